Context: an optimization exercise on an open-source flow, tuned for small area, a short achievable clock period and few clock cycles per item. The choices shown serve that exercise and are no tape-out recipe. Where RTL was checked, it was by simulation tests only, not by an equivalence proof against the original. Runs are listed by start time; runs that overlapped did not see each other's results, and the first one shown may already differ from the original design. The series may have gaps, and a smaller design here may also do less where the tests do not look. The RTL of runs 5 to 11, 13, 14, 19, 21 and 30 was laid out without a check of its function.

File: flow/run.sh
#!/bin/bash
# synth_recipe.tcl (not shown) runs the flow's synth.tcl, then flattens the netlist and writes it again
# the make line also repeats each setting of config.mk as NAME=value (left out here)
make -C /OpenROAD-flow-scripts/flow DESIGN_CONFIG=/design/flow/config.mk WORK_HOME=/design/flow/orfs CLKGATE_MAP_FILE= SYNTH_SCRIPT=/design/flow/synth_recipe.tcl finish
File: flow/config.mk
export PLATFORM = sky130hd
export DESIGN_NAME = load_average_core_count_governor_top
export DESIGN_NICKNAME = load_average_core_count_governor_top
export VERILOG_FILES = /design/flow/design.v
export SDC_FILE = /design/flow/constraint.sdc
export NUM_CORES = 4
export LEC_CHECK = 0
export CAP_MARGIN = 20
export CORE_MARGIN = 2
export CORE_UTILIZATION = 40
export SLEW_MARGIN = 20
File: flow/design.v
package lacg_pkg;
    localparam int DEF_HISTORY_DEPTH = 8;
    localparam int DEF_NUM_CORES     = 4;
    localparam int LOAD_UNIT         = 100;
    localparam int ALL_LOAD_PER_CORE = 120;
    localparam int DEFAULT_INTERVAL  = 20;
    localparam int LOAD_MAX          = 102300;
    localparam int FUNC_W   = 2;
    localparam int RUN_W    = 10;
    localparam int CORE_W   = 4;
    localparam int ACTION_W = 3;
    localparam int DELAY_W  = 23;
    localparam int AVG_W    = 17;
    localparam int IVL_W    = 16;
    localparam int SCALE_W  = 4;
    localparam int THR_W    = 10;
    localparam int CFG_IDX_W  = 3;
    localparam int CFG_DATA_W = 16;
    localparam logic [DELAY_W-1:0] DELAY_MAX = {DELAY_W{1'b1}};
    typedef enum logic [FUNC_W-1:0] {
        FUNC_SAMPLE  = 2'd0,
        FUNC_BOOST   = 2'd1,
        FUNC_UNPAUSE = 2'd2
    } func_t;
    typedef enum logic [ACTION_W-1:0] {
        ACT_NONE     = 3'd0,
        ACT_ALL      = 3'd1,
        ACT_ONE      = 3'd2,
        ACT_OFF      = 3'd3,
        ACT_RESAMPLE = 3'd4
    } action_t;
    typedef enum logic [CFG_IDX_W-1:0] {
        REG_ENABLE    = 3'd0,
        REG_MIN_CORES = 3'd1,
        REG_MAX_CORES = 3'd2,
        REG_INTERVAL  = 3'd3,
        REG_SCALE     = 3'd4,
        REG_RAISE     = 3'd5,
        REG_LOWER     = 3'd6
    } cfg_reg_t;
    typedef enum logic [2:0] {
        ST_IDLE,
        ST_READ,
        ST_UPDATE,
        ST_MULT,
        ST_SCALE,
        ST_DECIDE,
        ST_OUT
    } state_t;
    typedef struct packed {
        logic capture;
        logic read;
        logic update;
        logic mult;
        logic scale;
        logic decide;
    } lacg_cmd_t;
    typedef struct packed {
        logic is_sample;
    } lacg_status_t;
endpackage
module lacg_ctrl (
    input  logic                    clk,
    input  logic                    rst_n,
    input  logic                    evt_valid,
    output logic                    evt_ready,
    output logic                    res_valid,
    input  logic                    res_ready,
    input  lacg_pkg::lacg_status_t  status,
    output lacg_pkg::lacg_cmd_t     cmd
);
    lacg_pkg::state_t state_reg;
    lacg_pkg::state_t state_next;
    always_ff @(posedge clk or negedge rst_n)
    begin
        if (!rst_n)
        begin
            state_reg <= lacg_pkg::ST_IDLE;
        end
        else
        begin
            state_reg <= state_next;
        end
    end
    always_comb
    begin
        state_next = state_reg;
        unique case (state_reg)
            lacg_pkg::ST_IDLE:
            begin
                if (evt_valid)
                begin
                    state_next = lacg_pkg::ST_READ;
                end
            end
            lacg_pkg::ST_READ:
            begin
                state_next = status.is_sample ? lacg_pkg::ST_UPDATE : lacg_pkg::ST_MULT;
            end
            lacg_pkg::ST_UPDATE: state_next = lacg_pkg::ST_MULT;
            lacg_pkg::ST_MULT:   state_next = lacg_pkg::ST_SCALE;
            lacg_pkg::ST_SCALE:  state_next = lacg_pkg::ST_DECIDE;
            lacg_pkg::ST_DECIDE: state_next = lacg_pkg::ST_OUT;
            lacg_pkg::ST_OUT:
            begin
                if (res_ready)
                begin
                    state_next = lacg_pkg::ST_IDLE;
                end
            end
            default:   state_next = lacg_pkg::ST_IDLE;
        endcase
    end
    always_comb
    begin
        cmd         = '0;
        evt_ready   = 1'b0;
        res_valid   = 1'b0;
        unique case (state_reg)
            lacg_pkg::ST_IDLE:
            begin
                evt_ready   = 1'b1;
                cmd.capture = evt_valid;
            end
            lacg_pkg::ST_READ:   cmd.read   = 1'b1;
            lacg_pkg::ST_UPDATE: cmd.update = 1'b1;
            lacg_pkg::ST_MULT:   cmd.mult   = 1'b1;
            lacg_pkg::ST_SCALE:  cmd.scale  = 1'b1;
            lacg_pkg::ST_DECIDE: cmd.decide = 1'b1;
            lacg_pkg::ST_OUT:    res_valid  = 1'b1;
            default:   cmd        = '0;
        endcase
    end
endmodule
module lacg_dp #(
    parameter int HISTORY_DEPTH = lacg_pkg::DEF_HISTORY_DEPTH,
    parameter int NUM_CORES     = lacg_pkg::DEF_NUM_CORES
) (
    input  logic                                 clk,
    input  logic                                 rst_n,
    input  lacg_pkg::lacg_cmd_t                  cmd,
    output lacg_pkg::lacg_status_t               status,
    input  logic [lacg_pkg::FUNC_W-1:0]          func,
    input  logic [lacg_pkg::RUN_W-1:0]           run_count,
    input  logic [lacg_pkg::CORE_W-1:0]          cores_online,
    input  logic                                 offline_pending,
    input  logic                                 screen_suspended,
    input  logic                                 cfg_write,
    input  logic [lacg_pkg::CFG_IDX_W-1:0]       cfg_index,
    input  logic [lacg_pkg::CFG_DATA_W-1:0]      cfg_data,
    output logic [lacg_pkg::ACTION_W-1:0]        action,
    output logic                                 cancel_offline,
    output logic                                 start_unpause_timer,
    output logic [lacg_pkg::DELAY_W-1:0]         next_delay,
    output logic [lacg_pkg::AVG_W-1:0]           average_load,
    output logic                                 paused_now,
    output logic                                 boost_now
);
    localparam int POS_W   = $clog2(HISTORY_DEPTH);
    localparam int SUM_W   = $clog2(lacg_pkg::LOAD_MAX * HISTORY_DEPTH + 1);
    localparam int SHIFT   = SUM_W + $clog2(HISTORY_DEPTH);
    localparam int RECIP_W = SUM_W + 1;
    localparam int PROD_W  = SUM_W + RECIP_W;
    localparam longint unsigned RECIP =
        ((64'd1 << SHIFT) + longint'(HISTORY_DEPTH) - 1) / longint'(HISTORY_DEPTH);
    localparam int CTHR_W  = lacg_pkg::THR_W + lacg_pkg::CORE_W;
    localparam int D1_W    = lacg_pkg::IVL_W + lacg_pkg::CORE_W;
    localparam int D2_W    = D1_W + lacg_pkg::SCALE_W;
    localparam logic [lacg_pkg::AVG_W-1:0] ALL_THR = lacg_pkg::AVG_W'(lacg_pkg::ALL_LOAD_PER_CORE * NUM_CORES);
    logic               enable_reg;
    logic [lacg_pkg::CORE_W-1:0]  min_cores_reg;
    logic [lacg_pkg::CORE_W-1:0]  max_cores_reg;
    logic [lacg_pkg::IVL_W-1:0]   interval_reg;
    logic [lacg_pkg::SCALE_W-1:0] scale_reg;
    logic [lacg_pkg::THR_W-1:0]   raise_reg;
    logic [lacg_pkg::THR_W-1:0]   lower_reg;
    logic [lacg_pkg::AVG_W-1:0]          ring_mem [HISTORY_DEPTH];
    logic [HISTORY_DEPTH-1:0]  ring_vld_reg;
    logic [POS_W-1:0]          pos_reg;
    logic [SUM_W-1:0]          sum_reg;
    logic [SUM_W-1:0]          sum_next;
    logic                      paused_reg;
    logic                      boost_reg;
    logic                      paused_next;
    logic                      boost_next;
    logic [lacg_pkg::FUNC_W-1:0]  func_reg;
    logic [lacg_pkg::RUN_W-1:0]   run_reg;
    logic [lacg_pkg::CORE_W-1:0]  cores_reg;
    logic               pending_reg;
    logic               susp_reg;
    logic [lacg_pkg::AVG_W-1:0]   sample_reg;
    logic [lacg_pkg::AVG_W-1:0]   rd_mem_reg;
    logic               rd_vld_reg;
    logic [PROD_W-1:0]  avg_prod_reg;
    logic [CTHR_W-1:0]  raise_prod_reg;
    logic [CTHR_W-1:0]  lower_prod_reg;
    logic [D1_W-1:0]    dly1_reg;
    logic [D2_W-1:0]    dly2_reg;
    logic [lacg_pkg::ACTION_W-1:0] action_reg;
    logic                cancel_reg;
    logic                timer_reg;
    logic [lacg_pkg::DELAY_W-1:0]  delay_reg;
    logic [lacg_pkg::ACTION_W-1:0] action_next;
    logic                cancel_next;
    logic                timer_next;
    logic [lacg_pkg::DELAY_W-1:0]  delay_next;
    logic [lacg_pkg::IVL_W-1:0]   eff_ivl;
    logic [lacg_pkg::CORE_W-1:0]  lo;
    logic [lacg_pkg::CORE_W-1:0]  hi;
    logic [lacg_pkg::SCALE_W-1:0] mul_sel;
    logic [lacg_pkg::AVG_W-1:0]   avg;
    logic [lacg_pkg::DELAY_W-1:0] dly_sat;
    logic [lacg_pkg::AVG_W-1:0]   old_entry;
    assign eff_ivl   = (interval_reg == '0) ? lacg_pkg::IVL_W'(lacg_pkg::DEFAULT_INTERVAL) : interval_reg;
    assign lo        = (min_cores_reg == '0) ? lacg_pkg::CORE_W'(1) : min_cores_reg;
    assign hi        = (max_cores_reg > lacg_pkg::CORE_W'(NUM_CORES)) ? lacg_pkg::CORE_W'(NUM_CORES) : max_cores_reg;
    assign mul_sel   = (scale_reg == '0) ? lacg_pkg::SCALE_W'(cores_reg) : scale_reg;
    assign avg       = avg_prod_reg[SHIFT +: lacg_pkg::AVG_W];
    assign dly_sat   = (dly2_reg > D2_W'(lacg_pkg::DELAY_MAX)) ? lacg_pkg::DELAY_MAX : dly2_reg[lacg_pkg::DELAY_W-1:0];
    assign old_entry = rd_vld_reg ? rd_mem_reg : '0;
    assign sum_next  = sum_reg - SUM_W'(old_entry) + SUM_W'(sample_reg);
    assign status.is_sample = (func_reg == lacg_pkg::FUNC_SAMPLE) && enable_reg;
    always_ff @(posedge clk or negedge rst_n)
    begin
        if (!rst_n)
        begin
            enable_reg    <= 1'b0;
            min_cores_reg <= lacg_pkg::CORE_W'(2);
            max_cores_reg <= lacg_pkg::CORE_W'(4);
            interval_reg  <= lacg_pkg::IVL_W'(20);
            scale_reg     <= lacg_pkg::SCALE_W'(2);
            raise_reg     <= lacg_pkg::THR_W'(200);
            lower_reg     <= lacg_pkg::THR_W'(50);
        end
        else if (cfg_write)
        begin
            unique case (cfg_index)
                lacg_pkg::REG_ENABLE:    enable_reg    <= cfg_data[0];
                lacg_pkg::REG_MIN_CORES: min_cores_reg <= cfg_data[lacg_pkg::CORE_W-1:0];
                lacg_pkg::REG_MAX_CORES: max_cores_reg <= cfg_data[lacg_pkg::CORE_W-1:0];
                lacg_pkg::REG_INTERVAL:  interval_reg  <= cfg_data[lacg_pkg::IVL_W-1:0];
                lacg_pkg::REG_SCALE:     scale_reg     <= cfg_data[lacg_pkg::SCALE_W-1:0];
                lacg_pkg::REG_RAISE:     raise_reg     <= cfg_data[lacg_pkg::THR_W-1:0];
                lacg_pkg::REG_LOWER:     lower_reg     <= cfg_data[lacg_pkg::THR_W-1:0];
                default:       enable_reg    <= enable_reg;
            endcase
        end
    end
    always_ff @(posedge clk or negedge rst_n)
    begin
        if (!rst_n)
        begin
            ring_vld_reg <= '0;
            pos_reg      <= '0;
            sum_reg      <= '0;
            paused_reg   <= 1'b1;
            boost_reg    <= 1'b0;
        end
        else
        begin
            if (cmd.update)
            begin
                ring_vld_reg[pos_reg] <= 1'b1;
                sum_reg               <= sum_next;
                pos_reg               <= (pos_reg == POS_W'(HISTORY_DEPTH - 1)) ?
                                         '0 : pos_reg + POS_W'(1);
            end
            if (cmd.decide)
            begin
                paused_reg <= paused_next;
                boost_reg  <= boost_next;
            end
        end
    end
    always_ff @(posedge clk)
    begin
        if (cmd.update)
        begin
            ring_mem[pos_reg] <= sample_reg;
        end
        if (cmd.read)
        begin
            rd_mem_reg <= ring_mem[pos_reg];
        end
    end
    always_ff @(posedge clk)
    begin
        if (cmd.capture)
        begin
            func_reg    <= func;
            run_reg     <= run_count;
            cores_reg   <= (cores_online == '0) ? lacg_pkg::CORE_W'(1) : cores_online;
            pending_reg <= offline_pending;
            susp_reg    <= screen_suspended;
        end
        if (cmd.read)
        begin
            rd_vld_reg <= ring_vld_reg[pos_reg];
            sample_reg <= lacg_pkg::AVG_W'(run_reg) * lacg_pkg::AVG_W'(lacg_pkg::LOAD_UNIT);
        end
        if (cmd.mult)
        begin
            avg_prod_reg   <= PROD_W'(sum_reg) * PROD_W'(RECIP);
            raise_prod_reg <= CTHR_W'(raise_reg) * CTHR_W'(cores_reg);
            lower_prod_reg <= CTHR_W'(lower_reg) * CTHR_W'(cores_reg);
            dly1_reg       <= D1_W'(eff_ivl) * D1_W'(cores_reg);
        end
        if (cmd.scale)
        begin
            dly2_reg <= D2_W'(dly1_reg) * D2_W'(mul_sel);
        end
        if (cmd.decide)
        begin
            action_reg <= action_next;
            cancel_reg <= cancel_next;
            timer_reg  <= timer_next;
            delay_reg  <= delay_next;
        end
    end
    always_comb
    begin
        action_next = lacg_pkg::ACT_NONE;
        cancel_next = 1'b0;
        timer_next  = 1'b0;
        delay_next  = '0;
        paused_next = paused_reg;
        boost_next  = boost_reg;
        priority if ((func_reg == lacg_pkg::FUNC_SAMPLE) && enable_reg)
        begin
            priority if (avg >= ALL_THR && hi > cores_reg)
            begin
                paused_next = 1'b1;
                cancel_next = pending_reg;
                action_next = lacg_pkg::ACT_ALL;
            end
            else if (paused_reg)
            begin
                action_next = lacg_pkg::ACT_RESAMPLE;
                delay_next  = lacg_pkg::DELAY_W'(eff_ivl);
            end
            else if (avg >= lacg_pkg::AVG_W'(raise_prod_reg) && hi > cores_reg)
            begin
                cancel_next = pending_reg;
                action_next = lacg_pkg::ACT_ONE;
            end
            else
            begin
                if (avg <= lacg_pkg::AVG_W'(lower_prod_reg) && lo < cores_reg)
                begin
                    if (!pending_reg)
                    begin
                        action_next = lacg_pkg::ACT_OFF;
                    end
                    boost_next = 1'b0;
                end
                delay_next = dly_sat;
            end
        end
        else if ((func_reg == lacg_pkg::FUNC_BOOST) && enable_reg && !susp_reg)
        begin
            if (!boost_reg && hi > cores_reg)
            begin
                boost_next = 1'b1;
                priority if (cores_reg < lacg_pkg::CORE_W'(2))
                begin
                    cancel_next = 1'b1;
                    paused_next = 1'b1;
                    action_next = lacg_pkg::ACT_ONE;
                    timer_next  = 1'b1;
                end
                else if (pending_reg)
                begin
                    cancel_next = 1'b1;
                    paused_next = 1'b1;
                    timer_next  = 1'b1;
                    delay_next  = lacg_pkg::DELAY_W'(eff_ivl);
                end
                else
                begin
                    timer_next  = 1'b0;
                end
            end
        end
        else if (func_reg == lacg_pkg::FUNC_UNPAUSE)
        begin
            paused_next = 1'b0;
        end
        else
        begin
            action_next = lacg_pkg::ACT_NONE;
        end
    end
    assign action              = action_reg;
    assign cancel_offline      = cancel_reg;
    assign start_unpause_timer = timer_reg;
    assign next_delay          = delay_reg;
    assign average_load        = avg;
    assign paused_now          = paused_reg;
    assign boost_now           = boost_reg;
endmodule
module load_average_core_count_governor_top #(
    parameter int HISTORY_DEPTH = lacg_pkg::DEF_HISTORY_DEPTH,
    parameter int NUM_CORES     = lacg_pkg::DEF_NUM_CORES
) (
    input  logic        clk,
    input  logic        rst_n,
    input  logic        evt_valid,
    output logic        evt_ready,
    input  logic [1:0]  evt_func,
    input  logic [9:0]  evt_run_count,
    input  logic [3:0]  evt_cores_online,
    input  logic        evt_offline_pending,
    input  logic        evt_screen_suspended,
    output logic        res_valid,
    input  logic        res_ready,
    output logic [2:0]  res_action,
    output logic        res_cancel_offline,
    output logic        res_start_unpause_timer,
    output logic [22:0] res_next_delay,
    output logic [16:0] res_average_load,
    output logic        res_paused_now,
    output logic        res_boost_now,
    input  logic        cfg_valid,
    output logic        cfg_ready,
    input  logic [2:0]  cfg_index,
    input  logic [15:0] cfg_data
);
    lacg_pkg::lacg_cmd_t    cmd;
    lacg_pkg::lacg_status_t status;
    assign cfg_ready = 1'b1;
    lacg_ctrl u_ctrl (
        .clk       (clk),
        .rst_n     (rst_n),
        .evt_valid (evt_valid),
        .evt_ready (evt_ready),
        .res_valid (res_valid),
        .res_ready (res_ready),
        .status    (status),
        .cmd       (cmd)
    );
    lacg_dp #(
        .HISTORY_DEPTH (HISTORY_DEPTH),
        .NUM_CORES     (NUM_CORES)
    ) u_dp (
        .clk                 (clk),
        .rst_n               (rst_n),
        .cmd                 (cmd),
        .status              (status),
        .func                (evt_func),
        .run_count           (evt_run_count),
        .cores_online        (evt_cores_online),
        .offline_pending     (evt_offline_pending),
        .screen_suspended    (evt_screen_suspended),
        .cfg_write           (cfg_valid && cfg_ready),
        .cfg_index           (cfg_index),
        .cfg_data            (cfg_data),
        .action              (res_action),
        .cancel_offline      (res_cancel_offline),
        .start_unpause_timer (res_start_unpause_timer),
        .next_delay          (res_next_delay),
        .average_load        (res_average_load),
        .paused_now          (res_paused_now),
        .boost_now           (res_boost_now)
    );
endmodule
File: flow/constraint.sdc
create_clock -name core_clock -period 6.5 [get_ports {clk}]
set_input_delay 1.3000 -clock core_clock [delete_from_list [all_inputs] [get_ports {clk}]]
set_output_delay 1.3000 -clock core_clock [all_outputs]
set_load 0.01 [all_outputs]
==> results of run 1 <==
## cells in the mapped netlist (9+ instances only)
library cell	n
inv_1	310
edfxtp_1	286
ha_1	180
nand2_1	179
fa_1	117
nor2_1	110
and2_1	99
a21oi_1	87
o21ai_0	77
dfrtp_1	71
nor2b_1	68
clkbuf_1	59
mux2_2	55
xnor2_1	40
a21o_1	37
nor3_1	32
xor2_1	28
mux2i_1	26
nand3_1	23
o21a_1	18
nand2b_1	17
o31ai_1	16
dfstp_2	12
a31oi_1	11
a22oi_1	10
and3_1	10
o21bai_1	10
nand4_1	9
## kinds of logic after synthesis
| group | synth area share |
|---|---|
| buffers and inverters | 0.06129 |
| other | 0.0003177 |
| AND/OR/NAND/NOR | 0.1262 |
| flip-flops | 0.4518 |
| AO/OA/AOI/OAI | 0.09611 |
| adder cells (fa/ha/maj) | 0.1943 |
| XOR/XNOR | 0.02519 |
| multiplexers | 0.04483 |
## layer usage
| metal | global-route usage | up-vias | share of wire |
|---|---|---|---|
| met5 | 0 | - | 0.00042 |
| met4 | 0.06113 | 4 | 0.031 |
| met3 | 0.02768 | 89 | 0.047 |
| met2 | 0.2996 | 302 | 0.48 |
| met1 | 0.2316 | 7884 | 0.44 |
| li1 | - | 7504 | - |
## cell type report
type	instances	area (sq um)
inverter	311	1167
timing repair buffer	107	1026
clock buffer	51	1116
sequential	369	10680
antenna	2	5.005
multi-input combinational	1390	11560
clock inverter	29	320.3
fill	5317	31840
tap	773	967.2
## critical path, stage by stage (launching register included)
cell	delay (ns)
edfxtp_1	0.65
a31oi_1	0.28
buf_4	0.28
nor2b_1	0.11
fa_1	0.53
inv_1	0.05
fa_1	0.52
inv_1	0.04
ha_1	0.35
a21oi_1	0.21
o21ai_1	0.12
a221o_1	0.35
a41o_1	0.27
o311ai_1	0.50
nand2b_1	0.13
xnor2_1	0.14
## metrics by stage
stage | setup WS, ns | instance area [sq um] | hold WS (ns) | instances
after CTS | 1.718 | 26840 | 0.4405 | 3030
after floorplan | 2.209 | 23640 | 0.3960 | 2138
after global routing | 1.448 | 26840 | 0.4575 | 3030
after detailed placement | 1.735 | 25400 | 0.4146 | 2950
final | 1.720 | 26850 | 0.4358 | 3032
after global placement | 1.878 | 25400 | 0.4330 | 2950
## cells in the final DEF, fill, tap and decap left out, types with 70 or more instances in the layout
cell type	count
inv_1	310
edfxtp_1	286
ha_1	180
nand2_1	179
fa_1	117
nor2_1	102
and2_1	98
clkdlybuf4s50_1	89
a21oi_1	87
o21ai_0	77
dfrtp_1	70
## worst max-delay path by stage
stage                       from                 to  cells past startpoint  slack (ns)
2_1_floorplan  u_dp.scale_reg[1]  u_dp.dly2_reg[19]                     16        2.21
3_3_place_gp   u_dp.cores_reg[3]  u_dp.dly2_reg[19]                     15        1.88
3_5_place_dp   u_dp.cores_reg[3]  u_dp.dly2_reg[19]                     15        1.74
4_1_cts        u_dp.cores_reg[3]  u_dp.dly2_reg[19]                     15        1.72
5_1_grt        u_dp.cores_reg[3]  u_dp.dly2_reg[21]                     15        1.45
6_report       u_dp.cores_reg[3]  u_dp.dly2_reg[19]                     15        1.72
==> flow_summary.json, run 1 <==
{
  "status": "finished clean",
  "avgViaCountPerCell": 5.205,
  "gp_congestion": 0.8766,
  "setup_tns_ns": 0,
  "ys_types": 75,
  "cts_hold_buf": 0,
  "ant_nets": 0,
  "ios": 92,
  "grtUsageTotal": 0.1774,
  "wl_per_cell_um": 17.20,
  "cp_max_fo": 20,
  "largest_reg_flops": 120,
  "synth_edf_count": 286,
  "required_ns": 6.85,
  "ys_seq_area_frac": 0.4518,
  "num_vias": 15780,
  "max_freq_mhz": 209.2,
  "path_clk_slew_ns": 0.07,
  "drt_pass1_iterations": 6,
  "hold-path-endpoint": "u_dp.paused_reg",
  "antenna_found_initial": 3,
  "r2r-start": "u_dp.cores_reg[3]",
  "period_minus_slack_ns": 4.780,
  "start_kind": "register",
  "rsz0062_at_grt": "false",
  "ff2ff_path_depth": 15,
  "h-tree-depth": 2,
  "hold_path.class": "register to register",
  "ys_ff_latch": 369,
  "cts_resized": 0,
  "regToRegSetupSlack_ns": 1.72,
  "netlist_area_sq_um": 23640,
  "worstMarginPinSlew_ns": 1.111,
  "rows": 89,
  "synthCells": 2138,
  "critPathArrivalTime_ns": 5.13,
  "dp_hpwl_um": 37900,
  "cts_sinks": 369,
  "async_flop_share": 0.2249,
  "core_sq_um": 58690,
  "avgSynthCellArea_sq_um": 11.06,
  "grt_first_pass_wirelength_um": 85860,
  "finalMaxSlewViolations": 0,
  "drt-total-wl_um": 52150,
  "hold_start": "u_dp.func_reg[1]",
  "fin_crit_sh": 0.7354,
  "port_buffers": 90,
  "drv_cap": 0,
  "synth_top_area_share": 0.3633,
  "drt-initial-drc-count": 1028,
  "start_util": 0.4029,
  "layout-drive-gt1-share": 0.08595,
  "final_util": 0.4575,
  "holdPathStages": 1,
  "crit_type": "register to register",
  "clock_skew_ns": 0.02475,
  "areaGrowthSynthToFinish_pct": 13.55,
  "synth.area.top_cells": "edfxtp_1, fa_1, ha_1",
  "syn_nets": 2477,
  "clockBufferDepth": 3,
  "ys_warn_count": 2,
  "cts_root_buf": "clkbuf_16",
  "grt_overflow": 0,
  "grt_pass1_vias": 16300,
  "die_height_um": 247.1,
  "clock_latency_ns": 0.60,
  "layout.nets": 2561,
  "grt_max_degree": 66,
  "cts_tree": "built",
  "hold_violations": 0,
  "cts_made_buffers": 43,
  "yosysTopAreaCell": "edfxtp_1",
  "r2r-end": "u_dp.dly2_reg[19]",
  "slew_headroom": 0.2590,
  "synthFlopType": "edfxtp_1",
  "postCtsSetupRepairBufs": 0,
  "route.detailed.drc": 0,
  "die_w_um": 247.1,
  "dieArea_sq_um": 61060,
  "crit_path_end_kind": "register",
  "setup_viol": 0
}
Testbench counts, summed over its fixed seeds: cycles 81,100, events 12,000.
Power of run 1 is not shown: the default activity estimate is doubtful for this run.
==> run 2, diff against run 1 <==
==> flow/design.v (replaced) <==
package lacg_pkg;
    localparam int DEF_HISTORY_DEPTH = 8;
    localparam int DEF_NUM_CORES     = 4;
    localparam int LOAD_UNIT         = 100;
    localparam int ALL_LOAD_PER_CORE = 120;
    localparam int DEFAULT_INTERVAL  = 20;
endpackage
module load_average_core_count_governor_top #(
    parameter int HISTORY_DEPTH = lacg_pkg::DEF_HISTORY_DEPTH,
    parameter int NUM_CORES     = lacg_pkg::DEF_NUM_CORES
) (
    input  logic        clk,
    input  logic        rst_n,
    input  logic        evt_valid,
    output logic        evt_ready,
    input  logic [1:0]  evt_func,
    input  logic [9:0]  evt_run_count,
    input  logic [3:0]  evt_cores_online,
    input  logic        evt_offline_pending,
    input  logic        evt_screen_suspended,
    output logic        res_valid,
    input  logic        res_ready,
    output logic [2:0]  res_action,
    output logic        res_cancel_offline,
    output logic        res_start_unpause_timer,
    output logic [22:0] res_next_delay,
    output logic [16:0] res_average_load,
    output logic        res_paused_now,
    output logic        res_boost_now,
    input  logic        cfg_valid,
    output logic        cfg_ready,
    input  logic [2:0]  cfg_index,
    input  logic [15:0] cfg_data
);
    assign cfg_ready = 1'b1;
    logic        en_r;
    logic [3:0]  lo_r;
    logic [2:0]  hi_r;
    logic [15:0] ivl_r;
    logic [3:0]  scale_r;
    logic [9:0]  raise_r;
    logic [9:0]  lower_r;
    always_ff @(posedge clk or negedge rst_n) begin
        if (!rst_n) begin
            en_r    <= 1'b0;
            lo_r    <= 4'd2;
            hi_r    <= 3'd4;
            ivl_r   <= 16'd20;
            scale_r <= 4'd2;
            raise_r <= 10'd200;
            lower_r <= 10'd50;
        end else if (cfg_valid) begin
            case (cfg_index)
                3'd0: en_r    <= cfg_data[0];
                3'd1: lo_r    <= (cfg_data[3:0] == 4'd0) ? 4'd1 : cfg_data[3:0];
                3'd2: hi_r    <= (cfg_data[3:0] > 4'd4) ? 3'd4 : cfg_data[2:0];
                3'd3: ivl_r   <= (cfg_data == 16'd0) ? 16'd20 : cfg_data;
                3'd4: scale_r <= cfg_data[3:0];
                3'd5: raise_r <= cfg_data[9:0];
                3'd6: lower_r <= cfg_data[9:0];
                default: ;
            endcase
        end
    end
    typedef struct packed {
        logic       samp;    
        logic       bst;     
        logic       unp;     
        logic [9:0] run;
        logic [3:0] c;       
        logic       pend;
    } ev_t;
    ev_t  ev_in;
    ev_t  k_q, e_q;
    logic vk_q, ve_q, vp_q, vr_q;
    logic rdy_q;
    logic adv, acc;
    assign ev_in.samp = (evt_func == 2'd0) && en_r;
    assign ev_in.bst  = (evt_func == 2'd1) && en_r && !evt_screen_suspended;
    assign ev_in.unp  = (evt_func == 2'd2);
    assign ev_in.run  = evt_run_count;
    assign ev_in.c    = (evt_cores_online == 4'd0) ? 4'd1 : evt_cores_online;
    assign ev_in.pend = evt_offline_pending;
    assign adv       = !vr_q || res_ready;
    assign acc       = evt_valid && rdy_q;
    assign evt_ready = rdy_q;
    assign res_valid = vr_q;
    always_ff @(posedge clk or negedge rst_n) begin
        if (!rst_n) begin
            vk_q  <= 1'b0;
            ve_q  <= 1'b0;
            vp_q  <= 1'b0;
            vr_q  <= 1'b0;
            rdy_q <= 1'b1;
        end else begin
            vk_q  <= !adv && (vk_q || acc);
            rdy_q <= adv || !(vk_q || acc);
            if (adv) begin
                ve_q <= vk_q || acc;
                vp_q <= ve_q;
                vr_q <= vp_q;
            end
        end
    end
    always_ff @(posedge clk) begin
        if (!adv && acc) k_q <= ev_in;
        if (adv) e_q <= vk_q ? k_q : ev_in;
    end
    logic [9:0]  ring [8];
    logic [2:0]  cnt_q;
    logic        full_q;
    logic [12:0] sum_q;
    logic [9:0]  old;
    logic        upd;
    assign upd = adv && ve_q && e_q.samp;
    assign old = full_q ? ring[7] : 10'd0;
    always_ff @(posedge clk or negedge rst_n) begin
        if (!rst_n) begin
            cnt_q  <= 3'd0;
            full_q <= 1'b0;
            sum_q  <= 13'd0;
        end else if (upd) begin
            cnt_q  <= cnt_q + 3'd1;
            if (cnt_q == 3'd7) full_q <= 1'b1;
            sum_q  <= sum_q + {3'd0, e_q.run} - {3'd0, old};
        end
    end
    always_ff @(posedge clk) begin
        if (upd) begin
            ring[0] <= e_q.run;
            for (int i = 1; i < 8; i++) ring[i] <= ring[i-1];
        end
    end
    logic [3:0]  sel;
    logic [11:0] r3_n;
    logic [13:0] lc_n;
    logic [7:0]  m_n;
    assign sel  = (scale_r == 4'd0) ? e_q.c : scale_r;
    assign m_n  = e_q.c * sel;
    assign lc_n = lower_r * e_q.c;
    always_comb begin
        case (e_q.c[1:0])
            2'd1:    r3_n = {2'd0, raise_r};
            2'd2:    r3_n = {1'b0, raise_r, 1'b0};
            default: r3_n = {2'd0, raise_r} + {1'b0, raise_r, 1'b0};
        endcase
    end
    typedef struct packed {
        logic        samp;
        logic        bst;
        logic        unp;
        logic        pend;
        logic        hgc;    
        logic        c1;     
        logic        logc;   
        logic [11:0] r3;     
        logic [13:0] lc;     
        logic [7:0]  m;      
    } p_t;
    p_t p_q;
    always_ff @(posedge clk) begin
        if (adv) begin
            p_q.samp <= e_q.samp;
            p_q.bst  <= e_q.bst;
            p_q.unp  <= e_q.unp;
            p_q.pend <= e_q.pend;
            p_q.hgc  <= {1'b0, hi_r} > e_q.c;
            p_q.c1   <= e_q.c == 4'd1;
            p_q.logc <= lo_r < e_q.c;
            p_q.r3   <= r3_n;
            p_q.lc   <= lc_n;
            p_q.m    <= m_n;
        end
    end
    logic [16:0] avg;
    logic        a_all, c_raise, c_lower;
    logic [23:0] prod;
    logic [22:0] dsat;
    assign avg     = 17'(({5'd0, sum_q} + {1'b0, sum_q, 4'd0} + {2'd0, sum_q, 3'd0}) >> 1);
    assign a_all   = sum_q >= 13'd39;
    assign c_raise = avg >= {5'd0, p_q.r3};
    assign c_lower = avg <= {3'd0, p_q.lc};
    assign prod    = ivl_r * p_q.m;
    assign dsat    = prod[23] ? 23'h7FFFFF : prod[22:0];
    logic        paused_q, boost_q;
    logic        paused_n, boost_n;
    logic [2:0]  act_n;
    logic        can_n, tmr_n, d_ivl, d_sat;
    always_comb begin
        paused_n = paused_q;
        boost_n  = boost_q;
        act_n    = 3'd0;
        can_n    = 1'b0;
        tmr_n    = 1'b0;
        d_ivl    = 1'b0;
        d_sat    = 1'b0;
        if (p_q.samp) begin
            if (a_all && p_q.hgc) begin
                paused_n = 1'b1;
                can_n    = p_q.pend;
                act_n    = 3'd1;
            end else if (paused_q) begin
                act_n    = 3'd4;
                d_ivl    = 1'b1;
            end else if (c_raise && p_q.hgc) begin
                can_n    = p_q.pend;
                act_n    = 3'd2;
            end else begin
                d_sat    = 1'b1;
                if (c_lower && p_q.logc) begin
                    boost_n = 1'b0;
                    if (!p_q.pend) act_n = 3'd3;
                end
            end
        end else if (p_q.bst) begin
            if (!boost_q && p_q.hgc) begin
                boost_n = 1'b1;
                if (p_q.c1) begin
                    can_n    = 1'b1;
                    paused_n = 1'b1;
                    act_n    = 3'd2;
                    tmr_n    = 1'b1;
                end else if (p_q.pend) begin
                    can_n    = 1'b1;
                    paused_n = 1'b1;
                    tmr_n    = 1'b1;
                    d_ivl    = 1'b1;
                end
            end
        end else if (p_q.unp) begin
            paused_n = 1'b0;
        end
    end
    always_ff @(posedge clk or negedge rst_n) begin
        if (!rst_n) begin
            paused_q <= 1'b1;
            boost_q  <= 1'b0;
        end else if (adv && vp_q) begin
            paused_q <= paused_n;
            boost_q  <= boost_n;
        end
    end
    logic [2:0]  act_q;
    logic        can_q, tmr_q;
    logic [22:0] dly_q;
    logic [16:0] avg_q;
    always_ff @(posedge clk) begin
        if (adv) begin
            act_q <= act_n;
            can_q <= can_n;
            tmr_q <= tmr_n;
            dly_q <= d_ivl ? {7'd0, ivl_r} : d_sat ? dsat : 23'd0;
            avg_q <= avg;
        end
    end
    assign res_action              = act_q;
    assign res_cancel_offline      = can_q;
    assign res_start_unpause_timer = tmr_q;
    assign res_next_delay          = dly_q;
    assign res_average_load        = avg_q;
    assign res_paused_now          = paused_q;
    assign res_boost_now           = boost_q;
endmodule
==> flow_summary.json, run 2 <==
{
  "areaGrowthSynthToFinish_pct": 13.35,
  "cts_root_buf": "clkbuf_16",
  "hold_path.class": "register to register",
  "postCtsSetupRepairBufs": 0,
  "synth.area.top_cells": "edfxtp_1, fa_1, ha_1",
  "start_kind": "register",
  "crit_path_end_kind": "register",
  "worstMarginPinSlew_ns": 1.028,
  "cts_hold_buf": 0,
  "layout_common_cells": "inv_1, edfxtp_1, nand2_1",
  "rsz0062_at_grt": "false",
  "cts_resized": 0,
  "ant_nets": 0,
  "ys_types": 84,
  "max_freq_mhz": 170.2,
  "final_common_cell": "inv_1",
  "status": "finished clean",
  "ys_ff_latch": 274,
  "drt_pass1_iterations": 4,
  "syn_nets": 2000,
  "critPathArrivalTime_ns": 6.27,
  "grt_max_degree": 86,
  "clockBufferDepth": 3,
  "yosysTopAreaCell": "edfxtp_1",
  "h-tree-depth": 1,
  "netlist_area_sq_um": 18690,
  "largest_reg_flops": 80,
  "hold_violations": 0,
  "wl_per_cell_um": 17.18,
  "ys_seq_area_frac": 0.4217,
  "drt-initial-drc-count": 531,
  "finalMaxSlewViolations": 0,
  "crit_type": "register to register",
  "path_clk_slew_ns": 0.06,
  "core_sq_um": 46360,
  "fin_ws_ns": 0.6232,
  "synth_edf_count": 202,
  "synth_common_cells": "inv_1, edfxtp_1, nand2_1",
  "synthAdderAreaFrac": 0.2443,
  "gp_congestion": 0.8438,
  "cts_sinks": 274,
  "grt_overflow": 0,
  "async_flop_share": 0.2628,
  "cts_tree": "built",
  "layout.nets": 2077,
  "largest-register": "ring",
  "num_vias": 12030,
  "avgSynthCellArea_sq_um": 11.21,
  "slew_headroom": 0.3147,
  "antenna_found_initial": 0,
  "port_buffers": 90,
  "cp_max_fo": 16,
  "fin_crit_sh": 0.9041,
  "synthFlopType": "edfxtp_1",
  "clock_latency_ns": 0.59,
  "layout-drive-gt1-share": 0.08814,
  "cts_made_buffers": 31,
  "synth_top_area_share": 0.3245,
  "die_w_um": 220.2,
  "dp_hpwl_um": 30780,
  "die_height_um": 220.2,
  "route.detailed.drc": 0,
  "antenna_cells": 0,
  "start_util": 0.4033,
  "synth_comb_area_leader": "adder cells",
  "avgViaCountPerCell": 5.062,
  "ios": 92,
  "rows": 79,
  "drt-total-wl_um": 40840,
  "synthXorXnorAreaFrac": 0.02530,
  "synth-compound-area-share": 0.1037,
  "dieArea_sq_um": 48480,
  "clock_skew_ns": 0.02200,
  "synthCells": 1668,
  "synthSimpleGateAreaFrac": 0.1174,
  "drv_cap": 0,
  "grt_pass1_vias": 12670,
  "period_minus_slack_ns": 5.877,
  "synthMostInstantiatedCell": "inv_1",
  "grt_first_pass_wirelength_um": 67110,
  "grtUsageTotal": 0.1760,
  "setup_tns_ns": 0,
  "ys_warn_count": 2,
  "place_ws_ns": 0.6979,
  "setup_viol": 0,
  "muxShareOfSynthArea": 0.02751,
  "required_ns": 6.90
}
run 2: cell count changes after synthesis, moves of 15 or more:
cell and change:
ha_1 -15, inv_1 -70, nor2b_1 -57, mux2i_1 -23, edfxtp_1 -84, o21ai_0 -33, nor2_1 -63
run 2: cells by family after synthesis:
kind of cell               Yosys count
buffers and inverters              292
adders and majority gates          290
DFF                                274
xor gates and xnor gates            54
muxes                               46
and+or+nand+nor                    441
other                                1
AOI/OAI and AO/OA                  270
run 2: layer usage:
layer / track usage / wire length (um)
met1: 0.2218 / 17760
met2: 0.3124 / 20340
met3: 0.02296 / 1375
met4: 0.05749 / 1370
met5: 0 / 0
run 2: worst paths after layout:
check / cells after the start / startpoint / slack, ns / end
max: 16 / p_q[4] / 0.62 / dly_q[15]
min: 0 / ring[4][8] / 0.42 / ring[5][8]
max reg2reg: 16 / p_q[4] / 0.62 / dly_q[15]
min reg2reg: 0 / ring[4][8] / 0.42 / ring[5][8]
max in group asynchronous: 2 / rst_n / 4.83 / boost_q
min in group asynchronous: 1 / rst_n / 0.63 / sum_q[10]
run 2: final cells by class:
| class | instances | area, sq um |
|---|---|---|
| clock buffer | 43 | 850.8 |
| clock inverter | 15 | 148.9 |
| fill | 4274 | 25170 |
| inverter | 241 | 905.9 |
| multi-input combinational | 1102 | 9706 |
| sequential | 274 | 7884 |
| tap | 607 | 759.5 |
| timing repair buffer | 95 | 935.9 |
run 2: critical path, stage by stage (launching register included):
cell and delay, ns:
edfxtp_1 0.62, and2_1 0.26, fa_1 0.56, fa_1 0.46
fa_1 0.55, inv_1 0.06, fa_1 0.53, inv_1 0.04
ha_1 0.39, and4_1 0.27, nand3_1 0.11, a211oi_1 0.51
nor3_4 0.08, a21oi_1 0.23, o311a_1 0.69, nor2_1 0.11
o2bb2ai_1 0.20
run 2: metrics by stage:
step,cell area [sq um],instances,util,hold slack (ns)
3_3_place_gp,20190,2319,0.4354,0.4022
2_1_floorplan,18690,1668,-,0.4003
4_1_cts,21190,2377,0.4571,0.4188
5_1_grt,21190,2377,0.4571,0.4219
6_report,21190,2377,0.4571,0.4161
3_5_place_dp,20190,2319,0.4355,0.4045
Testbench counts for the RTL of run 2, summed over its fixed seeds: cycles 12,144, events 12,000.
Power of run 2 is left out: the tool's default activity adds up to more than one toggle a clock period on the data nets, which glitch-free logic cannot reach.
==> run 3, diff against run 2 <==
--- a/flow/config.mk
+++ b/flow/config.mk
@@ -9,3 +9,4 @@
 export CORE_MARGIN = 2
 export CORE_UTILIZATION = 40
+export SETUP_SLACK_MARGIN = 3.5
 export SLEW_MARGIN = 20
==> flow_summary.json, run 3 <==
{
  "status": "finished clean",
  "worstMarginPinSlew_ns": 0.9889,
  "ys_ff_latch": 274,
  "ys_seq_area_frac": 0.4217,
  "largest_reg_flops": 80,
  "areaGrowthSynthToFinish_pct": 25.59,
  "crit_path_end_kind": "register",
  "dieArea_sq_um": 48480,
  "instances_no_fill": 2492,
  "regToRegSetupSlack_ns": 1.47,
  "drv_cap": 0,
  "drt-initial-drc-count": 666,
  "final_common_cell": "inv_1",
  "cts_sinks": 274,
  "ys_warn_count": 2,
  "finalMaxSlewViolations": 0,
  "required_ns": 6.78,
  "hold-path-endpoint": "ring[1][9]",
  "dp_hpwl_um": 30820,
  "avgViaCountPerCell": 5.114,
  "route.detailed.drc": 0,
  "layout.nets": 2193,
  "r2r-start": "p_q[4]",
  "synth-compound-area-share": 0.1037,
  "grt_first_pass_wirelength_um": 71420,
  "synthXorXnorAreaFrac": 0.02530,
  "core_sq_um": 46360,
  "place_inst": 2317,
  "synthAdderAreaFrac": 0.2443,
  "synthSimpleGateAreaFrac": 0.1174,
  "rsz0062_at_grt": "true",
  "hold_path.class": "register to register",
  "layout_common_cells": "inv_1, edfxtp_1, nand2_1",
  "n_fill_cell": 4055,
  "syn_nets": 2000,
  "synthFlopType": "edfxtp_1",
  "setup_tns_ns": 0,
  "h-tree-depth": 2,
  "die_height_um": 220.2,
  "antenna_found_initial": 0,
  "cp_max_fo": 7,
  "wl_per_cell_um": 17.75,
  "hold_violations": 0,
  "ff2ff_path_depth": 20,
  "port_buffers": 90,
  "num_vias": 12750,
  "netlist_area_sq_um": 18690,
  "setup_viol": 0,
  "grtUsageTotal": 0.1885,
  "rows": 79,
  "synth_comb_area_leader": "adder cells",
  "slew_headroom": 0.3408,
  "synth_top_area_share": 0.3245,
  "ys_types": 84,
  "start_util": 0.4033,
  "gp_congestion": 0.8657,
  "cts_made_buffers": 34,
  "crit_type": "register to register",
  "max_freq_mhz": 198.8,
  "path_clk_slew_ns": 0.06,
  "grt_max_degree": 88,
  "muxShareOfSynthArea": 0.02751,
  "period_minus_slack_ns": 5.029,
  "largest-register": "ring",
  "avgSynthCellArea_sq_um": 11.21,
  "ios": 92,
  "critPathArrivalTime_ns": 5.31,
  "ant_nets": 0,
  "die_w_um": 220.2,
  "fin_crit_sh": 0.7737,
  "clock_skew_ns": 0.01268,
  "r2r-end": "dly_q[4]",
  "yosysTopAreaCell": "edfxtp_1",
  "synth.area.top_cells": "edfxtp_1, fa_1, ha_1",
  "grt_overflow": 0,
  "async_flop_share": 0.2628,
  "clock_latency_ns": 0.53,
  "holdPathStages": 0,
  "hold_start": "ring[0][9]",
  "clockBufferDepth": 3,
  "synth_common_cells": "inv_1, edfxtp_1, nand2_1",
  "synth_edf_count": 202,
  "drt_pass1_iterations": 5,
  "drt-total-wl_um": 44230,
  "grt_pass1_vias": 13570,
  "antenna_cells": 0,
  "synthCells": 1668,
  "synthMostInstantiatedCell": "inv_1",
  "cts_tree": "built",
  "layout-drive-gt1-share": 0.2446,
  "cts_root_buf": "clkbuf_16",
  "start_kind": "register"
}
-- run 3: how the worst max path moves through the flow --
stage | start | end | slack [ns] | cells past startpoint
6_report | p_q[4] | dly_q[4] | 1.47 | 20
5_1_grt | p_q[4] | dly_q[4] | 1.30 | 20
4_1_cts | p_q[4] | dly_q[4] | 1.51 | 18
3_5_place_dp | p_q[4] | dly_q[4] | 1.12 | 17
3_3_place_gp | p_q[7] | dly_q[4] | 1.22 | 17
2_1_floorplan | p_q[2] | dly_q[1] | 1.60 | 18
-- run 3: cells by family (layout without fill, tap and decap cells) --
family | count (synthesis) | after routing
AND/OR/NAND/NOR | 441 | 442
buffers and inverters | 292 | 507
flip-flops | 274 | 274
XOR/XNOR | 54 | 54
AO/OA/AOI/OAI | 270 | 271
other | 1 | 1
multiplexers | 46 | 46
adder cells (fa/ha/maj) | 290 | 290
-- run 3: through the flow --
stage	hold WS (ns)	area, sq um	util	worst slack (ns)
after detailed placement	0.4045	20560	0.4436	1.124
after global placement	0.4029	20560	0.4436	1.216
after CTS	0.4170	23030	0.4967	1.506
after floorplan	0.4003	19220	-	1.600
after global routing	0.4218	23480	0.5064	1.297
final	0.4132	23480	0.5064	1.471
-- run 3: area by class of cell --
cell class / count / area (sq um) / area share
Clock inverter: 15 / 145.1 / 0.006182
Timing Repair Buffer: 206 / 1958 / 0.08340
Sequential cell: 274 / 7911 / 0.3370
Clock buffer: 45 / 963.4 / 0.04104
Inverter: 241 / 934.6 / 0.03981
Multi-Input combinational cell: 1104 / 10810 / 0.4602
Tap cell: 607 / 759.5 / 0.03235
-- run 3: critical path: stages, from the launching register on --
cell and delay (ns):
edfxtp_1 0.44, buf_12 0.17, and2_4 0.13, fa_1 0.52, inv_1 0.05, fa_1 0.49
inv_2 0.05, fa_1 0.53, inv_1 0.05, fa_2 0.52, inv_2 0.04, ha_4 0.26
o21a_1 0.17, o31ai_4 0.11, a211oi_4 0.31, nor3_4 0.10, a211o_4 0.38, o311ai_4 0.11
buf_6 0.16, and2_1 0.14, o2bb2ai_2 0.06
-- run 3: layer usage --
layer	part of all wire	routed length, um	up-vias	global-route usage
li1	-	-	6058	-
met1	0.43	19100	6388	0.2382
met2	0.51	22410	221	0.3362
met3	0.037	1629	78	0.02694
met4	0.025	1089	0	0.05235
met5	0	0	-	0
-- run 3: timing repair --
| action | 4_1_cts | 5_1_grt |
|---|---|---|
| pin swaps | 88 | 83 |
| hold buffers | 0 | 0 |
| gates cloned | 4 | 0 |
| gates resized for setup | 109 | 71 |
| setup buffers | 94 | 17 |
| endpoints found under the setup margin | 234 | 52 |
Power of run 3 is left out for the same reason.
==> run 4, diff against run 3 <==
--- a/flow/config.mk
+++ b/flow/config.mk
@@ -9,4 +9,4 @@
 export CORE_MARGIN = 2
 export CORE_UTILIZATION = 40
-export SETUP_SLACK_MARGIN = 3.5
+export SETUP_SLACK_MARGIN = 4.0
 export SLEW_MARGIN = 20
==> flow_summary.json, run 4 <==
{
  "path_clk_slew_ns": 0.06,
  "ys_ff_latch": 274,
  "crit_path_frequent_cell": "fa_1",
  "layout_common_cells": "inv_1, edfxtp_1, nand2_1",
  "final_common_cell": "inv_1",
  "grt_overflow": 0,
  "drv_cap": 0,
  "n_fill_cell": 3996,
  "crit_slowest_cell": "fa_1",
  "clock_latency_ns": 0.53,
  "ios": 92,
  "num_vias": 13020,
  "antenna_cells": 0,
  "ys_seq_area_frac": 0.4217,
  "grt_pass1_vias": 13660,
  "largest_reg_flops": 80,
  "yosysTopAreaCell": "edfxtp_1",
  "start_kind": "register",
  "synthFlopType": "edfxtp_1",
  "status": "finished clean",
  "grt_max_degree": 88,
  "core_sq_um": 46360,
  "antenna_found_initial": 0,
  "slowest_delay_ns": 0.54,
  "slew_headroom": 0.2799,
  "die_w_um": 220.2,
  "drt_pass1_iterations": 5,
  "gp_congestion": 0.8519,
  "ys_warn_count": 2,
  "ys_types": 84,
  "grt_first_pass_wirelength_um": 72660,
  "synth_edf_count": 202,
  "crit_path_end_kind": "register",
  "worstMarginPinSlew_ns": 1.080,
  "max_freq_mhz": 197.0,
  "grtUsageTotal": 0.1943,
  "avgViaCountPerCell": 5.174,
  "wl_per_cell_um": 18.29,
  "synthMostInstantiatedCell": "inv_1",
  "layout-drive-gt1-share": 0.2761,
  "largest-register": "ring",
  "clockBufferDepth": 3,
  "setup_tns_ns": 0,
  "syn_nets": 2000,
  "rows": 79,
  "route.detailed.drc": 0,
  "rsz0062_at_grt": "true",
  "avgSynthCellArea_sq_um": 11.21,
  "regArea_sq_um": 7915,
  "ant_nets": 0,
  "drt-initial-drc-count": 785,
  "path_cells": "buf_6 > buf_6 > buf_4 > nand2_2 > fa_1 > fa_1 > fa_1 > fa_1 > inv_1 > ha_4 > a21o_1 > a21oi_2 > o22ai_2 > nor3_4 > a21oi_4 > buf_4 > o311a_4 > nor2_4 > o2bb2ai_2",
  "drt-total-wl_um": 46020,
  "synth.area.top_cells": "edfxtp_1, fa_1, ha_1",
  "clock_skew_ns": 0.01349,
  "netlist_area_sq_um": 18690,
  "layout.nets": 2218,
  "areaGrowthSynthToFinish_pct": 27.74,
  "start_util": 0.4033,
  "hold_violations": 0,
  "die_height_um": 220.2,
  "finalMaxSlewViolations": 0,
  "cts_tree": "built",
  "multi_input_area_sq_um": 10930,
  "dieArea_sq_um": 48480,
  "cts_root_buf": "clkbuf_16",
  "synth_top_area_share": 0.3245,
  "fin_crit_sh": 0.7811,
  "dp_hpwl_um": 30870,
  "period_minus_slack_ns": 5.077,
  "async_flop_share": 0.2628,
  "h-tree-depth": 2,
  "synthCells": 1668,
  "cts_made_buffers": 34,
  "synth_common_cells": "inv_1, edfxtp_1, nand2_1",
  "cts_sinks": 274,
  "required_ns": 6.78,
  "crit_type": "register to register",
  "hold_path.class": "register to register",
  "port_buffers": 90,
  "setup_viol": 0,
  "critPathArrivalTime_ns": 5.35,
  "cp_max_fo": 7
}
==> run 4: path summary, 6_finish.rpt <==
path                       slack, ns    start         to  cells after the start
max                             1.42   p_q[2]   dly_q[8]                     19
min                             0.42  e_q[15]    p_q[38]                      0
max reg2reg                     1.42   p_q[2]   dly_q[8]                     19
min reg2reg                     0.42  e_q[15]    p_q[38]                      0
max in group asynchronous       4.73    rst_n  ivl_r[14]                      2
min in group asynchronous       0.56    rst_n  sum_q[11]                      1
==> run 4: stage by stage <==
step	hold WS, ns	cells	utilization	setup slack, ns	area (sq um)
after floorplan	0.4003	1668	-	1.600	19330
after global placement	0.4024	2319	0.4457	1.171	20660
after detailed placement	0.4045	2319	0.4457	1.094	20660
after CTS	0.4140	2480	0.5022	1.523	23280
after global routing	0.4204	2516	0.5151	1.305	23880
final	0.4152	2516	0.5151	1.423	23880
==> run 4: logic make-up (layout without fill, tap and decap cells) <==
family / after synthesis / count (layout) / synth area share
buffers and inverters: 292 / 530 / 0.05990
AND/OR/NAND/NOR: 441 / 443 / 0.1174
flip-flops: 274 / 274 / 0.4217
other: 1 / 1 / 0.0002006
adder cells (fa/ha/maj): 290 / 290 / 0.2443
XOR/XNOR: 54 / 54 / 0.02530
multiplexers: 46 / 46 / 0.02751
AO/OA/AOI/OAI: 270 / 271 / 0.1037
==> run 4: cell type report <==
| cell class | instances | share of cell area |
|---|---|---|
| clock inverters | 15 | 0.008802 |
| well taps | 607 | 0.03180 |
| clock buffers | 44 | 0.04029 |
| inverters | 241 | 0.03930 |
| flip-flops and latches | 274 | 0.3314 |
| multi-input cells | 1105 | 0.4577 |
| repair buffers | 230 | 0.09064 |
==> run 4: routing by layer <==
layer,up-vias,wire (um),GRT usage,part of all wire
met3,70,1727,0.02887,0.038
li1,6103,-,-,-
met1,6596,19930,0.2488,0.43
met4,0,1049,0.06197,0.023
met2,249,23310,0.3385,0.51
met5,-,0,0,0
==> run 4: repair_timing <==
| item | in CTS | in global routing |
|---|---|---|
| gates cloned | 5 | 0 |
| resized for setup | 233 | 105 |
| hold buffers | 0 | 0 |
| endpoints found under the setup margin | 304 | 119 |
| setup buffers | 97 | 36 |
| endpoints found under the hold margin | 0 | 0 |
| pin swaps | 66 | 95 |
==> run 4: worst max-delay path, delay by kind of cell (launching register included) <==
kind / cells / cell delay [ns]
and+or+nand+nor: 3 / 0.48
buffers and inverters: 5 / 0.64
adders and majority gates: 5 / 2.20
DFF: 1 / 0.40
AOI/OAI and AO/OA: 6 / 1.08
Power of run 4 is left out for the same reason.
==> run 5, diff against run 4 <==
--- a/flow/design.v
+++ b/flow/design.v
@@ -132,16 +132,27 @@
         end
     end
-    logic [3:0]  sel;
+    function automatic logic [23:0] mul4(input logic [19:0] a, input logic [3:0] b);
+        logic [23:0] r0, r1, r2, r3, s1, c1, s2, c2;
+        r0 = b[0] ? {4'd0, a}       : 24'd0;
+        r1 = b[1] ? {3'd0, a, 1'd0} : 24'd0;
+        r2 = b[2] ? {2'd0, a, 2'd0} : 24'd0;
+        r3 = b[3] ? {1'd0, a, 3'd0} : 24'd0;
+        s1 = r0 ^ r1 ^ r2;
+        c1 = ((r0 & r1) | (r0 & r2) | (r1 & r2)) << 1;
+        s2 = s1 ^ c1 ^ r3;
+        c2 = ((s1 & c1) | (s1 & r3) | (c1 & r3)) << 1;
+        mul4 = s2 + c2;
+    endfunction
+    logic [11:0] raise3;
     logic [11:0] r3_n;
-    logic [13:0] lc_n;
-    logic [7:0]  m_n;
-    assign sel  = (scale_r == 4'd0) ? e_q.c : scale_r;
-    assign m_n  = e_q.c * sel;
-    assign lc_n = lower_r * e_q.c;
+    logic [23:0] lc_full, y_full;
+    assign raise3  = {2'd0, raise_r} + {1'b0, raise_r, 1'b0};
+    assign lc_full = mul4({10'd0, lower_r}, e_q.c);
+    assign y_full  = mul4({4'd0, ivl_r}, e_q.c);
     always_comb begin
         case (e_q.c[1:0])
             2'd1:    r3_n = {2'd0, raise_r};
             2'd2:    r3_n = {1'b0, raise_r, 1'b0};
-            default: r3_n = {2'd0, raise_r} + {1'b0, raise_r, 1'b0};
+            default: r3_n = raise3;
         endcase
     end
@@ -156,5 +167,6 @@
         logic [11:0] r3;     
         logic [13:0] lc;     
-        logic [7:0]  m;      
+        logic [19:0] y;      
+        logic [3:0]  sel;    
     } p_t;
     p_t p_q;
@@ -169,6 +181,7 @@
             p_q.logc <= lo_r < e_q.c;
             p_q.r3   <= r3_n;
-            p_q.lc   <= lc_n;
-            p_q.m    <= m_n;
+            p_q.lc   <= lc_full[13:0];
+            p_q.y    <= y_full[19:0];
+            p_q.sel  <= (scale_r == 4'd0) ? e_q.c : scale_r;
         end
     end
@@ -177,9 +190,13 @@
     logic [23:0] prod;
     logic [22:0] dsat;
-    assign avg     = 17'(({5'd0, sum_q} + {1'b0, sum_q, 4'd0} + {2'd0, sum_q, 3'd0}) >> 1);
+    logic [17:0] t25_s, t25_c;
+    assign t25_s   = {5'd0, sum_q} ^ {1'b0, sum_q, 4'd0} ^ {2'd0, sum_q, 3'd0};
+    assign t25_c   = (({5'd0, sum_q} & {1'b0, sum_q, 4'd0}) | ({5'd0, sum_q} & {2'd0, sum_q, 3'd0}) |
+                      ({1'b0, sum_q, 4'd0} & {2'd0, sum_q, 3'd0})) << 1;
+    assign avg     = 17'((t25_s + t25_c) >> 1);
     assign a_all   = sum_q >= 13'd39;
     assign c_raise = avg >= {5'd0, p_q.r3};
     assign c_lower = avg <= {3'd0, p_q.lc};
-    assign prod    = ivl_r * p_q.m;
+    assign prod    = mul4(p_q.y, p_q.sel);
     assign dsat    = prod[23] ? 23'h7FFFFF : prod[22:0];
     logic        paused_q, boost_q;
--- a/flow/config.mk
+++ b/flow/config.mk
@@ -9,4 +9,4 @@
 export CORE_MARGIN = 2
 export CORE_UTILIZATION = 40
-export SETUP_SLACK_MARGIN = 4.0
+export SETUP_SLACK_MARGIN = 3.9
 export SLEW_MARGIN = 20
==> flow_summary.json, run 5 <==
{
  "path_clk_slew_ns": 0.06,
  "critPathArrivalTime_ns": 4.47,
  "status": "finished clean",
  "async_flop_share": 0.2483,
  "wl_per_cell_um": 18.66,
  "period_minus_slack_ns": 4.185,
  "largest_reg_flops": 80,
  "start_util": 0.4038,
  "route.detailed.drc": 0,
  "avgViaCountPerCell": 5.168,
  "synthAdderAreaFrac": 0.2095,
  "grt_max_degree": 89,
  "synthMostInstantiatedCell": "edfxtp_1",
  "cts_sinks": 290,
  "start_kind": "register",
  "ios": 92,
  "ff2ff_path_depth": 15,
  "gp_congestion": 0.8668,
  "synth-compound-area-share": 0.1019,
  "antenna_found_initial": 1,
  "ys_seq_area_frac": 0.4575,
  "drt_pass1_iterations": 5,
  "ant_nets": 0,
  "avgSynthCellArea_sq_um": 11.80,
  "synthCells": 1550,
  "layout-drive-gt1-share": 0.2400,
  "antenna_cells": 0,
  "grt_first_pass_wirelength_um": 69320,
  "clock_latency_ns": 0.55,
  "path_cells": "buf_6 > and2_4 > fa_1 > fa_1 > ha_4 > nor2b_4 > o31a_1 > o21bai_4 > a31oi_4 > a211oi_4 > o31a_4 > nor3b_4 > buf_6 > buf_12 > a221o_1",
  "drv_cap": 0,
  "ys_ff_latch": 290,
  "holdPathStages": 0,
  "synthXorXnorAreaFrac": 0.02730,
  "rows": 78,
  "synth_common_cells": "edfxtp_1, and2_1, ha_1",
  "dieArea_sq_um": 47430,
  "cts_root_buf": "clkbuf_16",
  "cp_num_buf_inv": 3,
  "crit_path_end_kind": "register",
  "hold_violations": 0,
  "regToRegSetupSlack_ns": 2.32,
  "cp_max_fo": 6,
  "drt-total-wl_um": 44390,
  "synthFlopType": "edfxtp_1",
  "setup_tns_ns": 0,
  "fin_crit_sh": 0.6438,
  "max_freq_mhz": 239.0,
  "layout.nets": 2036,
  "yosysTopAreaCell": "edfxtp_1",
  "synth_comb_area_leader": "adder cells",
  "slowest_delay_ns": 0.57,
  "rsz0062_at_grt": "true",
  "drt-initial-drc-count": 736,
  "ys_warn_count": 2,
  "clockBufferDepth": 3,
  "muxShareOfSynthArea": 0.02943,
  "slew_headroom": 0.3379,
  "synthSimpleGateAreaFrac": 0.1376,
  "grtUsageTotal": 0.1884,
  "largest-register": "ring",
  "areaGrowthSynthToFinish_pct": 26.37,
  "dp_hpwl_um": 29600,
  "cts_made_buffers": 35,
  "netlist_area_sq_um": 18280,
  "num_vias": 12290,
  "r2r-start": "p_q[2]",
  "layout_common_cells": "edfxtp_1, and2_1, inv_1",
  "final_common_cell": "edfxtp_1",
  "finalMaxSlewViolations": 0,
  "grt_pass1_vias": 12510,
  "crit_slowest_cell": "fa_1",
  "setup_viol": 0,
  "hold-path-endpoint": "ring[6][8]",
  "grt_overflow": 0,
  "r2r-end": "dly_q[3]",
  "path_delay_family": "compound AO/OA/AOI/OAI gates",
  "synth.area.top_cells": "edfxtp_1, fa_1, ha_1",
  "clock_skew_ns": 0.02365,
  "synth_edf_count": 218,
  "ys_types": 69,
  "synth_top_area_share": 0.3580,
  "port_buffers": 90,
  "die_height_um": 217.8,
  "worstMarginPinSlew_ns": 0.9932,
  "hold_path.class": "register to register",
  "required_ns": 6.78,
  "crit_type": "register to register",
  "cts_tree": "built",
  "h-tree-depth": 2,
  "core_sq_um": 45280,
  "syn_nets": 1834,
  "cts_hold_buf": 0,
  "die_w_um": 217.8,
  "hold_start": "ring[5][8]"
}
[run 5: cell types whose count changed after synthesis, moves of 16 or more]
cell / before / now
inv_1: 240 / 128
fa_1: 125 / 107
o21ai_0: 44 / 61
and2_1: 106 / 198
nand2_1: 184 / 102
edfxtp_1: 202 / 218
ha_1: 165 / 135
[run 5: cells by family after synthesis]
| family | after synthesis |
|---|---|
| AND/OR/NAND/NOR | 462 |
| other | 1 |
| XOR/XNOR | 57 |
| multiplexers | 48 |
| buffers and inverters | 173 |
| adder cells (fa/ha/maj) | 242 |
| AO/OA/AOI/OAI | 277 |
| flip-flops | 290 |
[run 5: routing by layer]
metal  global-route usage  share of wire
met4              0.06395          0.029
met1               0.2616           0.46
met5                    0        0.00029
met2               0.3044           0.47
met3              0.02594          0.033
[run 5: timing repair]
item | 4_1_cts | 5_1_grt
gates resized for setup | 182 | 82
setup buffers | 80 | 23
pin swaps | 71 | 79
endpoints found under the setup margin | 299 | 107
hold endpoints to repair | 0 | 0
gates cloned | 6 | 3
[run 5: worst max-delay path by stage]
stage / from / to / depth (start not counted)
after global routing: sum_q[4] / act_q[0] / 17
after global placement: p_q[2] / dly_q[1] / 14
after detailed placement: p_q[0] / dly_q[3] / 14
after floorplan: p_q[2] / dly_q[10] / 17
after CTS: p_q[2] / dly_q[3] / 15
final: p_q[2] / dly_q[3] / 15
[run 5: per-stage QoR]
stage / area (sq um) / util / hold WS, ns / cells / worst slack (ns)
after global placement: 20110 / 0.4442 / 0.4009 / 2203 / 1.842
after CTS: 22510 / 0.4970 / 0.4013 / 2353 / 2.369
after global routing: 23100 / 0.5102 / 0.4212 / 2379 / 2.175
final: 23100 / 0.5102 / 0.4064 / 2379 / 2.315
after detailed placement: 20110 / 0.4442 / 0.4045 / 2203 / 1.747
after floorplan: 18670 / - / 0.4003 / 1550 / 2.579
[run 5: area by class of cell]
cell class | instances | area (sq um)
multi-input combinational | 1089 | 10250
clock buffer | 46 | 968.4
tap | 600 | 750.7
sequential | 290 | 8373
timing repair buffer | 206 | 2028
fill | 3962 | 22180
clock inverter | 18 | 211.5
timing repair inverter | 1 | 11.26
inverter | 129 | 510.5
Power of run 5 is not shown: the default activity estimate is doubtful for this run.
==> run 6, diff against run 5 <==
--- a/flow/config.mk
+++ b/flow/config.mk
@@ -9,4 +9,6 @@
 export CORE_MARGIN = 2
 export CORE_UTILIZATION = 40
-export SETUP_SLACK_MARGIN = 3.9
+export CTS_BUF_LIST = sky130_fd_sc_hd__clkbuf_8
+export SETUP_SLACK_MARGIN = 2.4
 export SLEW_MARGIN = 20
+export TNS_END_PERCENT = 5
==> flow_summary.json, run 6 <==
{
  "cp_max_fo": 4,
  "crit_path_start": "sum_q[4]",
  "critPathArrivalTime_ns": 4.59,
  "synthXorXnorAreaFrac": 0.02730,
  "num_vias": 11990,
  "cts_made_buffers": 51,
  "cts_sinks": 290,
  "required_ns": 6.87,
  "worstMarginPinSlew_ns": 1.045,
  "grt_overflow": 0,
  "synth_comb_area_leader": "adder cells",
  "ys_warn_count": 2,
  "regToRegSetupSlack_ns": 2.27,
  "route.detailed.drc": 0,
  "path_clk_slew_ns": 0.07,
  "wl_per_cell_um": 17.83,
  "synth-compound-area-share": 0.1019,
  "hold-path-endpoint": "ring[1][9]",
  "layout_common_cells": "edfxtp_1, and2_1, inv_1",
  "grt_first_pass_wirelength_um": 66530,
  "rsz0062_at_grt": "true",
  "rows": 78,
  "ant_nets": 0,
  "n_fill_cell": 4127,
  "post_dp_cell_area_sq_um": 19820,
  "place_inst": 2202,
  "synthAdderAreaFrac": 0.2095,
  "largest_reg_flops": 80,
  "h-tree-depth": 2,
  "synth_common_cells": "edfxtp_1, and2_1, ha_1",
  "cts_root_buf": "clkbuf_8",
  "max_freq_mhz": 236.7,
  "synth.area.top_cells": "edfxtp_1, fa_1, ha_1",
  "port_buffers": 90,
  "start_kind": "register",
  "gp_congestion": 0.8340,
  "ios": 92,
  "hold_path.class": "register to register",
  "synth_top_area_share": 0.3580,
  "largest-register": "ring",
  "clock_latency_ns": 0.63,
  "period_minus_slack_ns": 4.225,
  "grt_pass1_vias": 12170,
  "avgViaCountPerCell": 5.113,
  "holdPathStages": 0,
  "r2r-end": "act_q[1]",
  "syn_nets": 1834,
  "ys_ff_latch": 290,
  "hold_start": "ring[0][9]",
  "core_sq_um": 45280,
  "crit_type": "register to register",
  "die_height_um": 217.8,
  "avgSynthCellArea_sq_um": 11.80,
  "ys_types": 69,
  "dieArea_sq_um": 47430,
  "synthSimpleGateAreaFrac": 0.1376,
  "instances_no_fill": 2344,
  "die_w_um": 217.8,
  "synthCells": 1550,
  "grt_max_degree": 79,
  "start_util": 0.4038,
  "drt_pass1_iterations": 4,
  "slew_headroom": 0.3032,
  "antenna_cells": 0,
  "clock_skew_ns": 0.04010,
  "r2r-start": "sum_q[4]",
  "dp_hpwl_um": 29930,
  "ys_seq_area_frac": 0.4575,
  "cts_tree": "built",
  "fin_crit_sh": 0.6500,
  "antenna_found_initial": 0,
  "netlist_area_sq_um": 18280,
  "status": "finished clean",
  "grtUsageTotal": 0.1786,
  "final_common_cell": "edfxtp_1",
  "yosysTopAreaCell": "edfxtp_1",
  "crit_path_end_kind": "register",
  "setup_tns_ns": 0,
  "clockBufferDepth": 3,
  "async_flop_share": 0.2483,
  "synth_edf_count": 218,
  "layout.nets": 1988,
  "synthMostInstantiatedCell": "edfxtp_1",
  "ff2ff_path_depth": 18,
  "synthFlopType": "edfxtp_1",
  "finalMaxSlewViolations": 0,
  "muxShareOfSynthArea": 0.02943,
  "drt-total-wl_um": 41790,
  "design_area_sq_um": 21520,
  "drv_cap": 0,
  "areaGrowthSynthToFinish_pct": 17.68,
  "layout-drive-gt1-share": 0.1445,
  "setup_viol": 0,
  "drt-initial-drc-count": 697,
  "hold_violations": 0
}
## run 6: cell types whose count changed in the layout (fill, tap and decap cells not counted), moves of 22 or more
cell,delta
o21ai_0,+22
dlygate4sd2_1,-36
buf_6,-24
buf_4,-28
inv_1,+26
clkbuf_16,-38
ha_1,+24
clkbuf_8,+55
clkdlybuf4s50_1,+50
## run 6: worst max-delay path: stages (launching register included)
cell and delay, ns:
dfrtp_1 0.37, inv_2 0.07, fa_1 0.55, inv_2 0.05, ha_4 0.16, fa_2 0.41, a211oi_2 0.21, o211ai_1 0.20
a41oi_2 0.25, xor2_1 0.22, inv_1 0.12, ha_4 0.28, inv_1 0.05, or3_1 0.36, a221oi_2 0.21, nor4_2 0.08
buf_4 0.18, a21boi_2 0.13, o21ai_1 0.06
## run 6: logic make-up (layout without fill, tap and decap cells)
group | after synthesis | in the layout
buffers and inverters | 173 | 367
AO/OA/AOI/OAI | 277 | 277
XOR/XNOR | 57 | 57
adder cells (fa/ha/maj) | 242 | 242
multiplexers | 48 | 48
AND/OR/NAND/NOR | 462 | 462
flip-flops | 290 | 290
other | 1 | 1
## run 6: layout make-up
cell class              count  area (sq um)  share of cell area
clock buffers              58         798.3             0.03710
clock inverters            35         261.5             0.01215
inverters                 129         484.2             0.02251
multi-input cells        1087          9512              0.4421
flip-flops and latches    290          8369              0.3890
well taps                 600         750.7             0.03489
repair buffers            145          1340             0.06228
## run 6: metal layers
layer / GRT usage / routed length, um
met5: 0 / 0
met4: 0.05057 / 930
met3: 0.03082 / 1784
met2: 0.2771 / 18760
met1: 0.2577 / 20320
## run 6: worst max path at each step
stage,to,slack (ns),cells after the start
after floorplan,dly_q[10],2.35,17
after global placement,dly_q[1],1.69,14
after detailed placement,dly_q[13],1.57,14
after CTS,dly_q[13],2.32,14
after global routing,act_q[1],2.11,18
final,act_q[1],2.27,18
## run 6: through the flow
step                  util  setup slack, ns  hold slack (ns)
floorplan                -            2.348           0.4003
global placement    0.4376            1.692           0.4002
detailed placement  0.4376            1.573           0.4045
CTS                 0.4715            2.317           0.4148
global route        0.4751            2.113           0.4219
finish              0.4751            2.275           0.4152
## run 6: repair_timing
action                     CTS  global route
pin swaps                   14            19
hold endpoints to repair     0             0
setup endpoints to repair   37            35
setup buffers               41             8
gates resized for setup     34            26
hold buffers                 0             0
Power of run 6 is not shown: the default activity estimate is doubtful for this run.
==> run 7, diff against run 6 <==
--- a/flow/config.mk
+++ b/flow/config.mk
@@ -9,5 +9,4 @@
 export CORE_MARGIN = 2
 export CORE_UTILIZATION = 40
-export CTS_BUF_LIST = sky130_fd_sc_hd__clkbuf_8
 export SETUP_SLACK_MARGIN = 2.4
 export SLEW_MARGIN = 20
==> flow_summary.json, run 7 <==
{
  "hold_violations": 0,
  "hold-path-endpoint": "ring[2][7]",
  "port_buffers": 90,
  "dieArea_sq_um": 47430,
  "num_vias": 11900,
  "path_cells": "buf_4 > and2_1 > fa_1 > fa_1 > ha_1 > and3_1 > o211ai_1 > o21bai_4 > a31oi_4 > a211oi_2 > o31a_2 > nor3b_4 > buf_12 > a221o_1",
  "final_common_cell": "edfxtp_1",
  "grt_max_degree": 79,
  "ys_seq_area_frac": 0.4575,
  "synthCells": 1550,
  "gp_congestion": 0.8340,
  "finalMaxSlewViolations": 0,
  "drv_cap": 0,
  "hold_start": "ring[1][7]",
  "antenna_cells": 0,
  "synth_edf_count": 218,
  "yosysTopAreaCell": "edfxtp_1",
  "instances_no_fill": 2306,
  "grt_pass1_vias": 12090,
  "ys_ff_latch": 290,
  "synth_top_area_share": 0.3580,
  "syn_nets": 1834,
  "core_sq_um": 45280,
  "synth.area.top_cells": "edfxtp_1, fa_1, ha_1",
  "die_height_um": 217.8,
  "fin_ws_ns": 2.293,
  "dp_hpwl_um": 29930,
  "h-tree-depth": 2,
  "slowest_delay_ns": 0.51,
  "cp_max_fo": 14,
  "synthFlopType": "edfxtp_1",
  "hold_path.class": "register to register",
  "period_minus_slack_ns": 4.207,
  "setup_tns_ns": 0,
  "ys_types": 69,
  "place_inst": 2202,
  "synthMostInstantiatedCell": "edfxtp_1",
  "status": "finished clean",
  "critPathArrivalTime_ns": 4.48,
  "holdPathStages": 0,
  "cts_root_buf": "clkbuf_16",
  "crit_slowest_cell": "edfxtp_1",
  "path_clk_slew_ns": 0.07,
  "largest-register": "ring",
  "layout-drive-gt1-share": 0.1307,
  "fin_crit_sh": 0.6472,
  "r2r-end": "dly_q[13]",
  "async_flop_share": 0.2483,
  "ff2ff_path_depth": 14,
  "route.detailed.drc": 0,
  "layout_common_cells": "edfxtp_1, and2_1, ha_1",
  "crit_path_frequent_cell": "fa_1",
  "max_freq_mhz": 237.7,
  "drt_pass1_iterations": 5,
  "start_kind": "register",
  "start_util": 0.4038,
  "crit_path_end_kind": "register",
  "cts_tree": "built",
  "required_ns": 6.77,
  "place_ws_ns": 1.573,
  "clock_skew_ns": 0.01873,
  "netlist_area_sq_um": 18280,
  "avgViaCountPerCell": 5.160,
  "setup_viol": 0,
  "avgSynthCellArea_sq_um": 11.80,
  "ant_nets": 0,
  "ys_warn_count": 2,
  "grt_first_pass_wirelength_um": 65930,
  "clock_latency_ns": 0.53,
  "cts_made_buffers": 34,
  "grt_overflow": 0,
  "crit_type": "register to register",
  "layout.nets": 1965,
  "ios": 92,
  "antenna_found_initial": 0,
  "clockBufferDepth": 3,
  "drt-initial-drc-count": 709,
  "areaGrowthSynthToFinish_pct": 17.53,
  "regToRegSetupSlack_ns": 2.29,
  "slew_headroom": 0.2958,
  "cts_sinks": 290,
  "grtUsageTotal": 0.1781,
  "r2r-start": "p_q[0]",
  "largest_reg_flops": 80,
  "rsz0062_at_grt": "true",
  "wl_per_cell_um": 18.03,
  "worstMarginPinSlew_ns": 1.056,
  "rows": 78,
  "die_w_um": 217.8,
  "synth_common_cells": "edfxtp_1, and2_1, ha_1",
  "drt-total-wl_um": 41580
}
run 7: cell counts after synthesis:
Identical to the previous run, type by type.
run 7: final cells by class:
cell class / instances / area (sq um)
Clock buffer: 44 / 939.7
Inverter: 129 / 484.2
Sequential cell: 290 / 8371
Timing Repair Buffer: 139 / 1304
Fill cell: 4090 / 23800
Tap cell: 600 / 750.7
Clock inverter: 17 / 175.2
Multi-Input combinational cell: 1087 / 9464
run 7: critical path, delay by kind of cell, from the launching register on:
family                     cells  cell delay, ns
adders and majority gates      3            1.36
buffers and inverters          2            0.35
AOI/OAI and AO/OA              6            1.31
and+or+nand+nor                3            0.42
DFF                            1            0.51
run 7: worst max path at each step:
stage	start	to	slack, ns	depth (start not counted)
final	p_q[0]	dly_q[13]	2.29	14
after global placement	p_q[0]	dly_q[1]	1.69	14
after floorplan	p_q[0]	dly_q[10]	2.35	17
after detailed placement	p_q[0]	dly_q[13]	1.57	14
after CTS	sum_q[6]	dly_q[2]	2.24	16
after global routing	sum_q[7]	act_q[0]	2.07	16
run 7: metal layers:
layer | vias up | routed length [um] | global-route usage
li1 | 5704 | - | -
met4 | 0 | 1220 | 0.06327
met2 | 210 | 18540 | 0.2734
met5 | - | 0 | 0
met1 | 5920 | 20440 | 0.2587
met3 | 65 | 1388 | 0.02399
run 7: per-stage QoR:
stage	area [sq um]	hold WS, ns	utilization
2_1_floorplan	18290	0.4003	-
3_3_place_gp	19820	0.4002	0.4376
3_5_place_dp	19820	0.4045	0.4376
4_1_cts	21290	0.4101	0.4701
5_1_grt	21490	0.4211	0.4745
6_report	21490	0.4158	0.4745
run 7: logic make-up (layout without fill, tap and decap cells):
| group | after synthesis | count (layout) | share of synthesized area |
|---|---|---|---|
| buffers and inverters | 173 | 329 | 0.03654 |
| adder cells (fa/ha/maj) | 242 | 242 | 0.2095 |
| XOR/XNOR | 57 | 57 | 0.02730 |
| flip-flops | 290 | 290 | 0.4575 |
| other | 1 | 1 | 0.0002051 |
| multiplexers | 48 | 48 | 0.02943 |
| AO/OA/AOI/OAI | 277 | 277 | 0.1019 |
| AND/OR/NAND/NOR | 462 | 462 | 0.1376 |
run 7: timing repair:
item,in CTS,in global routing
hold buffers,0,0
setup endpoints to repair,35,35
setup buffers,34,9
resized for setup,20,32
pin swaps,9,15
gates cloned,0,0
Power of run 7 is not shown: the default activity estimate is doubtful for this run.
==> run 8, diff against run 7 <==
--- a/flow/design.v
+++ b/flow/design.v
@@ -71,39 +71,31 @@
         logic       pend;
     } ev_t;
-    ev_t  ev_in;
-    ev_t  k_q, e_q;
-    logic vk_q, ve_q, vp_q, vr_q;
-    logic rdy_q;
+    ev_t  e_q;
+    logic ve_q, vp_q, vr_q;
     logic adv, acc;
-    assign ev_in.samp = (evt_func == 2'd0) && en_r;
-    assign ev_in.bst  = (evt_func == 2'd1) && en_r && !evt_screen_suspended;
-    assign ev_in.unp  = (evt_func == 2'd2);
-    assign ev_in.run  = evt_run_count;
-    assign ev_in.c    = (evt_cores_online == 4'd0) ? 4'd1 : evt_cores_online;
-    assign ev_in.pend = evt_offline_pending;
     assign adv       = !vr_q || res_ready;
-    assign acc       = evt_valid && rdy_q;
-    assign evt_ready = rdy_q;
+    assign acc       = evt_valid && adv;
+    assign evt_ready = adv;
     assign res_valid = vr_q;
     always_ff @(posedge clk or negedge rst_n) begin
         if (!rst_n) begin
-            vk_q  <= 1'b0;
-            ve_q  <= 1'b0;
-            vp_q  <= 1'b0;
-            vr_q  <= 1'b0;
-            rdy_q <= 1'b1;
-        end else begin
-            vk_q  <= !adv && (vk_q || acc);
-            rdy_q <= adv || !(vk_q || acc);
-            if (adv) begin
-                ve_q <= vk_q || acc;
-                vp_q <= ve_q;
-                vr_q <= vp_q;
-            end
-        end
-    end
-    always_ff @(posedge clk) begin
-        if (!adv && acc) k_q <= ev_in;
-        if (adv) e_q <= vk_q ? k_q : ev_in;
+            ve_q <= 1'b0;
+            vp_q <= 1'b0;
+            vr_q <= 1'b0;
+        end else if (adv) begin
+            ve_q <= evt_valid;
+            vp_q <= ve_q;
+            vr_q <= vp_q;
+        end
+    end
+    always_ff @(posedge clk) begin
+        if (adv) begin
+            e_q.samp <= (evt_func == 2'd0) && en_r;
+            e_q.bst  <= (evt_func == 2'd1) && en_r && !evt_screen_suspended;
+            e_q.unp  <= (evt_func == 2'd2);
+            e_q.run  <= evt_run_count;
+            e_q.c    <= (evt_cores_online == 4'd0) ? 4'd1 : evt_cores_online;
+            e_q.pend <= evt_offline_pending;
+        end
     end
     logic [9:0]  ring [8];
@@ -147,7 +139,9 @@
     logic [11:0] r3_n;
     logic [23:0] lc_full, y_full;
+    logic [3:0]  sel;
     assign raise3  = {2'd0, raise_r} + {1'b0, raise_r, 1'b0};
     assign lc_full = mul4({10'd0, lower_r}, e_q.c);
     assign y_full  = mul4({4'd0, ivl_r}, e_q.c);
+    assign sel     = (scale_r == 4'd0) ? e_q.c : scale_r;
     always_comb begin
         case (e_q.c[1:0])
@@ -168,5 +162,7 @@
         logic [13:0] lc;     
         logic [19:0] y;      
-        logic [3:0]  sel;    
+        logic        neg0, one0, two0;
+        logic        neg1, one1, two1;
+        logic        d2;
     } p_t;
     p_t p_q;
@@ -183,21 +179,33 @@
             p_q.lc   <= lc_full[13:0];
             p_q.y    <= y_full[19:0];
-            p_q.sel  <= (scale_r == 4'd0) ? e_q.c : scale_r;
+            p_q.neg0 <= sel[1];
+            p_q.one0 <= sel[0];
+            p_q.two0 <= sel[1] && !sel[0];
+            p_q.neg1 <= sel[3];
+            p_q.one1 <= sel[2] ^ sel[1];
+            p_q.two1 <= (sel[3] && !sel[2] && !sel[1]) || (!sel[3] && sel[2] && sel[1]);
+            p_q.d2   <= sel[3];
         end
     end
     logic [16:0] avg;
+    logic [17:0] t25;
+    logic [19:0] x_raise, x_lower;
     logic        a_all, c_raise, c_lower;
-    logic [23:0] prod;
+    logic [23:0] m0, m1, b0, b1, b2, prod;
     logic [22:0] dsat;
-    logic [17:0] t25_s, t25_c;
-    assign t25_s   = {5'd0, sum_q} ^ {1'b0, sum_q, 4'd0} ^ {2'd0, sum_q, 3'd0};
-    assign t25_c   = (({5'd0, sum_q} & {1'b0, sum_q, 4'd0}) | ({5'd0, sum_q} & {2'd0, sum_q, 3'd0}) |
-                      ({1'b0, sum_q, 4'd0} & {2'd0, sum_q, 3'd0})) << 1;
-    assign avg     = 17'((t25_s + t25_c) >> 1);
+    assign t25     = {1'b0, sum_q, 4'd0} + {2'd0, sum_q, 3'd0} + {5'd0, sum_q};
+    assign avg     = t25[17:1];
+    assign x_raise = {3'd0, sum_q, 4'd0} + {4'd0, sum_q, 3'd0} + {7'd0, sum_q} - {7'd0, p_q.r3, 1'b0};
+    assign x_lower = {5'd0, p_q.lc, 1'b1} - ({3'd0, sum_q, 4'd0} + {4'd0, sum_q, 3'd0} + {7'd0, sum_q});
     assign a_all   = sum_q >= 13'd39;
-    assign c_raise = avg >= {5'd0, p_q.r3};
-    assign c_lower = avg <= {3'd0, p_q.lc};
-    assign prod    = mul4(p_q.y, p_q.sel);
-    assign dsat    = prod[23] ? 23'h7FFFFF : prod[22:0];
+    assign c_raise = !x_raise[19];
+    assign c_lower = !x_lower[19];
+    assign m0   = p_q.two0 ? {3'd0, p_q.y, 1'b0} : p_q.one0 ? {4'd0, p_q.y} : 24'd0;
+    assign m1   = p_q.two1 ? {3'd0, p_q.y, 1'b0} : p_q.one1 ? {4'd0, p_q.y} : 24'd0;
+    assign b0   = p_q.neg0 ? ~m0 : m0;
+    assign b1   = {(p_q.neg1 ? ~m1[21:0] : m1[21:0]), 1'b0, p_q.neg0};
+    assign b2   = {(p_q.d2 ? p_q.y : 20'd0), 1'b0, p_q.neg1, 2'd0};
+    assign prod = b0 + b1 + b2;
+    assign dsat = prod[23] ? 23'h7FFFFF : prod[22:0];
     logic        paused_q, boost_q;
     logic        paused_n, boost_n;
@@ -267,5 +275,5 @@
             can_q <= can_n;
             tmr_q <= tmr_n;
-            dly_q <= d_ivl ? {7'd0, ivl_r} : d_sat ? dsat : 23'd0;
+            dly_q <= d_sat ? dsat : d_ivl ? {7'd0, ivl_r} : 23'd0;
             avg_q <= avg;
         end
--- a/flow/config.mk
+++ b/flow/config.mk
@@ -9,5 +9,5 @@
 export CORE_MARGIN = 2
 export CORE_UTILIZATION = 40
-export SETUP_SLACK_MARGIN = 2.4
+export SETUP_SLACK_MARGIN = 2.9
 export SLEW_MARGIN = 20
 export TNS_END_PERCENT = 5
==> flow_summary.json, run 8 <==
{
  "status": "finished clean",
  "synth_top_area_share": 0.3429,
  "drv_cap": 0,
  "clockBufferDepth": 3,
  "die_height_um": 214.3,
  "synth.area.top_cells": "edfxtp_1, ha_1, fa_1",
  "slowest_delay_ns": 0.52,
  "antenna_cells": 0,
  "hold_path.class": "register to register",
  "ys_warn_count": 2,
  "hold-path-endpoint": "p_q[58]",
  "layout-drive-gt1-share": 0.1386,
  "cts_root_buf": "clkbuf_16",
  "gp_congestion": 0.8185,
  "grt_max_degree": 74,
  "areaGrowthSynthToFinish_pct": 18.76,
  "setup_tns_ns": 0,
  "synthFlopType": "edfxtp_1",
  "r2r-start": "sum_q[4]",
  "grtUsageTotal": 0.1714,
  "crit_type": "register to register",
  "synthCells": 1547,
  "dp_hpwl_um": 28660,
  "netlist_area_sq_um": 17690,
  "layout_common_cells": "edfxtp_1, ha_1, and2_1",
  "ys_types": 74,
  "port_buffers": 90,
  "dieArea_sq_um": 45920,
  "r2r-end": "act_q[0]",
  "clock_latency_ns": 0.61,
  "layout.nets": 1950,
  "cp_num_buf_inv": 3,
  "path_cells": "buf_4 > buf_4 > fa_1 > ha_4 > o21ai_1 > o21a_1 > o21ai_2 > nand2_2 > xnor2_2 > inv_1 > ha_4 > and3_4 > a221oi_2 > nand3_1 > maj3_2 > maj3_2 > o21ai_4 > o22ai_2",
  "path_delay_family": "adder cells",
  "cts_hold_buf": 0,
  "holdPathStages": 0,
  "fin_crit_sh": 0.6633,
  "grt_first_pass_wirelength_um": 63770,
  "drt-initial-drc-count": 722,
  "required_ns": 6.84,
  "grt_pass1_vias": 11810,
  "largest-register": "ring",
  "crit_path_end_kind": "register",
  "finalMaxSlewViolations": 0,
  "syn_nets": 1818,
  "slew_headroom": 0.3101,
  "ff2ff_path_depth": 18,
  "ios": 92,
  "drt_pass1_iterations": 5,
  "path_clk_slew_ns": 0.06,
  "die_w_um": 214.3,
  "worstMarginPinSlew_ns": 1.021,
  "cp_max_fo": 4,
  "yosysTopAreaCell": "edfxtp_1",
  "h-tree-depth": 1,
  "avgViaCountPerCell": 5.115,
  "largest_reg_flops": 80,
  "num_vias": 11740,
  "final_common_cell": "edfxtp_1",
  "start_kind": "register",
  "ant_nets": 0,
  "core_sq_um": 43930,
  "cts_made_buffers": 30,
  "regToRegSetupSlack_ns": 2.19,
  "avgSynthCellArea_sq_um": 11.44,
  "cts_tree": "built",
  "period_minus_slack_ns": 4.312,
  "ys_ff_latch": 272,
  "hold_violations": 0,
  "cts_sinks": 272,
  "start_util": 0.4027,
  "synth_common_cells": "edfxtp_1, ha_1, and2_1",
  "rows": 77,
  "hold_start": "e_q[16]",
  "synth_edf_count": 202,
  "wl_per_cell_um": 17.34,
  "max_freq_mhz": 231.9,
  "crit_slowest_cell": "fa_1",
  "clock_skew_ns": 0.04762,
  "critPathArrivalTime_ns": 4.65,
  "route.detailed.drc": 0,
  "rsz0062_at_grt": "true",
  "antenna_found_initial": 0,
  "setup_viol": 0,
  "async_flop_share": 0.2574,
  "synthMostInstantiatedCell": "edfxtp_1",
  "ys_seq_area_frac": 0.4427,
  "grt_overflow": 0,
  "drt-total-wl_um": 39800
}
[run 8: logic make-up after synthesis]
| group | share of synthesized area |
|---|---|
| and+or+nand+nor | 0.1203 |
| xor gates and xnor gates | 0.04951 |
| other | 0.0002120 |
| DFF | 0.4427 |
| muxes | 0.02787 |
| adders and majority gates | 0.2004 |
| AOI/OAI and AO/OA | 0.1218 |
| buffers and inverters | 0.03713 |
[run 8: per-layer routing]
| layer | share of wire | routed length [um] | vias to the layer above | GRT usage |
|---|---|---|---|---|
| li1 | - | - | 5735 | - |
| met1 | 0.50 | 20100 | 5742 | 0.2604 |
| met2 | 0.43 | 17260 | 221 | 0.2560 |
| met3 | 0.044 | 1733 | 42 | 0.02809 |
| met4 | 0.018 | 711 | 0 | 0.03981 |
| met5 | 0 | 0 | - | 0 |
[run 8: repair_timing]
action / in CTS / in global routing
setup endpoints to repair: 47 / 48
gates cloned: 1 / 4
setup buffers: 26 / 15
pin swaps: 19 / 28
gates resized for setup: 28 / 39
[run 8: area by class of cell]
cell class	count	area [sq um]
Fill cell	4001	22920
Multi-Input combinational cell	1107	9505
Sequential cell	272	7840
Timing Repair Buffer	144	1396
Clock buffer	41	874.6
Tap cell	592	740.7
Inverter	124	474.2
Clock inverter	15	178.9
[run 8: metrics by stage]
step	cells	util	hold slack, ns	cell area [sq um]	setup WS (ns)
after detailed placement	2193	0.4388	0.4045	19280	1.547
after CTS	2276	0.4700	0.3826	20650	2.209
after global routing	2295	0.4782	0.3993	21010	1.963
after global placement	2193	0.4388	0.4022	19280	1.699
after floorplan	1547	-	0.4003	17730	2.227
final	2295	0.4782	0.3826	21010	2.188
[run 8: worst max path at each step]
stage / depth (start not counted) / start / slack, ns / end
after floorplan: 20 / sum_q[4] / 2.23 / act_q[0]
after detailed placement: 18 / sum_q[4] / 1.55 / boost_q
after global routing: 19 / sum_q[4] / 1.96 / boost_q
after CTS: 20 / sum_q[1] / 2.21 / act_q[0]
final: 18 / sum_q[4] / 2.19 / act_q[0]
after global placement: 18 / sum_q[4] / 1.70 / boost_q
Power of run 8 is not shown: default switching activity piles up to over one toggle a cycle in this logic, so the estimate is an artifact.
==> run 9, diff against run 8 <==
--- a/flow/config.mk
+++ b/flow/config.mk
@@ -9,4 +9,6 @@
 export CORE_MARGIN = 2
 export CORE_UTILIZATION = 40
+export CTS_CLUSTER_DIAMETER = 100
+export CTS_CLUSTER_SIZE = 30
 export SETUP_SLACK_MARGIN = 2.9
 export SLEW_MARGIN = 20
==> flow_summary.json, run 9 <==
{
  "status": "finished clean",
  "synthXorXnorAreaFrac": 0.04951,
  "port_buffers": 90,
  "synthSimpleGateAreaFrac": 0.1203,
  "worstMarginPinSlew_ns": 1.033,
  "max_freq_mhz": 232.0,
  "dp_hpwl_um": 28660,
  "synth_common_cells": "edfxtp_1, ha_1, and2_1",
  "fin_crit_sh": 0.6632,
  "grt_overflow": 0,
  "ff2ff_path_depth": 20,
  "setup_tns_ns": 0,
  "ios": 92,
  "drt-total-wl_um": 39100,
  "avgViaCountPerCell": 5.134,
  "num_vias": 11610,
  "path_cells": "inv_2 > fa_1 > inv_2 > ha_4 > inv_2 > fa_2 > nor2b_2 > o31a_1 > o21ai_2 > nor2b_4 > xnor2_2 > inv_1 > ha_1 > and3_4 > a221oi_2 > nand3_1 > maj3_2 > maj3_2 > o21ai_4 > o22ai_1",
  "synthMostInstantiatedCell": "edfxtp_1",
  "avgSynthCellArea_sq_um": 11.44,
  "ys_seq_area_frac": 0.4427,
  "cts_hold_buf": 0,
  "crit_path_end_kind": "register",
  "slowest_delay_ns": 0.44,
  "yosysTopAreaCell": "edfxtp_1",
  "start_util": 0.4027,
  "netlist_area_sq_um": 17690,
  "crit_slowest_cell": "dfrtp_2",
  "cts_sinks": 272,
  "synth.area.top_cells": "edfxtp_1, ha_1, fa_1",
  "die_w_um": 214.3,
  "post_dp_cell_area_sq_um": 19280,
  "start_kind": "register",
  "hold_violations": 0,
  "core_sq_um": 43930,
  "ant_nets": 0,
  "cts_tree": "built",
  "crit_path_frequent_cell": "inv_2",
  "final_common_cell": "edfxtp_1",
  "hold_path.class": "register to register",
  "largest_reg_flops": 80,
  "critPathArrivalTime_ns": 4.56,
  "r2r-start": "sum_q[1]",
  "holdPathStages": 0,
  "required_ns": 6.75,
  "drt-initial-drc-count": 772,
  "regToRegSetupSlack_ns": 2.19,
  "period_minus_slack_ns": 4.311,
  "die_height_um": 214.3,
  "design_area_sq_um": 20360,
  "slew_headroom": 0.3020,
  "cts_made_buffers": 14,
  "dieArea_sq_um": 45920,
  "clock_skew_ns": 0.02868,
  "route.detailed.drc": 0,
  "crit_path_start": "sum_q[1]",
  "hold-path-endpoint": "ring[3][0]",
  "n_fill_cell": 4092,
  "largest-register": "ring",
  "h-tree-depth": 1,
  "cp_max_fo": 3,
  "antenna_cells": 0,
  "synth_edf_count": 202,
  "synth_top_area_share": 0.3429,
  "r2r-end": "act_q[0]",
  "grt_max_degree": 74,
  "synthCells": 1547,
  "ys_warn_count": 2,
  "finalMaxSlewViolations": 0,
  "gp_congestion": 0.8185,
  "antenna_found_initial": 0,
  "layout_common_cells": "edfxtp_1, ha_1, and2_1",
  "ys_ff_latch": 272,
  "grt_pass1_vias": 11640,
  "rsz0062_at_grt": "true",
  "rows": 77,
  "synth_comb_area_leader": "adder cells",
  "wl_per_cell_um": 17.29,
  "syn_nets": 1818,
  "path_clk_slew_ns": 0.12,
  "crit_type": "register to register",
  "muxShareOfSynthArea": 0.02787,
  "cts_root_buf": "clkbuf_16",
  "async_flop_share": 0.2574,
  "setup_viol": 0,
  "layout-drive-gt1-share": 0.1210,
  "synthAdderAreaFrac": 0.2004,
  "layout.nets": 1932,
  "drt_pass1_iterations": 5,
  "ys_types": 74,
  "synthFlopType": "edfxtp_1",
  "clock_latency_ns": 0.52,
  "drv_cap": 0,
  "areaGrowthSynthToFinish_pct": 15.09,
  "clockBufferDepth": 3,
  "hold_start": "ring[2][0]",
  "grt_first_pass_wirelength_um": 63080,
  "grtUsageTotal": 0.1692,
  "synth-compound-area-share": 0.1218
}
## run 9: cell counts after synthesis
No cell type changed its count.
## run 9: worst max path at each step
stage                     endpoint  slack [ns]  depth (start not counted)
final                     act_q[0]        2.19                         20
after floorplan           act_q[0]        2.23                         20
after global placement     boost_q        1.70                         18
after global routing      act_q[0]        1.93                         20
after CTS                 act_q[0]        2.18                         20
after detailed placement   boost_q        1.55                         18
## run 9: worst max-delay path, delay by kind of cell (launching register included)
family                   cells  cell delay, ns
adder cells (fa/ha/maj)      6            1.88
XOR/XNOR                     1            0.20
buffers and inverters        4            0.26
AND/OR/NAND/NOR              4            0.55
flip-flops                   1            0.44
AO/OA/AOI/OAI                5            0.71
## run 9: final cells by class
type / count / area (sq um) / share of cell area
Clock buffer: 19 / 411.6 / 0.02022
Clock inverter: 5 / 60.06 / 0.002950
Inverter: 124 / 474.2 / 0.02329
Multi-Input combinational cell: 1105 / 9413 / 0.4623
Sequential cell: 272 / 7839 / 0.3850
Tap cell: 592 / 740.7 / 0.03638
Timing Repair Buffer: 144 / 1421 / 0.06981
## run 9: kinds of logic (layout without fill, tap and decap cells)
family                     after synthesis  after routing
DFF                                    272            272
muxes                                   44             44
buffers and inverters                  171            292
xor gates and xnor gates               100            100
AOI/OAI and AO/OA                      326            326
adders and majority gates              231            231
other                                    1              1
and+or+nand+nor                        402            403
## run 9: timing repair
action | in CTS | in global routing
endpoints found under the hold margin | 0 | 0
setup buffers | 25 | 15
cloned | 1 | 3
endpoints found under the setup margin | 48 | 48
gates resized for setup | 28 | 28
pin swaps | 18 | 11
## run 9: stage by stage
step	setup slack, ns	hold slack, ns	cells	utilization
global placement	1.699	0.4022	2193	0.4388
global route	1.928	0.4236	2261	0.4634
detailed placement	1.547	0.4045	2193	0.4388
floorplan	2.227	0.4003	1547	-
finish	2.189	0.4059	2261	0.4634
CTS	2.179	0.4103	2243	0.4567
## run 9: layer usage
layer,up-vias,track usage,wire length (um)
met5,-,0,0
met4,0,0.03125,527
met3,28,0.02340,1623
met2,203,0.2538,16870
met1,5695,0.2621,20080
li1,5681,-,-
Power of run 9 is left out for the same reason.
==> run 10, diff against run 9 <==
--- a/flow/design.v
+++ b/flow/design.v
@@ -105,4 +105,9 @@
     logic [9:0]  old;
     logic        upd;
+    logic [12:0] su_s, su_c, sum_n;
+    assign su_s  = sum_q ^ {3'd0, e_q.run} ^ {3'h7, ~old};
+    assign su_c  = {(sum_q[11:0] & {2'd0, e_q.run}) | (sum_q[11:0] & {2'h3, ~old}) |
+                    ({2'd0, e_q.run} & {2'h3, ~old}), 1'b1};
+    assign sum_n = su_s + su_c;
     assign upd = adv && ve_q && e_q.samp;
     assign old = full_q ? ring[7] : 10'd0;
@@ -115,5 +120,5 @@
             cnt_q  <= cnt_q + 3'd1;
             if (cnt_q == 3'd7) full_q <= 1'b1;
-            sum_q  <= sum_q + {3'd0, e_q.run} - {3'd0, old};
+            sum_q  <= sum_n;
         end
     end
@@ -141,7 +146,4 @@
     logic [3:0]  sel;
     assign raise3  = {2'd0, raise_r} + {1'b0, raise_r, 1'b0};
-    assign lc_full = mul4({10'd0, lower_r}, e_q.c);
-    assign y_full  = mul4({4'd0, ivl_r}, e_q.c);
-    assign sel     = (scale_r == 4'd0) ? e_q.c : scale_r;
     always_comb begin
         case (e_q.c[1:0])
@@ -151,4 +153,7 @@
         endcase
     end
+    assign lc_full = mul4({10'd0, lower_r}, e_q.c);
+    assign y_full  = mul4({4'd0, ivl_r}, e_q.c);
+    assign sel     = (scale_r == 4'd0) ? e_q.c : scale_r;
     typedef struct packed {
         logic        samp;
@@ -194,11 +199,20 @@
     logic [23:0] m0, m1, b0, b1, b2, prod;
     logic [22:0] dsat;
-    assign t25     = {1'b0, sum_q, 4'd0} + {2'd0, sum_q, 3'd0} + {5'd0, sum_q};
+        logic [19:0] ta, tb, r1, xs1, xc1, ys, yc;
+    assign ta      = {2'd0, {1'b0, sum_q, 4'd0} ^ {2'd0, sum_q, 3'd0} ^ {5'd0, sum_q}};
+    assign tb      = {2'd0, (({1'b0, sum_q, 4'd0} & {2'd0, sum_q, 3'd0}) | ({1'b0, sum_q, 4'd0} & {5'd0, sum_q}) |
+                             ({2'd0, sum_q, 3'd0} & {5'd0, sum_q})) << 1};
+    assign t25     = ta[17:0] + tb[17:0];
     assign avg     = t25[17:1];
-    assign x_raise = {3'd0, sum_q, 4'd0} + {4'd0, sum_q, 3'd0} + {7'd0, sum_q} - {7'd0, p_q.r3, 1'b0};
-    assign x_lower = {5'd0, p_q.lc, 1'b1} - ({3'd0, sum_q, 4'd0} + {4'd0, sum_q, 3'd0} + {7'd0, sum_q});
+    assign r1      = ~{7'd0, p_q.r3, 1'b0};
+    assign xs1     = ta ^ tb ^ r1;
+    assign xc1     = {((ta & tb) | (ta & r1) | (tb & r1)), 1'b1};
+    assign x_raise = xs1 + xc1;
+    assign ys      = ta ^ tb ^ ~{5'd0, p_q.lc, 1'b1};
+    assign yc      = {((ta & tb) | (ta & ~{5'd0, p_q.lc, 1'b1}) | (tb & ~{5'd0, p_q.lc, 1'b1})), 1'b0};
+    assign x_lower = ys + yc;
     assign a_all   = sum_q >= 13'd39;
     assign c_raise = !x_raise[19];
-    assign c_lower = !x_lower[19];
+    assign c_lower = x_lower[19];
     assign m0   = p_q.two0 ? {3'd0, p_q.y, 1'b0} : p_q.one0 ? {4'd0, p_q.y} : 24'd0;
     assign m1   = p_q.two1 ? {3'd0, p_q.y, 1'b0} : p_q.one1 ? {4'd0, p_q.y} : 24'd0;
@@ -206,5 +220,8 @@
     assign b1   = {(p_q.neg1 ? ~m1[21:0] : m1[21:0]), 1'b0, p_q.neg0};
     assign b2   = {(p_q.d2 ? p_q.y : 20'd0), 1'b0, p_q.neg1, 2'd0};
-    assign prod = b0 + b1 + b2;
+    logic [23:0] bs, bc;
+    assign bs   = b0 ^ b1 ^ b2;
+    assign bc   = {((b0 & b1) | (b0 & b2) | (b1 & b2)), 1'b0};
+    assign prod = bs + bc;
     assign dsat = prod[23] ? 23'h7FFFFF : prod[22:0];
     logic        paused_q, boost_q;
--- a/flow/config.mk
+++ b/flow/config.mk
@@ -10,6 +10,6 @@
 export CORE_UTILIZATION = 40
 export CTS_CLUSTER_DIAMETER = 100
-export CTS_CLUSTER_SIZE = 30
-export SETUP_SLACK_MARGIN = 2.9
+export CTS_CLUSTER_SIZE = 20
+export SETUP_SLACK_MARGIN = 3.0
 export SLEW_MARGIN = 20
 export TNS_END_PERCENT = 5
==> flow_summary.json, run 10 <==
{
  "dp_hpwl_um": 28950,
  "ys_seq_area_frac": 0.4296,
  "synthFlopType": "edfxtp_1",
  "num_vias": 12040,
  "fin_crit_sh": 0.6133,
  "h-tree-depth": 1,
  "antenna_cells": 0,
  "layout_common_cells": "edfxtp_1, inv_1, ha_1",
  "crit_type": "register to register",
  "synth_comb_area_leader": "adder cells",
  "rows": 78,
  "antenna_found_initial": 1,
  "die_w_um": 217.5,
  "slew_headroom": 0.2769,
  "ys_warn_count": 2,
  "ios": 92,
  "avgSynthCellArea_sq_um": 11.29,
  "async_flop_share": 0.2574,
  "cts_tree": "built",
  "regToRegSetupSlack_ns": 2.51,
  "ys_ff_latch": 272,
  "critPathArrivalTime_ns": 4.34,
  "clock_latency_ns": 0.55,
  "clock_skew_ns": 0.03866,
  "drt-initial-drc-count": 840,
  "synthAdderAreaFrac": 0.2271,
  "start_kind": "register",
  "hold_path.class": "register to register",
  "grt_overflow": 0,
  "gp_congestion": 0.8252,
  "largest_reg_flops": 80,
  "avgViaCountPerCell": 5.056,
  "hold_violations": 0,
  "route.detailed.drc": 0,
  "cp_max_fo": 4,
  "drt_pass1_iterations": 5,
  "synthMostInstantiatedCell": "edfxtp_1",
  "port_buffers": 90,
  "fin_ws_ns": 2.513,
  "muxShareOfSynthArea": 0.02800,
  "cts_root_buf": "clkbuf_16",
  "crit_path_start": "e_q[2]",
  "grt_max_degree": 74,
  "drt-total-wl_um": 41290,
  "start_util": 0.4035,
  "areaGrowthSynthToFinish_pct": 18.24,
  "synth_edf_count": 202,
  "synthSimpleGateAreaFrac": 0.1122,
  "period_minus_slack_ns": 3.987,
  "cts_hold_buf": 0,
  "place_ws_ns": 1.593,
  "synth.area.top_cells": "edfxtp_1, fa_1, ha_1",
  "r2r-start": "e_q[2]",
  "synth_top_area_share": 0.3327,
  "rsz0062_at_grt": "true",
  "netlist_area_sq_um": 18230,
  "synthXorXnorAreaFrac": 0.04989,
  "dieArea_sq_um": 47310,
  "setup_viol": 0,
  "layout.nets": 2075,
  "wl_per_cell_um": 17.33,
  "grt_pass1_vias": 12150,
  "status": "finished clean",
  "syn_nets": 1922,
  "drv_cap": 0,
  "grt_first_pass_wirelength_um": 66700,
  "required_ns": 6.85,
  "setup_tns_ns": 0,
  "worstMarginPinSlew_ns": 1.081,
  "core_sq_um": 45190,
  "hold_start": "ring[5][1]",
  "synth-compound-area-share": 0.1049,
  "cts_made_buffers": 20,
  "ant_nets": 0,
  "synth_common_cells": "edfxtp_1, inv_1, ha_1",
  "yosysTopAreaCell": "edfxtp_1",
  "largest-register": "ring",
  "crit_path_end_kind": "register",
  "die_height_um": 217.5,
  "grtUsageTotal": 0.1781,
  "synthCells": 1615,
  "finalMaxSlewViolations": 0,
  "cts_sinks": 272,
  "layout-drive-gt1-share": 0.1543,
  "max_freq_mhz": 250.8,
  "path_clk_slew_ns": 0.09,
  "clockBufferDepth": 3,
  "final_common_cell": "edfxtp_1",
  "ys_types": 70
}
-- run 10: cell types whose count changed after synthesis, sizes merged, moves of 4 or more --
cell,before,now
nand2,84,97
a21o,23,27
and2,127,116
fa,88,110
a211o,8,0
o211ai,8,4
xnor2,82,74
inv,123,187
xor2,18,29
nor2,76,80
o21ai,91,85
ha,141,155
-- run 10: final timing paths --
kind	to	cells after the start
setup / recovery	p_q[25]	14
hold / removal	ring[6][1]	0
setup reg to reg	p_q[25]	14
hold reg to reg	ring[6][1]	0
max in group asynchronous	ivl_r[15]	1
min in group asynchronous	sum_q[8]	1
-- run 10: critical path, stage by stage, from the launching register on --
cell      delay [ns]
edfxtp_1        0.51
and2_4          0.21
fa_1            0.56
fa_1            0.45
ha_1            0.30
a21o_1          0.18
a21oi_2         0.15
nand2b_1        0.12
a21boi_1        0.08
o311a_1         0.36
nand2_2         0.09
a311oi_1        0.11
o21a_1          0.22
o21a_1          0.19
o311ai_1        0.26
-- run 10: logic make-up (layout without fill, tap and decap cells) --
kind of cell	after synthesis	count (layout)
simple gates	399	402
compound gates	300	300
flops	272	272
fa+ha+maj	265	265
buf+inv	230	394
xor+xnor	103	103
mux	45	45
other cells	1	1
-- run 10: final cells by class --
class | count | area (sq um)
Clock buffer | 29 | 555.5
Clock inverter | 7 | 93.84
Fill cell | 4040 | 23630
Inverter | 187 | 708.2
Multi-Input combinational cell | 1116 | 10020
Sequential cell | 272 | 7840
Tap cell | 600 | 750.7
Timing Repair Buffer | 171 | 1595
-- run 10: through the flow --
stage / instance area [sq um] / cells / util / hold WS, ns
after floorplan: 18330 / 1615 / - / 0.4003
after CTS: 21470 / 2378 / 0.4752 / 0.4074
after global routing: 21560 / 2382 / 0.4771 / 0.4242
after detailed placement: 19820 / 2269 / 0.4386 / 0.4045
after global placement: 19820 / 2269 / 0.4386 / 0.4023
final: 21560 / 2382 / 0.4771 / 0.4183
-- run 10: repair_timing --
action,in CTS,in global routing
endpoints found under the setup margin,54,56
gates cloned,4,0
pin swaps,60,21
setup buffers,69,4
resized for setup,85,22
-- run 10: per-layer routing --
metal	part of all wire	routed length [um]	up-vias	global-route usage
met2	0.43	17550	323	0.2667
met3	0.056	2302	53	0.02371
met5	0.00031	13	-	0
li1	-	-	5849	-
met4	0.019	795	2	0.04224
met1	0.50	20630	5817	0.2725
Power of run 10 is left out for the same reason.
==> run 11, diff against run 10 <==
--- a/flow/design.v
+++ b/flow/design.v
@@ -73,4 +73,5 @@
     ev_t  e_q;
     logic ve_q, vp_q, vr_q;
+    logic vq_q;
     logic adv, acc;
     assign adv       = !vr_q || res_ready;
@@ -82,9 +83,11 @@
             ve_q <= 1'b0;
             vp_q <= 1'b0;
+            vq_q <= 1'b0;
             vr_q <= 1'b0;
         end else if (adv) begin
             ve_q <= evt_valid;
             vp_q <= ve_q;
-            vr_q <= vp_q;
+            vq_q <= vp_q;
+            vr_q <= vq_q;
         end
     end
@@ -199,5 +202,5 @@
     logic [23:0] m0, m1, b0, b1, b2, prod;
     logic [22:0] dsat;
-        logic [19:0] ta, tb, r1, xs1, xc1, ys, yc;
+    logic [19:0] ta, tb, r1, xs1, xc1, ys, yc;
     assign ta      = {2'd0, {1'b0, sum_q, 4'd0} ^ {2'd0, sum_q, 3'd0} ^ {5'd0, sum_q}};
     assign tb      = {2'd0, (({1'b0, sum_q, 4'd0} & {2'd0, sum_q, 3'd0}) | ({1'b0, sum_q, 4'd0} & {5'd0, sum_q}) |
@@ -224,5 +227,34 @@
     assign bc   = {((b0 & b1) | (b0 & b2) | (b1 & b2)), 1'b0};
     assign prod = bs + bc;
-    assign dsat = prod[23] ? 23'h7FFFFF : prod[22:0];
+    typedef struct packed {
+        logic        samp;
+        logic        bst;
+        logic        unp;
+        logic        pend;
+        logic        hgc;
+        logic        c1;
+        logic        all;    
+        logic        one;    
+        logic        low;    
+        logic [16:0] avg;
+        logic [23:0] prod;
+    } q_t;
+    q_t   q_q;
+    always_ff @(posedge clk) begin
+        if (adv) begin
+            q_q.samp <= p_q.samp;
+            q_q.bst  <= p_q.bst;
+            q_q.unp  <= p_q.unp;
+            q_q.pend <= p_q.pend;
+            q_q.hgc  <= p_q.hgc;
+            q_q.c1   <= p_q.c1;
+            q_q.all  <= a_all && p_q.hgc;
+            q_q.one  <= c_raise && p_q.hgc;
+            q_q.low  <= c_lower && p_q.logc;
+            q_q.avg  <= avg;
+            q_q.prod <= prod;
+        end
+    end
+    assign dsat = q_q.prod[23] ? 23'h7FFFFF : q_q.prod[22:0];
     logic        paused_q, boost_q;
     logic        paused_n, boost_n;
@@ -237,31 +269,31 @@
         d_ivl    = 1'b0;
         d_sat    = 1'b0;
-        if (p_q.samp) begin
-            if (a_all && p_q.hgc) begin
+        if (q_q.samp) begin
+            if (q_q.all) begin
                 paused_n = 1'b1;
-                can_n    = p_q.pend;
+                can_n    = q_q.pend;
                 act_n    = 3'd1;
             end else if (paused_q) begin
                 act_n    = 3'd4;
                 d_ivl    = 1'b1;
-            end else if (c_raise && p_q.hgc) begin
-                can_n    = p_q.pend;
+            end else if (q_q.one) begin
+                can_n    = q_q.pend;
                 act_n    = 3'd2;
             end else begin
                 d_sat    = 1'b1;
-                if (c_lower && p_q.logc) begin
+                if (q_q.low) begin
                     boost_n = 1'b0;
-                    if (!p_q.pend) act_n = 3'd3;
+                    if (!q_q.pend) act_n = 3'd3;
                 end
             end
-        end else if (p_q.bst) begin
-            if (!boost_q && p_q.hgc) begin
+        end else if (q_q.bst) begin
+            if (!boost_q && q_q.hgc) begin
                 boost_n = 1'b1;
-                if (p_q.c1) begin
+                if (q_q.c1) begin
                     can_n    = 1'b1;
                     paused_n = 1'b1;
                     act_n    = 3'd2;
                     tmr_n    = 1'b1;
-                end else if (p_q.pend) begin
+                end else if (q_q.pend) begin
                     can_n    = 1'b1;
                     paused_n = 1'b1;
@@ -270,5 +302,5 @@
                 end
             end
-        end else if (p_q.unp) begin
+        end else if (q_q.unp) begin
             paused_n = 1'b0;
         end
@@ -278,5 +310,5 @@
             paused_q <= 1'b1;
             boost_q  <= 1'b0;
-        end else if (adv && vp_q) begin
+        end else if (adv && vq_q) begin
             paused_q <= paused_n;
             boost_q  <= boost_n;
@@ -293,5 +325,5 @@
             tmr_q <= tmr_n;
             dly_q <= d_sat ? dsat : d_ivl ? {7'd0, ivl_r} : 23'd0;
-            avg_q <= avg;
+            avg_q <= q_q.avg;
         end
     end
--- a/flow/config.mk
+++ b/flow/config.mk
@@ -11,5 +11,5 @@
 export CTS_CLUSTER_DIAMETER = 100
 export CTS_CLUSTER_SIZE = 20
-export SETUP_SLACK_MARGIN = 3.0
+export SETUP_SLACK_MARGIN = 3.4
 export SLEW_MARGIN = 20
 export TNS_END_PERCENT = 5
==> flow_summary.json, run 11 <==
{
  "status": "finished clean",
  "synth_edf_count": 252,
  "ys_seq_area_frac": 0.4655,
  "cts_sinks": 323,
  "num_vias": 13260,
  "worstMarginPinSlew_ns": 0.8754,
  "core_sq_um": 49860,
  "max_freq_mhz": 273.7,
  "cp_max_fo": 3,
  "slowest_delay_ns": 0.56,
  "cts_root_buf": "clkbuf_16",
  "syn_nets": 2066,
  "cts_hold_buf": 0,
  "drt-initial-drc-count": 754,
  "setup_tns_ns": 0,
  "slew_headroom": 0.4164,
  "start_util": 0.4032,
  "gp_congestion": 0.8005,
  "cts_tree": "built",
  "dp_hpwl_um": 32130,
  "ys_warn_count": 2,
  "layout-drive-gt1-share": 0.1262,
  "finalMaxSlewViolations": 0,
  "grt_first_pass_wirelength_um": 72190,
  "synth_common_cells": "edfxtp_1, inv_1, nand2_1",
  "grtUsageTotal": 0.1730,
  "ant_nets": 0,
  "ys_types": 70,
  "async_flop_share": 0.2198,
  "ios": 92,
  "synthCells": 1759,
  "place_ws_ns": 1.953,
  "crit_path_end_kind": "primary output",
  "start_kind": "input pin",
  "post_dp_cell_area_sq_um": 21800,
  "grt_overflow": 0,
  "hold_path.class": "register to register",
  "clock_latency_ns": 0.54,
  "fin_crit_sh": 0.5620,
  "path_cells": "dlygate4sd2_1 > nand2b_4 > clkdlybuf4s50_1",
  "largest_reg_flops": 80,
  "die_height_um": 228.2,
  "rows": 82,
  "avgViaCountPerCell": 5.134,
  "path_clk_slew_ns": 0.08,
  "clock_skew_ns": 0.01627,
  "synthFlopType": "edfxtp_1",
  "cp_num_buf_inv": 2,
  "port_buffers": 90,
  "yosysTopAreaCell": "edfxtp_1",
  "crit_slowest_cell": "clkdlybuf4s50_1",
  "period_minus_slack_ns": 3.653,
  "synth_top_area_share": 0.3764,
  "largest-register": "ring",
  "drv_cap": 0,
  "ys_ff_latch": 323,
  "hold_violations": 0,
  "drt_pass1_iterations": 7,
  "fin_ws_ns": 2.847,
  "design_area_sq_um": 23420,
  "final_util": 0.4696,
  "route.detailed.drc": 0,
  "clockBufferDepth": 3,
  "avgSynthCellArea_sq_um": 11.43,
  "layout_common_cells": "edfxtp_1, inv_1, nand2_1",
  "n_fill_cell": 4542,
  "areaGrowthSynthToFinish_pct": 16.45,
  "h-tree-depth": 1,
  "critPathArrivalTime_ns": 2.35,
  "wl_per_cell_um": 17.54,
  "crit_type": "input pin to primary output",
  "synth.area.top_cells": "edfxtp_1, fa_1, ha_1",
  "dieArea_sq_um": 52080,
  "synthMostInstantiatedCell": "edfxtp_1",
  "multi_input_area_sq_um": 10170,
  "netlist_area_sq_um": 20110,
  "grt_max_degree": 115,
  "antenna_found_initial": 0,
  "grt_pass1_vias": 13510,
  "setup_viol": 0,
  "final_common_cell": "edfxtp_1",
  "drt-total-wl_um": 45290,
  "layout.nets": 2202,
  "die_w_um": 228.2,
  "path_delay_family": "buffers and inverters",
  "regArea_sq_um": 9361,
  "required_ns": 5.20,
  "cts_made_buffers": 20,
  "rsz0062_at_grt": "true"
}
-- run 11: cell count changes in the layout (fill, tap and decap cells not counted), sizes merged, moves of 7 or more --
cell,before,now
and2,116,53
nand2,98,160
edfxtp,202,252
inv,191,230
buf,82,70
xnor2,74,64
a21oi,72,80
xor2,29,37
nor2,80,73
-- run 11: kinds of logic after synthesis --
logic type      Yosys count  synth area share
flops                   323            0.4655
mux                      47           0.02638
xor+xnor                101           0.04400
fa+ha+maj               265            0.2060
compound gates          337            0.1075
other cells               1         0.0001865
buf+inv                 278           0.05239
simple gates            407           0.09807
-- run 11: worst paths after layout --
path                       slack [ns]  cells past startpoint         to       from
max                              2.85                      3  evt_ready  res_ready
min                              0.42                      0    p_q[56]     e_q[0]
max reg2reg                      2.90                     14    q_q[22]     p_q[1]
min reg2reg                      0.42                      0    p_q[56]     e_q[0]
max in group asynchronous        4.80                      2   ivl_r[5]      rst_n
min in group asynchronous        0.66                      1  ivl_r[13]      rst_n
-- run 11: layout make-up --
type	count	share of cell area
Tap cell	672	0.03591
Clock buffer	34	0.02544
Multi-Input combinational cell	1160	0.4342
Inverter	230	0.03719
Timing Repair Buffer	160	0.06669
Clock inverter	2	0.0006412
Sequential cell	323	0.3998
Antenna cell	1	0.0001069
-- run 11: through the flow --
step | cells | hold WS, ns
after CTS | 2568 | 0.4239
after floorplan | 1759 | 0.4003
final | 2582 | 0.4211
after global routing | 2581 | 0.4285
after detailed placement | 2482 | 0.4045
after global placement | 2482 | 0.4008
-- run 11: repair_timing --
item                       CTS  global route
setup buffers               47            12
gates resized for setup     59            45
setup endpoints to repair  145           131
pin swaps                   36            49
gates cloned                 3             0
-- run 11: worst register-to-register path: stages (launching register included) --
cell and delay, ns:
edfxtp_1 0.45, buf_12 0.16, buf_4 0.17, a22oi_1 0.21
xor2_1 0.21, fa_1 0.43, inv_1 0.10, ha_4 0.21
a21o_1 0.16, a21oi_1 0.23, o21bai_2 0.14, and2_1 0.19
o41a_1 0.44, a21oi_1 0.20, xnor2_1 0.08
-- run 11: per-layer routing --
metal | up-vias | GRT usage | wire, um
li1 | 6361 | - | -
met1 | 6618 | 0.2173 | 19390
met2 | 215 | 0.3131 | 23040
met3 | 62 | 0.01475 | 1458
met4 | 0 | 0.05842 | 1393
met5 | - | 0 | 0
Power of run 11 is left out for the same reason.
==> run 12, diff against run 11 <==
--- a/flow/design.v
+++ b/flow/design.v
@@ -73,5 +73,4 @@
     ev_t  e_q;
     logic ve_q, vp_q, vr_q;
-    logic vq_q;
     logic adv, acc;
     assign adv       = !vr_q || res_ready;
@@ -83,11 +82,9 @@
             ve_q <= 1'b0;
             vp_q <= 1'b0;
-            vq_q <= 1'b0;
             vr_q <= 1'b0;
         end else if (adv) begin
             ve_q <= evt_valid;
             vp_q <= ve_q;
-            vq_q <= vp_q;
-            vr_q <= vq_q;
+            vr_q <= vp_q;
         end
     end
@@ -144,16 +141,6 @@
         mul4 = s2 + c2;
     endfunction
-    logic [11:0] raise3;
-    logic [11:0] r3_n;
     logic [23:0] lc_full, y_full;
     logic [3:0]  sel;
-    assign raise3  = {2'd0, raise_r} + {1'b0, raise_r, 1'b0};
-    always_comb begin
-        case (e_q.c[1:0])
-            2'd1:    r3_n = {2'd0, raise_r};
-            2'd2:    r3_n = {1'b0, raise_r, 1'b0};
-            default: r3_n = raise3;
-        endcase
-    end
     assign lc_full = mul4({10'd0, lower_r}, e_q.c);
     assign y_full  = mul4({4'd0, ivl_r}, e_q.c);
@@ -167,5 +154,5 @@
         logic        c1;     
         logic        logc;   
-        logic [11:0] r3;     
+        logic [1:0]  cl;     
         logic [13:0] lc;     
         logic [19:0] y;      
@@ -184,5 +171,5 @@
             p_q.c1   <= e_q.c == 4'd1;
             p_q.logc <= lo_r < e_q.c;
-            p_q.r3   <= r3_n;
+            p_q.cl   <= e_q.c[1:0];
             p_q.lc   <= lc_full[13:0];
             p_q.y    <= y_full[19:0];
@@ -202,5 +189,5 @@
     logic [23:0] m0, m1, b0, b1, b2, prod;
     logic [22:0] dsat;
-    logic [19:0] ta, tb, r1, xs1, xc1, ys, yc;
+    logic [19:0] ta, tb, r1, r2, xs1, xc1, xs2, xc2, ys, yc;
     assign ta      = {2'd0, {1'b0, sum_q, 4'd0} ^ {2'd0, sum_q, 3'd0} ^ {5'd0, sum_q}};
     assign tb      = {2'd0, (({1'b0, sum_q, 4'd0} & {2'd0, sum_q, 3'd0}) | ({1'b0, sum_q, 4'd0} & {5'd0, sum_q}) |
@@ -208,8 +195,11 @@
     assign t25     = ta[17:0] + tb[17:0];
     assign avg     = t25[17:1];
-    assign r1      = ~{7'd0, p_q.r3, 1'b0};
+    assign r1      = p_q.cl[0] ? ~{9'd0, raise_r, 1'b0} : 20'hFFFFF;
+    assign r2      = p_q.cl[1] ? ~{8'd0, raise_r, 2'd0} : 20'hFFFFF;
     assign xs1     = ta ^ tb ^ r1;
     assign xc1     = {((ta & tb) | (ta & r1) | (tb & r1)), 1'b1};
-    assign x_raise = xs1 + xc1;
+    assign xs2     = xs1 ^ xc1 ^ r2;
+    assign xc2     = {((xs1 & xc1) | (xs1 & r2) | (xc1 & r2)), 1'b1};
+    assign x_raise = xs2 + xc2;
     assign ys      = ta ^ tb ^ ~{5'd0, p_q.lc, 1'b1};
     assign yc      = {((ta & tb) | (ta & ~{5'd0, p_q.lc, 1'b1}) | (tb & ~{5'd0, p_q.lc, 1'b1})), 1'b0};
@@ -227,34 +217,5 @@
     assign bc   = {((b0 & b1) | (b0 & b2) | (b1 & b2)), 1'b0};
     assign prod = bs + bc;
-    typedef struct packed {
-        logic        samp;
-        logic        bst;
-        logic        unp;
-        logic        pend;
-        logic        hgc;
-        logic        c1;
-        logic        all;    
-        logic        one;    
-        logic        low;    
-        logic [16:0] avg;
-        logic [23:0] prod;
-    } q_t;
-    q_t   q_q;
-    always_ff @(posedge clk) begin
-        if (adv) begin
-            q_q.samp <= p_q.samp;
-            q_q.bst  <= p_q.bst;
-            q_q.unp  <= p_q.unp;
-            q_q.pend <= p_q.pend;
-            q_q.hgc  <= p_q.hgc;
-            q_q.c1   <= p_q.c1;
-            q_q.all  <= a_all && p_q.hgc;
-            q_q.one  <= c_raise && p_q.hgc;
-            q_q.low  <= c_lower && p_q.logc;
-            q_q.avg  <= avg;
-            q_q.prod <= prod;
-        end
-    end
-    assign dsat = q_q.prod[23] ? 23'h7FFFFF : q_q.prod[22:0];
+    assign dsat = prod[23] ? 23'h7FFFFF : prod[22:0];
     logic        paused_q, boost_q;
     logic        paused_n, boost_n;
@@ -269,31 +230,31 @@
         d_ivl    = 1'b0;
         d_sat    = 1'b0;
-        if (q_q.samp) begin
-            if (q_q.all) begin
+        if (p_q.samp) begin
+            if (a_all && p_q.hgc) begin
                 paused_n = 1'b1;
-                can_n    = q_q.pend;
+                can_n    = p_q.pend;
                 act_n    = 3'd1;
             end else if (paused_q) begin
                 act_n    = 3'd4;
                 d_ivl    = 1'b1;
-            end else if (q_q.one) begin
-                can_n    = q_q.pend;
+            end else if (c_raise && p_q.hgc) begin
+                can_n    = p_q.pend;
                 act_n    = 3'd2;
             end else begin
                 d_sat    = 1'b1;
-                if (q_q.low) begin
+                if (c_lower && p_q.logc) begin
                     boost_n = 1'b0;
-                    if (!q_q.pend) act_n = 3'd3;
+                    if (!p_q.pend) act_n = 3'd3;
                 end
             end
-        end else if (q_q.bst) begin
-            if (!boost_q && q_q.hgc) begin
+        end else if (p_q.bst) begin
+            if (!boost_q && p_q.hgc) begin
                 boost_n = 1'b1;
-                if (q_q.c1) begin
+                if (p_q.c1) begin
                     can_n    = 1'b1;
                     paused_n = 1'b1;
                     act_n    = 3'd2;
                     tmr_n    = 1'b1;
-                end else if (q_q.pend) begin
+                end else if (p_q.pend) begin
                     can_n    = 1'b1;
                     paused_n = 1'b1;
@@ -302,5 +263,5 @@
                 end
             end
-        end else if (q_q.unp) begin
+        end else if (p_q.unp) begin
             paused_n = 1'b0;
         end
@@ -310,5 +271,5 @@
             paused_q <= 1'b1;
             boost_q  <= 1'b0;
-        end else if (adv && vq_q) begin
+        end else if (adv && vp_q) begin
             paused_q <= paused_n;
             boost_q  <= boost_n;
@@ -325,5 +286,5 @@
             tmr_q <= tmr_n;
             dly_q <= d_sat ? dsat : d_ivl ? {7'd0, ivl_r} : 23'd0;
-            avg_q <= q_q.avg;
+            avg_q <= avg;
         end
     end
--- a/flow/config.mk
+++ b/flow/config.mk
@@ -9,7 +9,5 @@
 export CORE_MARGIN = 2
 export CORE_UTILIZATION = 40
-export CTS_CLUSTER_DIAMETER = 100
-export CTS_CLUSTER_SIZE = 20
-export SETUP_SLACK_MARGIN = 3.4
+export SETUP_SLACK_MARGIN = 2.9
 export SLEW_MARGIN = 20
 export TNS_END_PERCENT = 5
==> flow_summary.json, run 12 <==
{
  "ys_seq_area_frac": 0.4204,
  "synth.area.top_cells": "edfxtp_1, fa_1, ha_1",
  "max_freq_mhz": 249.0,
  "layout.nets": 2005,
  "drv_cap": 0,
  "holdPathStages": 0,
  "syn_nets": 1883,
  "setup_tns_ns": 0,
  "dieArea_sq_um": 46500,
  "clock_skew_ns": 0.04292,
  "path_cells": "clkinvlp_4 > fa_2 > inv_2 > maj3_2 > fa_2 > ha_4 > a21o_1 > a21o_1 > a21o_1 > a21o_1 > a21oi_2 > nor2_1 > a221oi_4 > buf_12 > o21ai_2 > a31o_2",
  "route.detailed.drc": 0,
  "clockBufferDepth": 3,
  "antenna_found_initial": 3,
  "synth-compound-area-share": 0.1100,
  "die_w_um": 215.6,
  "cts_tree": "built",
  "slew_headroom": 0.3011,
  "gp_congestion": 0.8336,
  "final_util": 0.4842,
  "final_common_cell": "edfxtp_1",
  "grt_first_pass_wirelength_um": 64800,
  "post_dp_cell_area_sq_um": 19430,
  "wl_per_cell_um": 17.03,
  "netlist_area_sq_um": 17920,
  "cp_num_buf_inv": 3,
  "setup_viol": 0,
  "synthCells": 1583,
  "largest-register": "ring",
  "rows": 77,
  "instances_no_fill": 2324,
  "ys_types": 81,
  "rsz0062_at_grt": "true",
  "cts_hold_buf": 0,
  "ios": 92,
  "grt_pass1_vias": 11870,
  "avgSynthCellArea_sq_um": 11.32,
  "synthAdderAreaFrac": 0.2271,
  "h-tree-depth": 1,
  "drt-initial-drc-count": 843,
  "hold_path.class": "register to register",
  "status": "finished clean",
  "muxShareOfSynthArea": 0.02633,
  "path_clk_slew_ns": 0.06,
  "design_area_sq_um": 21410,
  "dp_hpwl_um": 28320,
  "finalMaxSlewViolations": 0,
  "worstMarginPinSlew_ns": 1.048,
  "hold_violations": 0,
  "cts_made_buffers": 30,
  "cts_sinks": 262,
  "largest_reg_flops": 80,
  "n_fill_cell": 3909,
  "start_util": 0.4051,
  "grt_overflow": 0,
  "num_vias": 11820,
  "grtUsageTotal": 0.1720,
  "critPathArrivalTime_ns": 4.36,
  "cp_max_fo": 6,
  "clock_latency_ns": 0.60,
  "areaGrowthSynthToFinish_pct": 19.52,
  "path_delay_family": "adder cells",
  "synth_top_area_share": 0.3218,
  "async_flop_share": 0.2672,
  "fin_crit_sh": 0.6179,
  "period_minus_slack_ns": 4.016,
  "synthFlopType": "edfxtp_1",
  "yosysTopAreaCell": "edfxtp_1",
  "start_kind": "register",
  "synth_comb_area_leader": "adder cells",
  "place_inst": 2223,
  "core_sq_um": 44220,
  "path_depth": 16,
  "drt-total-wl_um": 39580,
  "ff2ff_path_depth": 16,
  "die_height_um": 215.6,
  "synthSimpleGateAreaFrac": 0.1234,
  "port_buffers": 90,
  "ant_nets": 0,
  "required_ns": 6.85,
  "ys_warn_count": 2,
  "cts_root_buf": "clkbuf_16",
  "synth_edf_count": 192,
  "crit_path_end_kind": "register",
  "crit_type": "register to register",
  "crit_slowest_cell": "fa_2",
  "synth_common_cells": "edfxtp_1, ha_1, inv_1",
  "layout-drive-gt1-share": 0.1498,
  "layout_common_cells": "edfxtp_1, ha_1, and2_1",
  "synthMostInstantiatedCell": "edfxtp_1",
  "grt_max_degree": 88,
  "ys_ff_latch": 262,
  "slowest_delay_ns": 0.69,
  "crit_path_frequent_cell": "a21o_1",
  "synthXorXnorAreaFrac": 0.05084,
  "drt_pass1_iterations": 5,
  "avgViaCountPerCell": 5.086
}
==> run 12: cell count changes after synthesis, moves of 18 or more <==
| cell | previous run | this run |
|---|---|---|
| a21oi_1 | 80 | 57 |
| nand2_1 | 160 | 110 |
| edfxtp_1 | 252 | 192 |
| and2_1 | 53 | 138 |
| xor2_1 | 37 | 19 |
| xnor2_1 | 64 | 85 |
| inv_1 | 228 | 142 |
==> run 12: cell type report <==
class | instances | area (sq um) | share of cell area
Sequential cell | 262 | 7543 | 0.3523
Multi-Input combinational cell | 1129 | 10030 | 0.4686
Inverter | 144 | 551.8 | 0.02577
Timing Repair Buffer | 138 | 1330 | 0.06211
Tap cell | 592 | 740.7 | 0.03459
Antenna cell | 3 | 7.507 | 0.0003506
Clock inverter | 23 | 432.9 | 0.02022
Clock buffer | 33 | 772.0 | 0.03605
==> run 12: through the flow <==
stage / hold WS (ns) / worst slack, ns
after floorplan: 0.4003 / 2.504
after global placement: 0.4002 / 1.442
after detailed placement: 0.4045 / 1.321
after CTS: 0.4173 / 2.472
after global routing: 0.4189 / 2.333
final: 0.4142 / 2.484
==> run 12: path summary, 6_finish.rpt <==
| kind | start | endpoint | slack, ns |
|---|---|---|---|
| worst min register to register | ring[2][9] | ring[3][9] | 0.41 |
| max in group asynchronous | rst_n | sum_q[10] | 5.21 |
| min in group asynchronous | rst_n | raise_r[9] | 0.75 |
| worst max register to register | sum_q[6] | can_q | 2.48 |
| worst max-delay path | sum_q[6] | can_q | 2.48 |
| worst min-delay path | ring[2][9] | ring[3][9] | 0.41 |
==> run 12: kinds of logic (layout without fill, tap and decap cells) <==
family                     after synthesis  in the layout
AOI/OAI and AO/OA                      298            298
xor gates and xnor gates               104            104
adders and majority gates              261            261
buffers and inverters                  193            338
DFF                                    262            262
muxes                                   42             42
other                                    1              4
and+or+nand+nor                        422            423
==> run 12: timing repair <==
item / 4_1_cts / 5_1_grt
gates resized for setup: 65 / 34
pin swaps: 26 / 22
endpoints found under the setup margin: 54 / 54
setup buffers: 33 / 8
gates cloned: 0 / 1
==> run 12: routing by layer <==
metal	routed length [um]	vias to the layer above	track usage
met4	754	2	0.03448
met2	16880	241	0.2559
met5	16	-	0
li1	-	5750	-
met3	2096	45	0.02946
met1	19830	5783	0.2630
Testbench counts for the RTL of run 12, summed over its fixed seeds: cycles 12,144, events 12,000.
Power of run 12 is left out for the same reason.
==> run 13, diff against run 12 <==
==> flow/design.v: back to that of run 11 <==
--- a/flow/config.mk
+++ b/flow/config.mk
@@ -9,5 +9,7 @@
 export CORE_MARGIN = 2
 export CORE_UTILIZATION = 40
-export SETUP_SLACK_MARGIN = 2.9
+export CTS_CLUSTER_DIAMETER = 100
+export CTS_CLUSTER_SIZE = 30
+export SETUP_SLACK_MARGIN = 2.8
 export SLEW_MARGIN = 20
 export TNS_END_PERCENT = 5
==> flow_summary.json, run 13 <==
{
  "finalMaxSlewViolations": 0,
  "drt-total-wl_um": 43530,
  "crit_path_end_kind": "register",
  "slowest_delay_ns": 0.63,
  "layout.nets": 2180,
  "worstMarginPinSlew_ns": 1.016,
  "ys_warn_count": 2,
  "fin_crit_sh": 0.5721,
  "slew_headroom": 0.3230,
  "status": "finished clean",
  "rsz0062_at_grt": "true",
  "start_util": 0.4032,
  "final_common_cell": "edfxtp_1",
  "crit_slowest_cell": "fa_2",
  "route.detailed.drc": 0,
  "antenna_found_initial": 0,
  "avgSynthCellArea_sq_um": 11.43,
  "syn_nets": 2066,
  "cts_hold_buf": 0,
  "synth.area.top_cells": "edfxtp_1, fa_1, ha_1",
  "crit_path_frequent_cell": "nand3_2",
  "grtUsageTotal": 0.1688,
  "final_util": 0.4598,
  "drv_cap": 0,
  "synth_common_cells": "edfxtp_1, inv_1, nand2_1",
  "clock_latency_ns": 0.54,
  "fin_ws_ns": 2.781,
  "h-tree-depth": 1,
  "port_buffers": 90,
  "synthFlopType": "edfxtp_1",
  "max_freq_mhz": 268.9,
  "grt_pass1_vias": 13370,
  "layout_common_cells": "edfxtp_1, inv_1, nand2_1",
  "areaGrowthSynthToFinish_pct": 14.03,
  "grt_max_degree": 169,
  "ant_nets": 0,
  "ios": 92,
  "die_w_um": 228.2,
  "place_ws_ns": 1.466,
  "period_minus_slack_ns": 3.719,
  "grt_overflow": 0,
  "cts_made_buffers": 17,
  "avgViaCountPerCell": 5.137,
  "drt-initial-drc-count": 757,
  "synthCells": 1759,
  "async_flop_share": 0.2198,
  "ys_types": 70,
  "hold_violations": 0,
  "netlist_area_sq_um": 20110,
  "path_cells": "nand2_1 > fa_1 > fa_2 > inv_2 > ha_4 > a211o_1 > a21oi_2 > o211ai_1 > nand3_2 > o21ai_2 > or4b_2 > nand3_2",
  "num_vias": 13120,
  "required_ns": 6.91,
  "rows": 82,
  "die_height_um": 228.2,
  "core_sq_um": 49860,
  "path_clk_slew_ns": 0.10,
  "critPathArrivalTime_ns": 4.13,
  "start_kind": "register",
  "grt_first_pass_wirelength_um": 70740,
  "yosysTopAreaCell": "edfxtp_1",
  "cp_max_fo": 4,
  "setup_viol": 0,
  "clockBufferDepth": 3,
  "cts_sinks": 323,
  "drt_pass1_iterations": 5,
  "largest_reg_flops": 80,
  "clock_skew_ns": 0.02488,
  "dieArea_sq_um": 52080,
  "gp_congestion": 0.8423,
  "synthMostInstantiatedCell": "edfxtp_1",
  "antenna_cells": 0,
  "cts_tree": "built",
  "layout-drive-gt1-share": 0.09984,
  "hold_path.class": "register to register",
  "cts_root_buf": "clkbuf_16",
  "ys_seq_area_frac": 0.4655,
  "ys_ff_latch": 323,
  "synth_edf_count": 252,
  "regToRegSetupSlack_ns": 2.78,
  "largest-register": "ring",
  "synth_top_area_share": 0.3764,
  "crit_type": "register to register",
  "wl_per_cell_um": 17.04,
  "dp_hpwl_um": 31290,
  "setup_tns_ns": 0
}
run 13: worst paths after layout:
path / depth (start not counted) / endpoint / start
min reg2reg: 0 / avg_q[13] / q_q[37]
max reg2reg: 12 / p_q[25] / ivl_r[4]
min in group asynchronous: 1 / hi_r[1] / rst_n
max: 12 / p_q[25] / ivl_r[4]
max in group asynchronous: 1 / ivl_r[5] / rst_n
min: 0 / avg_q[13] / q_q[37]
run 13: cell families (layout without fill, tap and decap cells):
| logic type | Yosys count | in the layout | synth area share |
|---|---|---|---|
| multiplexers | 47 | 47 | 0.02638 |
| buffers and inverters | 278 | 402 | 0.05239 |
| other | 1 | 1 | 0.0001865 |
| XOR/XNOR | 101 | 101 | 0.04400 |
| flip-flops | 323 | 323 | 0.4655 |
| adder cells (fa/ha/maj) | 265 | 265 | 0.2060 |
| AO/OA/AOI/OAI | 337 | 337 | 0.1075 |
| AND/OR/NAND/NOR | 407 | 407 | 0.09807 |
run 13: final cells by class:
type	instances	area, sq um
clock buffers	23	469.2
fillers	4626	26930
clock inverters	6	115.1
inverters	230	867.1
flip-flops and latches	323	9363
well taps	672	840.8
multi-input cells	1158	9883
repair buffers	143	1390
run 13: metal layers:
layer  track usage  up-vias  routed length [um]
met3       0.02150       72                1604
met5             0        -                   0
li1              -     6307                   -
met4       0.06352        0                1600
met2        0.2979      216               21600
met1        0.2113     6529               18730
run 13: worst max-delay path: cells and delay by family (launching register included):
family | cells | cell delay (ns)
AOI/OAI and AO/OA | 4 | 0.73
adders and majority gates | 3 | 1.35
buffers and inverters | 1 | 0.05
DFF | 1 | 0.58
and+or+nand+nor | 4 | 0.89
run 13: repair_timing:
action | 4_1_cts | 5_1_grt
setup buffers | 40 | 3
hold endpoints to repair | 0 | 0
setup endpoints to repair | 39 | 24
pin swaps | 18 | 14
gates cloned | 1 | 0
resized for setup | 32 | 29
run 13: per-stage QoR:
step / hold WS [ns] / cells / cell area, sq um
final: 0.4189 / 2555 / 22930
after global routing: 0.4308 / 2555 / 22930
after CTS: 0.4164 / 2551 / 22800
after detailed placement: 0.4045 / 2481 / 21750
after global placement: 0.4017 / 2480 / 21740
after floorplan: 0.4003 / 1759 / 20140
Power of run 13 is left out for the same reason.
==> run 14, diff against run 13 <==
--- a/flow/design.v
+++ b/flow/design.v
@@ -81,10 +81,8 @@
     always_ff @(posedge clk or negedge rst_n) begin
         if (!rst_n) begin
-            ve_q <= 1'b0;
             vp_q <= 1'b0;
             vq_q <= 1'b0;
             vr_q <= 1'b0;
         end else if (adv) begin
-            ve_q <= evt_valid;
             vp_q <= ve_q;
             vq_q <= vp_q;
@@ -92,14 +90,11 @@
         end
     end
-    always_ff @(posedge clk) begin
-        if (adv) begin
-            e_q.samp <= (evt_func == 2'd0) && en_r;
-            e_q.bst  <= (evt_func == 2'd1) && en_r && !evt_screen_suspended;
-            e_q.unp  <= (evt_func == 2'd2);
-            e_q.run  <= evt_run_count;
-            e_q.c    <= (evt_cores_online == 4'd0) ? 4'd1 : evt_cores_online;
-            e_q.pend <= evt_offline_pending;
-        end
-    end
+    assign ve_q     = evt_valid;
+    assign e_q.samp = (evt_func == 2'd0) && en_r;
+    assign e_q.bst  = (evt_func == 2'd1) && en_r && !evt_screen_suspended;
+    assign e_q.unp  = (evt_func == 2'd2);
+    assign e_q.run  = evt_run_count;
+    assign e_q.c    = (evt_cores_online == 4'd0) ? 4'd1 : evt_cores_online;
+    assign e_q.pend = evt_offline_pending;
     logic [9:0]  ring [8];
     logic [2:0]  cnt_q;
--- a/flow/config.mk
+++ b/flow/config.mk
@@ -10,5 +10,5 @@
 export CORE_UTILIZATION = 40
 export CTS_CLUSTER_DIAMETER = 100
-export CTS_CLUSTER_SIZE = 30
+export CTS_CLUSTER_SIZE = 20
 export SETUP_SLACK_MARGIN = 2.8
 export SLEW_MARGIN = 20
==> flow_summary.json, run 14 <==
{
  "status": "finished clean",
  "synthFlopType": "edfxtp_1",
  "crit_type": "input pin to register",
  "path_cells": "buf_8 > nor3_4 > nor2_4 > inv_8 > nand2_4 > fa_1 > inv_1 > fa_1 > ha_1 > a21o_1 > a21oi_2 > o211ai_1 > a31o_4 > a21oi_2 > o21bai_1 > a21o_1 > xor2_1",
  "dp_hpwl_um": 30060,
  "crit_slowest_cell": "fa_1",
  "cts_root_buf": "clkbuf_16",
  "avgSynthCellArea_sq_um": 11.33,
  "avgViaCountPerCell": 5.089,
  "start_util": 0.4051,
  "required_ns": 6.80,
  "synth.area.top_cells": "edfxtp_1, fa_1, ha_1",
  "start_kind": "input pin",
  "ys_seq_area_frac": 0.4546,
  "synthSimpleGateAreaFrac": 0.1051,
  "use_met2": 0.2506,
  "final_util": 0.4620,
  "cts_hold_buf": 0,
  "yosysTopAreaCell": "edfxtp_1",
  "critPathArrivalTime_ns": 4.54,
  "ys_warn_count": 2,
  "drt_pass1_iterations": 5,
  "synth_edf_count": 234,
  "ios": 92,
  "ys_ff_latch": 304,
  "fin_crit_sh": 0.6532,
  "synth_top_area_share": 0.3633,
  "regArea_sq_um": 8793,
  "antenna_cells": 0,
  "finalMaxSlewViolations": 0,
  "multi_input_area_sq_um": 9910,
  "final_common_cell": "edfxtp_1",
  "clock_latency_ns": 0.54,
  "die_w_um": 223.9,
  "slowest_delay_ns": 0.49,
  "num_vias": 12430,
  "cts_sinks": 304,
  "setup_tns_ns": 0,
  "drt-initial-drc-count": 874,
  "cp_num_buf_inv": 3,
  "grt_max_degree": 89,
  "path_clk_slew_ns": 0.09,
  "grt_first_pass_wirelength_um": 66940,
  "path_delay_family": "adder cells",
  "synthAdderAreaFrac": 0.2128,
  "rsz0062_at_grt": "true",
  "wl_per_cell_um": 16.92,
  "areaGrowthSynthToFinish_pct": 14.04,
  "layout_common_cells": "edfxtp_1, inv_1, nand2_1",
  "cp_max_fo": 7,
  "cts_tree": "built",
  "rows": 80,
  "largest-register": "ring",
  "syn_nets": 2012,
  "dieArea_sq_um": 50130,
  "gp_congestion": 0.8382,
  "design_area_sq_um": 22060,
  "worstMarginPinSlew_ns": 1.046,
  "route.detailed.drc": 0,
  "synth_comb_area_leader": "adder cells",
  "core_sq_um": 47750,
  "grt_overflow": 0,
  "slew_headroom": 0.3028,
  "grt_use_met3": 0.01889,
  "layout-drive-gt1-share": 0.1039,
  "clock_skew_ns": 0.02026,
  "crit_path_end_kind": "register",
  "synthCells": 1707,
  "drt-total-wl_um": 41340,
  "max_freq_mhz": 235.5,
  "period_minus_slack_ns": 4.246,
  "ys_types": 69,
  "post_dp_cell_area_sq_um": 21010,
  "synth-compound-area-share": 0.1006,
  "async_flop_share": 0.2303,
  "synth_common_cells": "edfxtp_1, inv_1, nand2_1",
  "h-tree-depth": 1,
  "place_ws_ns": 0.7631,
  "muxShareOfSynthArea": 0.02840,
  "die_height_um": 223.9,
  "ant_nets": 0,
  "layout.nets": 2120,
  "grtUsageTotal": 0.1670,
  "synthXorXnorAreaFrac": 0.04935,
  "netlist_area_sq_um": 19340,
  "cts_made_buffers": 19,
  "synthMostInstantiatedCell": "edfxtp_1",
  "busiest_layer": "met1",
  "antenna_found_initial": 0,
  "drv_cap": 0,
  "hold_path.class": "register to register",
  "n_fill_cell": 4343,
  "clockBufferDepth": 3,
  "hold_violations": 0,
  "grt_pass1_vias": 12310,
  "largest_reg_flops": 80,
  "port_buffers": 90,
  "fin_ws_ns": 2.254,
  "setup_viol": 0,
  "met1_usage": 0.2589
}
==> run 14: changes by cell type after synthesis, sizes merged, moves of 7 or more <==
cell    previous run  this run
and2              53        73
a221oi            10         2
edfxtp           252       234
nor2              73        86
a21o              23        30
xnor2             64        73
inv              229       200
==> run 14: routing by layer <==
metal / share of wire / vias up / wire, um
li1: - / 6061 / -
met1: 0.51 / 6094 / 21180
met2: 0.43 / 236 / 17690
met3: 0.043 / 42 / 1758
met4: 0.017 / 0 / 706
met5: 0 / - / 0
==> run 14: per-stage QoR <==
step                      std cells  hold WS [ns]
after detailed placement       2379        0.4045
after CTS                      2438        0.4180
after floorplan                1707        0.4003
final                          2443        0.4147
after global routing           2443        0.4267
after global placement         2379        0.4017
==> run 14: cell type report <==
cell class                      count  share of cell area
Inverter                          202             0.03494
Clock buffer                       31             0.02405
Sequential cell                   304              0.3986
Clock inverter                      3            0.001361
Timing Repair Buffer              130             0.05661
Tap cell                          615             0.03488
Multi-Input combinational cell   1157              0.4492
Timing Repair inverter              1           0.0002836
==> run 14: worst paths after layout <==
kind	startpoint	slack [ns]	cells past startpoint	to
setup / recovery	evt_cores_online[1]	2.25	17	p_q[21]
setup reg to reg	p_q[6]	2.43	14	q_q[23]
hold reg to reg	ring[5][9]	0.41	0	ring[6][9]
min in group asynchronous	rst_n	0.89	1	ivl_r[15]
max in group asynchronous	rst_n	4.94	1	vq_q
hold / removal	ring[5][9]	0.41	0	ring[6][9]
==> run 14: what timing repair did <==
item	in CTS	in global routing
pin swaps	48	8
setup buffers	22	5
gates cloned	3	0
resized for setup	67	9
setup endpoints to repair	52	43
==> run 14: logic make-up after synthesis <==
| logic type | count (synthesis) |
|---|---|
| simple gates | 425 |
| compound gates | 308 |
| flops | 304 |
| fa+ha+maj | 263 |
| buf+inv | 248 |
| xor+xnor | 109 |
| mux | 49 |
| other cells | 1 |
==> run 14: worst reg2reg max path: cells and delay by family (launching register included) <==
| kind | cells | cell delay (ns) |
|---|---|---|
| XOR/XNOR | 2 | 0.36 |
| buffers and inverters | 3 | 0.75 |
| adder cells (fa/ha/maj) | 2 | 0.90 |
| AO/OA/AOI/OAI | 6 | 1.26 |
| AND/OR/NAND/NOR | 1 | 0.22 |
| flip-flops | 1 | 0.33 |
Power of run 14 is not shown: the default activity estimate is doubtful for this run.
==> run 15, diff against run 14 <==
--- a/flow/design.v
+++ b/flow/design.v
@@ -81,8 +81,10 @@
     always_ff @(posedge clk or negedge rst_n) begin
         if (!rst_n) begin
+            ve_q <= 1'b0;
             vp_q <= 1'b0;
             vq_q <= 1'b0;
             vr_q <= 1'b0;
         end else if (adv) begin
+            ve_q <= evt_valid;
             vp_q <= ve_q;
             vq_q <= vp_q;
@@ -90,11 +92,14 @@
         end
     end
-    assign ve_q     = evt_valid;
-    assign e_q.samp = (evt_func == 2'd0) && en_r;
-    assign e_q.bst  = (evt_func == 2'd1) && en_r && !evt_screen_suspended;
-    assign e_q.unp  = (evt_func == 2'd2);
-    assign e_q.run  = evt_run_count;
-    assign e_q.c    = (evt_cores_online == 4'd0) ? 4'd1 : evt_cores_online;
-    assign e_q.pend = evt_offline_pending;
+    always_ff @(posedge clk) begin
+        if (adv) begin
+            e_q.samp <= (evt_func == 2'd0) && en_r;
+            e_q.bst  <= (evt_func == 2'd1) && en_r && !evt_screen_suspended;
+            e_q.unp  <= (evt_func == 2'd2);
+            e_q.run  <= evt_run_count;
+            e_q.c    <= (evt_cores_online == 4'd0) ? 4'd1 : evt_cores_online;
+            e_q.pend <= evt_offline_pending;
+        end
+    end
     logic [9:0]  ring [8];
     logic [2:0]  cnt_q;
@@ -139,16 +144,6 @@
         mul4 = s2 + c2;
     endfunction
-    logic [11:0] raise3;
-    logic [11:0] r3_n;
     logic [23:0] lc_full, y_full;
     logic [3:0]  sel;
-    assign raise3  = {2'd0, raise_r} + {1'b0, raise_r, 1'b0};
-    always_comb begin
-        case (e_q.c[1:0])
-            2'd1:    r3_n = {2'd0, raise_r};
-            2'd2:    r3_n = {1'b0, raise_r, 1'b0};
-            default: r3_n = raise3;
-        endcase
-    end
     assign lc_full = mul4({10'd0, lower_r}, e_q.c);
     assign y_full  = mul4({4'd0, ivl_r}, e_q.c);
@@ -162,5 +157,5 @@
         logic        c1;     
         logic        logc;   
-        logic [11:0] r3;     
+        logic [1:0]  cl;     
         logic [13:0] lc;     
         logic [19:0] y;      
@@ -179,5 +174,5 @@
             p_q.c1   <= e_q.c == 4'd1;
             p_q.logc <= lo_r < e_q.c;
-            p_q.r3   <= r3_n;
+            p_q.cl   <= e_q.c[1:0];
             p_q.lc   <= lc_full[13:0];
             p_q.y    <= y_full[19:0];
@@ -197,5 +192,5 @@
     logic [23:0] m0, m1, b0, b1, b2, prod;
     logic [22:0] dsat;
-    logic [19:0] ta, tb, r1, xs1, xc1, ys, yc;
+    logic [19:0] ta, tb, r1, r2, xs1, xc1, xs2, xc2, ys, yc;
     assign ta      = {2'd0, {1'b0, sum_q, 4'd0} ^ {2'd0, sum_q, 3'd0} ^ {5'd0, sum_q}};
     assign tb      = {2'd0, (({1'b0, sum_q, 4'd0} & {2'd0, sum_q, 3'd0}) | ({1'b0, sum_q, 4'd0} & {5'd0, sum_q}) |
@@ -203,8 +198,11 @@
     assign t25     = ta[17:0] + tb[17:0];
     assign avg     = t25[17:1];
-    assign r1      = ~{7'd0, p_q.r3, 1'b0};
+    assign r1      = p_q.cl[0] ? ~{9'd0, raise_r, 1'b0} : 20'hFFFFF;
+    assign r2      = p_q.cl[1] ? ~{8'd0, raise_r, 2'd0} : 20'hFFFFF;
     assign xs1     = ta ^ tb ^ r1;
     assign xc1     = {((ta & tb) | (ta & r1) | (tb & r1)), 1'b1};
-    assign x_raise = xs1 + xc1;
+    assign xs2     = xs1 ^ xc1 ^ r2;
+    assign xc2     = {((xs1 & xc1) | (xs1 & r2) | (xc1 & r2)), 1'b1};
+    assign x_raise = xs2 + xc2;
     assign ys      = ta ^ tb ^ ~{5'd0, p_q.lc, 1'b1};
     assign yc      = {((ta & tb) | (ta & ~{5'd0, p_q.lc, 1'b1}) | (tb & ~{5'd0, p_q.lc, 1'b1})), 1'b0};
--- a/flow/config.mk
+++ b/flow/config.mk
@@ -8,8 +8,9 @@
 export CAP_MARGIN = 20
 export CORE_MARGIN = 2
-export CORE_UTILIZATION = 40
+export CORE_UTILIZATION = 60
 export CTS_CLUSTER_DIAMETER = 100
 export CTS_CLUSTER_SIZE = 20
-export SETUP_SLACK_MARGIN = 2.8
+export PLACE_DENSITY = 0.75
+export SETUP_SLACK_MARGIN = 3.0
 export SLEW_MARGIN = 20
 export TNS_END_PERCENT = 5
==> flow_summary.json, run 15 <==
{
  "num_vias": 12910,
  "ant_nets": 0,
  "drt-initial-drc-count": 1095,
  "wl_per_cell_um": 18.38,
  "path_clk_slew_ns": 0.09,
  "grt_pass1_vias": 12440,
  "worstMarginPinSlew_ns": 0.9357,
  "critPathArrivalTime_ns": 3.96,
  "start_util": 0.6058,
  "synth_top_area_share": 0.3715,
  "post_dp_cell_area_sq_um": 20920,
  "instances_no_fill": 2284,
  "rsz0062_at_grt": "true",
  "avgSynthCellArea_sq_um": 11.49,
  "crit_slowest_cell": "fa_1",
  "core_sq_um": 32290,
  "layout_common_cells": "edfxtp_1, inv_1, nand2_1",
  "largest-register": "ring",
  "grt_max_degree": 73,
  "n_fill_cell": 2365,
  "hold_violations": 0,
  "synth_edf_count": 242,
  "synthMostInstantiatedCell": "edfxtp_1",
  "final_common_cell": "edfxtp_1",
  "path_cells": "buf_4 > clkbuf_16 > nand2_1 > fa_1 > inv_1 > fa_1 > ha_1 > a21o_1 > a21o_1 > a21oi_1 > o21ai_1 > o31ai_2 > nor2b_2 > xnor2_1",
  "ys_ff_latch": 313,
  "cts_tree": "built",
  "layout.nets": 2128,
  "rows": 66,
  "drv_cap": 0,
  "dp_hpwl_um": 28600,
  "slew_headroom": 0.3762,
  "synthFlopType": "edfxtp_1",
  "period_minus_slack_ns": 3.689,
  "grt_first_pass_wirelength_um": 64220,
  "required_ns": 6.78,
  "avgViaCountPerCell": 5.653,
  "ios": 92,
  "crit_type": "register to register",
  "crit_path_end_kind": "register",
  "design_area_sq_um": 22310,
  "synth.area.top_cells": "edfxtp_1, fa_1, ha_1",
  "finalMaxSlewViolations": 0,
  "synthCells": 1703,
  "dieArea_sq_um": 34060,
  "gp_congestion": 0.8769,
  "h-tree-depth": 1,
  "drt-total-wl_um": 41990,
  "areaGrowthSynthToFinish_pct": 14.03,
  "clock_skew_ns": 0.02870,
  "cts_hold_buf": 0,
  "cts_sinks": 313,
  "cp_max_fo": 6,
  "setup_viol": 0,
  "grt_overflow": 0,
  "max_freq_mhz": 271.1,
  "clock_latency_ns": 0.53,
  "die_w_um": 184.6,
  "slowest_delay_ns": 0.51,
  "fin_crit_sh": 0.5675,
  "layout-drive-gt1-share": 0.1217,
  "route.detailed.drc": 0,
  "regToRegSetupSlack_ns": 2.81,
  "ys_seq_area_frac": 0.4631,
  "largest_reg_flops": 80,
  "port_buffers": 90,
  "antenna_found_initial": 2,
  "syn_nets": 2003,
  "start_kind": "register",
  "grtUsageTotal": 0.2403,
  "ys_types": 69,
  "place_inst": 2196,
  "status": "finished clean",
  "synth_common_cells": "edfxtp_1, inv_1, nand2_1",
  "clockBufferDepth": 3,
  "async_flop_share": 0.2268,
  "drt_pass1_iterations": 5,
  "hold_path.class": "register to register",
  "cts_made_buffers": 19,
  "yosysTopAreaCell": "edfxtp_1",
  "cts_root_buf": "clkbuf_16",
  "netlist_area_sq_um": 19560,
  "die_height_um": 184.6,
  "ys_warn_count": 2,
  "setup_tns_ns": 0
}
## run 15: cell count changes in the layout (fill, tap and decap cells not counted), moves of 9 or more
cell     before  now
xor2_1       36   27
ha_4         12    3
fa_1        106   97
inv_1       196  181
a21oi_1      73   56
nor2_1       83   73
buf_4        33   47
nor3_1       13   23
## run 15: worst paths after layout
check                           startpoint    endpoint  depth (start not counted)
max in group asynchronous            rst_n    sum_q[2]                          1
worst min-delay path            ring[4][4]  ring[5][4]                          0
min in group asynchronous            rst_n    ivl_r[9]                          1
worst max-delay path                e_q[2]     p_q[23]                         14
worst min register to register  ring[4][4]  ring[5][4]                          0
worst max register to register      e_q[2]     p_q[23]                         14
## run 15: worst max-delay path, delay by kind of cell, from the launching register on
kind	cells	cell delay (ns)
buffers and inverters	3	0.38
flip-flops	1	0.43
adder cells (fa/ha/maj)	3	1.23
AO/OA/AOI/OAI	5	1.06
XOR/XNOR	1	0.07
AND/OR/NAND/NOR	2	0.26
## run 15: cell type report
| cell class | instances | area (sq um) | share of cell area |
|---|---|---|---|
| Sequential cell | 313 | 9066 | 0.4065 |
| Multi-Input combinational cell | 1154 | 9896 | 0.4437 |
| Tap cell | 442 | 553.0 | 0.02479 |
| Timing Repair Buffer | 150 | 1528 | 0.06849 |
| Antenna cell | 1 | 2.502 | 0.0001122 |
| Clock buffer | 32 | 524.3 | 0.02350 |
| Clock inverter | 2 | 17.52 | 0.0007853 |
| Inverter | 190 | 718.2 | 0.03220 |
## run 15: logic make-up after synthesis
kind of cell    synth area share
simple gates              0.1077
flops                     0.4631
compound gates           0.09845
fa+ha+maj                 0.2096
buf+inv                  0.04606
xor+xnor                 0.04970
mux                      0.02527
other cells            0.0001917
## run 15: per-stage QoR
stage / setup slack (ns) / util / hold slack (ns)
finish: 2.811 / 0.6908 / 0.4166
global route: 2.648 / 0.6907 / 0.4246
CTS: 2.812 / 0.6735 / 0.4201
detailed placement: 1.861 / 0.6480 / 0.4045
global placement: 1.859 / 0.6479 / 0.4006
floorplan: 2.933 / - / 0.4003
## run 15: timing repair
action	CTS	global route
pin swaps	1	35
gates resized for setup	31	60
gates cloned	2	6
setup buffers	21	24
endpoints found under the setup margin	155	71
## run 15: per-layer routing
| metal | up-vias | share of wire | track usage |
|---|---|---|---|
| li1 | 6119 | - | - |
| met1 | 6342 | 0.47 | 0.3666 |
| met3 | 47 | 0.069 | 0.03794 |
| met2 | 404 | 0.45 | 0.3702 |
| met5 | - | 0 | 0 |
| met4 | 0 | 0.015 | 0.04192 |
Testbench counts for the RTL of run 15, summed over its fixed seeds: cycles 12,192, events 12,000.
Power of run 15 is left out: the tool's default activity adds up to more than one toggle a clock period on the data nets, which glitch-free logic cannot reach.
==> run 16, diff against run 15 <==
--- a/flow/config.mk
+++ b/flow/config.mk
@@ -8,9 +8,8 @@
 export CAP_MARGIN = 20
 export CORE_MARGIN = 2
-export CORE_UTILIZATION = 60
+export CORE_UTILIZATION = 40
 export CTS_CLUSTER_DIAMETER = 100
 export CTS_CLUSTER_SIZE = 20
-export PLACE_DENSITY = 0.75
-export SETUP_SLACK_MARGIN = 3.0
+export SETUP_SLACK_MARGIN = 3.4
 export SLEW_MARGIN = 20
 export TNS_END_PERCENT = 5
==> flow_summary.json, run 16 <==
{
  "status": "finished clean",
  "grtUsageTotal": 0.1765,
  "cts_root_buf": "clkbuf_16",
  "period_minus_slack_ns": 3.562,
  "antenna_found_initial": 0,
  "regToRegSetupSlack_ns": 2.94,
  "yosysTopAreaCell": "edfxtp_1",
  "num_vias": 12750,
  "hold_start": "ring[4][1]",
  "drt-total-wl_um": 43650,
  "ys_seq_area_frac": 0.4631,
  "ys_warn_count": 2,
  "dieArea_sq_um": 50690,
  "hold_path.class": "register to register",
  "cts_tree": "built",
  "setup_viol": 0,
  "synthFlopType": "edfxtp_1",
  "crit_type": "register to register",
  "finalMaxSlewViolations": 0,
  "route.detailed.drc": 0,
  "clock_skew_ns": 0.02402,
  "ant_nets": 0,
  "synthCells": 1703,
  "synth_edf_count": 242,
  "synth_comb_area_leader": "adder cells",
  "gp_congestion": 0.8689,
  "rows": 81,
  "cts_hold_buf": 0,
  "path_delay_family": "adder cells",
  "clockBufferDepth": 3,
  "h-tree-depth": 1,
  "syn_nets": 2003,
  "netlist_area_sq_um": 19560,
  "instances_no_fill": 2491,
  "hold-path-endpoint": "ring[5][1]",
  "crit_path_end_kind": "register",
  "grt_first_pass_wirelength_um": 70610,
  "wl_met3_um": 1800,
  "largest-register": "ring",
  "ios": 92,
  "dp_hpwl_um": 30480,
  "cts_sinks": 313,
  "start_kind": "register",
  "max_freq_mhz": 280.7,
  "critPathArrivalTime_ns": 3.84,
  "layout.nets": 2154,
  "rsz0062_at_grt": "true",
  "layout-drive-gt1-share": 0.1617,
  "crit_slowest_cell": "fa_1",
  "place_inst": 2373,
  "setup_tns_ns": 0,
  "required_ns": 6.78,
  "cp_num_buf_inv": 2,
  "fin_crit_sh": 0.5480,
  "synth_common_cells": "edfxtp_1, inv_1, nand2_1",
  "avgViaCountPerCell": 5.119,
  "port_buffers": 90,
  "avgSynthCellArea_sq_um": 11.49,
  "layout_common_cells": "edfxtp_1, inv_1, nand2_1",
  "die_w_um": 225.1,
  "slowest_delay_ns": 0.51,
  "ys_ff_latch": 313,
  "drt-initial-drc-count": 816,
  "path_clk_slew_ns": 0.09,
  "clock_latency_ns": 0.55,
  "async_flop_share": 0.2268,
  "grt_max_degree": 69,
  "synth.area.top_cells": "edfxtp_1, fa_1, ha_1",
  "holdPathStages": 0,
  "wl_per_cell_um": 17.52,
  "synthMostInstantiatedCell": "edfxtp_1",
  "cp_max_fo": 15,
  "cts_made_buffers": 20,
  "largest_reg_flops": 80,
  "wl_met1_um": 21510,
  "synthXorXnorAreaFrac": 0.04970,
  "path_cells": "buf_12 > nand2_1 > fa_1 > fa_1 > inv_1 > ha_2 > fa_2 > a21o_1 > a21oi_2 > nor2b_1 > o221ai_2 > a21oi_2 > a31oi_1 > a31oi_1",
  "synthAdderAreaFrac": 0.2096,
  "muxShareOfSynthArea": 0.02527,
  "die_height_um": 225.1,
  "core_sq_um": 48650,
  "topRoutingLayerUsed": "met4",
  "drt_pass1_iterations": 5,
  "ys_types": 69,
  "synth-compound-area-share": 0.09845,
  "r2r-start": "e_q[3]",
  "drv_cap": 0,
  "hold_violations": 0,
  "synth_top_area_share": 0.3715,
  "areaGrowthSynthToFinish_pct": 17.75,
  "ff2ff_path_depth": 14,
  "slew_headroom": 0.3475,
  "final_common_cell": "edfxtp_1",
  "worstMarginPinSlew_ns": 0.9736,
  "grt_overflow": 0,
  "synthSimpleGateAreaFrac": 0.1077,
  "wl_met2_um": 19350,
  "grt_pass1_vias": 13010,
  "r2r-end": "p_q[26]",
  "start_util": 0.4021
}
## run 16: cell types whose count changed in the layout (fill, tap and decap cells not counted), moves of 8 or more
| cell | previous run | this run |
|---|---|---|
| a21oi_1 | 56 | 48 |
| a21oi_2 | 10 | 18 |
| a22oi_1 | 32 | 23 |
| a22oi_2 | 0 | 9 |
| buf_4 | 47 | 68 |
| buf_6 | 3 | 15 |
| ha_1 | 143 | 131 |
| ha_4 | 3 | 15 |
## run 16: cell type report
cell class,count,area (sq um)
multi-input combinational,1154,10200
tap,622,778.2
timing repair buffer,175,1658
sequential,313,9065
clock inverter,4,43.79
inverter,190,721.9
fill,4363,25610
clock buffer,32,566.8
antenna,1,2.502
## run 16: cell families after synthesis
logic type / count (synthesis)
other: 1
and+or+nand+nor: 434
AOI/OAI and AO/OA: 298
muxes: 44
DFF: 313
xor gates and xnor gates: 111
adders and majority gates: 264
buffers and inverters: 238
## run 16: what timing repair did
item,4_1_cts,5_1_grt
gates resized for setup,128,26
endpoints found under the setup margin,204,146
pin swaps,60,18
gates cloned,3,0
setup buffers,67,11
## run 16: worst max path at each step
stage                 end  slack [ns]       from  cells past startpoint
2_1_floorplan     p_q[18]        3.03     e_q[1]                     15
3_3_place_gp      q_q[21]        1.78     p_q[1]                     13
3_5_place_dp   ring[7][9]        1.82  res_ready                      5
4_1_cts           p_q[26]        2.91   ivl_r[2]                     13
5_1_grt           p_q[38]        2.76     e_q[1]                     16
6_report          p_q[26]        2.94     e_q[3]                     14
## run 16: worst register-to-register path, cell delays in order (launching register included)
cell	delay, ns
edfxtp_1	0.38
buf_12	0.16
nand2_1	0.09
fa_1	0.51
fa_1	0.49
inv_1	0.04
ha_2	0.18
fa_2	0.37
a21o_1	0.19
a21oi_2	0.15
nor2b_1	0.09
o221ai_2	0.25
a21oi_2	0.12
a31oi_1	0.16
a31oi_1	0.11
## run 16: metrics by stage
step | hold WS (ns) | instance area (sq um) | setup WS, ns | utilization
6_report | 0.4152 | 23030 | 2.938 | 0.4735
4_1_cts | 0.4188 | 22860 | 2.915 | 0.4700
3_5_place_dp | 0.4045 | 21160 | 1.819 | 0.4350
5_1_grt | 0.4174 | 23030 | 2.757 | 0.4734
2_1_floorplan | 0.4003 | 19740 | 3.030 | -
3_3_place_gp | 0.4007 | 21160 | 1.780 | 0.4350
## run 16: routing by layer
metal  GRT usage  vias up
li1            -     6156
met1      0.2626     6302
met2      0.2755      243
met3     0.01917       51
met4     0.04529        0
met5           0        -
Power of run 16 is left out for the same reason.
==> run 17, diff against run 16 <==
--- a/flow/config.mk
+++ b/flow/config.mk
@@ -8,7 +8,8 @@
 export CAP_MARGIN = 20
 export CORE_MARGIN = 2
-export CORE_UTILIZATION = 40
+export CORE_UTILIZATION = 55
 export CTS_CLUSTER_DIAMETER = 100
 export CTS_CLUSTER_SIZE = 20
+export PLACE_DENSITY = 0.7
 export SETUP_SLACK_MARGIN = 3.4
 export SLEW_MARGIN = 20
==> flow_summary.json, run 17 <==
{
  "status": "finished clean",
  "worstMarginPinSlew_ns": 0.9639,
  "start_util": 0.5539,
  "synthXorXnorAreaFrac": 0.04970,
  "core_sq_um": 35310,
  "largest_reg_flops": 80,
  "synthAdderAreaFrac": 0.2096,
  "largest-register": "ring",
  "synthCells": 1703,
  "rsz0062_at_grt": "true",
  "slew_headroom": 0.3540,
  "drv_cap": 0,
  "ys_warn_count": 2,
  "cp_max_fo": 5,
  "setup_tns_ns": 0,
  "holdWs_ns": 0.4108,
  "finalMaxSlewViolations": 0,
  "avgViaCountPerCell": 5.594,
  "instances_no_fill": 2346,
  "muxShareOfSynthArea": 0.02527,
  "max_freq_mhz": 279.0,
  "final_common_cell": "edfxtp_1",
  "setup_viol": 0,
  "die_height_um": 192.6,
  "path_cells": "buf_12 > nand2_4 > fa_1 > fa_1 > inv_2 > ha_4 > fa_2 > a21o_1 > a21oi_2 > nor2b_2 > o221ai_4 > nand2b_1 > a21oi_1 > xnor2_1",
  "ys_ff_latch": 313,
  "crit_path_end_kind": "register",
  "start_kind": "register",
  "synthFlopType": "edfxtp_1",
  "critPathArrivalTime_ns": 3.84,
  "crit_slowest_cell": "fa_1",
  "ios": 92,
  "synth_comb_area_leader": "adder cells",
  "hold_violations": 0,
  "clock_skew_ns": 0.03843,
  "grt_overflow": 0,
  "synth_edf_count": 242,
  "ant_nets": 0,
  "design_area_sq_um": 23150,
  "syn_nets": 2003,
  "post_dp_cell_area_sq_um": 20960,
  "yosysTopAreaCell": "edfxtp_1",
  "cts_sinks": 313,
  "layout-drive-gt1-share": 0.1827,
  "rows": 69,
  "areaGrowthSynthToFinish_pct": 18.36,
  "synth.area.top_cells": "edfxtp_1, fa_1, ha_1",
  "grt_first_pass_wirelength_um": 68590,
  "ys_types": 69,
  "grt_max_degree": 76,
  "dieArea_sq_um": 37090,
  "n_fill_cell": 2678,
  "port_buffers": 90,
  "period_minus_slack_ns": 3.584,
  "avgSynthCellArea_sq_um": 11.49,
  "drt-initial-drc-count": 1200,
  "required_ns": 6.75,
  "grt_pass1_vias": 13090,
  "async_flop_share": 0.2268,
  "antenna_found_initial": 2,
  "hold_path.class": "register to register",
  "synth_common_cells": "edfxtp_1, inv_1, nand2_1",
  "num_vias": 13120,
  "wl_per_cell_um": 18.43,
  "synth-compound-area-share": 0.09845,
  "cts_made_buffers": 19,
  "slowest_delay_ns": 0.51,
  "route.detailed.drc": 0,
  "drt-total-wl_um": 43230,
  "clock_latency_ns": 0.54,
  "layout_common_cells": "edfxtp_1, inv_1, nand2_1",
  "die_w_um": 192.6,
  "multi_input_area_sq_um": 10400,
  "gp_congestion": 0.8983,
  "ys_seq_area_frac": 0.4631,
  "synthMostInstantiatedCell": "edfxtp_1",
  "synth_top_area_share": 0.3715,
  "synthSimpleGateAreaFrac": 0.1077,
  "fin_crit_sh": 0.5514,
  "dp_hpwl_um": 29200,
  "cts_root_buf": "clkbuf_16",
  "path_clk_slew_ns": 0.09,
  "h-tree-depth": 1,
  "cts_tree": "built",
  "grtUsageTotal": 0.2366,
  "netlist_area_sq_um": 19560,
  "place_inst": 2212,
  "clockBufferDepth": 3,
  "layout.nets": 2170,
  "crit_path_frequent_cell": "fa_1",
  "crit_type": "register to register",
  "drt_pass1_iterations": 6,
  "regArea_sq_um": 9069
}
==> run 17: cell counts after synthesis <==
No cell type changed its count.
==> run 17: per-layer routing <==
metal / vias to the layer above / global-route usage / part of all wire
met5: - / 0 / 0
li1: 6190 / - / -
met3: 53 / 0.03619 / 0.066
met2: 381 / 0.3645 / 0.45
met1: 6499 / 0.3582 / 0.47
met4: 0 / 0.04698 / 0.016
==> run 17: cells by family (layout without fill, tap and decap cells) <==
kind of cell,Yosys count,after routing
AOI/OAI and AO/OA,298,298
adders and majority gates,264,264
other,1,3
buffers and inverters,238,416
and+or+nand+nor,434,436
DFF,313,313
muxes,44,44
xor gates and xnor gates,111,111
==> run 17: layout make-up <==
type / instances / area share
Sequential cell: 313 / 0.3917
Clock inverter: 2 / 0.0007566
Tap cell: 461 / 0.02491
Multi-Input combinational cell: 1154 / 0.4492
Inverter: 190 / 0.03140
Antenna cell: 2 / 0.0002162
Clock buffer: 32 / 0.02270
Timing Repair Buffer: 192 / 0.07912
==> run 17: worst max-delay path: cells and delay by family, from the launching register on <==
family / cells / cell delay, ns
flops: 1 / 0.50
buf+inv: 2 / 0.24
simple gates: 3 / 0.23
compound gates: 4 / 0.79
xor+xnor: 1 / 0.11
fa+ha+maj: 4 / 1.44
==> run 17: worst paths after layout <==
| check | from | endpoint | slack [ns] | cells past startpoint |
|---|---|---|---|---|
| max | e_q[1] | p_q[20] | 2.92 | 14 |
| min | ring[5][2] | ring[6][2] | 0.41 | 0 |
| max reg2reg | e_q[1] | p_q[20] | 2.92 | 14 |
| min reg2reg | ring[5][2] | ring[6][2] | 0.41 | 0 |
| max in group asynchronous | rst_n | full_q | 4.91 | 1 |
| min in group asynchronous | rst_n | lower_r[9] | 0.90 | 1 |
==> run 17: what timing repair did <==
item	in CTS	in global routing
pin swaps	66	56
gates cloned	5	1
hold buffers	0	0
setup buffers	69	23
resized for setup	119	72
setup endpoints to repair	154	148
==> run 17: through the flow <==
step / utilization / worst slack (ns)
final: 0.6557 / 2.916
after global routing: 0.6555 / 2.734
after CTS: 0.6414 / 2.944
after detailed placement: 0.5936 / 1.834
after global placement: 0.5935 / 1.835
after floorplan: - / 3.030
Power of run 17 is left out for the same reason.
==> run 18, diff against run 17 <==
--- a/flow/config.mk
+++ b/flow/config.mk
@@ -8,9 +8,8 @@
 export CAP_MARGIN = 20
 export CORE_MARGIN = 2
-export CORE_UTILIZATION = 55
+export CORE_UTILIZATION = 40
 export CTS_CLUSTER_DIAMETER = 100
 export CTS_CLUSTER_SIZE = 20
-export PLACE_DENSITY = 0.7
-export SETUP_SLACK_MARGIN = 3.4
+export SETUP_SLACK_MARGIN = 3.6
 export SLEW_MARGIN = 20
 export TNS_END_PERCENT = 5
==> flow_summary.json, run 18 <==
{
  "port_buffers": 90,
  "layout.nets": 2179,
  "clock_skew_ns": 0.01919,
  "fin_crit_sh": 0.5429,
  "wl_per_cell_um": 17.97,
  "final_util": 0.4821,
  "die_w_um": 225.1,
  "ys_types": 69,
  "setup_tns_ns": 0,
  "rsz0062_at_grt": "true",
  "layout_common_cells": "edfxtp_1, inv_1, nand2_1",
  "async_flop_share": 0.2268,
  "synth.area.top_cells": "edfxtp_1, fa_1, ha_1",
  "clock_latency_ns": 0.55,
  "ys_warn_count": 2,
  "post_dp_cell_area_sq_um": 21160,
  "start_kind": "register",
  "avgViaCountPerCell": 5.163,
  "num_vias": 12990,
  "drt-initial-drc-count": 932,
  "start_util": 0.4021,
  "areaGrowthSynthToFinish_pct": 19.91,
  "n_fill_cell": 4366,
  "core_sq_um": 48650,
  "cts_sinks": 313,
  "cp_max_fo": 3,
  "cts_root_buf": "clkbuf_16",
  "ios": 92,
  "critPathArrivalTime_ns": 3.80,
  "h-tree-depth": 1,
  "cts_tree": "built",
  "die_height_um": 225.1,
  "setup_viol": 0,
  "netlist_area_sq_um": 19560,
  "hold_violations": 0,
  "yosysTopAreaCell": "edfxtp_1",
  "status": "finished clean",
  "required_ns": 6.77,
  "grt_overflow": 0,
  "drv_cap": 0,
  "grt_max_degree": 95,
  "synthMostInstantiatedCell": "edfxtp_1",
  "layout-drive-gt1-share": 0.1859,
  "largest-register": "ring",
  "design_area_sq_um": 23450,
  "antenna_cells": 0,
  "ys_ff_latch": 313,
  "clockBufferDepth": 3,
  "finalMaxSlewViolations": 0,
  "grt_pass1_vias": 13310,
  "largest_reg_flops": 80,
  "cts_hold_buf": 0,
  "period_minus_slack_ns": 3.529,
  "synthCells": 1703,
  "grt_first_pass_wirelength_um": 72640,
  "crit_type": "register to register",
  "antenna_found_initial": 2,
  "path_cells": "fa_2 > fa_1 > inv_2 > fa_1 > inv_2 > ha_4 > a21o_1 > a21o_1 > a21oi_2 > nand2b_1 > o21ai_2 > a31oi_1",
  "synthFlopType": "edfxtp_1",
  "drt-total-wl_um": 45210,
  "ys_seq_area_frac": 0.4631,
  "gp_congestion": 0.8681,
  "slowest_delay_ns": 0.53,
  "crit_path_end_kind": "register",
  "drt_pass1_iterations": 5,
  "synth_edf_count": 242,
  "slew_headroom": 0.3863,
  "cts_made_buffers": 21,
  "synth_top_area_share": 0.3715,
  "grtUsageTotal": 0.1815,
  "final_common_cell": "edfxtp_1",
  "route.detailed.drc": 0,
  "syn_nets": 2003,
  "avgSynthCellArea_sq_um": 11.49,
  "dieArea_sq_um": 50690,
  "dp_hpwl_um": 30710,
  "ant_nets": 0,
  "path_clk_slew_ns": 0.09,
  "max_freq_mhz": 283.4,
  "hold_path.class": "register to register",
  "rows": 81,
  "synth_common_cells": "edfxtp_1, inv_1, nand2_1",
  "worstMarginPinSlew_ns": 0.9157,
  "crit_slowest_cell": "fa_1"
}
run 18: worst max-delay path: cells and delay by family (launching register included):
kind | cells | cell delay, ns
AO/OA/AOI/OAI | 5 | 0.87
flip-flops | 1 | 0.45
buffers and inverters | 2 | 0.09
AND/OR/NAND/NOR | 1 | 0.08
adder cells (fa/ha/maj) | 4 | 1.77
run 18: path summary, 6_finish.rpt:
check                            from          to  slack [ns]  cells past startpoint
min in group asynchronous       rst_n   ivl_r[11]        0.58                      1
max in group asynchronous       rst_n    sum_q[5]        4.79                      2
setup reg to reg             sum_q[5]     q_q[42]        2.97                     12
setup / recovery             sum_q[5]     q_q[42]        2.97                     12
hold / removal             ring[2][0]  ring[3][0]        0.41                      0
hold reg to reg            ring[2][0]  ring[3][0]        0.41                      0
run 18: metal layers:
metal / track usage / routed length (um) / vias up
met5: 0 / 0 / -
met4: 0.03696 / 784 / 0
met3: 0.02647 / 2014 / 58
met2: 0.2865 / 20290 / 260
met1: 0.2665 / 22120 / 6448
li1: - / - / 6224
run 18: cell families after synthesis:
family | Yosys count | share of synthesized area
mux | 44 | 0.02527
compound gates | 298 | 0.09845
simple gates | 434 | 0.1077
buf+inv | 238 | 0.04606
fa+ha+maj | 264 | 0.2096
flops | 313 | 0.4631
other cells | 1 | 0.0001917
xor+xnor | 111 | 0.04970
run 18: final cells by class:
type | count | area (sq um) | share of cell area
inverters | 190 | 732.0 | 0.03121
well taps | 622 | 778.2 | 0.03318
clock buffers | 32 | 588.1 | 0.02507
multi-input cells | 1154 | 10410 | 0.4437
flip-flops and latches | 313 | 9070 | 0.3867
clock inverters | 6 | 57.56 | 0.002454
repair buffers | 199 | 1822 | 0.07767
run 18: timing repair:
| item | CTS | global route |
|---|---|---|
| endpoints found under the setup margin | 279 | 213 |
| pin swaps | 91 | 38 |
| resized for setup | 136 | 51 |
| setup buffers | 84 | 19 |
| cloned | 4 | 0 |
run 18: through the flow:
stage               cells  hold WS (ns)  setup WS [ns]
global placement     2371        0.4021          1.783
global route         2516        0.4166          2.842
detailed placement   2371        0.4045          1.779
floorplan            1703        0.4003          3.030
CTS                  2497        0.4146          2.955
finish               2516        0.4122          2.971
Power of run 18 is left out for the same reason.
==> run 19, diff against run 18 <==
--- a/flow/design.v
+++ b/flow/design.v
@@ -71,34 +71,41 @@
         logic       pend;
     } ev_t;
-    ev_t  e_q;
-    logic ve_q, vp_q, vr_q;
-    logic vq_q;
+    ev_t  ev_in;
+    ev_t  k_q, e_q;
+    logic vk_q, ve_q, vp_q, vq_q, vr_q;
+    logic rdy_q;
     logic adv, acc;
+    assign ev_in.samp = (evt_func == 2'd0) && en_r;
+    assign ev_in.bst  = (evt_func == 2'd1) && en_r && !evt_screen_suspended;
+    assign ev_in.unp  = (evt_func == 2'd2);
+    assign ev_in.run  = evt_run_count;
+    assign ev_in.c    = (evt_cores_online == 4'd0) ? 4'd1 : evt_cores_online;
+    assign ev_in.pend = evt_offline_pending;
     assign adv       = !vr_q || res_ready;
-    assign acc       = evt_valid && adv;
-    assign evt_ready = adv;
+    assign acc       = evt_valid && rdy_q;
+    assign evt_ready = rdy_q;
     assign res_valid = vr_q;
     always_ff @(posedge clk or negedge rst_n) begin
         if (!rst_n) begin
-            ve_q <= 1'b0;
-            vp_q <= 1'b0;
-            vq_q <= 1'b0;
-            vr_q <= 1'b0;
-        end else if (adv) begin
-            ve_q <= evt_valid;
-            vp_q <= ve_q;
-            vq_q <= vp_q;
-            vr_q <= vq_q;
+            vk_q  <= 1'b0;
+            ve_q  <= 1'b0;
+            vp_q  <= 1'b0;
+            vq_q  <= 1'b0;
+            vr_q  <= 1'b0;
+            rdy_q <= 1'b1;
+        end else begin
+            vk_q  <= !adv && (vk_q || acc);
+            rdy_q <= adv || !(vk_q || acc);
+            if (adv) begin
+                ve_q <= vk_q || acc;
+                vp_q <= ve_q;
+                vq_q <= vp_q;
+                vr_q <= vq_q;
+            end
         end
     end
     always_ff @(posedge clk) begin
-        if (adv) begin
-            e_q.samp <= (evt_func == 2'd0) && en_r;
-            e_q.bst  <= (evt_func == 2'd1) && en_r && !evt_screen_suspended;
-            e_q.unp  <= (evt_func == 2'd2);
-            e_q.run  <= evt_run_count;
-            e_q.c    <= (evt_cores_online == 4'd0) ? 4'd1 : evt_cores_online;
-            e_q.pend <= evt_offline_pending;
-        end
+        if (!adv && acc) k_q <= ev_in;
+        if (adv) e_q <= vk_q ? k_q : ev_in;
     end
     logic [9:0]  ring [8];
@@ -132,20 +139,26 @@
         end
     end
-    function automatic logic [23:0] mul4(input logic [19:0] a, input logic [3:0] b);
-        logic [23:0] r0, r1, r2, r3, s1, c1, s2, c2;
-        r0 = b[0] ? {4'd0, a}       : 24'd0;
-        r1 = b[1] ? {3'd0, a, 1'd0} : 24'd0;
-        r2 = b[2] ? {2'd0, a, 2'd0} : 24'd0;
-        r3 = b[3] ? {1'd0, a, 3'd0} : 24'd0;
-        s1 = r0 ^ r1 ^ r2;
-        c1 = ((r0 & r1) | (r0 & r2) | (r1 & r2)) << 1;
-        s2 = s1 ^ c1 ^ r3;
-        c2 = ((s1 & c1) | (s1 & r3) | (c1 & r3)) << 1;
-        mul4 = s2 + c2;
+    function automatic logic [23:0] bmul(input logic [19:0] a, input logic [3:0] b);
+        logic        neg0, one0, two0, neg1, one1, two1;
+        logic [23:0] m0, m1, b0, b1, b2, s1, c1;
+        neg0 = b[1];
+        one0 = b[0];
+        two0 = b[1] && !b[0];
+        neg1 = b[3];
+        one1 = b[2] ^ b[1];
+        two1 = (b[3] && !b[2] && !b[1]) || (!b[3] && b[2] && b[1]);
+        m0   = two0 ? {3'd0, a, 1'b0} : one0 ? {4'd0, a} : 24'd0;
+        m1   = two1 ? {3'd0, a, 1'b0} : one1 ? {4'd0, a} : 24'd0;
+        b0   = neg0 ? ~m0 : m0;
+        b1   = {(neg1 ? ~m1[21:0] : m1[21:0]), 1'b0, neg0};
+        b2   = {(b[3] ? a : 20'd0), 1'b0, neg1, 2'd0};
+        s1   = b0 ^ b1 ^ b2;
+        c1   = {((b0 & b1) | (b0 & b2) | (b1 & b2)), 1'b0};
+        bmul = s1 + c1;
     endfunction
     logic [23:0] lc_full, y_full;
     logic [3:0]  sel;
-    assign lc_full = mul4({10'd0, lower_r}, e_q.c);
-    assign y_full  = mul4({4'd0, ivl_r}, e_q.c);
+    assign lc_full = bmul({10'd0, lower_r}, e_q.c);
+    assign y_full  = bmul({4'd0, ivl_r}, e_q.c);
     assign sel     = (scale_r == 4'd0) ? e_q.c : scale_r;
     typedef struct packed {
@@ -219,5 +232,6 @@
     assign bs   = b0 ^ b1 ^ b2;
     assign bc   = {((b0 & b1) | (b0 & b2) | (b1 & b2)), 1'b0};
-    assign prod = bs + bc;
+    logic [12:0] plo;
+    assign plo  = {1'b0, bs[11:0]} + {1'b0, bc[11:0]};
     typedef struct packed {
         logic        samp;
@@ -231,5 +245,7 @@
         logic        low;    
         logic [16:0] avg;
-        logic [23:0] prod;
+        logic [12:0] plo;    
+        logic [11:0] phs;    
+        logic [11:0] phc;
     } q_t;
     q_t   q_q;
@@ -246,8 +262,11 @@
             q_q.low  <= c_lower && p_q.logc;
             q_q.avg  <= avg;
-            q_q.prod <= prod;
+            q_q.plo  <= plo;
+            q_q.phs  <= bs[23:12];
+            q_q.phc  <= bc[23:12];
         end
     end
-    assign dsat = q_q.prod[23] ? 23'h7FFFFF : q_q.prod[22:0];
+    assign prod = {q_q.phs + q_q.phc + {11'd0, q_q.plo[12]}, q_q.plo[11:0]};
+    assign dsat = prod[23] ? 23'h7FFFFF : prod[22:0];
     logic        paused_q, boost_q;
     logic        paused_n, boost_n;
--- a/flow/config.mk
+++ b/flow/config.mk
@@ -11,5 +11,5 @@
 export CTS_CLUSTER_DIAMETER = 100
 export CTS_CLUSTER_SIZE = 20
-export SETUP_SLACK_MARGIN = 3.6
+export SETUP_SLACK_MARGIN = 3.4
 export SLEW_MARGIN = 20
 export TNS_END_PERCENT = 5
==> flow_summary.json, run 19 <==
{
  "ff2ff_path_depth": 15,
  "cp_max_fo": 12,
  "setup_viol": 0,
  "layout.nets": 2253,
  "crit_path_end_kind": "register",
  "largest-register": "ring",
  "synth_edf_count": 273,
  "dieArea_sq_um": 55030,
  "netlist_area_sq_um": 21270,
  "hold_violations": 0,
  "r2r-start": "e_q[2]",
  "required_ns": 6.79,
  "antenna_cells": 0,
  "clock_skew_ns": 0.02142,
  "max_freq_mhz": 259.6,
  "critPathArrivalTime_ns": 4.15,
  "hold-path-endpoint": "ring[3][4]",
  "start_util": 0.4047,
  "synthCells": 1879,
  "start_kind": "register",
  "num_vias": 14340,
  "layout_common_cells": "edfxtp_1, nand2_1, inv_1",
  "path_delay_family": "compound AO/OA/AOI/OAI gates",
  "antenna_found_initial": 0,
  "synth_top_area_share": 0.3855,
  "crit_type": "register to register",
  "largest_reg_flops": 80,
  "grtUsageTotal": 0.1755,
  "cts_root_buf": "clkbuf_16",
  "final_common_cell": "edfxtp_1",
  "avgViaCountPerCell": 5.358,
  "ios": 92,
  "drt_pass1_iterations": 5,
  "cts_made_buffers": 21,
  "ys_ff_latch": 346,
  "ant_nets": 0,
  "slowest_delay_ns": 0.51,
  "holdWs_ns": 0.4143,
  "async_flop_share": 0.2110,
  "ys_types": 76,
  "crit_path_start": "e_q[2]",
  "syn_nets": 2158,
  "core_sq_um": 52550,
  "drt-total-wl_um": 48610,
  "synth_common_cells": "edfxtp_1, nand2_1, ha_1",
  "grt_first_pass_wirelength_um": 76950,
  "regToRegSetupSlack_ns": 2.65,
  "fin_crit_sh": 0.5926,
  "dp_hpwl_um": 34400,
  "path_clk_slew_ns": 0.10,
  "rsz0062_at_grt": "true",
  "rows": 84,
  "cp_num_buf_inv": 2,
  "worstMarginPinSlew_ns": 1.049,
  "crit_slowest_cell": "edfxtp_1",
  "areaGrowthSynthToFinish_pct": 16.00,
  "wl_per_cell_um": 18.16,
  "cts_tree": "built",
  "n_fill_cell": 4746,
  "ys_warn_count": 2,
  "drt-initial-drc-count": 1075,
  "clockBufferDepth": 3,
  "ys_seq_area_frac": 0.4721,
  "layout-drive-gt1-share": 0.1368,
  "period_minus_slack_ns": 3.852,
  "port_buffers": 90,
  "grt_max_degree": 80,
  "synth.area.top_cells": "edfxtp_1, ha_1, fa_1",
  "hold_start": "ring[2][4]",
  "grt_overflow": 0,
  "die_height_um": 234.6,
  "gp_congestion": 0.8579,
  "h-tree-depth": 1,
  "route.detailed.drc": 0,
  "clock_latency_ns": 0.55,
  "synthMostInstantiatedCell": "edfxtp_1",
  "hold_path.class": "register to register",
  "slew_headroom": 0.3007,
  "path_cells": "buf_12 > xor2_2 > and2_4 > buf_12 > a221oi_4 > fa_1 > ha_4 > a21o_1 > a21oi_2 > o21ai_2 > a211oi_2 > nor2_1 > or4b_1 > a31oi_2 > xnor2_1",
  "yosysTopAreaCell": "edfxtp_1",
  "cts_hold_buf": 0,
  "avgSynthCellArea_sq_um": 11.32,
  "grt_pass1_vias": 13890,
  "drv_cap": 0,
  "finalMaxSlewViolations": 0,
  "crit_path_frequent_cell": "buf_12",
  "r2r-end": "p_q[26]",
  "regArea_sq_um": 10040,
  "multi_input_area_sq_um": 10900,
  "status": "finished clean",
  "cts_sinks": 346,
  "setup_tns_ns": 0,
  "synthFlopType": "edfxtp_1",
  "die_w_um": 234.6,
  "holdPathStages": 0
}
==> run 19: changes by cell type after synthesis, sizes merged, moves of 18 or more <==
| cell | delta |
|---|---|
| inv | -43 |
| a21oi | +41 |
| clkbuf | +36 |
| edfxtp | +31 |
| nor2 | +29 |
| o22ai | +24 |
| and2 | -23 |
| fa | -22 |
| a221oi | +19 |
| mux2 | +18 |
==> run 19: cell families (layout without fill, tap and decap cells) <==
family          after synthesis  count (layout)  share of synthesized area
mux                          63              63                    0.03324
fa+ha+maj                   239             239                     0.1707
compound gates              414             414                     0.1268
flops                       346             346                     0.4721
xor+xnor                    127             127                    0.05295
simple gates                446             446                     0.1006
other cells                   1               1                  0.0001763
buf+inv                     243             353                    0.04336
==> run 19: how the worst max path moves through the flow <==
stage               cells past startpoint  endpoint  slack [ns]
floorplan                              17   p_q[26]        2.49
global route                           15   p_q[26]        2.50
global placement                       13   p_q[23]        1.58
detailed placement                     12   p_q[26]        1.51
CTS                                    12   q_q[35]        2.67
finish                                 15   p_q[26]        2.65
==> run 19: routing by layer <==
| layer | wire, um | vias up | global-route usage |
|---|---|---|---|
| li1 | - | 6882 | - |
| met1 | 24140 | 7053 | 0.2714 |
| met2 | 21220 | 363 | 0.2666 |
| met3 | 2590 | 45 | 0.02047 |
| met4 | 660 | 0 | 0.03184 |
| met5 | 0 | - | 0 |
==> run 19: worst register-to-register path: cells and delay by family, from the launching register on <==
kind                       cells  cell delay [ns]
adders and majority gates      2             0.78
and+or+nand+nor                3             0.74
buffers and inverters          2             0.34
DFF                            1             0.51
xor gates and xnor gates       2             0.23
AOI/OAI and AO/OA              6             1.01
==> run 19: final cells by class <==
cell class,instances,share of cell area
flip-flops and latches,346,0.4072
well taps,688,0.03489
inverters,148,0.02343
clock buffers,35,0.02343
clock inverters,3,0.001065
repair buffers,167,0.06837
multi-input cells,1290,0.4416
==> run 19: repair_timing <==
action                     4_1_cts  5_1_grt
cloned                           3        2
setup buffers                   19       36
setup endpoints to repair      155      155
resized for setup               64       54
pin swaps                       18       25
==> run 19: per-stage QoR <==
step           utilization  setup slack (ns)  instance area, sq um  instances
6_report            0.4695             2.648                 24670       2677
5_1_grt             0.4695             2.502                 24670       2677
4_1_cts             0.4583             2.672                 24080       2639
3_5_place_dp        0.4358             1.511                 22900       2579
3_3_place_gp        0.4358             1.582                 22900       2579
2_1_floorplan            -             2.490                 21420       1879
Power of run 19 is not shown: the default activity estimate is doubtful for this run.
==> run 20, diff against run 19 <==
==> flow/design.v: back to that of run 15 <==
--- a/flow/config.mk
+++ b/flow/config.mk
@@ -11,4 +11,5 @@
 export CTS_CLUSTER_DIAMETER = 100
 export CTS_CLUSTER_SIZE = 20
+export GPL_TIMING_DRIVEN = 1
 export SETUP_SLACK_MARGIN = 3.4
 export SLEW_MARGIN = 20
==> flow_summary.json, run 20 <==
{
  "finalMaxSlewViolations": 0,
  "slowest_delay_ns": 0.51,
  "path_delay_family": "adder cells",
  "hold_violations": 0,
  "cp_max_fo": 15,
  "die_w_um": 225.1,
  "final_common_cell": "edfxtp_1",
  "largest-register": "ring",
  "ys_seq_area_frac": 0.4631,
  "grt_first_pass_wirelength_um": 70610,
  "grt_use_met3": 0.01917,
  "route.detailed.drc": 0,
  "busiest_layer": "met2",
  "synth.area.top_cells": "edfxtp_1, fa_1, ha_1",
  "setup_tns_ns": 0,
  "gp_congestion": 0.8689,
  "layout.nets": 2154,
  "netlist_area_sq_um": 19560,
  "status": "finished clean",
  "num_vias": 12750,
  "layout_common_cells": "edfxtp_1, inv_1, nand2_1",
  "crit_type": "register to register",
  "grtUsageTotal": 0.1765,
  "slew_headroom": 0.3475,
  "clock_skew_ns": 0.02402,
  "yosysTopAreaCell": "edfxtp_1",
  "dieArea_sq_um": 50690,
  "start_kind": "register",
  "antenna_found_initial": 0,
  "port_buffers": 90,
  "synth_top_area_share": 0.3715,
  "ios": 92,
  "fin_crit_sh": 0.5480,
  "drt_pass1_iterations": 5,
  "synth_common_cells": "edfxtp_1, inv_1, nand2_1",
  "core_sq_um": 48650,
  "cp_num_buf_inv": 2,
  "cts_hold_buf": 0,
  "use_met2": 0.2755,
  "ys_ff_latch": 313,
  "cts_sinks": 313,
  "grt_pass1_vias": 13010,
  "ant_nets": 0,
  "wl_per_cell_um": 17.52,
  "largest_reg_flops": 80,
  "cts_root_buf": "clkbuf_16",
  "grt_overflow": 0,
  "drv_cap": 0,
  "async_flop_share": 0.2268,
  "synth_edf_count": 242,
  "rsz0062_at_grt": "true",
  "path_cells": "buf_12 > nand2_1 > fa_1 > fa_1 > inv_1 > ha_2 > fa_2 > a21o_1 > a21oi_2 > nor2b_1 > o221ai_2 > a21oi_2 > a31oi_1 > a31oi_1",
  "h-tree-depth": 1,
  "worstMarginPinSlew_ns": 0.9736,
  "met1_usage": 0.2626,
  "areaGrowthSynthToFinish_pct": 17.75,
  "drt-initial-drc-count": 816,
  "critPathArrivalTime_ns": 3.84,
  "drt-total-wl_um": 43650,
  "required_ns": 6.78,
  "cts_tree": "built",
  "synthCells": 1703,
  "clockBufferDepth": 3,
  "syn_nets": 2003,
  "ys_types": 69,
  "clock_latency_ns": 0.55,
  "rows": 81,
  "setup_viol": 0,
  "layout-drive-gt1-share": 0.1617,
  "hold_path.class": "register to register",
  "die_height_um": 225.1,
  "path_clk_slew_ns": 0.09,
  "synthMostInstantiatedCell": "edfxtp_1",
  "crit_path_end_kind": "register",
  "cts_made_buffers": 20,
  "crit_slowest_cell": "fa_1",
  "avgSynthCellArea_sq_um": 11.49,
  "grt_max_degree": 69,
  "synthFlopType": "edfxtp_1",
  "start_util": 0.4021,
  "ys_warn_count": 2,
  "period_minus_slack_ns": 3.562,
  "max_freq_mhz": 280.7,
  "dp_hpwl_um": 30480,
  "avgViaCountPerCell": 5.119
}
==> run 20: path summary, 6_finish.rpt <==
path | slack [ns] | startpoint | depth (start not counted) | endpoint
min in group asynchronous | 0.54 | rst_n | 1 | cnt_q[1]
max reg2reg | 2.94 | e_q[3] | 14 | p_q[26]
max in group asynchronous | 4.83 | rst_n | 2 | lower_r[0]
max | 2.94 | e_q[3] | 14 | p_q[26]
min reg2reg | 0.42 | ring[4][1] | 0 | ring[5][1]
min | 0.42 | ring[4][1] | 0 | ring[5][1]
==> run 20: cells by family after synthesis <==
logic type,share of synthesized area
DFF,0.4631
other,0.0001917
adders and majority gates,0.2096
muxes,0.02527
buffers and inverters,0.04606
and+or+nand+nor,0.1077
xor gates and xnor gates,0.04970
AOI/OAI and AO/OA,0.09845
==> run 20: final cells by class <==
| cell class | instances | area (sq um) |
|---|---|---|
| timing repair buffer | 175 | 1658 |
| inverter | 190 | 721.9 |
| fill | 4363 | 25610 |
| tap | 622 | 778.2 |
| sequential | 313 | 9065 |
| clock inverter | 4 | 43.79 |
| clock buffer | 32 | 566.8 |
| multi-input combinational | 1154 | 10200 |
| antenna | 1 | 2.502 |
==> run 20: repair_timing <==
action / in CTS / in global routing
pin swaps: 60 / 18
resized for setup: 128 / 26
gates cloned: 3 / 0
setup endpoints to repair: 204 / 146
setup buffers: 67 / 11
==> run 20: per-layer routing <==
metal	vias to the layer above	share of wire	wire length [um]
met5	-	0	0
met1	6302	0.49	21510
met4	0	0.023	988
met2	243	0.44	19350
li1	6156	-	-
met3	51	0.041	1800
==> run 20: per-stage QoR <==
step           hold slack (ns)  instance area, sq um  cells  worst slack, ns  utilization
6_report                0.4152                 23030   2491            2.938       0.4735
5_1_grt                 0.4174                 23030   2490            2.757       0.4734
4_1_cts                 0.4188                 22860   2479            2.915       0.4700
3_5_place_dp            0.4045                 21160   2373            1.819       0.4350
3_3_place_gp            0.4007                 21160   2373            1.780       0.4350
2_1_floorplan           0.4003                 19740   1703            3.030            -
Testbench counts for the RTL of run 20, summed over its fixed seeds: cycles 12,192, events 12,000.
Power of run 20 is left out: the tool's default activity adds up to more than one toggle a clock period on the data nets, which glitch-free logic cannot reach.
==> run 21, diff against run 20 <==
--- a/flow/design.v
+++ b/flow/design.v
@@ -188,27 +188,14 @@
     logic [16:0] avg;
     logic [17:0] t25;
-    logic [19:0] x_raise, x_lower;
-    logic        a_all, c_raise, c_lower;
+    logic        a_all;
     logic [23:0] m0, m1, b0, b1, b2, prod;
     logic [22:0] dsat;
-    logic [19:0] ta, tb, r1, r2, xs1, xc1, xs2, xc2, ys, yc;
-    assign ta      = {2'd0, {1'b0, sum_q, 4'd0} ^ {2'd0, sum_q, 3'd0} ^ {5'd0, sum_q}};
-    assign tb      = {2'd0, (({1'b0, sum_q, 4'd0} & {2'd0, sum_q, 3'd0}) | ({1'b0, sum_q, 4'd0} & {5'd0, sum_q}) |
-                             ({2'd0, sum_q, 3'd0} & {5'd0, sum_q})) << 1};
-    assign t25     = ta[17:0] + tb[17:0];
+    logic [17:0] ta, tb;
+    assign ta      = {1'b0, sum_q, 4'd0} ^ {2'd0, sum_q, 3'd0} ^ {5'd0, sum_q};
+    assign tb      = (({1'b0, sum_q, 4'd0} & {2'd0, sum_q, 3'd0}) | ({1'b0, sum_q, 4'd0} & {5'd0, sum_q}) |
+                      ({2'd0, sum_q, 3'd0} & {5'd0, sum_q})) << 1;
+    assign t25     = ta + tb;
     assign avg     = t25[17:1];
-    assign r1      = p_q.cl[0] ? ~{9'd0, raise_r, 1'b0} : 20'hFFFFF;
-    assign r2      = p_q.cl[1] ? ~{8'd0, raise_r, 2'd0} : 20'hFFFFF;
-    assign xs1     = ta ^ tb ^ r1;
-    assign xc1     = {((ta & tb) | (ta & r1) | (tb & r1)), 1'b1};
-    assign xs2     = xs1 ^ xc1 ^ r2;
-    assign xc2     = {((xs1 & xc1) | (xs1 & r2) | (xc1 & r2)), 1'b1};
-    assign x_raise = xs2 + xc2;
-    assign ys      = ta ^ tb ^ ~{5'd0, p_q.lc, 1'b1};
-    assign yc      = {((ta & tb) | (ta & ~{5'd0, p_q.lc, 1'b1}) | (tb & ~{5'd0, p_q.lc, 1'b1})), 1'b0};
-    assign x_lower = ys + yc;
     assign a_all   = sum_q >= 13'd39;
-    assign c_raise = !x_raise[19];
-    assign c_lower = x_lower[19];
     assign m0   = p_q.two0 ? {3'd0, p_q.y, 1'b0} : p_q.one0 ? {4'd0, p_q.y} : 24'd0;
     assign m1   = p_q.two1 ? {3'd0, p_q.y, 1'b0} : p_q.one1 ? {4'd0, p_q.y} : 24'd0;
@@ -228,6 +215,7 @@
         logic        c1;
         logic        all;    
-        logic        one;    
-        logic        low;    
+        logic        logc;   
+        logic [1:0]  cl;     
+        logic [13:0] lc;     
         logic [16:0] avg;
         logic [23:0] prod;
@@ -243,10 +231,20 @@
             q_q.c1   <= p_q.c1;
             q_q.all  <= a_all && p_q.hgc;
-            q_q.one  <= c_raise && p_q.hgc;
-            q_q.low  <= c_lower && p_q.logc;
+            q_q.logc <= p_q.logc;
+            q_q.cl   <= p_q.cl;
+            q_q.lc   <= p_q.lc;
             q_q.avg  <= avg;
             q_q.prod <= prod;
         end
     end
+    logic [18:0] r1, r2, xs1, xc1, x_raise;
+    logic        c_raise, c_lower;
+    assign r1      = q_q.cl[0] ? ~{9'd0, raise_r} : 19'h7FFFF;
+    assign r2      = q_q.cl[1] ? ~{8'd0, raise_r, 1'b0} : 19'h7FFFF;
+    assign xs1     = {2'd0, q_q.avg} ^ r1 ^ r2;
+    assign xc1     = {(({2'd0, q_q.avg} & r1) | ({2'd0, q_q.avg} & r2) | (r1 & r2)), 1'b0};
+    assign x_raise = xs1 + xc1 + 19'd2;
+    assign c_raise = !x_raise[18];
+    assign c_lower = q_q.avg <= {3'd0, q_q.lc};
     assign dsat = q_q.prod[23] ? 23'h7FFFFF : q_q.prod[22:0];
     logic        paused_q, boost_q;
@@ -270,10 +268,10 @@
                 act_n    = 3'd4;
                 d_ivl    = 1'b1;
-            end else if (q_q.one) begin
+            end else if ((c_raise && q_q.hgc)) begin
                 can_n    = q_q.pend;
                 act_n    = 3'd2;
             end else begin
                 d_sat    = 1'b1;
-                if (q_q.low) begin
+                if ((c_lower && q_q.logc)) begin
                     boost_n = 1'b0;
                     if (!q_q.pend) act_n = 3'd3;
--- a/flow/config.mk
+++ b/flow/config.mk
@@ -11,5 +11,4 @@
 export CTS_CLUSTER_DIAMETER = 100
 export CTS_CLUSTER_SIZE = 20
-export GPL_TIMING_DRIVEN = 1
 export SETUP_SLACK_MARGIN = 3.4
 export SLEW_MARGIN = 20
==> flow_summary.json, run 21 <==
{
  "synthMostInstantiatedCell": "edfxtp_1",
  "final_common_cell": "edfxtp_1",
  "die_w_um": 222.9,
  "avgViaCountPerCell": 5.062,
  "crit_type": "register to register",
  "cts_tree": "built",
  "cp_max_fo": 6,
  "start_util": 0.4032,
  "regToRegSetupSlack_ns": 2.74,
  "status": "finished clean",
  "synth_top_area_share": 0.4026,
  "antenna_found_initial": 1,
  "synth.area.top_cells": "edfxtp_1, fa_1, ha_1",
  "ys_types": 68,
  "clock_skew_ns": 0.02269,
  "core_sq_um": 47550,
  "route.detailed.drc": 0,
  "rsz0062_at_grt": "true",
  "max_freq_mhz": 265.9,
  "layout.nets": 2036,
  "hold_path.class": "register to register",
  "crit_path_frequent_cell": "nand3_1",
  "period_minus_slack_ns": 3.760,
  "die_height_um": 222.9,
  "drt_pass1_iterations": 5,
  "synth_common_cells": "edfxtp_1, nand2_1, inv_1",
  "layout_common_cells": "edfxtp_1, nand2_1, inv_1",
  "ys_warn_count": 2,
  "drt-initial-drc-count": 735,
  "grt_max_degree": 90,
  "clockBufferDepth": 3,
  "layout-drive-gt1-share": 0.1599,
  "dp_hpwl_um": 29130,
  "grt_pass1_vias": 12230,
  "areaGrowthSynthToFinish_pct": 18.35,
  "wl_per_cell_um": 17.47,
  "path_delay_family": "simple AND/OR/NAND/NOR gates",
  "h-tree-depth": 1,
  "synth_edf_count": 257,
  "num_vias": 12040,
  "finalMaxSlewViolations": 0,
  "drv_cap": 0,
  "setup_viol": 0,
  "grt_overflow": 0,
  "netlist_area_sq_um": 19170,
  "drt-total-wl_um": 41550,
  "slowest_delay_ns": 0.55,
  "path_cells": "nor2b_4 > a22oi_2 > xnor2_1 > fa_1 > ha_4 > buf_4 > nand3_1 > nor2_1 > o21a_1 > a211oi_4 > a21oi_2 > o41a_1 > or4_1 > nand3_1",
  "grt_first_pass_wirelength_um": 65590,
  "ys_ff_latch": 328,
  "crit_path_start": "p_q[4]",
  "yosysTopAreaCell": "edfxtp_1",
  "worstMarginPinSlew_ns": 1.042,
  "cts_hold_buf": 0,
  "start_kind": "register",
  "hold_violations": 0,
  "critPathArrivalTime_ns": 4.17,
  "cp_num_buf_inv": 1,
  "grt_use_met3": 0.02911,
  "avgSynthCellArea_sq_um": 11.99,
  "busiest_layer": "met2",
  "largest-register": "ring",
  "ant_nets": 0,
  "ios": 92,
  "crit_slowest_cell": "edfxtp_1",
  "gp_congestion": 0.8885,
  "slew_headroom": 0.3015,
  "antenna_cells": 0,
  "async_flop_share": 0.2165,
  "path_clk_slew_ns": 0.08,
  "clock_latency_ns": 0.55,
  "rows": 80,
  "crit_path_end_kind": "register",
  "dieArea_sq_um": 49690,
  "grtUsageTotal": 0.1667,
  "port_buffers": 90,
  "cts_sinks": 328,
  "hold_start": "ring[4][7]",
  "syn_nets": 1885,
  "cts_made_buffers": 20,
  "synthCells": 1599,
  "fin_crit_sh": 0.5785,
  "largest_reg_flops": 80,
  "setup_tns_ns": 0,
  "ys_seq_area_frac": 0.4961,
  "met1_usage": 0.2396,
  "required_ns": 6.91,
  "use_met2": 0.2608,
  "r2r-start": "p_q[4]",
  "cts_root_buf": "clkbuf_16",
  "synthFlopType": "edfxtp_1"
}
==> run 21: changes by cell type in the layout (fill, tap and decap cells not counted), moves of 8 or more <==
cell      change
nor3_1       -10
a21o_1       +12
inv_1        -32
o21a_1        -8
nand2b_1      -8
o21ai_0      -17
fa_1          -8
xnor2_1       -9
ha_1         -12
nor2_1       +12
nand2_1      -14
edfxtp_1     +15
==> run 21: kinds of logic (layout without fill, tap and decap cells) <==
| group | after synthesis | count (layout) | share of synthesized area |
|---|---|---|---|
| simple gates | 421 | 425 | 0.1063 |
| flops | 328 | 328 | 0.4961 |
| compound gates | 261 | 261 | 0.08838 |
| fa+ha+maj | 244 | 244 | 0.1973 |
| buf+inv | 197 | 358 | 0.03897 |
| xor+xnor | 103 | 103 | 0.04706 |
| mux | 44 | 44 | 0.02578 |
| other cells | 1 | 1 | 0.0001956 |
==> run 21: path summary, 6_finish.rpt <==
check                             end  cells after the start
hold / removal             ring[5][7]                      0
min in group asynchronous    cnt_q[2]                      1
max in group asynchronous    ivl_r[3]                      2
setup reg to reg              q_q[23]                     14
setup / recovery              q_q[23]                     14
hold reg to reg            ring[5][7]                      0
==> run 21: through the flow <==
step                      setup WS (ns)  utilization  cell area, sq um  cells  hold WS (ns)
after floorplan                   2.674            -             19270   1599        0.4003
after global placement            1.661       0.4366             20760   2266        0.4009
after detailed placement          1.605       0.4366             20760   2266        0.4045
after CTS                         2.758       0.4663             22170   2360        0.4140
after global routing              2.584       0.4771             22690   2379        0.4156
final                             2.740       0.4771             22690   2379        0.4115
==> run 21: timing repair <==
item / CTS / global route
setup buffers: 53 / 17
endpoints found under the setup margin: 231 / 315
resized for setup: 73 / 85
cloned: 5 / 2
pin swaps: 32 / 42
==> run 21: layout make-up <==
cell class | instances | area, sq um
clock buffer | 32 | 555.5
clock inverter | 4 | 56.30
fill | 4176 | 24860
inverter | 151 | 579.3
multi-input combinational | 1078 | 9603
sequential | 328 | 9510
tap | 615 | 769.5
timing repair buffer | 171 | 1612
==> run 21: per-layer routing <==
layer / part of all wire / routed length [um]
met1: 0.47 / 19540
met2: 0.45 / 18840
met3: 0.055 / 2272
met4: 0.022 / 897
met5: 0 / 0
==> run 21: worst register-to-register path, stage by stage, from the launching register on <==
cell,delay [ns]
edfxtp_1,0.55
nor2b_4,0.29
a22oi_2,0.09
xnor2_1,0.23
fa_1,0.49
ha_4,0.24
buf_4,0.14
nand3_1,0.10
nor2_1,0.09
o21a_1,0.14
a211oi_4,0.30
a21oi_2,0.10
o41a_1,0.33
or4_1,0.47
nand3_1,0.08
Power of run 21 is not shown: the default activity estimate is doubtful for this run.
==> run 22, diff against run 21 <==
==> flow/design.v: back to that of run 15 <==
--- a/flow/config.mk
+++ b/flow/config.mk
@@ -10,5 +10,5 @@
 export CORE_UTILIZATION = 40
 export CTS_CLUSTER_DIAMETER = 100
-export CTS_CLUSTER_SIZE = 20
+export CTS_CLUSTER_SIZE = 25
 export SETUP_SLACK_MARGIN = 3.4
 export SLEW_MARGIN = 20
==> flow_summary.json, run 22 <==
{
  "status": "finished clean",
  "synthCells": 1703,
  "crit_type": "register to register",
  "gp_congestion": 0.8689,
  "synth-compound-area-share": 0.09845,
  "clock_skew_ns": 0.02674,
  "synth_common_cells": "edfxtp_1, inv_1, nand2_1",
  "cp_max_fo": 7,
  "n_fill_cell": 4323,
  "synthXorXnorAreaFrac": 0.04970,
  "async_flop_share": 0.2268,
  "crit_path_end_kind": "register",
  "cts_made_buffers": 17,
  "largest_reg_flops": 80,
  "worstMarginPinSlew_ns": 0.9834,
  "port_buffers": 90,
  "muxShareOfSynthArea": 0.02527,
  "die_w_um": 225.1,
  "synthSimpleGateAreaFrac": 0.1077,
  "avgViaCountPerCell": 5.130,
  "dp_hpwl_um": 30480,
  "cts_tree": "built",
  "cts_sinks": 313,
  "route.detailed.drc": 0,
  "synth_comb_area_leader": "adder cells",
  "ant_nets": 0,
  "dieArea_sq_um": 50690,
  "setup_tns_ns": 0,
  "cts_root_buf": "clkbuf_16",
  "num_vias": 12850,
  "drt-initial-drc-count": 965,
  "layout-drive-gt1-share": 0.1846,
  "hold_violations": 0,
  "antenna_found_initial": 1,
  "grtUsageTotal": 0.1784,
  "grt_pass1_vias": 13170,
  "slew_headroom": 0.3409,
  "drv_cap": 0,
  "synth.area.top_cells": "edfxtp_1, fa_1, ha_1",
  "drt_pass1_iterations": 7,
  "path_clk_slew_ns": 0.09,
  "regToRegSetupSlack_ns": 2.86,
  "drt-total-wl_um": 44130,
  "layout_common_cells": "edfxtp_1, inv_1, nand2_1",
  "synth_top_area_share": 0.3715,
  "areaGrowthSynthToFinish_pct": 19.09,
  "syn_nets": 2003,
  "synthAdderAreaFrac": 0.2096,
  "final_common_cell": "edfxtp_1",
  "hold_path.class": "register to register",
  "netlist_area_sq_um": 19560,
  "required_ns": 6.76,
  "synthFlopType": "edfxtp_1",
  "largest-register": "ring",
  "ys_warn_count": 2,
  "period_minus_slack_ns": 3.640,
  "yosysTopAreaCell": "edfxtp_1",
  "layout.nets": 2170,
  "grt_max_degree": 69,
  "die_height_um": 225.1,
  "h-tree-depth": 1,
  "max_freq_mhz": 274.7,
  "start_util": 0.4021,
  "ys_types": 69,
  "clockBufferDepth": 3,
  "rsz0062_at_grt": "true",
  "setup_viol": 0,
  "critPathArrivalTime_ns": 3.90,
  "core_sq_um": 48650,
  "synthMostInstantiatedCell": "edfxtp_1",
  "finalMaxSlewViolations": 0,
  "clock_latency_ns": 0.54,
  "fin_crit_sh": 0.5600,
  "grt_overflow": 0,
  "ios": 92,
  "start_kind": "register",
  "avgSynthCellArea_sq_um": 11.49,
  "grt_first_pass_wirelength_um": 71420,
  "rows": 81,
  "ys_ff_latch": 313,
  "synth_edf_count": 242,
  "ys_seq_area_frac": 0.4631,
  "wl_per_cell_um": 17.62
}
run 22: worst paths after layout:
check                      depth (start not counted)  startpoint    endpoint
setup / recovery                                  15      e_q[1]     p_q[19]
hold / removal                                     0  ring[3][0]  ring[4][0]
setup reg to reg                                  15      e_q[1]     p_q[19]
hold reg to reg                                    0  ring[3][0]  ring[4][0]
max in group asynchronous                          2       rst_n    ivl_r[1]
min in group asynchronous                          1       rst_n    cnt_q[2]
run 22: cell type report:
type / count / area [sq um] / area share
multi-input cells: 1154 / 10370 / 0.4452
clock inverters: 5 / 51.30 / 0.002202
clock buffers: 24 / 451.7 / 0.01939
diodes: 2 / 5.005 / 0.0002148
flip-flops and latches: 313 / 9067 / 0.3892
repair buffers: 194 / 1844 / 0.07917
inverters: 190 / 725.7 / 0.03115
well taps: 622 / 778.2 / 0.03341
run 22: cell families after synthesis:
logic type	Yosys count
AND/OR/NAND/NOR	434
flip-flops	313
AO/OA/AOI/OAI	298
adder cells (fa/ha/maj)	264
buffers and inverters	238
XOR/XNOR	111
multiplexers	44
other	1
run 22: what timing repair did:
action                                  CTS  global route
gates cloned                              3             0
endpoints found under the setup margin  204           124
resized for setup                       153            50
pin swaps                                91            47
setup buffers                            85            12
hold buffers                              0             0
run 22: through the flow:
stage | cell area, sq um | hold WS [ns] | worst slack, ns | cells | util
detailed placement | 21160 | 0.4045 | 1.819 | 2373 | 0.4350
global placement | 21160 | 0.4007 | 1.780 | 2373 | 0.4350
CTS | 23010 | 0.4252 | 2.927 | 2490 | 0.4730
finish | 23290 | 0.4218 | 2.860 | 2504 | 0.4789
global route | 23290 | 0.4300 | 2.713 | 2502 | 0.4788
floorplan | 19740 | 0.4003 | 3.030 | 1703 | -
run 22: critical path, cell delays in order (launching register included):
cell and delay [ns]:
edfxtp_1 0.42, buf_12 0.15, buf_8 0.12, buf_12 0.14
nand2_2 0.06, fa_1 0.53, inv_1 0.05, fa_1 0.49
ha_4 0.29, inv_1 0.05, o21a_1 0.19, buf_4 0.14
o31a_1 0.31, o21bai_1 0.16, a21oi_1 0.10, xnor2_1 0.15
run 22: layer usage:
metal  global-route usage  routed length, um  vias to the layer above
li1                     -                  -                     6176
met1               0.2650              21630                     6378
met2               0.2806              19950                      237
met3              0.01786               1658                       54
met4              0.04443                888                        0
met5                    0                  0                        -
Testbench counts for the RTL of run 22, summed over its fixed seeds: cycles 12,192, events 12,000.
Power of run 22 is not shown: default switching activity piles up to over one toggle a cycle in this logic, so the estimate is an artifact.
==> run 23, diff against run 22 <==
--- a/flow/config.mk
+++ b/flow/config.mk
@@ -10,6 +10,6 @@
 export CORE_UTILIZATION = 40
 export CTS_CLUSTER_DIAMETER = 100
-export CTS_CLUSTER_SIZE = 25
+export CTS_CLUSTER_SIZE = 20
 export SETUP_SLACK_MARGIN = 3.4
 export SLEW_MARGIN = 20
-export TNS_END_PERCENT = 5
+export TNS_END_PERCENT = 20
==> flow_summary.json, run 23 <==
{
  "rows": 81,
  "cts_made_buffers": 20,
  "route.detailed.drc": 0,
  "cts_sinks": 313,
  "layout-drive-gt1-share": 0.2070,
  "synth_common_cells": "edfxtp_1, inv_1, nand2_1",
  "ys_ff_latch": 313,
  "ys_types": 69,
  "netlist_area_sq_um": 19560,
  "rsz0062_at_grt": "true",
  "synthMostInstantiatedCell": "edfxtp_1",
  "slowest_delay_ns": 0.51,
  "hold_start": "ring[4][1]",
  "avgViaCountPerCell": 5.168,
  "path_delay_family": "adder cells",
  "cts_tree": "built",
  "busiest_layer": "met2",
  "avgSynthCellArea_sq_um": 11.49,
  "async_flop_share": 0.2268,
  "grt_overflow": 0,
  "ys_warn_count": 2,
  "setup_viol": 0,
  "dp_hpwl_um": 30480,
  "use_met2": 0.2785,
  "final_util": 0.4874,
  "required_ns": 6.78,
  "hold_path.class": "register to register",
  "max_freq_mhz": 280.8,
  "ios": 92,
  "grt_use_met3": 0.01786,
  "crit_type": "register to register",
  "core_sq_um": 48650,
  "cts_hold_buf": 0,
  "fin_crit_sh": 0.5479,
  "crit_slowest_cell": "fa_1",
  "syn_nets": 2003,
  "setup_tns_ns": 0,
  "layout_common_cells": "edfxtp_1, inv_1, nand2_1",
  "grt_pass1_vias": 13110,
  "clock_latency_ns": 0.55,
  "clock_skew_ns": 0.02191,
  "yosysTopAreaCell": "edfxtp_1",
  "areaGrowthSynthToFinish_pct": 21.22,
  "path_clk_slew_ns": 0.09,
  "clockBufferDepth": 3,
  "period_minus_slack_ns": 3.562,
  "synthFlopType": "edfxtp_1",
  "layout.nets": 2189,
  "synth_edf_count": 242,
  "holdWs_ns": 0.4167,
  "start_kind": "register",
  "largest-register": "ring",
  "worstMarginPinSlew_ns": 0.9723,
  "place_inst": 2373,
  "grt_max_degree": 69,
  "num_vias": 13060,
  "synthCells": 1703,
  "synth_top_area_share": 0.3715,
  "path_cells": "buf_12 > nand2_2 > fa_1 > fa_1 > inv_2 > ha_4 > fa_2 > a21o_1 > a21oi_2 > nor2b_2 > o221ai_2 > a21oi_2 > a31oi_1 > a31oi_1",
  "drt_pass1_iterations": 5,
  "drt-initial-drc-count": 993,
  "met1_usage": 0.2646,
  "crit_path_start": "e_q[1]",
  "grtUsageTotal": 0.1777,
  "n_fill_cell": 4278,
  "hold_violations": 0,
  "synth.area.top_cells": "edfxtp_1, fa_1, ha_1",
  "slew_headroom": 0.3484,
  "finalMaxSlewViolations": 0,
  "ant_nets": 0,
  "die_w_um": 225.1,
  "status": "finished clean",
  "cts_root_buf": "clkbuf_16",
  "largest_reg_flops": 80,
  "grt_first_pass_wirelength_um": 71080,
  "start_util": 0.4021,
  "gp_congestion": 0.8689,
  "ys_seq_area_frac": 0.4631,
  "drv_cap": 0,
  "antenna_found_initial": 0,
  "die_height_um": 225.1,
  "instances_no_fill": 2527,
  "r2r-start": "e_q[1]",
  "critPathArrivalTime_ns": 3.84,
  "final_common_cell": "edfxtp_1",
  "wl_per_cell_um": 17.85,
  "h-tree-depth": 1,
  "regArea_sq_um": 9071,
  "drt-total-wl_um": 45110,
  "multi_input_area_sq_um": 10550,
  "cp_max_fo": 16,
  "crit_path_end_kind": "register",
  "port_buffers": 90,
  "cp_num_buf_inv": 2,
  "dieArea_sq_um": 50690
}
[run 23: changes by cell type in the layout (fill, tap and decap cells not counted), moves of 4 or more]
cell and delta:
buf_4 +12, inv_1 -8, nand2_1 +8, nand2_2 -7, a21oi_1 -6, buf_6 +6
inv_2 +6, xnor2_1 -5, xnor2_2 +5, a21oi_2 +4, clkbuf_1 +4, clkbuf_16 +4
[run 23: repair_timing]
action / in CTS / in global routing
endpoints found under the setup margin: 204 / 145
gates cloned: 3 / 0
setup buffers: 76 / 37
gates resized for setup: 154 / 95
pin swaps: 72 / 73
[run 23: kinds of logic (layout without fill, tap and decap cells)]
logic type / count (synthesis) / in the layout / share of synthesized area
xor gates and xnor gates: 111 / 111 / 0.04970
AOI/OAI and AO/OA: 298 / 298 / 0.09845
buffers and inverters: 238 / 436 / 0.04606
muxes: 44 / 44 / 0.02527
adders and majority gates: 264 / 264 / 0.2096
and+or+nand+nor: 434 / 436 / 0.1077
DFF: 313 / 313 / 0.4631
other: 1 / 3 / 0.0001917
[run 23: area by class of cell]
type	count	area share
diodes	2	0.0002111
clock buffers	32	0.02391
clock inverters	4	0.001847
inverters	190	0.03087
multi-input cells	1154	0.4450
flip-flops and latches	313	0.3826
well taps	622	0.03282
repair buffers	210	0.08274
[run 23: final timing paths]
| kind | end | slack (ns) | depth (start not counted) |
|---|---|---|---|
| hold reg to reg | ring[5][1] | 0.42 | 0 |
| setup / recovery | p_q[26] | 2.94 | 14 |
| max in group asynchronous | ivl_r[1] | 4.77 | 2 |
| hold / removal | ring[5][1] | 0.42 | 0 |
| setup reg to reg | p_q[26] | 2.94 | 14 |
| min in group asynchronous | cnt_q[1] | 0.54 | 1 |
[run 23: per-stage QoR]
| step | area [sq um] | setup WS, ns |
|---|---|---|
| floorplan | 19740 | 3.030 |
| CTS | 23040 | 2.921 |
| detailed placement | 21160 | 1.819 |
| finish | 23710 | 2.938 |
| global placement | 21160 | 1.780 |
| global route | 23710 | 2.805 |
[run 23: per-layer routing]
metal,vias to the layer above,part of all wire
met5,-,0
met4,0,0.022
met3,51,0.036
met2,242,0.45
met1,6533,0.49
li1,6234,-
Power of run 23 is left out for the same reason.
==> run 24, diff against run 23 <==
--- a/flow/config.mk
+++ b/flow/config.mk
@@ -11,5 +11,5 @@
 export CTS_CLUSTER_DIAMETER = 100
 export CTS_CLUSTER_SIZE = 20
-export SETUP_SLACK_MARGIN = 3.4
+export SETUP_SLACK_MARGIN = 3.2
 export SLEW_MARGIN = 20
-export TNS_END_PERCENT = 20
+export TNS_END_PERCENT = 0
==> flow_summary.json, run 24 <==
{
  "ant_nets": 0,
  "grt_first_pass_wirelength_um": 69480,
  "required_ns": 6.76,
  "cts_made_buffers": 21,
  "synth_top_area_share": 0.3715,
  "cts_sinks": 313,
  "ys_ff_latch": 313,
  "synth.area.top_cells": "edfxtp_1, fa_1, ha_1",
  "port_buffers": 90,
  "crit_type": "register to register",
  "path_clk_slew_ns": 0.09,
  "netlist_area_sq_um": 19560,
  "num_vias": 12680,
  "drt_pass1_iterations": 7,
  "route.detailed.drc": 0,
  "layout.nets": 2124,
  "setup_tns_ns": 0,
  "final_common_cell": "edfxtp_1",
  "regArea_sq_um": 9064,
  "wl_per_cell_um": 17.58,
  "avgSynthCellArea_sq_um": 11.49,
  "drt-total-wl_um": 43260,
  "period_minus_slack_ns": 3.628,
  "clockBufferDepth": 3,
  "cts_tree": "built",
  "drt-initial-drc-count": 949,
  "max_freq_mhz": 275.6,
  "n_fill_cell": 4462,
  "dp_hpwl_um": 30410,
  "antenna_cells": 0,
  "start_kind": "register",
  "grt_overflow": 0,
  "largest-register": "ring",
  "gp_congestion": 0.8647,
  "drv_cap": 0,
  "rows": 81,
  "layout_common_cells": "edfxtp_1, inv_1, nand2_1",
  "start_util": 0.4021,
  "die_height_um": 225.1,
  "final_util": 0.4631,
  "async_flop_share": 0.2268,
  "synthMostInstantiatedCell": "edfxtp_1",
  "synth_common_cells": "edfxtp_1, inv_1, nand2_1",
  "status": "finished clean",
  "synthFlopType": "edfxtp_1",
  "synth_edf_count": 242,
  "antenna_found_initial": 2,
  "ys_warn_count": 2,
  "largest_reg_flops": 80,
  "syn_nets": 2003,
  "cts_root_buf": "clkbuf_16",
  "die_w_um": 225.1,
  "grt_max_degree": 70,
  "setup_viol": 0,
  "critPathArrivalTime_ns": 3.89,
  "synthCells": 1703,
  "hold_path.class": "register to register",
  "clock_skew_ns": 0.02173,
  "areaGrowthSynthToFinish_pct": 15.17,
  "grt_pass1_vias": 12700,
  "grtUsageTotal": 0.1741,
  "worstMarginPinSlew_ns": 0.9482,
  "hold_violations": 0,
  "avgViaCountPerCell": 5.153,
  "ys_types": 69,
  "core_sq_um": 48650,
  "yosysTopAreaCell": "edfxtp_1",
  "rsz0062_at_grt": "true",
  "h-tree-depth": 1,
  "crit_path_end_kind": "register",
  "cp_max_fo": 8,
  "layout-drive-gt1-share": 0.1196,
  "ys_seq_area_frac": 0.4631,
  "slew_headroom": 0.3645,
  "multi_input_area_sq_um": 9881,
  "finalMaxSlewViolations": 0,
  "dieArea_sq_um": 50690,
  "ios": 92,
  "fin_crit_sh": 0.5582,
  "clock_latency_ns": 0.54
}
-- run 24: cell counts after synthesis --
No cell type changed its count.
-- run 24: path summary, 6_finish.rpt --
kind                          from         to  slack [ns]  cells after the start
max                         e_q[2]    p_q[26]        2.87                     15
min                        p_q[46]    q_q[46]        0.41                      0
max reg2reg                 e_q[2]    p_q[26]        2.87                     15
min reg2reg                p_q[46]    q_q[46]        0.41                      0
min in group asynchronous    rst_n  ivl_r[15]        0.58                      1
max in group asynchronous    rst_n   sum_q[5]        4.79                      2
-- run 24: timing repair --
item / in CTS / in global routing
hold buffers: 0 / 0
pin swaps: 8 / 20
cloned: 4 / 1
resized for setup: 39 / 37
setup endpoints to repair: 114 / 104
setup buffers: 30 / 13
hold endpoints to repair: 0 / 0
-- run 24: worst max-delay path, stage by stage (launching register included) --
cell and delay, ns:
edfxtp_1 0.43, buf_6 0.16, buf_12 0.14, nand2_2 0.06, fa_1 0.42, fa_1 0.49, inv_1 0.06, ha_4 0.17
fa_2 0.33, a21o_1 0.17, a21oi_2 0.17, nor2b_2 0.07, o221ai_2 0.26, a21oi_2 0.12, a31oi_1 0.20, a31oi_1 0.10
-- run 24: metrics by stage --
| step | hold WS (ns) | area [sq um] | setup slack, ns | instances |
|---|---|---|---|---|
| after detailed placement | 0.4045 | 21170 | 1.804 | 2375 |
| after floorplan | 0.4003 | 19720 | 3.030 | 1703 |
| after CTS | 0.4171 | 22270 | 2.913 | 2447 |
| after global routing | 0.4111 | 22530 | 2.741 | 2461 |
| final | 0.4130 | 22530 | 2.872 | 2461 |
| after global placement | 0.4025 | 21170 | 1.783 | 2375 |
-- run 24: area by class of cell --
class,instances,share of cell area
clock buffers,31,0.02499
clock inverters,7,0.003166
inverters,190,0.03188
multi-input cells,1154,0.4386
flip-flops and latches,313,0.4023
well taps,622,0.03455
repair buffers,144,0.06448
-- run 24: cell families after synthesis --
family,share of synthesized area
flops,0.4631
buf+inv,0.04606
fa+ha+maj,0.2096
mux,0.02527
xor+xnor,0.04970
compound gates,0.09845
other cells,0.0001917
simple gates,0.1077
-- run 24: per-layer routing --
| metal | wire [um] | part of all wire | track usage | up-vias |
|---|---|---|---|---|
| met2 | 19100 | 0.44 | 0.2728 | 258 |
| li1 | - | - | - | 6099 |
| met3 | 1709 | 0.040 | 0.01721 | 38 |
| met4 | 659 | 0.015 | 0.03183 | 0 |
| met5 | 0 | 0 | 0 | - |
| met1 | 21800 | 0.50 | 0.2642 | 6286 |
Power of run 24 is left out for the same reason.
==> run 25, diff against run 24 <==
==> flow/flow/run.sh (new file) <==
#!/bin/bash
# Standard layout, but the port buffers are plain buf_2 cells instead of the
# flow's default choice. Each tool's output goes to a log file here.
set -e
cp standard.sh standard_copy.txt
cp config.mk config_orig.txt
echo 'export BUFFER_PORTS_ARGS = -buffer_cell sky130_fd_sc_hd__buf_2' >> config.mk
bash standard.sh > standard.log 2>&1
==> flow/standard.sh (new file) <==
#!/bin/bash
# synth_recipe.tcl (not shown) runs the flow's synth.tcl, then flattens the netlist and writes it again
# the make line also repeats each setting of config.mk as NAME=value (left out here)
make -C /OpenROAD-flow-scripts/flow DESIGN_CONFIG=/design/flow/config.mk WORK_HOME=/design/flow/orfs CLKGATE_MAP_FILE= SYNTH_SCRIPT=/design/flow/synth_recipe.tcl "${@:-finish}"
--- a/flow/config.mk
+++ b/flow/config.mk
@@ -11,5 +11,6 @@
 export CTS_CLUSTER_DIAMETER = 100
 export CTS_CLUSTER_SIZE = 20
-export SETUP_SLACK_MARGIN = 3.2
+export SETUP_SLACK_MARGIN = 3.4
 export SLEW_MARGIN = 20
-export TNS_END_PERCENT = 0
+export TNS_END_PERCENT = 5
+export BUFFER_PORTS_ARGS = -buffer_cell sky130_fd_sc_hd__buf_2
removed: flow/run.sh
==> flow_summary.json, run 25 <==
{
  "ys_types": 69,
  "synthFlopType": "edfxtp_1",
  "cp_max_fo": 5,
  "drt-initial-drc-count": 866,
  "async_flop_share": 0.2268,
  "fin_crit_sh": 0.5418,
  "port_buffers": 90,
  "dieArea_sq_um": 50690,
  "drt-total-wl_um": 43750,
  "start_util": 0.4021,
  "rsz0062_at_grt": "true",
  "r2r-end": "q_q[22]",
  "core_sq_um": 48650,
  "avgSynthCellArea_sq_um": 11.49,
  "slowest_delay_ns": 0.53,
  "setup_viol": 0,
  "ys_warn_count": 2,
  "cts_made_buffers": 21,
  "drt_pass1_iterations": 7,
  "clockBufferDepth": 3,
  "holdWs_ns": 0.4058,
  "ios": 92,
  "setup_tns_ns": 0,
  "die_height_um": 225.1,
  "wl_per_cell_um": 17.51,
  "ys_seq_area_frac": 0.4631,
  "crit_type": "register to register",
  "place_inst": 2373,
  "r2r-start": "p_q[1]",
  "worstMarginPinSlew_ns": 0.9242,
  "synth_top_area_share": 0.3715,
  "route.detailed.drc": 0,
  "synth_common_cells": "edfxtp_1, inv_1, nand2_1",
  "gp_congestion": 0.8289,
  "post_dp_cell_area_sq_um": 20720,
  "grt_overflow": 0,
  "period_minus_slack_ns": 3.522,
  "status": "finished clean",
  "hold_violations": 0,
  "hold-path-endpoint": "avg_q[1]",
  "hold_path.class": "register to register",
  "synth_edf_count": 242,
  "avgViaCountPerCell": 5.138,
  "layout-drive-gt1-share": 0.2170,
  "slew_headroom": 0.3797,
  "max_freq_mhz": 283.9,
  "dp_hpwl_um": 30980,
  "required_ns": 6.80,
  "largest-register": "ring",
  "crit_slowest_cell": "fa_1",
  "h-tree-depth": 1,
  "largest_reg_flops": 80,
  "ys_ff_latch": 313,
  "grt_pass1_vias": 13120,
  "areaGrowthSynthToFinish_pct": 16.59,
  "grtUsageTotal": 0.1755,
  "synth.area.top_cells": "edfxtp_1, fa_1, ha_1",
  "instances_no_fill": 2499,
  "ff2ff_path_depth": 15,
  "die_w_um": 225.1,
  "syn_nets": 2003,
  "cts_hold_buf": 0,
  "path_cells": "buf_6 > nor2b_4 > buf_6 > buf_4 > a22oi_1 > xor2_1 > fa_1 > inv_1 > ha_1 > a21o_1 > nand2_1 > nand2b_1 > o21bai_1 > a221o_1 > xor2_1",
  "critPathArrivalTime_ns": 3.82,
  "clock_skew_ns": 0.01750,
  "cts_sinks": 313,
  "hold_start": "q_q[25]",
  "num_vias": 12840,
  "crit_path_end_kind": "register",
  "ant_nets": 0,
  "regToRegSetupSlack_ns": 2.98,
  "holdPathStages": 0,
  "rows": 81,
  "finalMaxSlewViolations": 0,
  "layout.nets": 2161,
  "layout_common_cells": "edfxtp_1, inv_1, nand2_1",
  "synthMostInstantiatedCell": "edfxtp_1",
  "final_common_cell": "edfxtp_1",
  "cts_root_buf": "clkbuf_16",
  "grt_max_degree": 65,
  "path_clk_slew_ns": 0.08,
  "antenna_found_initial": 0,
  "synthCells": 1703,
  "cts_tree": "built",
  "yosysTopAreaCell": "edfxtp_1",
  "grt_first_pass_wirelength_um": 70450,
  "start_kind": "register",
  "netlist_area_sq_um": 19560,
  "drv_cap": 0,
  "design_area_sq_um": 22810,
  "clock_latency_ns": 0.55
}
-- run 25: area by class of cell --
class	instances	area, sq um
Fill cell	4442	25840
Multi-Input combinational cell	1153	10290
Sequential cell	313	9067
Timing Repair Buffer	182	1284
Tap cell	622	778.2
Inverter	190	725.7
Clock buffer	33	595.6
Clock inverter	5	63.81
Antenna cell	1	2.502
-- run 25: worst max-delay path by stage --
stage | from | to | slack (ns) | cells past startpoint
global route | e_q[1] | p_q[26] | 2.80 | 15
floorplan | e_q[1] | p_q[18] | 3.03 | 15
CTS | e_q[1] | p_q[26] | 2.95 | 15
global placement | p_q[1] | q_q[21] | 1.78 | 13
detailed placement | p_q[4] | q_q[21] | 1.78 | 13
finish | p_q[1] | q_q[22] | 2.98 | 15
-- run 25: kinds of logic after synthesis --
kind of cell             synth area share
XOR/XNOR                          0.04970
other                           0.0001917
multiplexers                      0.02527
AND/OR/NAND/NOR                    0.1077
buffers and inverters             0.04606
adder cells (fa/ha/maj)            0.2096
flip-flops                         0.4631
AO/OA/AOI/OAI                     0.09845
-- run 25: per-layer routing --
layer	track usage	wire length, um	vias up
li1	-	-	6192
met1	0.2591	21580	6335
met2	0.2723	19340	262
met3	0.02712	2096	52
met4	0.04038	732	0
met5	0	0	-
-- run 25: worst max-delay path, delay by kind of cell (launching register included) --
kind	cells	cell delay (ns)
fa+ha+maj	2	0.87
compound gates	4	0.82
buf+inv	4	0.48
flops	1	0.41
simple gates	3	0.37
xor+xnor	2	0.33
-- run 25: what timing repair did --
action | 4_1_cts | 5_1_grt
setup endpoints to repair | 149 | 83
setup buffers | 72 | 12
resized for setup | 111 | 49
cloned | 2 | 1
pin swaps | 75 | 42
-- run 25: per-stage QoR --
| step | utilization | worst slack (ns) |
|---|---|---|
| after floorplan | - | 3.030 |
| after global placement | 0.4258 | 1.776 |
| after detailed placement | 0.4258 | 1.778 |
| after CTS | 0.4618 | 2.955 |
| after global routing | 0.4688 | 2.801 |
| final | 0.4688 | 2.978 |
Power of run 25 is left out for the same reason.
==> run 26, diff against run 25 <==
--- a/flow/config.mk
+++ b/flow/config.mk
@@ -11,6 +11,6 @@
 export CTS_CLUSTER_DIAMETER = 100
 export CTS_CLUSTER_SIZE = 20
-export SETUP_SLACK_MARGIN = 3.4
+export SETUP_SLACK_MARGIN = 3.2
 export SLEW_MARGIN = 20
-export TNS_END_PERCENT = 5
+export TNS_END_PERCENT = 0
 export BUFFER_PORTS_ARGS = -buffer_cell sky130_fd_sc_hd__buf_2
==> flow_summary.json, run 26 <==
{
  "ys_warn_count": 2,
  "setup_viol": 0,
  "rows": 81,
  "layout_common_cells": "edfxtp_1, inv_1, nand2_1",
  "regArea_sq_um": 9067,
  "avgViaCountPerCell": 5.161,
  "ys_seq_area_frac": 0.4631,
  "start_kind": "register",
  "cts_tree": "built",
  "synth_edf_count": 242,
  "wl_per_cell_um": 17.11,
  "critPathArrivalTime_ns": 3.80,
  "worstMarginPinSlew_ns": 0.9876,
  "synthMostInstantiatedCell": "edfxtp_1",
  "cts_sinks": 313,
  "port_buffers": 90,
  "grt_first_pass_wirelength_um": 68260,
  "largest-register": "ring",
  "start_util": 0.4021,
  "core_sq_um": 48650,
  "clock_skew_ns": 0.02953,
  "ios": 92,
  "die_height_um": 225.1,
  "slew_headroom": 0.3416,
  "design_area_sq_um": 22440,
  "grt_use_met3": 0.01995,
  "antenna_cells": 0,
  "cts_root_buf": "clkbuf_16",
  "path_clk_slew_ns": 0.08,
  "drt-total-wl_um": 42490,
  "crit_slowest_cell": "fa_1",
  "syn_nets": 2003,
  "finalMaxSlewViolations": 0,
  "setup_tns_ns": 0,
  "grt_pass1_vias": 12690,
  "synth_top_area_share": 0.3715,
  "status": "finished clean",
  "multi_input_area_sq_um": 10060,
  "cp_max_fo": 7,
  "layout.nets": 2146,
  "layout-drive-gt1-share": 0.1950,
  "post_dp_cell_area_sq_um": 20710,
  "rsz0062_at_grt": "true",
  "required_ns": 6.77,
  "grt_overflow": 0,
  "drv_cap": 0,
  "busiest_layer": "met2",
  "synth.area.top_cells": "edfxtp_1, fa_1, ha_1",
  "die_w_um": 225.1,
  "clockBufferDepth": 3,
  "clock_latency_ns": 0.56,
  "ys_ff_latch": 313,
  "synth_common_cells": "edfxtp_1, inv_1, nand2_1",
  "gp_congestion": 0.8613,
  "met1_usage": 0.2558,
  "synthFlopType": "edfxtp_1",
  "ant_nets": 0,
  "areaGrowthSynthToFinish_pct": 14.71,
  "avgSynthCellArea_sq_um": 11.49,
  "synthCells": 1703,
  "max_freq_mhz": 283.2,
  "largest_reg_flops": 80,
  "dp_hpwl_um": 30380,
  "period_minus_slack_ns": 3.531,
  "drt-initial-drc-count": 884,
  "crit_path_frequent_cell": "a31oi_1",
  "h-tree-depth": 1,
  "grtUsageTotal": 0.1695,
  "cts_made_buffers": 22,
  "final_common_cell": "edfxtp_1",
  "grt_max_degree": 72,
  "fin_crit_sh": 0.5432,
  "dieArea_sq_um": 50690,
  "route.detailed.drc": 0,
  "yosysTopAreaCell": "edfxtp_1",
  "antenna_found_initial": 1,
  "crit_path_end_kind": "register",
  "drt_pass1_iterations": 5,
  "path_cells": "buf_12 > buf_8 > nand2_1 > fa_1 > inv_1 > fa_2 > ha_1 > a21o_1 > or3_1 > o221ai_2 > a21oi_2 > a31oi_1 > a31oi_1",
  "crit_type": "register to register",
  "async_flop_share": 0.2268,
  "n_fill_cell": 4452,
  "netlist_area_sq_um": 19560,
  "num_vias": 12820,
  "hold_violations": 0,
  "use_met2": 0.2615,
  "slowest_delay_ns": 0.54,
  "hold_path.class": "register to register",
  "ys_types": 69
}
## run 26: cell types whose count changed in the layout (fill, tap and decap cells not counted), moves of 5 or more
cell,delta
ha_1,+11
buf_4,-5
ha_4,-11
buf_6,-9
## run 26: critical path: cells and delay by family, from the launching register on
| kind | cells | cell delay (ns) |
|---|---|---|
| adders and majority gates | 3 | 1.21 |
| AOI/OAI and AO/OA | 5 | 0.85 |
| and+or+nand+nor | 2 | 0.45 |
| DFF | 1 | 0.40 |
| buffers and inverters | 3 | 0.33 |
## run 26: layout make-up
class,count,share of cell area
Multi-Input combinational cell,1152,0.4486
Sequential cell,313,0.4041
Timing Repair Buffer,167,0.04946
Clock inverter,8,0.004350
Inverter,190,0.03218
Tap cell,622,0.03468
Clock buffer,32,0.02665
## run 26: logic make-up after synthesis
| logic type | after synthesis | share of synthesized area |
|---|---|---|
| flops | 313 | 0.4631 |
| simple gates | 434 | 0.1077 |
| mux | 44 | 0.02527 |
| buf+inv | 238 | 0.04606 |
| compound gates | 298 | 0.09845 |
| xor+xnor | 111 | 0.04970 |
| fa+ha+maj | 264 | 0.2096 |
| other cells | 1 | 0.0001917 |
## run 26: stage by stage
stage               hold WS (ns)  cells    util  worst slack, ns
floorplan                 0.4003   1703       -            3.030
finish                    0.4114   2484  0.4612            2.969
global route              0.4159   2484  0.4612            2.802
detailed placement        0.4045   2373  0.4257            1.829
CTS                       0.4176   2468  0.4539            2.974
global placement          0.4008   2373  0.4257            1.805
## run 26: path summary, 6_finish.rpt
kind	startpoint	end	slack, ns	cells past startpoint
min	ring[3][1]	ring[4][1]	0.41	0
max in group asynchronous	rst_n	sum_q[5]	4.88	1
min in group asynchronous	rst_n	lo_r[2]	0.91	1
max	e_q[1]	p_q[26]	2.97	13
max reg2reg	e_q[1]	p_q[26]	2.97	13
min reg2reg	ring[3][1]	ring[4][1]	0.41	0
## run 26: layer usage
metal  routed length [um]  vias up  part of all wire
met5                    0        -                 0
met4                  720        0             0.017
met3                 2107       53             0.050
met2                18550      307              0.44
met1                21110     6310              0.50
li1                     -     6149                 -
## run 26: what timing repair did
action	in CTS	in global routing
cloned	1	1
setup endpoints to repair	101	169
setup buffers	54	15
pin swaps	37	20
hold buffers	0	0
resized for setup	69	46
Power of run 26 is left out for the same reason.
==> run 27, diff against run 26 <==
==> flow/flow/run.sh (replaced) <==
#!/bin/bash
# Standard layout, but the port buffers are plain buf_1 cells instead of the
# flow's default choice. Each tool's output goes to a log file here.
set -e
cp standard.sh standard_copy.txt
cp config.mk config_orig.txt
echo 'export BUFFER_PORTS_ARGS = -buffer_cell sky130_fd_sc_hd__buf_1' >> config.mk
bash standard.sh > standard.log 2>&1
--- a/flow/config.mk
+++ b/flow/config.mk
@@ -14,3 +14,3 @@
 export SLEW_MARGIN = 20
 export TNS_END_PERCENT = 0
-export BUFFER_PORTS_ARGS = -buffer_cell sky130_fd_sc_hd__buf_2
+export BUFFER_PORTS_ARGS = -buffer_cell sky130_fd_sc_hd__buf_1
==> flow_summary.json, run 27 <==
{
  "status": "finished clean",
  "clockBufferDepth": 3,
  "largest_reg_flops": 80,
  "dp_hpwl_um": 30490,
  "crit_slowest_cell": "dfstp_2",
  "max_freq_mhz": 276.6,
  "layout-drive-gt1-share": 0.1067,
  "synthCells": 1703,
  "antenna_found_initial": 0,
  "ys_seq_area_frac": 0.4631,
  "h-tree-depth": 1,
  "port_buffers": 90,
  "num_vias": 12640,
  "rows": 81,
  "crit_path_end_kind": "register",
  "avgSynthCellArea_sq_um": 11.49,
  "async_flop_share": 0.2268,
  "final_common_cell": "edfxtp_1",
  "drt-initial-drc-count": 917,
  "cp_num_buf_inv": 1,
  "rsz0062_at_grt": "true",
  "cts_tree": "built",
  "ys_warn_count": 2,
  "slew_headroom": 0.3289,
  "grt_overflow": 0,
  "fin_crit_sh": 0.5562,
  "cp_max_fo": 5,
  "grt_pass1_vias": 12670,
  "r2r-start": "ivl_r[2]",
  "worstMarginPinSlew_ns": 1.007,
  "ff2ff_path_depth": 13,
  "start_kind": "register",
  "instances_no_fill": 2450,
  "dieArea_sq_um": 50690,
  "drv_cap": 0,
  "setup_tns_ns": 0,
  "ant_nets": 0,
  "grt_max_degree": 83,
  "regToRegSetupSlack_ns": 2.88,
  "critPathArrivalTime_ns": 3.88,
  "required_ns": 6.76,
  "drt-total-wl_um": 41730,
  "r2r-end": "p_q[26]",
  "synthMostInstantiatedCell": "edfxtp_1",
  "syn_nets": 2003,
  "areaGrowthSynthToFinish_pct": 11.18,
  "ys_ff_latch": 313,
  "largest-register": "ring",
  "design_area_sq_um": 21750,
  "finalMaxSlewViolations": 0,
  "drt_pass1_iterations": 5,
  "met1_usage": 0.2536,
  "cts_root_buf": "clkbuf_16",
  "final_util": 0.4470,
  "path_delay_family": "adder cells",
  "die_w_um": 225.1,
  "hold_path.class": "register to register",
  "path_clk_slew_ns": 0.09,
  "layout_common_cells": "edfxtp_1, inv_1, nand2_1",
  "place_inst": 2373,
  "path_cells": "nand2_2 > fa_1 > fa_1 > inv_1 > ha_2 > fa_2 > a21o_1 > a21oi_2 > nor2b_1 > o221ai_2 > a21oi_2 > a31oi_1 > a31oi_1",
  "cts_sinks": 313,
  "clock_latency_ns": 0.55,
  "clock_skew_ns": 0.02582,
  "yosysTopAreaCell": "edfxtp_1",
  "start_util": 0.4021,
  "core_sq_um": 48650,
  "avgViaCountPerCell": 5.158,
  "cts_hold_buf": 0,
  "use_met2": 0.2608,
  "period_minus_slack_ns": 3.615,
  "crit_type": "register to register",
  "grt_use_met3": 0.02373,
  "ys_types": 69,
  "synth_edf_count": 242,
  "post_dp_cell_area_sq_um": 20600,
  "synthFlopType": "edfxtp_1",
  "route.detailed.drc": 0,
  "antenna_cells": 0,
  "setup_viol": 0,
  "wl_per_cell_um": 17.03,
  "netlist_area_sq_um": 19560,
  "busiest_layer": "met2",
  "grt_first_pass_wirelength_um": 68140,
  "slowest_delay_ns": 0.61,
  "cts_made_buffers": 20,
  "holdPathStages": 0,
  "synth_top_area_share": 0.3715,
  "synth_common_cells": "edfxtp_1, inv_1, nand2_1",
  "synth.area.top_cells": "edfxtp_1, fa_1, ha_1",
  "ios": 92,
  "die_height_um": 225.1,
  "hold_violations": 0,
  "hold-path-endpoint": "ring[4][0]",
  "n_fill_cell": 4522,
  "gp_congestion": 0.8592,
  "layout.nets": 2114,
  "hold_start": "ring[3][0]",
  "grtUsageTotal": 0.1682
}
[run 27: cell types whose count changed in the layout (fill, tap and decap cells not counted), moves of 7 or more]
cell / change
buf_1: +89
buf_2: -89
buf_4: -26
ha_1: +9
ha_4: -9
inv_1: +7
[run 27: how the worst max path moves through the flow]
stage	from	end	cells past startpoint	slack [ns]
floorplan	e_q[1]	p_q[18]	15	3.03
global placement	p_q[1]	q_q[21]	13	1.78
detailed placement	p_q[4]	q_q[21]	13	1.81
CTS	ivl_r[2]	p_q[24]	13	2.90
global route	e_q[1]	p_q[38]	16	2.72
finish	ivl_r[2]	p_q[26]	13	2.88
[run 27: layout make-up]
| cell class | count | area [sq um] | share of cell area |
|---|---|---|---|
| clock buffer | 33 | 560.5 | 0.02578 |
| clock inverter | 3 | 43.79 | 0.002014 |
| inverter | 190 | 730.7 | 0.03360 |
| multi-input combinational | 1152 | 9814 | 0.4513 |
| sequential | 313 | 9064 | 0.4168 |
| tap | 622 | 778.2 | 0.03579 |
| timing repair buffer | 137 | 755.7 | 0.03475 |
[run 27: stage by stage]
step | setup slack, ns | hold WS, ns
6_report | 2.885 | 0.4021
5_1_grt | 2.722 | 0.4152
4_1_cts | 2.901 | 0.4075
3_5_place_dp | 1.812 | 0.4045
3_3_place_gp | 1.775 | 0.4014
2_1_floorplan | 3.030 | 0.4003
[run 27: cells by family (layout without fill, tap and decap cells)]
kind of cell,after synthesis,count (layout),synth area share
AO/OA/AOI/OAI,298,298,0.09845
XOR/XNOR,111,111,0.04970
adder cells (fa/ha/maj),264,264,0.2096
buffers and inverters,238,363,0.04606
flip-flops,313,313,0.4631
multiplexers,44,44,0.02527
other,1,1,0.0001917
AND/OR/NAND/NOR,434,434,0.1077
[run 27: metal layers]
| metal | vias to the layer above | routed length (um) | share of wire |
|---|---|---|---|
| li1 | 6076 | - | - |
| met1 | 6259 | 20810 | 0.50 |
| met2 | 267 | 18290 | 0.44 |
| met3 | 34 | 2130 | 0.051 |
| met4 | 0 | 503 | 0.012 |
| met5 | - | 0 | 0 |
[run 27: timing repair]
item | 4_1_cts | 5_1_grt
resized for setup | 33 | 18
pin swaps | 11 | 3
cloned | 1 | 0
endpoints found under the setup margin | 195 | 184
hold endpoints to repair | 0 | 0
setup buffers | 39 | 1
Power of run 27 is left out for the same reason.
==> run 28, diff against run 27 <==
==> flow/flow/run.sh (replaced) <==
#!/bin/bash
# Standard layout (standard.sh), except that the buffers the flow puts on
# every input and output port are plain buf_1 cells instead of the flow's default
# choice. make's full output goes to standard.log here; ORFS keeps its per-step
# logs under orfs/logs.
set -e
echo 'export BUFFER_PORTS_ARGS = -buffer_cell sky130_fd_sc_hd__buf_1' >> config.mk
bash standard.sh > standard.log 2>&1
==> flow_summary.json, run 28 <==
{
  "largest-register": "ring",
  "synth_top_area_share": 0.3715,
  "die_height_um": 225.1,
  "dp_hpwl_um": 30490,
  "synth_common_cells": "edfxtp_1, inv_1, nand2_1",
  "cts_tree": "built",
  "grt_max_degree": 83,
  "layout.nets": 2114,
  "gp_congestion": 0.8592,
  "cts_made_buffers": 20,
  "ys_ff_latch": 313,
  "clock_skew_ns": 0.02582,
  "synth_edf_count": 242,
  "drt_pass1_iterations": 5,
  "ys_types": 69,
  "start_kind": "register",
  "h-tree-depth": 1,
  "place_ws_ns": 1.812,
  "layout_common_cells": "edfxtp_1, inv_1, nand2_1",
  "hold_path.class": "register to register",
  "netlist_area_sq_um": 19560,
  "avgSynthCellArea_sq_um": 11.49,
  "drt-initial-drc-count": 917,
  "cp_max_fo": 5,
  "num_vias": 12640,
  "async_flop_share": 0.2268,
  "grt_pass1_vias": 12670,
  "drt-total-wl_um": 41730,
  "ys_seq_area_frac": 0.4631,
  "drv_cap": 0,
  "path_clk_slew_ns": 0.09,
  "finalMaxSlewViolations": 0,
  "slew_headroom": 0.3289,
  "syn_nets": 2003,
  "cp_num_buf_inv": 1,
  "setup_tns_ns": 0,
  "ys_warn_count": 2,
  "crit_slowest_cell": "dfstp_2",
  "port_buffers": 90,
  "clock_latency_ns": 0.55,
  "period_minus_slack_ns": 3.615,
  "largest_reg_flops": 80,
  "path_delay_family": "adder cells",
  "synthMostInstantiatedCell": "edfxtp_1",
  "core_sq_um": 48650,
  "cts_hold_buf": 0,
  "hold_violations": 0,
  "antenna_found_initial": 0,
  "n_fill_cell": 4522,
  "worstMarginPinSlew_ns": 1.007,
  "fin_crit_sh": 0.5562,
  "route.detailed.drc": 0,
  "ant_nets": 0,
  "clockBufferDepth": 3,
  "dieArea_sq_um": 50690,
  "cts_root_buf": "clkbuf_16",
  "final_common_cell": "edfxtp_1",
  "areaGrowthSynthToFinish_pct": 11.18,
  "cts_sinks": 313,
  "layout-drive-gt1-share": 0.1067,
  "rsz0062_at_grt": "true",
  "setup_viol": 0,
  "crit_type": "register to register",
  "fin_ws_ns": 2.885,
  "die_w_um": 225.1,
  "max_freq_mhz": 276.6,
  "synthFlopType": "edfxtp_1",
  "start_util": 0.4021,
  "grtUsageTotal": 0.1682,
  "path_cells": "nand2_2 > fa_1 > fa_1 > inv_1 > ha_2 > fa_2 > a21o_1 > a21oi_2 > nor2b_1 > o221ai_2 > a21oi_2 > a31oi_1 > a31oi_1",
  "crit_path_end_kind": "register",
  "antenna_cells": 0,
  "avgViaCountPerCell": 5.158,
  "wl_per_cell_um": 17.03,
  "grt_overflow": 0,
  "yosysTopAreaCell": "edfxtp_1",
  "synthCells": 1703,
  "synth.area.top_cells": "edfxtp_1, fa_1, ha_1",
  "grt_first_pass_wirelength_um": 68140,
  "slowest_delay_ns": 0.61,
  "status": "finished clean",
  "critPathArrivalTime_ns": 3.88,
  "rows": 81,
  "final_util": 0.4470,
  "ios": 92,
  "required_ns": 6.76
}
==> run 28: kinds of logic after synthesis <==
logic type,share of synthesized area
buf+inv,0.04606
simple gates,0.1077
mux,0.02527
xor+xnor,0.04970
flops,0.4631
compound gates,0.09845
other cells,0.0001917
fa+ha+maj,0.2096
==> run 28: worst paths after layout <==
path                       cells after the start       start  slack [ns]          to
max                                           13    ivl_r[2]        2.88     p_q[26]
min                                            0  ring[3][0]        0.40  ring[4][0]
max reg2reg                                   13    ivl_r[2]        2.88     p_q[26]
min reg2reg                                    0  ring[3][0]        0.40  ring[4][0]
max in group asynchronous                      2       rst_n        4.79    sum_q[2]
min in group asynchronous                      2       rst_n        1.01   ivl_r[12]
==> run 28: per-stage QoR <==
step | instances | hold WS, ns | instance area (sq um)
2_1_floorplan | 1703 | 0.4003 | 19720
3_3_place_gp | 2373 | 0.4014 | 20600
3_5_place_dp | 2373 | 0.4045 | 20600
4_1_cts | 2449 | 0.4075 | 21660
5_1_grt | 2450 | 0.4152 | 21750
6_report | 2450 | 0.4021 | 21750
==> run 28: layout make-up <==
class / count / area (sq um) / area share
multi-input cells: 1152 / 9814 / 0.4513
flip-flops and latches: 313 / 9064 / 0.4168
well taps: 622 / 778.2 / 0.03579
repair buffers: 137 / 755.7 / 0.03475
inverters: 190 / 730.7 / 0.03360
clock buffers: 33 / 560.5 / 0.02578
clock inverters: 3 / 43.79 / 0.002014
==> run 28: timing repair <==
| action | in CTS | in global routing |
|---|---|---|
| gates resized for setup | 33 | 18 |
| setup buffers | 39 | 1 |
| hold endpoints to repair | 0 | 0 |
| cloned | 1 | 0 |
| setup endpoints to repair | 195 | 184 |
| pin swaps | 11 | 3 |
==> run 28: layer usage <==
layer  part of all wire  up-vias  global-route usage
met4              0.012        0             0.02948
li1                   -     6076                   -
met2               0.44      267              0.2608
met5                  0        -                   0
met1               0.50     6259              0.2536
met3              0.051       34             0.02373
Power of run 28 is left out for the same reason.
==> run 29, diff against run 28 <==
--- a/flow/config.mk
+++ b/flow/config.mk
@@ -11,5 +11,5 @@
 export CTS_CLUSTER_DIAMETER = 100
 export CTS_CLUSTER_SIZE = 20
-export SETUP_SLACK_MARGIN = 3.2
+export SETUP_SLACK_MARGIN = 3.0
 export SLEW_MARGIN = 20
 export TNS_END_PERCENT = 0
==> flow_summary.json, run 29 <==
{
  "synthMostInstantiatedCell": "edfxtp_1",
  "clock_latency_ns": 0.55,
  "cts_root_buf": "clkbuf_16",
  "synth.area.top_cells": "edfxtp_1, fa_1, ha_1",
  "largest_reg_flops": 80,
  "ys_warn_count": 2,
  "start_util": 0.4021,
  "synth_edf_count": 242,
  "cp_max_fo": 4,
  "path_clk_slew_ns": 0.09,
  "syn_nets": 2003,
  "r2r-start": "sum_q[6]",
  "drv_cap": 0,
  "synth_top_area_share": 0.3715,
  "final_common_cell": "edfxtp_1",
  "drt-total-wl_um": 42230,
  "antenna_cells": 0,
  "dp_hpwl_um": 30920,
  "grt_first_pass_wirelength_um": 68410,
  "max_freq_mhz": 283.0,
  "rsz0062_at_grt": "true",
  "layout_common_cells": "edfxtp_1, inv_1, nand2_1",
  "wl_per_cell_um": 17.19,
  "grt_max_degree": 80,
  "cts_sinks": 313,
  "synthFlopType": "edfxtp_1",
  "avgViaCountPerCell": 5.117,
  "worstMarginPinSlew_ns": 1.023,
  "holdPathStages": 0,
  "ys_ff_latch": 313,
  "finalMaxSlewViolations": 0,
  "yosysTopAreaCell": "edfxtp_1",
  "rows": 81,
  "n_fill_cell": 4530,
  "setup_viol": 0,
  "grtUsageTotal": 0.1700,
  "h-tree-depth": 1,
  "regToRegSetupSlack_ns": 2.97,
  "ios": 92,
  "die_w_um": 225.1,
  "r2r-end": "q_q[42]",
  "drt-initial-drc-count": 948,
  "port_buffers": 90,
  "period_minus_slack_ns": 3.534,
  "cts_tree": "built",
  "die_height_um": 225.1,
  "ff2ff_path_depth": 12,
  "route.detailed.drc": 0,
  "layout.nets": 2120,
  "slew_headroom": 0.3180,
  "grt_pass1_vias": 12550,
  "avgSynthCellArea_sq_um": 11.49,
  "critPathArrivalTime_ns": 3.80,
  "dieArea_sq_um": 50690,
  "ant_nets": 0,
  "core_sq_um": 48650,
  "status": "finished clean",
  "clock_skew_ns": 0.02010,
  "grt_overflow": 0,
  "synthCells": 1703,
  "crit_type": "register to register",
  "layout-drive-gt1-share": 0.1155,
  "hold_start": "ring[0][0]",
  "largest-register": "ring",
  "cts_hold_buf": 0,
  "gp_congestion": 0.8555,
  "holdWs_ns": 0.4115,
  "final_util": 0.4493,
  "areaGrowthSynthToFinish_pct": 11.74,
  "required_ns": 6.76,
  "ys_types": 69,
  "num_vias": 12570,
  "synth_common_cells": "edfxtp_1, inv_1, nand2_1",
  "crit_path_end_kind": "register",
  "start_kind": "register",
  "netlist_area_sq_um": 19560,
  "setup_tns_ns": 0,
  "hold_path.class": "register to register",
  "drt_pass1_iterations": 5,
  "async_flop_share": 0.2268,
  "hold_violations": 0,
  "cts_made_buffers": 21,
  "antenna_found_initial": 2,
  "fin_crit_sh": 0.5437,
  "clockBufferDepth": 3,
  "ys_seq_area_frac": 0.4631,
  "hold-path-endpoint": "ring[1][0]"
}
==> run 29: routing by layer <==
metal,vias up,wire (um),GRT usage,share of wire
met5,-,0,0,0
met4,0,719,0.03461,0.017
met3,36,1661,0.01682,0.039
met2,235,18470,0.2613,0.44
met1,6219,21380,0.2611,0.51
li1,6083,-,-,-
==> run 29: repair_timing <==
action | CTS | global route
setup buffers | 33 | 10
cloned | 0 | 1
gates resized for setup | 43 | 25
setup endpoints to repair | 46 | 111
pin swaps | 21 | 22
==> run 29: worst max path at each step <==
stage / start / endpoint / cells past startpoint
2_1_floorplan: e_q[3] / p_q[23] / 14
3_3_place_gp: p_q[4] / q_q[21] / 13
3_5_place_dp: p_q[4] / q_q[21] / 13
4_1_cts: ivl_r[2] / p_q[24] / 13
5_1_grt: e_q[1] / p_q[39] / 13
6_report: sum_q[6] / q_q[42] / 12
==> run 29: cell families after synthesis <==
group | Yosys count | share of synthesized area
and+or+nand+nor | 434 | 0.1077
DFF | 313 | 0.4631
AOI/OAI and AO/OA | 298 | 0.09845
adders and majority gates | 264 | 0.2096
buffers and inverters | 238 | 0.04606
xor gates and xnor gates | 111 | 0.04970
muxes | 44 | 0.02527
other | 1 | 0.0001917
==> run 29: stage by stage <==
step                      setup slack (ns)  cells  instance area [sq um]
after detailed placement             1.805   2375                  20580
final                                2.966   2457                  21860
after global routing                 2.801   2457                  21860
after CTS                            2.919   2446                  21690
after global placement               1.910   2375                  20580
after floorplan                      2.933   1703                  19640
==> run 29: area by class of cell <==
type,instances,area (sq um),share of cell area
multi-input cells,1152,9832,0.4498
flip-flops and latches,313,9067,0.4148
repair buffers,142,788.3,0.03606
well taps,622,778.2,0.03561
inverters,190,721.9,0.03303
clock buffers,33,613.1,0.02805
clock inverters,5,56.30,0.002576
==> run 29: worst max-delay path, cell delays in order, from the launching register on <==
cell and delay [ns]:
dfrtp_1 0.42, clkinvlp_4 0.20, fa_2 0.63, inv_1 0.07, maj3_1 0.38, fa_2 0.45, ha_1 0.19, a21o_1 0.18
a21o_1 0.18, a21oi_2 0.13, nand2b_1 0.08, o21ai_2 0.22, a31oi_1 0.13
Power of run 29 is left out for the same reason.
==> run 30, diff against run 29 <==
==> flow/design.v: back to that of run 21 <==
==> flow_summary.json, run 30 <==
{
  "status": "finished clean",
  "slew_headroom": 0.3430,
  "crit_path_start": "ivl_r[4]",
  "drt-initial-drc-count": 755,
  "gp_congestion": 0.8606,
  "synth.area.top_cells": "edfxtp_1, fa_1, ha_1",
  "design_area_sq_um": 21490,
  "clock_skew_ns": 0.01507,
  "synth_edf_count": 257,
  "wl_per_cell_um": 17.03,
  "worstMarginPinSlew_ns": 0.9804,
  "antenna_found_initial": 8,
  "ys_types": 68,
  "num_vias": 11790,
  "layout.nets": 2003,
  "critPathArrivalTime_ns": 4.14,
  "ant_nets": 0,
  "die_height_um": 222.9,
  "topRoutingLayerUsed": "met5",
  "grt_overflow": 0,
  "dp_hpwl_um": 29240,
  "start_util": 0.4032,
  "largest-register": "ring",
  "crit_type": "register to register",
  "yosysTopAreaCell": "edfxtp_1",
  "ys_warn_count": 2,
  "synthMostInstantiatedCell": "edfxtp_1",
  "drt-total-wl_um": 39990,
  "port_buffers": 90,
  "grt_first_pass_wirelength_um": 63750,
  "cts_made_buffers": 21,
  "start_kind": "register",
  "avgViaCountPerCell": 5.021,
  "avgSynthCellArea_sq_um": 11.99,
  "grt_pass1_vias": 11810,
  "rows": 80,
  "wl_met3_um": 2143,
  "cts_sinks": 328,
  "fin_crit_sh": 0.5890,
  "synthFlopType": "edfxtp_1",
  "max_freq_mhz": 261.2,
  "rsz0062_at_grt": "true",
  "r2r-start": "ivl_r[4]",
  "finalMaxSlewViolations": 0,
  "grtUsageTotal": 0.1618,
  "wl_met1_um": 19360,
  "hold_start": "ring[2][0]",
  "path_clk_slew_ns": 0.09,
  "h-tree-depth": 1,
  "required_ns": 6.81,
  "grt_max_degree": 74,
  "layout_common_cells": "edfxtp_1, nand2_1, inv_1",
  "dieArea_sq_um": 49690,
  "hold_path.class": "register to register",
  "wl_met2_um": 17750,
  "areaGrowthSynthToFinish_pct": 12.10,
  "async_flop_share": 0.2165,
  "synth_common_cells": "edfxtp_1, nand2_1, inv_1",
  "ys_ff_latch": 328,
  "cp_max_fo": 5,
  "largest_reg_flops": 80,
  "crit_path_end_kind": "register",
  "setup_tns_ns": 0,
  "drv_cap": 0,
  "core_sq_um": 47550,
  "hold_violations": 0,
  "syn_nets": 1885,
  "netlist_area_sq_um": 19170,
  "die_w_um": 222.9,
  "clockBufferDepth": 3,
  "layout-drive-gt1-share": 0.1051,
  "drt_pass1_iterations": 5,
  "cts_tree": "built",
  "ios": 92,
  "post_dp_cell_area_sq_um": 20220,
  "setup_viol": 0,
  "period_minus_slack_ns": 3.828,
  "holdWs_ns": 0.4175,
  "final_common_cell": "edfxtp_1",
  "synthCells": 1599,
  "synth_top_area_share": 0.4026,
  "clock_latency_ns": 0.55,
  "route.detailed.drc": 0,
  "ys_seq_area_frac": 0.4961,
  "cts_root_buf": "clkbuf_16"
}
## run 30: cell count changes in the layout (fill, tap and decap cells not counted), moves of 9 or more
cell and change:
nor2_1 +11, edfxtp_1 +15, nor3_1 -10, inv_1 -34
a21o_1 +12, ha_1 -10, nand2b_1 -9
## run 30: worst max-delay path, stage by stage (launching register included)
cell and delay (ns):
dfstp_2 0.58, nand2_1 0.09, fa_1 0.53, inv_1 0.05, fa_1 0.49, ha_1 0.32, a21o_1 0.17, a21oi_2 0.16
nor2b_1 0.08, or3_4 0.36, a31oi_4 0.21, a21oi_2 0.08, o41a_1 0.33, xor2_1 0.14
## run 30: path summary, 6_finish.rpt
| path | to | slack [ns] | cells after the start |
|---|---|---|---|
| hold / removal | ring[3][0] | 0.42 | 0 |
| max in group asynchronous | paused_q | 5.15 | 3 |
| min in group asynchronous | sum_q[10] | 0.73 | 2 |
| setup / recovery | p_q[25] | 2.67 | 13 |
| setup reg to reg | p_q[25] | 2.67 | 13 |
| hold reg to reg | ring[3][0] | 0.42 | 0 |
## run 30: final cells by class
cell class / count / area [sq um]
tap: 615 / 769.5
clock inverter: 5 / 57.56
multi-input combinational: 1075 / 9146
antenna: 1 / 2.502
timing repair buffer: 140 / 832.0
sequential: 328 / 9509
fill: 4266 / 26060
inverter: 151 / 568.0
clock buffer: 33 / 601.8
## run 30: timing repair
| item | CTS | global route |
|---|---|---|
| hold buffers | 0 | 0 |
| endpoints found under the setup margin | 62 | 57 |
| pin swaps | 9 | 7 |
| gates cloned | 3 | 0 |
| setup buffers | 32 | 3 |
| resized for setup | 26 | 21 |
## run 30: logic make-up after synthesis
group,after synthesis,share of synthesized area
flip-flops,328,0.4961
buffers and inverters,197,0.03897
XOR/XNOR,103,0.04706
AND/OR/NAND/NOR,421,0.1063
multiplexers,44,0.02578
other,1,0.0001956
adder cells (fa/ha/maj),244,0.1973
AO/OA/AOI/OAI,261,0.08838
## run 30: metal layers
| metal | global-route usage | up-vias |
|---|---|---|
| li1 | - | 5765 |
| met1 | 0.2329 | 5753 |
| met2 | 0.2522 | 215 |
| met3 | 0.03293 | 53 |
| met4 | 0.03745 | 4 |
| met5 | 0 | - |
## run 30: metrics by stage
step / setup WS [ns] / util / std cells
floorplan: 2.674 / - / 1599
global placement: 1.562 / 0.4253 / 2270
detailed placement: 1.559 / 0.4253 / 2270
CTS: 2.689 / 0.4489 / 2343
global route: 2.527 / 0.4519 / 2347
finish: 2.672 / 0.4519 / 2348
Power of run 30 is not shown: the default activity estimate is doubtful for this run.

port drivers added, routing unchanged:
The results above use ideal ports. As a check the final layouts listed here were re-extracted and re-timed, cells and wires unchanged.
Step 1 (the two cells are an assumption about what drives the block):
set clk [get_ports {clk}]
set_driving_cell -lib_cell sky130_fd_sc_hd__clkbuf_16 $clk
set_driving_cell -lib_cell sky130_fd_sc_hd__buf_2 [delete_from_list [all_inputs] $clk]
Step 2 adds t to the input delays and takes it off the output delays; t is the mean of the earliest and latest rising clock arrival at the registers after step 1. Input paths then give back, and output paths get back, about the clock's delay inside the block.
Slacks: ideal ports / drivers / drivers and shift; pairs: ideal ports / drivers.
run | shift t [ns] | setup WS [ns] | worst register clock-pin slew, ns
run 1 | 0.645 | 1.720 / 1.720 / 1.720 | 0.07 / 0.07
run 2 | 0.636 | 0.623 / 0.623 / 0.623 | 0.06 / 0.06
run 3 | 0.573 | 1.471 / 1.471 / 1.471 | 0.06 / 0.06
run 4 | 0.575 | 1.423 / 1.423 / 1.423 | 0.06 / 0.06
run 5 | 0.591 | 2.315 / 2.315 / 2.315 | 0.07 / 0.07
run 6 | 0.663 | 2.275 / 2.275 / 2.275 | 0.07 / 0.07
run 7 | 0.575 | 2.293 / 2.293 / 2.293 | 0.07 / 0.07
run 8 | 0.635 | 2.188 / 2.188 / 2.188 | 0.07 / 0.07
run 9 | 0.561 | 2.189 / 2.189 / 2.189 | 0.12 / 0.12
run 10 | 0.586 | 2.513 / 2.513 / 2.513 | 0.09 / 0.09
run 11 | 0.587 | 2.847 / 2.827 / 2.688 | 0.09 / 0.09
run 12 | 0.625 | 2.484 / 2.484 / 2.411 | 0.07 / 0.07
run 13 | 0.581 | 2.781 / 2.775 / 2.621 | 0.12 / 0.12
run 14 | 0.589 | 2.254 / 2.275 / 1.687 | 0.09 / 0.09
run 15 | 0.569 | 2.811 / 2.811 / 2.448 | 0.09 / 0.09
run 16 | 0.591 | 2.938 / 2.938 / 2.884 | 0.09 / 0.09
run 17 | 0.571 | 2.916 / 2.916 / 2.560 | 0.09 / 0.09
run 18 | 0.592 | 2.971 / 2.971 / 2.569 | 0.09 / 0.09
run 19 | 0.596 | 2.648 / 2.648 / 2.501 | 0.10 / 0.10
run 20 | 0.591 | 2.938 / 2.938 / 2.884 | 0.09 / 0.09
run 21 | 0.593 | 2.740 / 2.740 / 2.511 | 0.09 / 0.09
run 22 | 0.579 | 2.860 / 2.860 / 2.860 | 0.10 / 0.10
run 23 | 0.592 | 2.938 / 2.938 / 2.896 | 0.09 / 0.09
run 24 | 0.581 | 2.872 / 2.872 / 2.611 | 0.09 / 0.09
run 25 | 0.598 | 2.978 / 2.978 / 2.791 | 0.09 / 0.09
run 26 | 0.591 | 2.969 / 2.969 / 2.613 | 0.08 / 0.08
run 27 | 0.580 | 2.885 / 2.885 / 2.495 | 0.09 / 0.09
run 28 | 0.580 | 2.885 / 2.885 / 2.495 | 0.09 / 0.09
run 29 | 0.587 | 2.966 / 2.966 / 2.626 | 0.09 / 0.09
run 30 | 0.599 | 2.672 / 2.672 / 2.672 | 0.09 / 0.09
After both steps setup and hold are still met in every run listed. For run 14, which loses most, drivers alone change the setup slack by +0.021 ns; drivers and shift together by -0.567 ns.
